This design comes from an exercise in tuning for small area on the open sky130 flow, not from production work.
Only simulation tests tie the RTL to the original design; equivalence was not proved.
Order is by start time. A run may have started before the one above it ended, and the first run may already hold edits.
Not every run is shown, and edits may drop behaviour that the tests do not exercise.
Power and IR drop assume default switching activity.

<file path="design/flow/design.v">
package vstu_pkg;
  typedef enum logic [1:0] {
    VSEW_8  = 2'd0,
    VSEW_16 = 2'd1,
    VSEW_32 = 2'd2,
    VSEW_64 = 2'd3
  } vsew_e;
  typedef logic [$clog2(8)-1:0] vinsn_id_t;
  typedef struct packed {
    vinsn_id_t             id;
    logic [8-1:0] vl;
    vsew_e                 vsew;
  } store_req_t;
  typedef logic [8-1:0] done_vec_t;
  typedef logic [4*8*8-1:0] vrf_word_t;
  typedef logic [7:0] burst_len_t;
  typedef struct packed {
    burst_len_t len;
  } burst_req_t;
  typedef struct packed {
    logic [8*8-1:0] data;
    logic [8-1:0]   strb;
    logic                         last;
  } w_beat_t;
endpackage
`timescale 1ns/1ps
module store_insn_queue (
  input  logic                 clk_i,
  input  logic                 rst_ni,
  input  vstu_pkg::store_req_t req_i,
  input  logic                 req_valid_i,
  output logic                 req_ready_o,
  input  vstu_pkg::done_vec_t  running_i,
  output vstu_pkg::store_req_t issue_o,
  output logic                 issue_valid_o,
  input  logic                 issue_done_i,
  input  logic                 b_valid_i,
  output logic                 b_ready_o,
  output logic                 store_pending_o,
  output logic                 store_complete_o,
  output vstu_pkg::done_vec_t  done_o
);
  localparam int unsigned DEPTH = 4;
  localparam int unsigned PNT_W = (DEPTH > 1) ? $clog2(DEPTH) : 1;
  localparam int unsigned CNT_W = $clog2(DEPTH + 1);
  localparam int unsigned REQ_W = $clog2(8) + 8 + 2;
  logic [REQ_W-1:0] entries_q [0:DEPTH-1];
  logic [PNT_W-1:0] accept_pnt_q;
  logic [PNT_W-1:0] issue_pnt_q;
  logic [PNT_W-1:0] commit_pnt_q;
  logic [CNT_W-1:0] issue_cnt_q, issue_cnt_d;
  logic [CNT_W-1:0] commit_cnt_q, commit_cnt_d;
  vstu_pkg::done_vec_t running_q, running_d;
  vstu_pkg::done_vec_t done_q, done_d;
  logic req_ready_q;
  logic accept;
  logic b_fire;
  vstu_pkg::store_req_t commit_entry;
  function automatic logic [PNT_W-1:0] bump(input logic [PNT_W-1:0] pnt);
    logic [PNT_W-1:0] nxt;
    if (pnt == PNT_W'(DEPTH - 1)) begin
      nxt = '0;
    end else begin
      nxt = pnt + 1'b1;
    end
    bump = nxt;
  endfunction
  assign accept      = req_valid_i && req_ready_q && !running_q[req_i.id];
  assign req_ready_o = req_ready_q;
  assign commit_entry = entries_q[commit_pnt_q];
  assign issue_o       = entries_q[issue_pnt_q];
  assign issue_valid_o = (issue_cnt_q != '0);
  assign b_ready_o        = (commit_cnt_q != issue_cnt_q);
  assign b_fire           = b_valid_i && b_ready_o;
  assign store_complete_o = b_fire;
  assign store_pending_o  = (commit_cnt_q != '0);
  assign done_o           = done_q;
  always_comb begin : p_next
    issue_cnt_d  = issue_cnt_q + CNT_W'(accept) - CNT_W'(issue_done_i);
    commit_cnt_d = commit_cnt_q + CNT_W'(accept) - CNT_W'(b_fire);
    running_d = running_q & running_i;
    if (accept) begin
      running_d[req_i.id] = 1'b1;
    end
    done_d = '0;
    if (b_fire) begin
      done_d[commit_entry.id] = 1'b1;
    end
  end
  always_ff @(posedge clk_i or negedge rst_ni) begin
    if (!rst_ni) begin
      accept_pnt_q <= '0;
      issue_pnt_q  <= '0;
      commit_pnt_q <= '0;
      issue_cnt_q  <= '0;
      commit_cnt_q <= '0;
      running_q    <= '0;
      done_q       <= '0;
      req_ready_q  <= 1'b1;
    end else begin
      if (accept) begin
        accept_pnt_q <= bump(accept_pnt_q);
      end
      if (issue_done_i) begin
        issue_pnt_q <= bump(issue_pnt_q);
      end
      if (b_fire) begin
        commit_pnt_q <= bump(commit_pnt_q);
      end
      issue_cnt_q  <= issue_cnt_d;
      commit_cnt_q <= commit_cnt_d;
      running_q    <= running_d;
      done_q       <= done_d;
      req_ready_q  <= (commit_cnt_d != CNT_W'(DEPTH));
    end
  end
  always_ff @(posedge clk_i) begin
    if (accept) begin
      entries_q[accept_pnt_q] <= req_i;
    end
  end
endmodule
`timescale 1ns/1ps
module lane_operand_buffer (
  input  logic                                             clk_i,
  input  logic                                             rst_ni,
  input  logic [4-1:0][8*8-1:0] operand_i,
  input  logic [4-1:0]                        operand_valid_i,
  output logic [4-1:0]                        operand_ready_o,
  output vstu_pkg::vrf_word_t                              word_o,
  output logic                                             word_valid_o,
  input  logic                                             word_ready_i
);
  localparam int unsigned LANES  = 4;
  localparam int unsigned LANE_W = 8 * 8;
  logic [LANES-1:0] lane_valid;
  vstu_pkg::vrf_word_t        word_join;
  for (genvar l = 0; l < LANES; l++) begin : gen_lane
    logic              full_q;
    logic [LANE_W-1:0] data_q;
    assign lane_valid[l]                  = full_q || operand_valid_i[l];
    assign word_join[LANE_W*l +: LANE_W]  = full_q ? data_q : operand_i[l];
    assign operand_ready_o[l]             = !full_q;
    always_ff @(posedge clk_i or negedge rst_ni) begin
      if (!rst_ni) begin
        full_q <= 1'b0;
      end else if (word_ready_i) begin
        full_q <= 1'b0;
      end else if (operand_valid_i[l]) begin
        full_q <= 1'b1;
      end
    end
    always_ff @(posedge clk_i) begin
      if (!full_q && operand_valid_i[l]) begin
        data_q <= operand_i[l];
      end
    end
  end
  assign word_valid_o = &lane_valid;
  assign word_o       = word_join;
endmodule
`timescale 1ns/1ps
module w_beat_packer (
  input  logic                 clk_i,
  input  logic                 rst_ni,
  input  vstu_pkg::store_req_t issue_i,
  input  logic                 issue_valid_i,
  output logic                 issue_done_o,
  input  vstu_pkg::vrf_word_t  word_i,
  input  logic                 word_valid_i,
  output logic                 word_ready_o,
  input  vstu_pkg::burst_req_t burst_i,
  input  logic                 burst_valid_i,
  output logic                 burst_ready_o,
  output vstu_pkg::w_beat_t    w_o,
  output logic                 w_valid_o,
  input  logic                 w_ready_i
);
  localparam int unsigned WORD_BYTES = 4 * 8;
  localparam int unsigned BUS_BYTES  = 8;
  localparam int unsigned PNT_W      = $clog2(WORD_BYTES) + 1;
  localparam int unsigned BYTES_W    = 8 + 3;
  logic               loaded_q, loaded_d;
  logic [BYTES_W-1:0] rem_q, rem_d;
  logic [PNT_W-1:0]   vrf_pnt_q, vrf_pnt_d;
  vstu_pkg::burst_len_t         beat_cnt_q, beat_cnt_d;
  logic [BYTES_W-1:0] insn_left;
  logic [BYTES_W-1:0] word_left;
  logic [BYTES_W-1:0] valid_bytes;
  logic               beat_fire;
  vstu_pkg::w_beat_t beat_d;
  vstu_pkg::w_beat_t w_q;
  logic    w_valid_q;
  assign insn_left = loaded_q ? rem_q : (BYTES_W'(issue_i.vl) << issue_i.vsew);
  assign word_left = BYTES_W'(WORD_BYTES) - BYTES_W'(vrf_pnt_q);
  assign beat_fire = issue_valid_i && word_valid_i && burst_valid_i &&
                     (!w_valid_q || w_ready_i);
  always_comb begin : p_pack
    valid_bytes = (word_left < insn_left) ? word_left : insn_left;
    if (valid_bytes > BYTES_W'(BUS_BYTES)) begin
      valid_bytes = BYTES_W'(BUS_BYTES);
    end
    beat_d = '0;
    for (int b = 0; b < BUS_BYTES; b++) begin
      if (BYTES_W'(b) < valid_bytes) begin
        beat_d.data[8*b +: 8] = word_i[8*(int'(vrf_pnt_q) + b) +: 8];
        beat_d.strb[b]        = 1'b1;
      end
    end
    beat_d.last = (beat_cnt_q == burst_i.len);
    rem_d         = rem_q;
    loaded_d      = loaded_q;
    vrf_pnt_d     = vrf_pnt_q;
    beat_cnt_d    = beat_cnt_q;
    word_ready_o  = 1'b0;
    burst_ready_o = 1'b0;
    issue_done_o  = 1'b0;
    if (beat_fire) begin
      rem_d     = insn_left - valid_bytes;
      loaded_d  = 1'b1;
      vrf_pnt_d = vrf_pnt_q + PNT_W'(valid_bytes);
      if (beat_d.last) begin
        burst_ready_o = 1'b1;
        beat_cnt_d    = '0;
      end else begin
        beat_cnt_d = beat_cnt_q + 1'b1;
      end
      if (vrf_pnt_d == PNT_W'(WORD_BYTES) || rem_d == '0) begin
        word_ready_o = 1'b1;
        vrf_pnt_d    = '0;
      end
      if (rem_d == '0) begin
        issue_done_o = 1'b1;
        loaded_d     = 1'b0;
      end
    end
  end
  always_ff @(posedge clk_i or negedge rst_ni) begin
    if (!rst_ni) begin
      loaded_q   <= 1'b0;
      rem_q      <= '0;
      vrf_pnt_q  <= '0;
      beat_cnt_q <= '0;
      w_valid_q  <= 1'b0;
    end else begin
      loaded_q   <= loaded_d;
      rem_q      <= rem_d;
      vrf_pnt_q  <= vrf_pnt_d;
      beat_cnt_q <= beat_cnt_d;
      if (beat_fire) begin
        w_valid_q <= 1'b1;
      end else if (w_ready_i) begin
        w_valid_q <= 1'b0;
      end
    end
  end
  always_ff @(posedge clk_i) begin
    if (beat_fire) begin
      w_q <= beat_d;
    end
  end
  assign w_o       = w_q;
  assign w_valid_o = w_valid_q;
endmodule
`timescale 1ns/1ps
module vstu_top (
  input  logic                                             clk_i,
  input  logic                                             rst_ni,
  input  vstu_pkg::store_req_t                             req_i,
  input  logic                                             req_valid_i,
  output logic                                             req_ready_o,
  input  vstu_pkg::done_vec_t                              running_i,
  input  logic [4-1:0][8*8-1:0] operand_i,
  input  logic [4-1:0]                        operand_valid_i,
  output logic [4-1:0]                        operand_ready_o,
  input  vstu_pkg::burst_req_t                             burst_i,
  input  logic                                             burst_valid_i,
  output logic                                             burst_ready_o,
  output vstu_pkg::w_beat_t                                w_o,
  output logic                                             w_valid_o,
  input  logic                                             w_ready_i,
  input  logic                                             b_valid_i,
  output logic                                             b_ready_o,
  output logic                                             store_pending_o,
  output logic                                             store_complete_o,
  output vstu_pkg::done_vec_t                              done_o
);
  vstu_pkg::store_req_t issue;
  logic       issue_valid;
  logic       issue_done;
  vstu_pkg::vrf_word_t  word;
  logic       word_valid;
  logic       word_ready;
  store_insn_queue u_store_insn_queue (
    .clk_i           (clk_i),
    .rst_ni          (rst_ni),
    .req_i           (req_i),
    .req_valid_i     (req_valid_i),
    .req_ready_o     (req_ready_o),
    .running_i       (running_i),
    .issue_o         (issue),
    .issue_valid_o   (issue_valid),
    .issue_done_i    (issue_done),
    .b_valid_i       (b_valid_i),
    .b_ready_o       (b_ready_o),
    .store_pending_o (store_pending_o),
    .store_complete_o(store_complete_o),
    .done_o          (done_o)
  );
  lane_operand_buffer u_lane_operand_buffer (
    .clk_i          (clk_i),
    .rst_ni         (rst_ni),
    .operand_i      (operand_i),
    .operand_valid_i(operand_valid_i),
    .operand_ready_o(operand_ready_o),
    .word_o         (word),
    .word_valid_o   (word_valid),
    .word_ready_i   (word_ready)
  );
  w_beat_packer u_w_beat_packer (
    .clk_i        (clk_i),
    .rst_ni       (rst_ni),
    .issue_i      (issue),
    .issue_valid_i(issue_valid),
    .issue_done_o (issue_done),
    .word_i       (word),
    .word_valid_i (word_valid),
    .word_ready_o (word_ready),
    .burst_i      (burst_i),
    .burst_valid_i(burst_valid_i),
    .burst_ready_o(burst_ready_o),
    .w_o          (w_o),
    .w_valid_o    (w_valid_o),
    .w_ready_i    (w_ready_i)
  );
endmodule
</file>
<file path="design/flow/constraint.sdc">
create_clock -name core_clock -period 8.0 [get_ports {clk_i}]
set_input_delay 1.6000 -clock core_clock [delete_from_list [all_inputs] [get_ports {clk_i}]]
set_output_delay 1.6000 -clock core_clock [all_outputs]
set_load 0.01 [all_outputs]
</file>
<file path="design/flow/config.mk">
export PLATFORM = sky130hd
export DESIGN_NAME = vstu_top
export DESIGN_NICKNAME = vstu_top
export VERILOG_FILES = /design/flow/design.v
export SDC_FILE = /design/flow/constraint.sdc
export NUM_CORES = 4
export LEC_CHECK = 0
export CAP_MARGIN = 20
export CORE_MARGIN = 2
export CORE_UTILIZATION = 40
export SLEW_MARGIN = 20
</file>
<file path="design/flow/run.sh">
#!/bin/bash
# synth_recipe.tcl (not shown) runs the flow's synth.tcl, then flattens the netlist and writes it again
# the make line also repeats each setting of config.mk as NAME=value (left out here)
make -C /OpenROAD-flow-scripts/flow DESIGN_CONFIG=/design/flow/config.mk WORK_HOME=/design/flow/orfs CLKGATE_MAP_FILE= SYNTH_SCRIPT=/design/flow/synth_recipe.tcl finish
</file>
==> results of run 1 <==
-- cells by family after synthesis --
| group | after synthesis |
|---|---|
| xor gates and xnor gates | 34 |
| muxes | 536 |
| DFF | 441 |
| AOI/OAI and AO/OA | 490 |
| other | 2 |
| buffers and inverters | 237 |
| adders and majority gates | 47 |
| and+or+nand+nor | 643 |
-- metrics by stage --
step	util [%]	power, W	cell area, um2
finish	49.4	0.0151	34500
global route	49.4	0.0159	34500
CTS	49.3	0.0150	34400
detailed placement	46.8	0.0125	32700
global placement	46.8	0.0124	32700
floorplan	-	0.00930	28100
-- registers in the layout (all words and copies together) (netlist names) --
register,cells
u_store_insn_queue.req_ready_q,1
u_store_insn_queue.commit_cnt_q,3
u_lane_operand_buffer.gen_lane.data_q,256
u_w_beat_packer.rem_q,11
u_w_beat_packer.loaded_q,1
u_store_insn_queue.entries_q,52
u_store_insn_queue.running_q,8
u_lane_operand_buffer.gen_lane.full_q,4
u_w_beat_packer.w_q,73
u_store_insn_queue.accept_pnt_q,2
u_store_insn_queue.done_q,8
u_w_beat_packer.beat_cnt_q,8
u_w_beat_packer.w_valid_q,1
u_store_insn_queue.commit_pnt_q,2
u_w_beat_packer.vrf_pnt_q,6
u_store_insn_queue.issue_cnt_q,3
u_store_insn_queue.issue_pnt_q,2
-- cell type report --
cell class / count / area share (%)
Clock buffer: 64 / 4.03
Sequential cell: 441 / 37.7
Antenna cell: 2 / 0.0145
Tap cell: 940 / 3.41
Multi-Input combinational cell: 1758 / 41.3
Clock inverter: 31 / 1.07
Timing Repair Buffer: 422 / 12.0
Inverter: 46 / 0.527
-- metal layers --
| metal | global-route usage, % | vias to the layer above |
|---|---|---|
| li1 | - | 9796 |
| met1 | 36.8 | 10892 |
| met2 | 47.1 | 957 |
| met3 | 4.23 | 241 |
| met4 | 13.5 | 10 |
| met5 | 0 | - |
-- how the worst max path moves through the flow --
stage / startpoint / end / slack (ns) / depth (start not counted)
6_report: u_store_insn_queue.issue_pnt_q[0] / u_store_insn_queue.issue_cnt_q[2] / 0.58 / 28
5_1_grt: u_store_insn_queue.issue_pnt_q[0] / u_store_insn_queue.issue_cnt_q[2] / 0.02 / 29
4_1_cts: u_store_insn_queue.issue_pnt_q[0] / u_store_insn_queue.issue_cnt_q[2] / 0.46 / 29
3_5_place_dp: u_store_insn_queue.issue_pnt_q[0] / u_store_insn_queue.issue_cnt_q[2] / 0.52 / 29
3_3_place_gp: u_store_insn_queue.issue_pnt_q[0] / u_store_insn_queue.issue_cnt_q[2] / 0.54 / 29
2_1_floorplan: u_w_beat_packer.vrf_pnt_q[0] / u_store_insn_queue.issue_cnt_q[2] / 0.67 / 32
-- power groups by stage --
stage | combinational [W] | clock [W] | sequential (W)
2_1_floorplan | 0.00571 | 0 | 0.00359
3_3_place_gp | 0.00867 | 0 | 0.00373
3_5_place_dp | 0.00873 | 0 | 0.00375
4_1_cts | 0.00877 | 0.00250 | 0.00371
5_1_grt | 0.00949 | 0.00259 | 0.00378
6_report | 0.00892 | 0.00247 | 0.00371
-- placed cells by master, fill, tap and decap left out, types with 8 or more instances in the layout --
| master | Yosys | final |
|---|---|---|
| sky130_fd_sc_hd__a21o_1 | 9 | 9 |
| sky130_fd_sc_hd__a21oi_1 | 101 | 101 |
| sky130_fd_sc_hd__a21oi_2 | 12 | 12 |
| sky130_fd_sc_hd__a22o_1 | 8 | 8 |
| sky130_fd_sc_hd__a31oi_1 | 11 | 11 |
| sky130_fd_sc_hd__and3_1 | 13 | 13 |
| sky130_fd_sc_hd__buf_4 | 3 | 36 |
| sky130_fd_sc_hd__clkbuf_1 | 115 | 9 |
| sky130_fd_sc_hd__clkbuf_16 | 0 | 53 |
| sky130_fd_sc_hd__clkdlybuf4s50_1 | 0 | 384 |
| sky130_fd_sc_hd__clkinv_2 | 0 | 12 |
| sky130_fd_sc_hd__dfrtp_1 | 59 | 48 |
| sky130_fd_sc_hd__dfrtp_4 | 0 | 9 |
| sky130_fd_sc_hd__edfxtp_1 | 381 | 381 |
| sky130_fd_sc_hd__ha_1 | 43 | 43 |
| sky130_fd_sc_hd__inv_1 | 39 | 38 |
| sky130_fd_sc_hd__mux2_2 | 92 | 92 |
| sky130_fd_sc_hd__mux2i_1 | 291 | 291 |
| sky130_fd_sc_hd__mux4_2 | 152 | 152 |
| sky130_fd_sc_hd__nand2_1 | 397 | 397 |
| sky130_fd_sc_hd__nand2b_1 | 28 | 28 |
| sky130_fd_sc_hd__nand3_1 | 24 | 24 |
| sky130_fd_sc_hd__nand4_1 | 8 | 8 |
| sky130_fd_sc_hd__nor2_1 | 95 | 95 |
| sky130_fd_sc_hd__nor3_1 | 17 | 17 |
| sky130_fd_sc_hd__nor3_2 | 16 | 16 |
| sky130_fd_sc_hd__o211ai_1 | 65 | 65 |
| sky130_fd_sc_hd__o21ai_0 | 221 | 221 |
| sky130_fd_sc_hd__o221ai_1 | 24 | 24 |
| sky130_fd_sc_hd__o22a_1 | 8 | 8 |
| sky130_fd_sc_hd__xnor2_1 | 23 | 23 |
| sky130_fd_sc_hd__xor2_1 | 11 | 11 |
-- repair_timing --
item / CTS / global route
setup endpoints to repair: 0 / 1
hold endpoints to repair: 0 / 0
gates resized for setup: 0 / 2
==> results by group, run 1 <==
Detailed routing
  – Routed metal-1 wirelength: between 40 and 50 mm
  – Routed wire length: 104 mm
  – DR vias/cell: between 5 and 6
  – Topmost layer with routed signal wires: met5
  – Met3 WL post-DR: 6.65 mm
  – Detail Route Antenna Nets: 0
  – Routed wire length per instance: 28.1 um
  – Via count: about 22000
  – First drt pass iteration count: 6
  – Routed wire length on met2: around 50 mm
  – DRC Markers: 0
  – Initial DRC Count: around 2500

Place
  – Routability cong.: between 0.9 and 1
  – Hpwl dp: between 80 and 90 mm
  – Count of port buffers added during placement: 385
  – Setup slack at placement: around 0.52 ns
  – Inst Count DP: about 3600

Hold path
  – Hold Crit Endpoint: u_store_insn_queue.running_q[0]
  – Worst Min Path Start: u_store_insn_queue.running_q[0]
  – Instance count along the most critical hold path: 1
  – Worst Hold Class: reg2reg

Flow run
  – Max-capacitance violation count: 0

Critical path
  – Reg-to-reg slack, setup: about 0.58 ns
  – CP required: 8.48 ns
  – Slowest-stage cell, CP: sky130_fd_sc_hd__mux4_2
  – CP max FO: 16
  – Type of origin of the critical path: flip-flop
  – Delay-heaviest family, CP: compound AO/OA/AOI/OAI gates
  – Endpoint of the most critical register-to-register path: u_store_insn_queue.issue_cnt_q[2]
  – Startpoint-to-endpoint class of the critical path: reg2reg
  – CP Capture Type: flip-flop
  – Start of the worst register-to-register path: u_store_insn_queue.issue_pnt_q[0]
  – Arrival time of the worst setup path: approximately 7.9 ns
  – Count of cells along the worst register-to-register path: 28
  – Crit-path most repeated cell: sky130_fd_sc_hd__ha_1
  – Combined buffer and inverter count along the critical path: 2
  – Slowest Stage Delay on Critical Path: about 0.73 ns

Synth
  – Number of distinct library cells after synthesis: 74
  – Top cells by instance count after synthesis: sky130_fd_sc_hd__nand2_1 (397), sky130_fd_sc_hd__edfxtp_1 (381), sky130_fd_sc_hd__mux2i_1 (291), sky130_fd_sc_hd__o21ai_0 (221), sky130_fd_sc_hd__mux4_2 (152)
  – Post-synthesis compound-gate area fraction: 10.6%
  – Largest cells by area after synthesis: sky130_fd_sc_hd__edfxtp_1 (41%), sky130_fd_sc_hd__mux4_2 (12%), sky130_fd_sc_hd__mux2i_1 (10%)
  – Proportion of synthesized flip-flops having asynchronous set or reset: between 10 and 15%
  – Cell accounting for the most synthesized area: sky130_fd_sc_hd__edfxtp_1
  – Adder-cell share of the synthesized area: under 10%
  – Area share of xor/xnor cells in the synthesized design: approximately 1.1%
  – Syn Area/Cell: 11.6 um2
  – Number of enable-type register cells in the synthesized netlist: about 380
  – Sequential element share of the synthesized area: approximately 46%
  – Register bit count reported by yosys: roughly 440
  – Portion of netlist area occupied by mux cells: about a quarter
  – Number of warnings printed during yosys synthesis: 3
  – Area share of and/or/nand/nor cells after synthesis: between 10% and 20%
  – Top-count cell post-synth: sky130_fd_sc_hd__nand2_1
  – Mapped Cells: approximately 2400
  – Combined area of all synthesized cells: ~28000 um2
  – Most instantiated flip-flop cell in the synthesis netlist: sky130_fd_sc_hd__edfxtp_1
  – Synth top area share: just over 40%
  – Largest family of logic cells by synthesized area: multiplexers

Die
  – Initial Util: about 40%
  – Die span in y: approximately 270 um
  – Floorplan die area: between 70000 and 80000 um2
  – Die Span X: around 270 um
  – Core Footprint: between 60000 and 70000 um2
  – Num rows: 97
  – Top Ports: 386

Power
  – Switching component of the power: around 0.0070 W
  – Internal power consumption: 0.00811 W
  – Static leakage: roughly 13 nW
  – Share of total power in combinational logic: 59.1%
  – Part of the total power dissipated in sequential elements: around 25%
  – Pwr dens: about 440 nW/um2
  – Maximum resistive drop on vdd: 239 uV
  – Part of the power in the clock network: 16.4%
  – Switching share of total power: 46.3%

Cells and area
  – FF/Latch Area: 13000 um2
  – Net count of the finished layout: between 3000 and 4000
  – Area growth syn-to-layout: 22.7%
  – Share of final-layout standard cells stronger than drive strength 1: roughly 16%
  – Post-route insts no fill: 3704
  – Area occupied by multi-input gates: 14200 um2
  – Layout fillers: 6207

Clocking
  – CTS clock-pin slew for the worst setup and hold paths: about 0.060 ns
  – Cts hold-fix bufs: 0
  – Clock net sink count: 441
  – Number of buffers created by CTS: between 50 and 60
  – Maximum buffer depth of the clock tree: 3
  – CTS Root Buffer Type: sky130_fd_sc_hd__clkbuf_16
  – Number of buffers inserted to repair setup after CTS: 0
  – H-tree Lvls: 2
  – Clock tree from TritonCTS: done
  – Clock latency (worst-skew pair): 0.62 ns

Global route
  – Wire length of the first global-routing pass: ~150 mm
  – Number of antenna violations at the first check in global routing: 9
  – GRT Residual Overflow: 0
  – Global Route Usage Sum: between 20% and 30%
  – Number of global-route vias before repair: between 20000 and 25000
  – Pin count of the biggest net entering global routing: 110

STA
  – Pins Over Slew Limit: 0
  – Final number of hold-violating endpoints: 0
  – Setup violations, final: 0
  – Max-Slew Margin vs Limit: between 10% and 20%
  – Min setup slack post-route: around 0.58 ns
  – Final setup skew: ~0.032 ns
  – Final period demand of the worst path: 7.42 ns
  – Post-route setup TNS: 0 ns
  – Final cycle utilization of the critical path: between 90 and 100%
  – Highest Clock Rate: 135 MHz
  – WHS: 0.483 ns
  – RSZ-0062 raised after global routing: false
  – Pin slew with the least headroom to its limit: approximately 1.3 ns

Run status
  – Run status: complete, no violations
==> run 2: changes to the inputs <==
==> design/flow/design.v (replaced) <==
package vstu_pkg;
  typedef enum logic [1:0] {
    VSEW_8  = 2'd0,
    VSEW_16 = 2'd1,
    VSEW_32 = 2'd2,
    VSEW_64 = 2'd3
  } vsew_e;
  typedef logic [$clog2(8)-1:0] vinsn_id_t;
  typedef struct packed {
    vinsn_id_t             id;
    logic [8-1:0] vl;
    vsew_e                 vsew;
  } store_req_t;
  typedef logic [8-1:0] done_vec_t;
  typedef logic [4*8*8-1:0] vrf_word_t;
  typedef logic [7:0] burst_len_t;
  typedef struct packed {
    burst_len_t len;
  } burst_req_t;
  typedef struct packed {
    logic [8*8-1:0] data;
    logic [8-1:0]   strb;
    logic                         last;
  } w_beat_t;
endpackage
`timescale 1ns/1ps
module store_insn_queue (
  input  logic                 clk_i,
  input  logic                 rst_ni,
  input  vstu_pkg::store_req_t req_i,
  input  logic                 req_valid_i,
  output logic                 req_ready_o,
  input  vstu_pkg::done_vec_t  running_i,
  output vstu_pkg::store_req_t issue_o,
  output logic                 issue_valid_o,
  input  logic                 issue_done_i,
  input  logic                 b_valid_i,
  output logic                 b_ready_o,
  output logic                 store_pending_o,
  output logic                 store_complete_o,
  output vstu_pkg::done_vec_t  done_o
);
  localparam int unsigned DEPTH = 4;
  localparam int unsigned IDX_W = $clog2(DEPTH);
  localparam int unsigned PNT_W = IDX_W + 1;
  localparam int unsigned ID_W  = $clog2(8);
  localparam int unsigned REQ_W = ID_W + 8 + 2;
  logic [REQ_W-1:0] entries_q [0:DEPTH-1];
  logic [PNT_W-1:0] accept_pnt_q, issue_pnt_q, commit_pnt_q;
  vstu_pkg::done_vec_t running_q;
  logic                done_valid_q;
  logic                 full;
  logic                 accept;
  logic                 b_fire;
  logic [IDX_W-1:0]     done_idx;
  vstu_pkg::store_req_t done_entry;
  assign full = (accept_pnt_q[IDX_W] != commit_pnt_q[IDX_W]) &&
                (accept_pnt_q[IDX_W-1:0] == commit_pnt_q[IDX_W-1:0]);
  assign accept      = req_valid_i && !full && !running_q[req_i.id];
  assign req_ready_o = !full;
  assign issue_o       = entries_q[issue_pnt_q[IDX_W-1:0]];
  assign issue_valid_o = (accept_pnt_q != issue_pnt_q);
  assign b_ready_o        = (issue_pnt_q != commit_pnt_q);
  assign b_fire           = b_valid_i && b_ready_o;
  assign store_complete_o = b_fire;
  assign store_pending_o  = (accept_pnt_q != commit_pnt_q);
  assign done_idx   = commit_pnt_q[IDX_W-1:0] - 1'b1;
  assign done_entry = entries_q[done_idx];
  always_comb begin : p_done
    done_o = '0;
    if (done_valid_q) begin
      done_o[done_entry.id] = 1'b1;
    end
  end
  always_ff @(posedge clk_i or negedge rst_ni) begin
    if (!rst_ni) begin
      accept_pnt_q <= '0;
      issue_pnt_q  <= '0;
      commit_pnt_q <= '0;
      running_q    <= '0;
      done_valid_q <= 1'b0;
    end else begin
      accept_pnt_q <= accept_pnt_q + PNT_W'(accept);
      issue_pnt_q  <= issue_pnt_q + PNT_W'(issue_done_i);
      commit_pnt_q <= commit_pnt_q + PNT_W'(b_fire);
      running_q    <= (running_q & running_i) |
                      (accept ? (vstu_pkg::done_vec_t'(1) << req_i.id) : '0);
      done_valid_q <= b_fire;
    end
  end
  always_ff @(posedge clk_i) begin
    if (accept) begin
      entries_q[accept_pnt_q[IDX_W-1:0]] <= req_i;
    end
  end
endmodule
`timescale 1ns/1ps
module lane_operand_buffer (
  input  logic                                             clk_i,
  input  logic                                             rst_ni,
  input  logic [4-1:0][8*8-1:0] operand_i,
  input  logic [4-1:0]                        operand_valid_i,
  output logic [4-1:0]                        operand_ready_o,
  output vstu_pkg::vrf_word_t                              word_o,
  output logic                                             word_valid_o,
  input  logic                                             word_ready_i
);
  localparam int unsigned LANES  = 4;
  localparam int unsigned LANE_W = 8 * 8;
  logic [LANES-1:0] lane_valid;
  for (genvar l = 0; l < LANES; l++) begin : gen_lane
    logic              full_q;
    logic [LANE_W-1:0] data_q;
    logic [LANE_W-1:0] lane_d;
    assign lane_d = ({LANE_W{full_q}} & data_q) | ({LANE_W{!full_q}} & operand_i[l]);
    assign lane_valid[l]               = full_q || operand_valid_i[l];
    assign word_o[LANE_W*l +: LANE_W]  = lane_d;
    assign operand_ready_o[l]          = !full_q;
    always_ff @(posedge clk_i or negedge rst_ni) begin
      if (!rst_ni) begin
        full_q <= 1'b0;
      end else if (word_ready_i) begin
        full_q <= 1'b0;
      end else if (operand_valid_i[l]) begin
        full_q <= 1'b1;
      end
    end
    always_ff @(posedge clk_i) begin
      data_q <= lane_d;
    end
  end
  assign word_valid_o = &lane_valid;
endmodule
`timescale 1ns/1ps
module w_beat_packer (
  input  logic                 clk_i,
  input  logic                 rst_ni,
  input  vstu_pkg::store_req_t issue_i,
  input  logic                 issue_valid_i,
  output logic                 issue_done_o,
  input  vstu_pkg::vrf_word_t  word_i,
  input  logic                 word_valid_i,
  output logic                 word_ready_o,
  input  vstu_pkg::burst_req_t burst_i,
  input  logic                 burst_valid_i,
  output logic                 burst_ready_o,
  output vstu_pkg::w_beat_t    w_o,
  output logic                 w_valid_o,
  input  logic                 w_ready_i
);
  localparam int unsigned LANES     = 4;
  localparam int unsigned BUS_BYTES = 8;
  localparam int unsigned LANE_W    = 8 * 8;
  localparam int unsigned VL_W      = 8;
  logic [VL_W-1:0]      store_beat_q;
  vstu_pkg::burst_len_t beat_cnt_q;
  logic                 w_valid_q;
  logic [LANE_W-1:0]    w_data_q;
  logic [2:0]           w_top_q;
  logic                 w_last_q;
  logic [VL_W-1:0]      vl_m1;
  logic [VL_W-1:0]      last_beat;
  logic [2:0]           tail_top;
  logic                 store_end;
  logic                 burst_end;
  logic                 slot_free;
  logic                 beat_fire;
  logic [2:0]           top_d;
  logic [BUS_BYTES-1:0] strb_d;
  logic [LANES-1:0]     lane_sel;
  assign vl_m1 = issue_i.vl - 1'b1;
  always_comb begin : p_size
    unique case (issue_i.vsew)
      vstu_pkg::VSEW_8: begin
        last_beat = {3'b000, vl_m1[VL_W-1:3]};
        tail_top  = vl_m1[2:0];
      end
      vstu_pkg::VSEW_16: begin
        last_beat = {2'b00, vl_m1[VL_W-1:2]};
        tail_top  = {vl_m1[1:0], 1'b1};
      end
      vstu_pkg::VSEW_32: begin
        last_beat = {1'b0, vl_m1[VL_W-1:1]};
        tail_top  = {vl_m1[0], 2'b11};
      end
      default: begin
        last_beat = vl_m1;
        tail_top  = 3'b111;
      end
    endcase
  end
  assign store_end = (store_beat_q == last_beat);
  assign burst_end = (beat_cnt_q == burst_i.len);
  assign top_d     = store_end ? tail_top : 3'b111;
  assign slot_free = !w_valid_q || w_ready_i;
  assign beat_fire = issue_valid_i && word_valid_i && burst_valid_i && slot_free;
  assign burst_ready_o = beat_fire && burst_end;
  assign issue_done_o  = beat_fire && store_end;
  assign word_ready_o  = beat_fire && (store_end || (store_beat_q[1:0] == 2'(LANES - 1)));
  for (genvar b = 0; b < BUS_BYTES; b++) begin : gen_strb
    assign strb_d[b] = (3'(b) <= top_d);
  end
  for (genvar l = 0; l < LANES; l++) begin : gen_sel
    assign lane_sel[l] = (store_beat_q[1:0] == 2'(l));
  end
  logic [LANE_W-1:0] w_data_d;
  always_comb begin : p_data
    for (int b = 0; b < BUS_BYTES; b++) begin
      w_data_d[8*b +: 8] = {8{!slot_free}} & w_data_q[8*b +: 8];
      for (int l = 0; l < LANES; l++) begin
        w_data_d[8*b +: 8] = w_data_d[8*b +: 8] |
          ({8{slot_free && lane_sel[l] && strb_d[b]}} & word_i[LANE_W*l + 8*b +: 8]);
      end
    end
  end
  always_ff @(posedge clk_i or negedge rst_ni) begin
    if (!rst_ni) begin
      store_beat_q <= '0;
      beat_cnt_q   <= '0;
      w_valid_q    <= 1'b0;
    end else begin
      if (beat_fire) begin
        store_beat_q <= store_end ? '0 : store_beat_q + 1'b1;
        beat_cnt_q   <= burst_end ? '0 : beat_cnt_q + 1'b1;
      end
      w_valid_q <= beat_fire || (w_valid_q && !w_ready_i);
    end
  end
  always_ff @(posedge clk_i) begin
    w_data_q <= w_data_d;
    if (slot_free) begin
      w_top_q  <= top_d;
      w_last_q <= burst_end;
    end
  end
  for (genvar b = 0; b < BUS_BYTES; b++) begin : gen_strb_o
    assign w_o.strb[b] = (3'(b) <= w_top_q);
  end
  assign w_o.data  = w_data_q;
  assign w_o.last  = w_last_q;
  assign w_valid_o = w_valid_q;
endmodule
`timescale 1ns/1ps
module vstu_top (
  input  logic                                             clk_i,
  input  logic                                             rst_ni,
  input  vstu_pkg::store_req_t                             req_i,
  input  logic                                             req_valid_i,
  output logic                                             req_ready_o,
  input  vstu_pkg::done_vec_t                              running_i,
  input  logic [4-1:0][8*8-1:0] operand_i,
  input  logic [4-1:0]                        operand_valid_i,
  output logic [4-1:0]                        operand_ready_o,
  input  vstu_pkg::burst_req_t                             burst_i,
  input  logic                                             burst_valid_i,
  output logic                                             burst_ready_o,
  output vstu_pkg::w_beat_t                                w_o,
  output logic                                             w_valid_o,
  input  logic                                             w_ready_i,
  input  logic                                             b_valid_i,
  output logic                                             b_ready_o,
  output logic                                             store_pending_o,
  output logic                                             store_complete_o,
  output vstu_pkg::done_vec_t                              done_o
);
  vstu_pkg::store_req_t issue;
  logic       issue_valid;
  logic       issue_done;
  vstu_pkg::vrf_word_t  word;
  logic       word_valid;
  logic       word_ready;
  store_insn_queue u_store_insn_queue (
    .clk_i           (clk_i),
    .rst_ni          (rst_ni),
    .req_i           (req_i),
    .req_valid_i     (req_valid_i),
    .req_ready_o     (req_ready_o),
    .running_i       (running_i),
    .issue_o         (issue),
    .issue_valid_o   (issue_valid),
    .issue_done_i    (issue_done),
    .b_valid_i       (b_valid_i),
    .b_ready_o       (b_ready_o),
    .store_pending_o (store_pending_o),
    .store_complete_o(store_complete_o),
    .done_o          (done_o)
  );
  lane_operand_buffer u_lane_operand_buffer (
    .clk_i          (clk_i),
    .rst_ni         (rst_ni),
    .operand_i      (operand_i),
    .operand_valid_i(operand_valid_i),
    .operand_ready_o(operand_ready_o),
    .word_o         (word),
    .word_valid_o   (word_valid),
    .word_ready_i   (word_ready)
  );
  w_beat_packer u_w_beat_packer (
    .clk_i        (clk_i),
    .rst_ni       (rst_ni),
    .issue_i      (issue),
    .issue_valid_i(issue_valid),
    .issue_done_o (issue_done),
    .word_i       (word),
    .word_valid_i (word_valid),
    .word_ready_o (word_ready),
    .burst_i      (burst_i),
    .burst_valid_i(burst_valid_i),
    .burst_ready_o(burst_ready_o),
    .w_o          (w_o),
    .w_valid_o    (w_valid_o),
    .w_ready_i    (w_ready_i)
  );
endmodule
==> results by group, run 2 <==
Place
  – Routability cong.: ~0.85
  – Hpwl dp: roughly 34 mm
  – Setup slack at placement: ~2.4 ns
  – DP Area: 20800 um2
  – Count of port buffers added during placement: between 300 and 400

Power
  – Maximum resistive drop on vdd: approximately 240 uV
  – Share of total power in combinational logic: 42.8%
  – Static leakage: roughly 8.7 nW
  – Part of the total power dissipated in sequential elements: between 30% and 40%
  – Pwr dens: ~440 nW/um2
  – Internal power consumption: approximately 0.0065 W
  – Power after layout: 0.00983 W
  – Switching component of the power: 0.00331 W
  – Switching share of total power: 33.7%
  – Part of the power in the clock network: around a fifth

Cells and area
  – Net count of the finished layout: ~2000
  – Share of final-layout standard cells stronger than drive strength 1: 22.7%
  – Most frequent cells in the layout: sky130_fd_sc_hd__clkdlybuf4s50_1 (383), sky130_fd_sc_hd__dfxtp_1 (320), sky130_fd_sc_hd__mux2_2 (256), sky130_fd_sc_hd__a22oi_1 (129), sky130_fd_sc_hd__nand2_1 (89)
  – Max FFs per register: around 260
  – Area growth syn-to-layout: 34.8%
  – Top register by number of flip-flops: u_lane_operand_buffer.gen_lane.data_q
  – Layout fillers: 3570
  – Design Area, Final: between 20000 and 25000 um2
  – Leading cell type in the layout, fill and taps excluded: sky130_fd_sc_hd__clkdlybuf4s50_1

Detailed routing
  – Detail Route Antenna Nets: 0
  – Initial DRC Count: 547
  – Via count: about 12000
  – Routed wire length per instance: 21.9 um
  – DRC Markers: 0
  – DR vias/cell: 5.29
  – Routed wire length: roughly 49 mm
  – First drt pass iteration count: 4

Synth
  – Register bit count reported by yosys: ~420
  – Portion of netlist area occupied by mux cells: 19.9%
  – Number of distinct library cells after synthesis: between 80 and 90
  – Combined area of all synthesized cells: about 17000 um2
  – Synth top area share: about two fifths
  – Top cells by instance count after synthesis: sky130_fd_sc_hd__dfxtp_1 (320), sky130_fd_sc_hd__mux2_2 (256), sky130_fd_sc_hd__a22oi_1 (129), sky130_fd_sc_hd__nand2_1 (89), sky130_fd_sc_hd__clkbuf_1 (62)
  – Top-count cell post-synth: sky130_fd_sc_hd__dfxtp_1
  – Proportion of synthesized flip-flops having asynchronous set or reset: 9.40%
  – Number of warnings printed during yosys synthesis: 3
  – Adder-cell share of the synthesized area: under 10%
  – Area share of and/or/nand/nor cells after synthesis: about 6.6%
  – Post-synthesis compound-gate area fraction: 12.5%
  – Most instantiated flip-flop cell in the synthesis netlist: sky130_fd_sc_hd__dfxtp_1
  – Area share of xor/xnor cells in the synthesized design: under 10%
  – Largest cells by area after synthesis: sky130_fd_sc_hd__dfxtp_1 (39%), sky130_fd_sc_hd__mux2_2 (17%), sky130_fd_sc_hd__edfxtp_1 (10%)
  – Syn Area/Cell: 12.6 um2
  – Sequential element share of the synthesized area: 54.9%
  – Cell accounting for the most synthesized area: sky130_fd_sc_hd__dfxtp_1
  – Largest family of logic cells by synthesized area: multiplexers
  – Number of enable-type register cells in the synthesized netlist: 56
  – Mapped Cells: around 1300

STA
  – Final number of hold-violating endpoints: 0
  – Final cycle utilization of the critical path: 69.7%
  – Pins Over Slew Limit: 0
  – Highest Clock Rate: between 150 and 200 MHz
  – Final period demand of the worst path: roughly 5.6 ns
  – Post-route setup TNS: 0 ns
  – WHS: about 0.47 ns
  – Pin slew with the least headroom to its limit: about 1 ns
  – Final setup skew: approximately 0.014 ns
  – Min setup slack post-route: 2.42 ns
  – Setup violations, final: 0
  – Max-Slew Margin vs Limit: between 30% and 40%
  – RSZ-0062 raised after global routing: false

Die
  – Die span in y: a little over 200 um
  – Die Span X: 207 um
  – Initial Util: ~41%
  – Floorplan die area: 42900 um2
  – Top Ports: around 390
  – Num rows: 74
  – Core Footprint: ~41000 um2

Clocking
  – Number of buffers inserted to repair setup after CTS: 0
  – Clock net sink count: around 420
  – Clock latency (worst-skew pair): between 0.5 and 0.6 ns
  – Maximum buffer depth of the clock tree: 3
  – Number of gates resized after CTS: 0
  – Cts hold-fix bufs: 0
  – H-tree Lvls: 2
  – Clock tree from TritonCTS: done
  – Number of buffers created by CTS: 46
  – CTS clock-pin slew for the worst setup and hold paths: ~0.06 ns
  – CTS Root Buffer Type: sky130_fd_sc_hd__clkbuf_16

Global route
  – Number of global-route vias before repair: 12028
  – GRT Residual Overflow: 0
  – Global Route Usage Sum: 22.6%
  – Pin count of the biggest net entering global routing: 66
  – Number of antenna violations at the first check in global routing: 22
  – Wire length of the first global-routing pass: approximately 74 mm

Critical path
  – Arrival time of the worst setup path: a little under 4 ns
  – Type of origin of the critical path: primary input
  – CP Capture Type: primary output
  – CP max FO: 15
  – CP required: about 6.4 ns
  – Startpoint-to-endpoint class of the critical path: in2out

Hold path
  – Worst Hold Class: reg2reg

Flow run
  – Max-capacitance violation count: 0

Run status
  – Run status: complete, no violations
## run 2: path summary, 6_finish.rpt
path / from / end / slack (ns) / cells after the start
setup / recovery: operand_valid_i[2] / burst_ready_o / 2.42 / 6
hold / removal: u_lane_operand_buffer.gen_lane[0].data_q[46] / u_lane_operand_buffer.gen_lane[0].data_q[46] / 0.47 / 1
setup reg to reg: u_store_insn_queue.issue_pnt_q[0] / u_store_insn_queue.issue_pnt_q[2] / 3.24 / 14
hold reg to reg: u_lane_operand_buffer.gen_lane[0].data_q[46] / u_lane_operand_buffer.gen_lane[0].data_q[46] / 0.47 / 1
max in group asynchronous: rst_ni / u_lane_operand_buffer.gen_lane[3].full_q / 6.18 / 1
min in group asynchronous: rst_ni / u_store_insn_queue.running_q[7] / 1.15 / 1
## run 2: area by class of cell
cell class / instances / area [um2] / area share, %
sequential: 415 / 9080 / 40.8
multi-input combinational: 797 / 6990 / 31.4
timing repair buffer: 399 / 3950 / 17.8
clock buffer: 65 / 1320 / 5.95
tap: 532 / 666 / 2.99
clock inverter: 20 / 123 / 0.551
inverter: 22 / 82.6 / 0.371
antenna: 10 / 25.0 / 0.113
## run 2: per-stage QoR
step | utilization, % | cells
2_1_floorplan | - | 1315
4_1_cts | 54.5 | 2250
6_report | 54.6 | 2260
5_1_grt | 54.6 | 2255
3_3_place_gp | 51.0 | 2165
3_5_place_dp | 51.0 | 2165
## run 2: cells by family (layout without fill, tap and decap cells)
logic type      count (synthesis)  in the layout
other cells                     1             11
fa+ha+maj                      19             19
flops                         415            415
simple gates                  210            210
buf+inv                       103            506
mux                           275            275
xor+xnor                       34             34
compound gates                258            258
## run 2: critical path, cell delays in order
cell and delay, ns:
sky130_fd_sc_hd__clkdlybuf4s50_1 0.45, sky130_fd_sc_hd__nor2_1 0.05, sky130_fd_sc_hd__nor4_1 0.41, sky130_fd_sc_hd__nand4_1 0.55, sky130_fd_sc_hd__nor3_1 0.34, sky130_fd_sc_hd__clkdlybuf4s50_1 0.58
## run 2: per-layer routing
metal / part of all wire, % / wire, um / vias to the layer above / track usage (%)
met4: 2.7 / 1350 / 26 / 7.81
met5: 0.33 / 165 / - / 0
met2: 47 / 23100 / 368 / 36.6
met1: 43 / 21200 / 5821 / 28.4
met3: 7.4 / 3640 / 99 / 7.35
li1: - / - / 5639 / -
## run 2: power groups by stage
stage	clock network (W)	registers, W	logic, W
6_report	0.00200	0.00362	0.00421
3_5_place_dp	0	0.00366	0.00422
2_1_floorplan	0	0.00352	0.00300
3_3_place_gp	0	0.00363	0.00415
4_1_cts	0.00206	0.00362	0.00424
5_1_grt	0.00215	0.00373	0.00458
==> run 3: changes to the inputs <==
==> design/flow/flow/run.sh (new file) <==
#!/bin/bash
# Standard layout, with port buffers of the smallest buffer and a leaner clock tree
export BUFFER_PORTS_ARGS="-buffer_cell sky130_fd_sc_hd__buf_1"
export CTS_ARGS="-sink_clustering_enable -repair_clock_nets -dont_use_dummy_load -buf_list sky130_fd_sc_hd__clkbuf_4 -sink_clustering_size 8 -sink_clustering_max_diameter 40"
bash standard.sh > standard.log 2>&1
==> design/flow/standard.sh (new file) <==
#!/bin/bash
# synth_recipe.tcl (not shown) runs the flow's synth.tcl, then flattens the netlist and writes it again
# the make line also repeats each setting of config.mk as NAME=value (left out here)
make -C /OpenROAD-flow-scripts/flow DESIGN_CONFIG=/design/flow/config.mk WORK_HOME=/design/flow/orfs CLKGATE_MAP_FILE= SYNTH_SCRIPT=/design/flow/synth_recipe.tcl "${@:-finish}"
removed: design/flow/run.sh
==> results by group, run 3 <==
Run status
  – Run status: complete, no violations

Synth
  – Sequential element share of the synthesized area: between 50% and 60%
  – Top cells by instance count after synthesis: sky130_fd_sc_hd__dfxtp_1 (320), sky130_fd_sc_hd__mux2_2 (256), sky130_fd_sc_hd__a22oi_1 (129), sky130_fd_sc_hd__nand2_1 (89), sky130_fd_sc_hd__clkbuf_1 (62)
  – Number of enable-type register cells in the synthesized netlist: 56
  – Mapped Cells: about 1300
  – Top-count cell post-synth: sky130_fd_sc_hd__dfxtp_1
  – Proportion of synthesized flip-flops having asynchronous set or reset: under 10%
  – Combined area of all synthesized cells: between 15000 and 20000 um2
  – Number of warnings printed during yosys synthesis: 3
  – Syn Area/Cell: about 13 um2
  – Largest cells by area after synthesis: sky130_fd_sc_hd__dfxtp_1 (39%), sky130_fd_sc_hd__mux2_2 (17%), sky130_fd_sc_hd__edfxtp_1 (10%)
  – Synth top area share: between 30% and 40%
  – Register bit count reported by yosys: slightly above 400
  – Cell accounting for the most synthesized area: sky130_fd_sc_hd__dfxtp_1
  – Most instantiated flip-flop cell in the synthesis netlist: sky130_fd_sc_hd__dfxtp_1
  – Number of distinct library cells after synthesis: 85

Critical path
  – Type of origin of the critical path: flip-flop
  – Count of cells along the worst register-to-register path: 13
  – Start of the worst register-to-register path: u_store_insn_queue.issue_pnt_q[0]
  – Reg-to-reg slack, setup: 2.80 ns
  – Slowest-stage cell, CP: sky130_fd_sc_hd__nor4_4
  – Combined buffer and inverter count along the critical path: 1
  – CP required: roughly 8.6 ns
  – CP max FO: 13
  – Slowest Stage Delay on Critical Path: roughly 0.93 ns
  – Arrival time of the worst setup path: just under 6 ns
  – Crit-path most repeated cell: sky130_fd_sc_hd__ha_1
  – Startpoint-to-endpoint class of the critical path: reg2reg
  – Chain of cells forming the critical path: mux4_1, inv_1, ha_1, or3b_4, o211a_1, o311ai_0, o2111a_2, o211ai_2, nor4_4, and2_2, ha_1, ha_1, xor2_1
  – CP Capture Type: flip-flop
  – Endpoint of the most critical register-to-register path: u_store_insn_queue.issue_pnt_q[2]
  – Endpoint of the most critical setup path: u_store_insn_queue.issue_pnt_q[2]
  – Delay-heaviest family, CP: simple AND/OR/NAND/NOR gates
  – Logic depth of the worst setup path including buffers: 13
  – Crit. Startpoint: u_store_insn_queue.issue_pnt_q[0]

Cells and area
  – Top register by number of flip-flops: u_lane_operand_buffer.gen_lane.data_q
  – Most frequent cells in the layout: sky130_fd_sc_hd__buf_1 (383), sky130_fd_sc_hd__dfxtp_1 (320), sky130_fd_sc_hd__mux2_2 (256), sky130_fd_sc_hd__a22oi_1 (129), sky130_fd_sc_hd__nand2_1 (89)
  – Net count of the finished layout: 2018
  – Area growth syn-to-layout: 14.6%
  – Share of final-layout standard cells stronger than drive strength 1: approximately 23%
  – Leading cell type in the layout, fill and taps excluded: sky130_fd_sc_hd__buf_1
  – End-of-flow core utilization: 46.4%
  – Max FFs per register: 256

Clocking
  – Number of buffers inserted to repair setup after CTS: 0
  – Clock latency (worst-skew pair): ~0.77 ns
  – Cts hold-fix bufs: 0
  – H-tree Lvls: 3
  – Number of gates resized after CTS: 0
  – Clock tree from TritonCTS: done
  – Clock net sink count: around 420
  – CTS Root Buffer Type: sky130_fd_sc_hd__clkbuf_4
  – Number of buffers created by CTS: 70
  – CTS clock-pin slew for the worst setup and hold paths: approximately 0.070 ns
  – Maximum buffer depth of the clock tree: 3

Power
  – Static leakage: 7.29 nW
  – Maximum resistive drop on vdd: between 150 and 200 uV
  – Pwr dens: roughly 460 nW/um2

STA
  – Final cycle utilization of the critical path: between 60% and 70%
  – RSZ-0062 raised after global routing: false
  – Min setup slack post-route: between 2 and 3 ns
  – Highest Clock Rate: between 150 and 200 MHz
  – Pins Over Slew Limit: 0
  – Setup violations, final: 0
  – Post-route setup TNS: 0 ns
  – WHS: roughly 0.47 ns
  – Final period demand of the worst path: approximately 5.2 ns
  – Pin slew with the least headroom to its limit: 1.07 ns
  – Final number of hold-violating endpoints: 0
  – Final setup skew: between 0.1 and 0.15 ns
  – Max-Slew Margin vs Limit: approximately 28%

Place
  – Count of port buffers added during placement: about 380
  – Setup slack at placement: around 2.7 ns
  – Hpwl dp: 32.3 mm
  – Routability cong.: 0.872

Detailed routing
  – First drt pass iteration count: 5
  – DRC Markers: 0
  – Routed wire length: about 47 mm
  – Via count: between 10000 and 15000
  – Detail Route Antenna Nets: 0
  – Initial DRC Count: ~570
  – DR vias/cell: around 5.4
  – Routed wire length per instance: between 20 and 25 um

Die
  – Top Ports: between 300 and 400
  – Die span in y: 207 um
  – Floorplan die area: 42900 um2
  – Initial Util: around 41%
  – Num rows: 74
  – Die Span X: between 200 and 250 um
  – Core Footprint: a little over 40000 um2

Global route
  – Global Route Usage Sum: around 22%
  – Pin count of the biggest net entering global routing: 66
  – Number of antenna violations at the first check in global routing: 6
  – GRT Residual Overflow: 0
  – Wire length of the first global-routing pass: 71.2 mm
  – Number of global-route vias before repair: around 12000

Hold path
  – Worst Hold Class: reg2reg

Flow run
  – Max-capacitance violation count: 0
[run 3: changes by cell type in the layout (fill, tap and decap cells not counted)]
| cell | before | now |
|---|---|---|
| sky130_fd_sc_hd__buf_4 | 15 | 14 |
| sky130_fd_sc_hd__inv_16 | 1 | 0 |
| sky130_fd_sc_hd__clkinvlp_4 | 2 | 0 |
| sky130_fd_sc_hd__inv_6 | 2 | 0 |
| sky130_fd_sc_hd__clkinv_4 | 1 | 0 |
| sky130_fd_sc_hd__clkinv_2 | 7 | 0 |
| sky130_fd_sc_hd__clkbuf_1 | 10 | 0 |
| sky130_fd_sc_hd__buf_1 | 0 | 383 |
| sky130_fd_sc_hd__clkdlybuf4s50_1 | 383 | 0 |
| sky130_fd_sc_hd__diode_2 | 10 | 6 |
| sky130_fd_sc_hd__clkbuf_8 | 8 | 0 |
| sky130_fd_sc_hd__clkbuf_4 | 0 | 70 |
| sky130_fd_sc_hd__clkbuf_16 | 47 | 0 |
| sky130_fd_sc_hd__clkinv_1 | 7 | 0 |
[run 3: cells by family after synthesis]
group / after synthesis / share of synthesized area [%]
other: 1 / 0.0227
xor gates and xnor gates: 34 / 1.80
AOI/OAI and AO/OA: 258 / 12.5
adders and majority gates: 19 / 1.44
and+or+nand+nor: 210 / 6.62
DFF: 415 / 54.9
buffers and inverters: 103 / 2.83
muxes: 275 / 19.9
[run 3: cell type report]
type / instances / area [um2]
diodes: 6 / 15.0
clock buffers: 70 / 526
fillers: 3890 / 21800
inverters: 22 / 82.6
multi-input cells: 797 / 6990
flip-flops and latches: 415 / 9080
well taps: 532 / 666
repair buffers: 398 / 1550
[run 3: worst min path at each step]
| stage | slack, ns | endpoint | startpoint | cells after the start |
|---|---|---|---|---|
| 2_1_floorplan | 0.44 | u_store_insn_queue.running_q[7] | u_store_insn_queue.running_q[7] | 2 |
| 3_3_place_gp | 0.45 | u_lane_operand_buffer.gen_lane[2].data_q[22] | u_lane_operand_buffer.gen_lane[2].data_q[22] | 1 |
| 3_5_place_dp | 0.46 | u_lane_operand_buffer.gen_lane[3].data_q[38] | u_lane_operand_buffer.gen_lane[3].data_q[38] | 1 |
| 4_1_cts | 0.47 | u_lane_operand_buffer.gen_lane[2].data_q[47] | u_lane_operand_buffer.gen_lane[2].data_q[47] | 1 |
| 5_1_grt | 0.48 | u_lane_operand_buffer.gen_lane[2].data_q[47] | u_lane_operand_buffer.gen_lane[2].data_q[47] | 1 |
| 6_report | 0.47 | u_lane_operand_buffer.gen_lane[2].data_q[24] | u_lane_operand_buffer.gen_lane[2].data_q[24] | 1 |
[run 3: worst register-to-register path: stages (launching register included)]
cell and delay [ns]:
sky130_fd_sc_hd__dfrtp_1 0.78, sky130_fd_sc_hd__mux4_1 0.75, sky130_fd_sc_hd__inv_1 0.16, sky130_fd_sc_hd__ha_1 0.21
sky130_fd_sc_hd__or3b_4 0.42, sky130_fd_sc_hd__o211a_1 0.25, sky130_fd_sc_hd__o311ai_0 0.31, sky130_fd_sc_hd__o2111a_2 0.26
sky130_fd_sc_hd__o211ai_2 0.12, sky130_fd_sc_hd__nor4_4 0.94, sky130_fd_sc_hd__and2_2 0.45, sky130_fd_sc_hd__ha_1 0.19
sky130_fd_sc_hd__ha_1 0.15, sky130_fd_sc_hd__xor2_1 0.14
[run 3: layer usage]
| layer | up-vias | share of wire (%) | track usage, % | routed length (um) |
|---|---|---|---|---|
| met5 | - | 0.040 | 0 | 19 |
| met4 | 2 | 3.0 | 7.27 | 1400 |
| met3 | 101 | 6.1 | 5.26 | 2860 |
| met2 | 412 | 47 | 35.5 | 22200 |
| met1 | 5820 | 44 | 27.9 | 20700 |
| li1 | 5650 | - | - | - |
[run 3: power by group]
group	leakage (nW)	total (W)	switching [W]	internal, W
combinational	3.27	0.00393	0.00206	0.00187
clock	0.322	0.00109	0.000693	0.000402
sequential	3.69	0.00361	0.000457	0.00316
[run 3: metrics by stage]
| step | instance area [um2] | power (W) | instances |
|---|---|---|---|
| global route | 18900 | 0.00925 | 2239 |
| finish | 18900 | 0.00864 | 2240 |
| CTS | 18900 | 0.00871 | 2234 |
| detailed placement | 18400 | 0.00761 | 2164 |
| global placement | 18400 | 0.00748 | 2164 |
| floorplan | 16500 | 0.00652 | 1315 |
==> run 4: changes to the inputs <==
==> design/flow/flow/run.sh (replaced) <==
#!/bin/bash
# Standard layout, with port buffers of the smallest buffer and a leaner clock tree
export BUFFER_PORTS_ARGS="-buffer_cell sky130_fd_sc_hd__buf_1"
export CTS_ARGS="-sink_clustering_enable -repair_clock_nets -dont_use_dummy_load -buf_list sky130_fd_sc_hd__clkbuf_8 -sink_clustering_size 16 -sink_clustering_max_diameter 60"
bash standard.sh > standard.log 2>&1
==> results by group, run 4 <==
Clocking
  – Clock tree from TritonCTS: done
  – Number of buffers created by CTS: 37
  – Cts hold-fix bufs: 0
  – Clock net sink count: just over 400
  – CTS Root Buffer Type: sky130_fd_sc_hd__clkbuf_8
  – Number of gates resized after CTS: 0
  – Number of buffers inserted to repair setup after CTS: 0
  – CTS clock-pin slew for the worst setup and hold paths: ~0.080 ns
  – Maximum buffer depth of the clock tree: 3
  – H-tree Lvls: 2
  – Clock latency (worst-skew pair): 0.61 ns

Place
  – Hpwl dp: between 30 and 40 mm
  – Inst Count DP: 2164
  – Routability cong.: 0.872
  – Setup slack at placement: ~2.7 ns
  – Count of port buffers added during placement: between 300 and 400

Synth
  – Largest family of logic cells by synthesized area: multiplexers
  – Synth top area share: between 30% and 40%
  – Number of warnings printed during yosys synthesis: 3
  – Top-count cell post-synth: sky130_fd_sc_hd__dfxtp_1
  – Register bit count reported by yosys: 415
  – Proportion of synthesized flip-flops having asynchronous set or reset: a little under a tenth
  – Area share of xor/xnor cells in the synthesized design: under 10%
  – Adder-cell share of the synthesized area: 1.44%
  – Sequential element share of the synthesized area: a little over half
  – Number of distinct library cells after synthesis: 85
  – Cell accounting for the most synthesized area: sky130_fd_sc_hd__dfxtp_1
  – Area share of and/or/nand/nor cells after synthesis: under 10%
  – Most instantiated flip-flop cell in the synthesis netlist: sky130_fd_sc_hd__dfxtp_1
  – Mapped Cells: between 1000 and 1500
  – Largest cells by area after synthesis: sky130_fd_sc_hd__dfxtp_1 (39%), sky130_fd_sc_hd__mux2_2 (17%), sky130_fd_sc_hd__edfxtp_1 (10%)
  – Top cells by instance count after synthesis: sky130_fd_sc_hd__dfxtp_1 (320), sky130_fd_sc_hd__mux2_2 (256), sky130_fd_sc_hd__a22oi_1 (129), sky130_fd_sc_hd__nand2_1 (89), sky130_fd_sc_hd__clkbuf_1 (62)
  – Number of enable-type register cells in the synthesized netlist: between 50 and 60
  – Post-synthesis compound-gate area fraction: about 13%
  – Portion of netlist area occupied by mux cells: 19.9%
  – Syn Area/Cell: 12.6 um2
  – Combined area of all synthesized cells: between 15000 and 20000 um2

STA
  – Min setup slack post-route: around 2.8 ns
  – Final cycle utilization of the critical path: roughly 65%
  – Setup violations, final: 0
  – Final number of hold-violating endpoints: 0
  – Post-route setup TNS: 0 ns
  – Max-Slew Margin vs Limit: between 20 and 30%
  – Pin slew with the least headroom to its limit: approximately 1.1 ns
  – Final period demand of the worst path: between 5 and 6 ns
  – RSZ-0062 raised after global routing: false
  – Pins Over Slew Limit: 0
  – Highest Clock Rate: between 150 and 200 MHz
  – Final setup skew: 0.0749 ns

Detailed routing
  – Detail Route Antenna Nets: 0
  – Routed wire length: about 47 mm
  – Via count: between 10000 and 15000
  – Initial DRC Count: 584
  – DR vias/cell: approximately 5.4
  – DRC Markers: 0
  – Routed wire length per instance: between 20 and 25 um
  – First drt pass iteration count: 5

Critical path
  – Count of cells along the worst register-to-register path: 13
  – Endpoint of the most critical register-to-register path: u_store_insn_queue.issue_pnt_q[2]
  – Reg-to-reg slack, setup: 2.83 ns
  – Type of origin of the critical path: flip-flop
  – CP max FO: 13
  – Startpoint-to-endpoint class of the critical path: reg2reg
  – CP Capture Type: flip-flop
  – CP required: roughly 8.5 ns
  – Start of the worst register-to-register path: u_store_insn_queue.issue_pnt_q[0]
  – Arrival time of the worst setup path: 5.66 ns

Hold path
  – Hold Crit Endpoint: u_store_insn_queue.running_q[5]
  – Worst Hold Class: reg2reg
  – Worst Min Path Start: u_store_insn_queue.running_q[5]
  – Instance count along the most critical hold path: 2

Cells and area
  – Share of final-layout standard cells stronger than drive strength 1: between 20 and 25%
  – Area growth syn-to-layout: 14.4%
  – Top register by number of flip-flops: u_lane_operand_buffer.gen_lane.data_q
  – End-of-flow core utilization: a little under half
  – Leading cell type in the layout, fill and taps excluded: sky130_fd_sc_hd__buf_1
  – Post-route insts no fill: roughly 2200
  – Most frequent cells in the layout: sky130_fd_sc_hd__buf_1 (383), sky130_fd_sc_hd__dfxtp_1 (320), sky130_fd_sc_hd__mux2_2 (256), sky130_fd_sc_hd__a22oi_1 (129), sky130_fd_sc_hd__nand2_1 (89)
  – Max FFs per register: between 200 and 300
  – Net count of the finished layout: 1985

Global route
  – Number of antenna violations at the first check in global routing: 5
  – Number of global-route vias before repair: 11667
  – Pin count of the biggest net entering global routing: 66
  – Wire length of the first global-routing pass: just over 70 mm
  – Global Route Usage Sum: a little over a fifth
  – GRT Residual Overflow: 0

Die
  – Top Ports: about 390
  – Die span in y: 207 um
  – Floorplan die area: roughly 43000 um2
  – Num rows: 74
  – Die Span X: 207 um
  – Core Footprint: just over 40000 um2
  – Initial Util: between 40% and 50%

Power
  – Static leakage: 7.23 nW
  – Pwr dens: about 460 nW/um2
  – Maximum resistive drop on vdd: ~150 uV

Run status
  – Run status: complete, no violations

Flow run
  – Max-capacitance violation count: 0
## run 4: worst max-delay path, stage by stage, from the launching register on
cell and delay [ns]:
sky130_fd_sc_hd__dfrtp_1 0.77, sky130_fd_sc_hd__mux4_1 0.74, sky130_fd_sc_hd__inv_1 0.16, sky130_fd_sc_hd__ha_1 0.21, sky130_fd_sc_hd__or3b_4 0.42, sky130_fd_sc_hd__o211a_1 0.25, sky130_fd_sc_hd__o311ai_0 0.31, sky130_fd_sc_hd__o2111a_2 0.26
sky130_fd_sc_hd__o211ai_2 0.12, sky130_fd_sc_hd__nor4_4 0.94, sky130_fd_sc_hd__and2_2 0.45, sky130_fd_sc_hd__ha_1 0.19, sky130_fd_sc_hd__ha_1 0.15, sky130_fd_sc_hd__xor2_1 0.14
## run 4: layer usage
metal  global-route usage [%]  up-vias  wire length [um]  part of all wire, %
li1                         -     5560                 -                    -
met1                     28.0     5869             20700                   44
met2                     35.3      365             22400                   48
met3                     4.82       65              2680                  5.7
met4                     5.71        2               998                  2.1
met5                        0        -                19                0.041
## run 4: how the worst max path moves through the flow
stage	startpoint	endpoint	slack, ns	depth (start not counted)
CTS	u_store_insn_queue.issue_pnt_q[0]	u_store_insn_queue.issue_pnt_q[2]	2.74	13
global route	u_store_insn_queue.issue_pnt_q[0]	u_store_insn_queue.issue_pnt_q[2]	2.46	13
detailed placement	u_store_insn_queue.issue_pnt_q[0]	u_w_beat_packer.w_data_q[30]	2.72	11
floorplan	operand_valid_i[2]	burst_ready_o	3.68	5
global placement	u_store_insn_queue.issue_pnt_q[0]	u_store_insn_queue.issue_pnt_q[2]	2.77	13
finish	u_store_insn_queue.issue_pnt_q[0]	u_store_insn_queue.issue_pnt_q[2]	2.83	13
## run 4: layout make-up
type                    count  area (um2)
repair buffers            398        1550
clock buffers              37         509
fillers                  3867       21900
multi-input cells         797        6990
flip-flops and latches    415        9080
inverters                  22        82.6
diodes                      4        10.0
well taps                 532         666
## run 4: metrics by stage
| stage | area, um2 | power [W] | hold WS, ns |
|---|---|---|---|
| 5_1_grt | 18900 | 0.00922 | 0.488 |
| 3_5_place_dp | 18400 | 0.00761 | 0.458 |
| 3_3_place_gp | 18400 | 0.00748 | 0.454 |
| 6_report | 18900 | 0.00862 | 0.474 |
| 4_1_cts | 18900 | 0.00869 | 0.477 |
| 2_1_floorplan | 16500 | 0.00652 | 0.442 |
## run 4: report_power, final
group	leakage [nW]	total [W]	internal, W	switching (W)
clock	0.266	0.00107	0.000415	0.000655
combinational	3.27	0.00393	0.00187	0.00206
sequential	3.69	0.00361	0.00316	0.000456
## run 4: cell families after synthesis
| group | count (synthesis) |
|---|---|
| buf+inv | 103 |
| other cells | 1 |
| flops | 415 |
| xor+xnor | 34 |
| mux | 275 |
| compound gates | 258 |
| simple gates | 210 |
| fa+ha+maj | 19 |
==> run 5: changes to the inputs <==
==> design/flow/flow/run.sh (replaced) <==
#!/bin/bash
# Layout flow: the standard ORFS flow (standard.sh) with three changes:
#  - synthesis is synth_recipe.tcl unchanged except that Yosys's abc call maps the
#    combinational logic with flow/abc_area.script (area-oriented) instead of ORFS's
#    speed script; flip-flop mapping, flattening and renaming are untouched
#  - port buffers use the smallest buffer cell
#  - the clock tree uses clkbuf_8 sink clusters and no dummy loads
# Each tool's output goes to a log file in this folder.
set -euo pipefail
HERE=$(pwd)
ABC_SCRIPT=$HERE/flow/abc_area.script
source $HERE/flow/settings.sh

# ORFS synth.tcl with the abc script argument replaced
sed 's#^\(\s*\)log_cmd abc {\*}$abc_args#\1set abc_args [lreplace $abc_args 1 1 '"$ABC_SCRIPT"']\n&#' \
  $FLOW_HOME/scripts/synth.tcl > $HERE/synth_area.tcl
grep -q "lreplace \$abc_args 1 1 $ABC_SCRIPT" $HERE/synth_area.tcl
sed 's#source $::env(SCRIPTS_DIR)/synth.tcl#source '"$HERE"'/synth_area.tcl#' \
  $HERE/synth_recipe.tcl > $HERE/synth_recipe_area.tcl
grep -q "source $HERE/synth_area.tcl" $HERE/synth_recipe_area.tcl

export BUFFER_PORTS_ARGS="-buffer_cell sky130_fd_sc_hd__buf_1"
export CTS_ARGS="-sink_clustering_enable -repair_clock_nets -dont_use_dummy_load $CTS_EXTRA"
bash standard.sh SYNTH_SCRIPT=$HERE/synth_recipe_area.tcl finish > $HERE/standard.log 2>&1
==> design/flow/flow/abc_area.script (new file) <==
&get -n
&st
&dch
&nf -a
&put
topo
stime -c
==> design/flow/flow/settings.sh (new file) <==
CTS_EXTRA="-buf_list sky130_fd_sc_hd__clkbuf_8 -sink_clustering_size 16 -sink_clustering_max_diameter 60"
==> results by group, run 5 <==
Synth
  – Number of enable-type register cells in the synthesized netlist: 56
  – Mapped Cells: around 1200
  – Top-count cell post-synth: sky130_fd_sc_hd__dfxtp_1
  – Cell accounting for the most synthesized area: sky130_fd_sc_hd__dfxtp_1
  – Synth top area share: between 40% and 50%
  – Sequential element share of the synthesized area: 57.8%
  – Largest cells by area after synthesis: sky130_fd_sc_hd__dfxtp_1 (41%), sky130_fd_sc_hd__mux2_1 (18%), sky130_fd_sc_hd__edfxtp_1 (11%)
  – Syn Area/Cell: approximately 13 um2
  – Number of distinct library cells after synthesis: 48
  – Register bit count reported by yosys: roughly 420
  – Number of warnings printed during yosys synthesis: 3
  – Proportion of synthesized flip-flops having asynchronous set or reset: about a tenth
  – Most instantiated flip-flop cell in the synthesis netlist: sky130_fd_sc_hd__dfxtp_1
  – Top cells by instance count after synthesis: sky130_fd_sc_hd__dfxtp_1 (320), sky130_fd_sc_hd__mux2_1 (256), sky130_fd_sc_hd__nand3_1 (93), sky130_fd_sc_hd__nand2_1 (81), sky130_fd_sc_hd__a22oi_1 (73)
  – Combined area of all synthesized cells: between 15000 and 20000 um2

STA
  – Final period demand of the worst path: a little under 6 ns
  – Final number of hold-violating endpoints: 0
  – Min setup slack post-route: between 2 and 2.5 ns
  – Final cycle utilization of the critical path: approximately 72%
  – Post-route setup TNS: 0 ns
  – Final setup skew: 0.0730 ns
  – RSZ-0062 raised after global routing: false
  – Max-Slew Margin vs Limit: 32.8%
  – Pins Over Slew Limit: 0
  – Pin slew with the least headroom to its limit: 1.00 ns
  – Highest Clock Rate: around 170 MHz
  – Setup violations, final: 0

Critical path
  – Arrival time of the worst setup path: 6.26 ns
  – Chain of cells forming the critical path: mux4_2, clkinv_1, ha_1, nor3b_1, xor2_1, a222oi_1, mux2i_1, xnor2_1, or4_1, nor3_2, nand2_1, a32oi_1, nand4_1
  – Startpoint-to-endpoint class of the critical path: reg2reg
  – CP Capture Type: flip-flop
  – Count of cells along the worst register-to-register path: 13
  – Delay-heaviest family, CP: simple AND/OR/NAND/NOR gates
  – Combined buffer and inverter count along the critical path: 1
  – CP required: 8.49 ns
  – Slowest-stage cell, CP: sky130_fd_sc_hd__dfrtp_1
  – Endpoint of the most critical register-to-register path: u_w_beat_packer.w_data_q[47]
  – Reg-to-reg slack, setup: approximately 2.2 ns
  – Slowest Stage Delay on Critical Path: 0.82 ns
  – Endpoint of the most critical setup path: u_w_beat_packer.w_data_q[47]
  – CP max FO: 24
  – Start of the worst register-to-register path: u_store_insn_queue.issue_pnt_q[0]
  – Crit. Startpoint: u_store_insn_queue.issue_pnt_q[0]
  – Type of origin of the critical path: flip-flop
  – Logic depth of the worst setup path including buffers: 13

Die
  – Top Ports: around 390
  – Die span in y: 202 um
  – Initial Util: roughly 40%
  – Die Span X: just over 200 um
  – Num rows: 72
  – Core Footprint: ~39000 um2
  – Floorplan die area: between 40000 and 50000 um2

Flow run
  – Max-capacitance violation count: 0

Clocking
  – Cts hold-fix bufs: 0
  – Clock tree from TritonCTS: done
  – Number of gates resized after CTS: 0
  – Number of buffers created by CTS: 37
  – Number of buffers inserted to repair setup after CTS: 0
  – Clock net sink count: 415
  – CTS Root Buffer Type: sky130_fd_sc_hd__clkbuf_8
  – H-tree Lvls: 2
  – CTS clock-pin slew for the worst setup and hold paths: roughly 0.10 ns
  – Clock latency (worst-skew pair): between 0.6 and 0.7 ns
  – Maximum buffer depth of the clock tree: 3

Cells and area
  – Area growth syn-to-layout: 18.0%
  – Share of final-layout standard cells stronger than drive strength 1: under 10%
  – Most frequent cells in the layout: sky130_fd_sc_hd__buf_1 (383), sky130_fd_sc_hd__dfxtp_1 (320), sky130_fd_sc_hd__mux2_1 (256), sky130_fd_sc_hd__nand3_1 (93), sky130_fd_sc_hd__nand2_1 (81)
  – Area occupied by multi-input gates: 6550 um2
  – End-of-flow core utilization: between 40% and 50%
  – Leading cell type in the layout, fill and taps excluded: sky130_fd_sc_hd__buf_1
  – Net count of the finished layout: about 2000
  – Top register by number of flip-flops: u_lane_operand_buffer.gen_lane.data_q
  – Max FFs per register: about 260
  – Layout fillers: between 3000 and 4000
  – FF/Latch Area: between 9000 and 10000 um2

Detailed routing
  – First drt pass iteration count: 7
  – Routed wire length: 44.5 mm
  – Via count: between 10000 and 15000
  – Detail Route Antenna Nets: 0
  – Routed wire length per instance: between 20 and 25 um
  – DR vias/cell: around 5.3
  – Initial DRC Count: roughly 620
  – DRC Markers: 0

Global route
  – GRT Residual Overflow: 0
  – Wire length of the first global-routing pass: just under 70 mm
  – Pin count of the biggest net entering global routing: 66
  – Number of antenna violations at the first check in global routing: 3
  – Number of global-route vias before repair: roughly 12000
  – Global Route Usage Sum: a little over a fifth

Place
  – Setup slack at placement: between 2 and 2.5 ns
  – Routability cong.: about 0.84
  – Count of port buffers added during placement: ~380
  – Hpwl dp: around 32 mm

Power
  – Pwr dens: between 400 and 500 nW/um2
  – Static leakage: between 6 and 7 nW
  – Maximum resistive drop on vdd: 155 uV

Hold path
  – Instance count along the most critical hold path: 1
  – Worst Hold Class: reg2reg

Run status
  – Run status: complete, no violations
==> run 5: cell count changes after synthesis, moves of 27 or more <==
cell                       previous run  this run
sky130_fd_sc_hd__mux2_1               0       256
sky130_fd_sc_hd__mux2_2             256         0
sky130_fd_sc_hd__nand3_1             20        93
sky130_fd_sc_hd__clkbuf_1            62         0
sky130_fd_sc_hd__a22oi_1            129        73
sky130_fd_sc_hd__a22o_1              56         2
sky130_fd_sc_hd__nand4_1              4        31
==> run 5: worst min-delay path by stage <==
| stage | from | to | slack [ns] |
|---|---|---|---|
| after global placement | u_lane_operand_buffer.gen_lane[3].data_q[56] | u_lane_operand_buffer.gen_lane[3].data_q[56] | 0.45 |
| final | u_lane_operand_buffer.gen_lane[2].data_q[31] | u_lane_operand_buffer.gen_lane[2].data_q[31] | 0.46 |
| after floorplan | u_store_insn_queue.running_q[0] | u_store_insn_queue.running_q[0] | 0.44 |
| after detailed placement | u_lane_operand_buffer.gen_lane[3].data_q[23] | u_lane_operand_buffer.gen_lane[3].data_q[23] | 0.45 |
| after global routing | u_lane_operand_buffer.gen_lane[2].data_q[31] | u_lane_operand_buffer.gen_lane[2].data_q[31] | 0.48 |
| after CTS | u_lane_operand_buffer.gen_lane[2].data_q[31] | u_lane_operand_buffer.gen_lane[2].data_q[31] | 0.46 |
==> run 5: cell families after synthesis <==
kind of cell	after synthesis	synth area share, %
AOI/OAI and AO/OA	163	7.90
xor gates and xnor gates	34	1.90
adders and majority gates	19	1.52
buffers and inverters	27	0.694
DFF	415	57.8
muxes	271	20.5
other	1	0.0239
and+or+nand+nor	310	9.69
==> run 5: metal layers <==
| layer | up-vias | wire [um] | track usage, % |
|---|---|---|---|
| met5 | - | 0 | 0 |
| met3 | 69 | 3030 | 4.34 |
| li1 | 5548 | - | - |
| met2 | 405 | 21800 | 36.7 |
| met4 | 0 | 1340 | 7.72 |
| met1 | 5590 | 18300 | 26.9 |
==> run 5: power by group <==
part / total (W) / internal, W / switching [W] / leakage (nW)
logic: 0.00307 / 0.00133 / 0.00174 / 2.93
clock network: 0.00107 / 0.000414 / 0.000651 / 0.266
registers: 0.00362 / 0.00315 / 0.000465 / 3.69
total: 0.00775 / 0.00489 / 0.00286 / 6.88
==> run 5: final cells by class <==
class | instances | share of cell area (%)
Inverter | 24 | 0.487
Tap cell | 518 | 3.50
Multi-Input combinational cell | 798 | 35.4
Clock buffer | 37 | 2.75
Timing Repair Buffer | 406 | 8.69
Antenna cell | 4 | 0.0541
Sequential cell | 415 | 49.1
==> run 5: metrics by stage <==
stage | hold WS [ns] | std cells | cell area, um2 | power, W
floorplan | 0.437 | 1240 | 15700 | 0.00569
global placement | 0.446 | 2161 | 18000 | 0.00664
detailed placement | 0.452 | 2161 | 18000 | 0.00675
CTS | 0.464 | 2198 | 18500 | 0.00783
global route | 0.484 | 2200 | 18500 | 0.00832
finish | 0.460 | 2202 | 18500 | 0.00775
==> run 6: changes to the inputs <==
--- a/design/flow/design.v
+++ b/design/flow/design.v
@@ -215,18 +215,24 @@
   end
   always_ff @(posedge clk_i or negedge rst_ni) begin
     if (!rst_ni) begin
-      store_beat_q <= '0;
-      beat_cnt_q   <= '0;
-      w_valid_q    <= 1'b0;
+      w_valid_q <= 1'b0;
     end else begin
-      if (beat_fire) begin
-        store_beat_q <= store_end ? '0 : store_beat_q + 1'b1;
-        beat_cnt_q   <= burst_end ? '0 : beat_cnt_q + 1'b1;
-      end
       w_valid_q <= beat_fire || (w_valid_q && !w_ready_i);
     end
   end
   always_ff @(posedge clk_i) begin
+    if (!issue_valid_i || (beat_fire && store_end)) begin
+      store_beat_q <= '0;
+    end else if (beat_fire) begin
+      store_beat_q <= store_beat_q + 1'b1;
+    end
+    if (!issue_valid_i || (beat_fire && burst_end)) begin
+      beat_cnt_q <= '0;
+    end else if (beat_fire) begin
+      beat_cnt_q <= beat_cnt_q + 1'b1;
+    end
+  end
+  always_ff @(posedge clk_i) begin
     w_data_q <= w_data_d;
     if (slot_free) begin
       w_top_q  <= top_d;
==> results by group, run 6 <==
STA
  – Pins Over Slew Limit: 0
  – RSZ-0062 raised after global routing: false
  – Highest Clock Rate: roughly 180 MHz
  – Min setup slack post-route: roughly 2.4 ns
  – Max-Slew Margin vs Limit: approximately 18%
  – WHS: ~0.46 ns
  – Final period demand of the worst path: roughly 5.6 ns
  – Final cycle utilization of the critical path: roughly 70%
  – Pin slew with the least headroom to its limit: around 1.2 ns
  – Final number of hold-violating endpoints: 0
  – Post-route setup TNS: 0 ns
  – Setup violations, final: 0
  – Final setup skew: 0.0713 ns

Cells and area
  – Max FFs per register: 256
  – Most frequent cells in the layout: sky130_fd_sc_hd__buf_1 (384), sky130_fd_sc_hd__dfxtp_1 (336), sky130_fd_sc_hd__mux2_1 (256), sky130_fd_sc_hd__nand3_1 (96), sky130_fd_sc_hd__nand2_1 (80)
  – Area growth syn-to-layout: 18.2%
  – Layout fillers: around 3700
  – Net count of the finished layout: 1997
  – Share of final-layout standard cells stronger than drive strength 1: 5.18%
  – Leading cell type in the layout, fill and taps excluded: sky130_fd_sc_hd__buf_1
  – Top register by number of flip-flops: u_lane_operand_buffer.gen_lane.data_q

Detailed routing
  – Routed metal-1 wirelength: roughly 20 mm
  – Initial DRC Count: between 400 and 500
  – Routed wire length on met2: 21.3 mm
  – Routed wire length: 44.7 mm
  – Routed wire length per instance: between 20 and 25 um
  – Topmost layer with routed signal wires: met4
  – Detail Route Antenna Nets: 0
  – Met3 WL post-DR: approximately 2.5 mm
  – DRC Markers: 0
  – Via count: between 10000 and 15000
  – First drt pass iteration count: 7
  – DR vias/cell: roughly 5.3

Critical path
  – Count of cells along the worst register-to-register path: 14
  – Endpoint of the most critical register-to-register path: u_w_beat_packer.w_data_q[43]
  – Slowest-stage cell, CP: sky130_fd_sc_hd__nor3_2
  – Reg-to-reg slack, setup: 2.38 ns
  – CP required: between 8 and 9 ns
  – CP max FO: 24
  – CP Capture Type: flip-flop
  – Type of origin of the critical path: flip-flop
  – Crit-path most repeated cell: sky130_fd_sc_hd__clkinv_1
  – Chain of cells forming the critical path: mux4_2, clkinv_1, ha_1, clkinv_1, o31a_1, or2_0, a221oi_1, a22oi_1, xnor2_1, o2111ai_1, nor3_2, nand2_1, a32oi_1, nand4_1
  – Slowest Stage Delay on Critical Path: slightly below 0.9 ns
  – Start of the worst register-to-register path: u_store_insn_queue.issue_pnt_q[0]
  – Arrival time of the worst setup path: 6.08 ns
  – Startpoint-to-endpoint class of the critical path: reg2reg

Power
  – Pwr dens: between 400 and 500 nW/um2
  – Power after layout: approximately 0.0080 W
  – Static leakage: roughly 6.8 nW
  – Maximum resistive drop on vdd: 189 uV

Hold path
  – Instance count along the most critical hold path: 2
  – Worst Min Path Start: u_store_insn_queue.running_q[7]
  – Worst Hold Class: reg2reg
  – Hold Crit Endpoint: u_store_insn_queue.running_q[7]

Die
  – Initial Util: slightly above 40%
  – Die Span X: 202 um
  – Floorplan die area: 40700 um2
  – Core Footprint: 38600 um2
  – Num rows: 72
  – Top Ports: 386
  – Die span in y: about 200 um

Synth
  – Top cells by instance count after synthesis: sky130_fd_sc_hd__dfxtp_1 (336), sky130_fd_sc_hd__mux2_1 (256), sky130_fd_sc_hd__nand3_1 (96), sky130_fd_sc_hd__nand2_1 (80), sky130_fd_sc_hd__a22oi_1 (73)
  – Syn Area/Cell: between 10 and 15 um2
  – Register bit count reported by yosys: just over 400
  – Number of warnings printed during yosys synthesis: 3
  – Proportion of synthesized flip-flops having asynchronous set or reset: about 5.5%
  – Number of distinct library cells after synthesis: 48
  – Largest cells by area after synthesis: sky130_fd_sc_hd__dfxtp_1 (43%), sky130_fd_sc_hd__mux2_1 (18%), sky130_fd_sc_hd__edfxtp_1 (11%)
  – Sequential element share of the synthesized area: 57.4%
  – Cell accounting for the most synthesized area: sky130_fd_sc_hd__dfxtp_1
  – Mapped Cells: between 1000 and 1500
  – Most instantiated flip-flop cell in the synthesis netlist: sky130_fd_sc_hd__dfxtp_1
  – Combined area of all synthesized cells: around 16000 um2
  – Top-count cell post-synth: sky130_fd_sc_hd__dfxtp_1
  – Synth top area share: around 43%
  – Number of enable-type register cells in the synthesized netlist: 56

Place
  – Setup slack at placement: 2.36 ns
  – Hpwl dp: 31.4 mm
  – Count of port buffers added during placement: between 300 and 400
  – Routability cong.: between 0.8 and 0.9

Global route
  – Wire length of the first global-routing pass: between 60 and 70 mm
  – Pin count of the biggest net entering global routing: 65
  – Number of antenna violations at the first check in global routing: 3
  – Global Route Usage Sum: a little over a fifth
  – GRT Residual Overflow: 0
  – Number of global-route vias before repair: 11796

Flow run
  – Max-capacitance violation count: 0

Clocking
  – Clock latency (worst-skew pair): approximately 0.61 ns
  – CTS clock-pin slew for the worst setup and hold paths: around 0.070 ns
  – Cts hold-fix bufs: 0
  – Maximum buffer depth of the clock tree: 3
  – Number of gates resized after CTS: 0
  – Clock net sink count: approximately 420
  – Number of buffers created by CTS: 37
  – Number of buffers inserted to repair setup after CTS: 0
  – CTS Root Buffer Type: sky130_fd_sc_hd__clkbuf_8
  – H-tree Lvls: 2
  – Clock tree from TritonCTS: done

Run status
  – Run status: complete, no violations
-- run 6: cell types whose count changed after synthesis, sizes merged, moves of 3 or more --
cell	change
dfxtp	+16
a21oi	-4
dfrtp	-16
xnor2	+7
nor2b	+3
nor2	+6
a311oi	+4
nor3	-10
nand3	+3
xor2	-6
-- run 6: final cells by class --
| cell class | instances | area, um2 | share of cell area, % |
|---|---|---|---|
| repair buffers | 404 | 1600 | 8.64 |
| flip-flops and latches | 415 | 9000 | 48.6 |
| inverters | 24 | 90.1 | 0.487 |
| clock buffers | 37 | 509 | 2.75 |
| well taps | 518 | 648 | 3.50 |
| diodes | 4 | 10.0 | 0.0541 |
| multi-input cells | 801 | 6650 | 35.9 |
-- run 6: worst max-delay path by stage --
stage | depth (start not counted) | slack, ns | from | endpoint
floorplan | 4 | 1.45 | w_ready_i | burst_ready_o
CTS | 14 | 2.38 | u_store_insn_queue.issue_pnt_q[0] | u_w_beat_packer.w_data_q[43]
finish | 14 | 2.38 | u_store_insn_queue.issue_pnt_q[0] | u_w_beat_packer.w_data_q[43]
global placement | 14 | 2.12 | u_store_insn_queue.issue_pnt_q[0] | u_w_beat_packer.w_data_q[44]
global route | 14 | 1.71 | u_store_insn_queue.issue_pnt_q[0] | u_w_beat_packer.w_data_q[46]
detailed placement | 14 | 2.36 | u_store_insn_queue.issue_pnt_q[0] | u_w_beat_packer.w_data_q[44]
-- run 6: logic make-up after synthesis --
family                   count (synthesis)  share of synthesized area [%]
AO/OA/AOI/OAI                          164                           8.13
XOR/XNOR                                35                           1.96
adder cells (fa/ha/maj)                 19                           1.52
buffers and inverters                   27                          0.696
flip-flops                             415                           57.4
multiplexers                           272                           20.6
other                                    1                         0.0240
AND/OR/NAND/NOR                        310                           9.70
-- run 6: report_power, final --
part	internal (W)	switching (W)
registers	0.00315	0.000447
clock network	0.000415	0.000668
logic	0.00143	0.00189
-- run 6: metal layers --
layer | vias to the layer above | track usage (%)
met3 | 64 | 4.77
met4 | 0 | 6.64
met2 | 324 | 36.0
met1 | 5654 | 28.0
met5 | - | 0
li1 | 5551 | -
-- run 6: per-stage QoR --
step,util [%],std cells,area [um2]
finish,47.9,2203,18500
floorplan,-,1243,15600
CTS,47.8,2199,18500
global route,47.9,2201,18500
detailed placement,46.5,2162,18000
global placement,46.4,2161,17900
-- run 6: critical path, delay by kind of cell (launching register included) --
family	cells	cell delay [ns]
adders and majority gates	1	0.19
and+or+nand+nor	4	1.98
buffers and inverters	2	0.22
muxes	1	0.67
DFF	1	0.84
AOI/OAI and AO/OA	5	1.43
xor gates and xnor gates	1	0.17
==> run 7: changes to the inputs <==
==> design/flow/flow/settings.sh (replaced) <==
CTS_EXTRA="-buf_list sky130_fd_sc_hd__clkbuf_16 -sink_clustering_size 30 -sink_clustering_max_diameter 60"
==> results by group, run 7 <==
Cells and area
  – Leading cell type in the layout, fill and taps excluded: sky130_fd_sc_hd__buf_1
  – Most frequent cells in the layout: sky130_fd_sc_hd__buf_1 (384), sky130_fd_sc_hd__dfxtp_1 (336), sky130_fd_sc_hd__mux2_1 (256), sky130_fd_sc_hd__nand3_1 (96), sky130_fd_sc_hd__nand2_1 (80)
  – FF/Latch Area: approximately 9000 um2
  – Share of final-layout standard cells stronger than drive strength 1: a little over 5%
  – Top register by number of flip-flops: u_lane_operand_buffer.gen_lane.data_q
  – Area occupied by multi-input gates: around 6600 um2
  – Max FFs per register: 256
  – Layout fillers: between 3000 and 4000
  – Net count of the finished layout: approximately 2000
  – Design Area, Final: approximately 19000 um2
  – Area growth syn-to-layout: 20.6%

Power
  – Part of the total power dissipated in sequential elements: a little over two fifths
  – Switching share of total power: between 30 and 40%
  – Maximum resistive drop on vdd: 180 uV
  – Pwr dens: around 450 nW/um2
  – Internal power consumption: around 0.0053 W
  – Static leakage: between 6 and 7 nW
  – Part of the power in the clock network: 17.7%
  – Share of total power in combinational logic: between 30 and 40%
  – Switching component of the power: between 0.003 and 0.004 W

Detailed routing
  – Via count: between 10000 and 15000
  – Initial DRC Count: about 530
  – DR vias/cell: 5.30
  – First drt pass iteration count: 6
  – Routed wire length: around 45 mm
  – DRC Markers: 0
  – Routed wire length per instance: around 20 um
  – Detail Route Antenna Nets: 0

Die
  – Core Footprint: around 39000 um2
  – Floorplan die area: a little over 40000 um2
  – Initial Util: just over 40%
  – Die span in y: 202 um
  – Num rows: just over 70
  – Top Ports: between 300 and 400
  – Die Span X: 202 um

STA
  – Highest Clock Rate: roughly 180 MHz
  – Post-route setup TNS: 0 ns
  – RSZ-0062 raised after global routing: false
  – Pin slew with the least headroom to its limit: approximately 1.2 ns
  – Final cycle utilization of the critical path: around 70%
  – Pins Over Slew Limit: 0
  – Max-Slew Margin vs Limit: about a fifth
  – Final setup skew: 0.0528 ns
  – Final period demand of the worst path: ~5.6 ns
  – Final number of hold-violating endpoints: 0
  – Setup violations, final: 0

Synth
  – Syn Area/Cell: ~13 um2
  – Top cells by instance count after synthesis: sky130_fd_sc_hd__dfxtp_1 (336), sky130_fd_sc_hd__mux2_1 (256), sky130_fd_sc_hd__nand3_1 (96), sky130_fd_sc_hd__nand2_1 (80), sky130_fd_sc_hd__a22oi_1 (73)
  – Synth top area share: 43.0%
  – Mapped Cells: 1243
  – Proportion of synthesized flip-flops having asynchronous set or reset: ~5.5%
  – Number of warnings printed during yosys synthesis: 3
  – Top-count cell post-synth: sky130_fd_sc_hd__dfxtp_1
  – Number of distinct library cells after synthesis: 48
  – Register bit count reported by yosys: between 400 and 500
  – Largest cells by area after synthesis: sky130_fd_sc_hd__dfxtp_1 (43%), sky130_fd_sc_hd__mux2_1 (18%), sky130_fd_sc_hd__edfxtp_1 (11%)
  – Combined area of all synthesized cells: 15600 um2
  – Cell accounting for the most synthesized area: sky130_fd_sc_hd__dfxtp_1
  – Number of enable-type register cells in the synthesized netlist: between 50 and 60
  – Most instantiated flip-flop cell in the synthesis netlist: sky130_fd_sc_hd__dfxtp_1
  – Sequential element share of the synthesized area: 57.4%

Critical path
  – Crit. Startpoint: u_store_insn_queue.issue_pnt_q[0]
  – CP max FO: 24
  – CP Capture Type: flip-flop
  – Slowest-stage cell, CP: sky130_fd_sc_hd__nor3_2
  – Delay-heaviest family, CP: simple AND/OR/NAND/NOR gates
  – Logic depth of the worst setup path including buffers: 14
  – Arrival time of the worst setup path: approximately 6.0 ns
  – Crit-path most repeated cell: sky130_fd_sc_hd__clkinv_1
  – Slowest Stage Delay on Critical Path: around 0.87 ns
  – Start of the worst register-to-register path: u_store_insn_queue.issue_pnt_q[0]
  – Chain of cells forming the critical path: mux4_2, clkinv_1, ha_1, clkinv_1, o31a_1, or2_0, a221oi_1, a22oi_1, xnor2_1, o2111ai_1, nor3_2, nand2_1, a32oi_1, nand4_1
  – Count of cells along the worst register-to-register path: 14
  – CP required: approximately 8.4 ns
  – Startpoint-to-endpoint class of the critical path: reg2reg
  – Combined buffer and inverter count along the critical path: 2
  – Type of origin of the critical path: flip-flop

Place
  – Routability cong.: 0.807
  – DP Area: ~18000 um2
  – Hpwl dp: 31.4 mm
  – Count of port buffers added during placement: ~380

Clocking
  – Number of gates resized after CTS: 0
  – H-tree Lvls: 2
  – Cts hold-fix bufs: 0
  – Clock latency (worst-skew pair): between 0.5 and 0.6 ns
  – CTS Root Buffer Type: sky130_fd_sc_hd__clkbuf_16
  – CTS clock-pin slew for the worst setup and hold paths: 0.06 ns
  – Number of buffers created by CTS: 35
  – Clock net sink count: 415
  – Maximum buffer depth of the clock tree: 3
  – Clock tree from TritonCTS: done
  – Number of buffers inserted to repair setup after CTS: 0

Run status
  – Run status: complete, no violations

Global route
  – Number of global-route vias before repair: between 10000 and 15000
  – Number of antenna violations at the first check in global routing: 7
  – Pin count of the biggest net entering global routing: 65
  – Global Route Usage Sum: 21.5%
  – GRT Residual Overflow: 0
  – Wire length of the first global-routing pass: between 60 and 70 mm

Flow run
  – Max-capacitance violation count: 0

Hold path
  – Worst Min Path Start: u_lane_operand_buffer.gen_lane[3].data_q[54]
  – Worst Hold Class: reg2reg
  – Instance count along the most critical hold path: 1
## run 7: changes by cell type in the layout (fill, tap and decap cells not counted), sizes merged
cell    previous run  this run
clkbuf            37        35
diode              4         8
## run 7: routing by layer
layer	vias to the layer above	track usage (%)	part of all wire, %
met3	64	4.26	5.7
met4	0	7.17	2.5
li1	5565	-	-
met2	345	36.1	48
met1	5704	27.9	44
met5	-	0	0
## run 7: per-stage QoR
stage / setup slack (ns) / total power, W / util, % / hold WS (ns) / instances
3_5_place_dp: 2.36 / 0.00699 / 46.5 / 0.451 / 2162
6_report: 2.38 / 0.00841 / 48.8 / 0.461 / 2205
4_1_cts: 2.37 / 0.00849 / 48.8 / 0.466 / 2197
2_1_floorplan: 1.45 / 0.00584 / - / 0.432 / 1243
5_1_grt: 1.73 / 0.00899 / 48.8 / 0.479 / 2202
3_3_place_gp: 2.12 / 0.00687 / 46.4 / 0.444 / 2161
## run 7: worst paths after layout
path,end,slack (ns)
setup / recovery,u_w_beat_packer.w_data_q[42],2.38
hold / removal,u_lane_operand_buffer.gen_lane[3].data_q[54],0.46
setup reg to reg,u_w_beat_packer.w_data_q[42],2.38
hold reg to reg,u_lane_operand_buffer.gen_lane[3].data_q[54],0.46
max in group asynchronous,u_lane_operand_buffer.gen_lane[2].full_q,6.69
min in group asynchronous,u_store_insn_queue.running_q[7],1.03
## run 7: power by group through the flow
stage / sequential, W / combinational (W) / clock, W
after floorplan: 0.00369 / 0.00215 / 0
after global placement: 0.00362 / 0.00325 / 0
after detailed placement: 0.00366 / 0.00333 / 0
after CTS: 0.00362 / 0.00335 / 0.00153
after global routing: 0.00372 / 0.00367 / 0.00161
final: 0.00360 / 0.00333 / 0.00148
## run 7: cell families after synthesis
logic type               after synthesis  synth area share (%)
flip-flops                           415                  57.4
adder cells (fa/ha/maj)               19                  1.52
AND/OR/NAND/NOR                      310                  9.70
AO/OA/AOI/OAI                        164                  8.13
other                                  1                0.0240
multiplexers                         272                  20.6
XOR/XNOR                              35                  1.96
buffers and inverters                 27                 0.696
## run 7: layout make-up
type / instances / area share, %
inverter: 24 / 0.477
tap: 518 / 3.43
multi-input combinational: 801 / 35.2
clock buffer: 35 / 4.64
antenna: 8 / 0.106
timing repair buffer: 404 / 8.47
sequential: 415 / 47.7
==> run 8: changes to the inputs <==
==> design/flow/flow/settings.sh (replaced) <==
CTS_EXTRA="-buf_list sky130_fd_sc_hd__clkbuf_8 -sink_clustering_size 20 -sink_clustering_max_diameter 50"
==> results by group, run 8 <==
Clocking
  – Number of gates resized after CTS: 0
  – Clock net sink count: a little over 400
  – Clock tree from TritonCTS: done
  – CTS Root Buffer Type: sky130_fd_sc_hd__clkbuf_8
  – Clock latency (worst-skew pair): about 0.63 ns
  – Number of buffers inserted to repair setup after CTS: 0
  – H-tree Lvls: 2
  – Number of buffers created by CTS: 45
  – Cts hold-fix bufs: 0
  – Maximum buffer depth of the clock tree: 3
  – CTS clock-pin slew for the worst setup and hold paths: approximately 0.070 ns

Global route
  – Number of global-route vias before repair: between 10000 and 15000
  – Pin count of the biggest net entering global routing: 65
  – Number of antenna violations at the first check in global routing: 6
  – Wire length of the first global-routing pass: a little under 70 mm
  – Global Route Usage Sum: between 20% and 30%
  – GRT Residual Overflow: 0

STA
  – Post-route setup TNS: 0 ns
  – Max-Slew Margin vs Limit: 16.9%
  – Pin slew with the least headroom to its limit: ~1.2 ns
  – Highest Clock Rate: about 180 MHz
  – Final setup skew: 0.0536 ns
  – Final number of hold-violating endpoints: 0
  – Pins Over Slew Limit: 0
  – Setup violations, final: 0
  – Min setup slack post-route: 2.38 ns
  – Final cycle utilization of the critical path: between 70% and 80%
  – RSZ-0062 raised after global routing: false
  – Final period demand of the worst path: 5.62 ns

Hold path
  – Worst Min Path Start: u_lane_operand_buffer.gen_lane[3].data_q[54]
  – Worst Hold Class: reg2reg
  – Instance count along the most critical hold path: 1
  – Hold Crit Endpoint: u_lane_operand_buffer.gen_lane[3].data_q[54]

Power
  – Part of the total power dissipated in sequential elements: between 40% and 50%
  – Switching component of the power: 0.00304 W
  – Power after layout: 0.00812 W
  – Static leakage: roughly 7 nW
  – Pwr dens: 436 nW/um2
  – Part of the power in the clock network: 14.7%
  – Share of total power in combinational logic: about two fifths
  – Switching share of total power: roughly 37%
  – Maximum resistive drop on vdd: roughly 170 uV
  – Internal power consumption: 0.00508 W

Cells and area
  – Share of final-layout standard cells stronger than drive strength 1: 5.62%
  – Area growth syn-to-layout: 19.0%
  – End-of-flow core utilization: between 40% and 50%
  – Net count of the finished layout: around 2000
  – Leading cell type in the layout, fill and taps excluded: sky130_fd_sc_hd__buf_1
  – Max FFs per register: ~260
  – Most frequent cells in the layout: sky130_fd_sc_hd__buf_1 (384), sky130_fd_sc_hd__dfxtp_1 (336), sky130_fd_sc_hd__mux2_1 (256), sky130_fd_sc_hd__nand3_1 (96), sky130_fd_sc_hd__nand2_1 (80)
  – Layout fillers: about 3600
  – Top register by number of flip-flops: u_lane_operand_buffer.gen_lane.data_q

Synth
  – Proportion of synthesized flip-flops having asynchronous set or reset: between 5 and 6%
  – Top cells by instance count after synthesis: sky130_fd_sc_hd__dfxtp_1 (336), sky130_fd_sc_hd__mux2_1 (256), sky130_fd_sc_hd__nand3_1 (96), sky130_fd_sc_hd__nand2_1 (80), sky130_fd_sc_hd__a22oi_1 (73)
  – Most instantiated flip-flop cell in the synthesis netlist: sky130_fd_sc_hd__dfxtp_1
  – Combined area of all synthesized cells: 15600 um2
  – Register bit count reported by yosys: ~420
  – Number of enable-type register cells in the synthesized netlist: 56
  – Synth top area share: between 40% and 50%
  – Cell accounting for the most synthesized area: sky130_fd_sc_hd__dfxtp_1
  – Largest cells by area after synthesis: sky130_fd_sc_hd__dfxtp_1 (43%), sky130_fd_sc_hd__mux2_1 (18%), sky130_fd_sc_hd__edfxtp_1 (11%)
  – Top-count cell post-synth: sky130_fd_sc_hd__dfxtp_1
  – Number of distinct library cells after synthesis: 48
  – Mapped Cells: around 1200
  – Sequential element share of the synthesized area: a little under three fifths
  – Syn Area/Cell: 12.6 um2
  – Number of warnings printed during yosys synthesis: 3

Place
  – Hpwl dp: roughly 31 mm
  – Setup slack at placement: 2.36 ns
  – Routability cong.: 0.807
  – Count of port buffers added during placement: between 300 and 400

Detailed routing
  – DR vias/cell: ~5.3
  – First drt pass iteration count: 5
  – Initial DRC Count: about 460
  – Routed wire length per instance: 20.3 um
  – DRC Markers: 0
  – Via count: ~12000
  – Routed wire length: between 40 and 50 mm
  – Detail Route Antenna Nets: 0

Critical path
  – Endpoint of the most critical register-to-register path: u_w_beat_packer.w_data_q[42]
  – Count of cells along the worst register-to-register path: 14
  – Startpoint-to-endpoint class of the critical path: reg2reg
  – Start of the worst register-to-register path: u_store_insn_queue.issue_pnt_q[0]
  – Reg-to-reg slack, setup: between 2 and 2.5 ns
  – CP required: roughly 8.5 ns
  – CP Capture Type: flip-flop
  – CP max FO: 24
  – Type of origin of the critical path: flip-flop
  – Arrival time of the worst setup path: roughly 6.1 ns

Die
  – Core Footprint: just under 40000 um2
  – Floorplan die area: around 40000 um2
  – Die span in y: approximately 200 um
  – Die Span X: ~200 um
  – Initial Util: between 40% and 50%
  – Top Ports: just under 400
  – Num rows: a little over 70

Flow run
  – Max-capacitance violation count: 0

Run status
  – Run status: complete, no violations
[run 8: cell counts after synthesis]
No cell type changed its count.
[run 8: per-stage QoR]
stage,cell area [um2],hold slack (ns),std cells
2_1_floorplan,15600,0.432,1243
3_3_place_gp,17900,0.444,2161
3_5_place_dp,18000,0.451,2162
4_1_cts,18600,0.464,2207
5_1_grt,18600,0.480,2212
6_report,18600,0.461,2213
[run 8: layout make-up]
class,instances,area (um2),share of cell area [%]
flip-flops and latches,415,9000,48.3
diodes,6,15.0,0.0807
clock buffers,45,619,3.33
repair buffers,404,1600,8.59
multi-input cells,801,6650,35.7
inverters,24,90.1,0.484
well taps,518,648,3.48
[run 8: critical path, cell delays in order (launching register included)]
cell	delay [ns]
sky130_fd_sc_hd__dfrtp_1	0.84
sky130_fd_sc_hd__mux4_2	0.67
sky130_fd_sc_hd__clkinv_1	0.10
sky130_fd_sc_hd__ha_1	0.19
sky130_fd_sc_hd__clkinv_1	0.12
sky130_fd_sc_hd__o31a_1	0.32
sky130_fd_sc_hd__or2_0	0.27
sky130_fd_sc_hd__a221oi_1	0.31
sky130_fd_sc_hd__a22oi_1	0.12
sky130_fd_sc_hd__xnor2_1	0.17
sky130_fd_sc_hd__o2111ai_1	0.31
sky130_fd_sc_hd__nor3_4	0.84
sky130_fd_sc_hd__nand2_1	0.73
sky130_fd_sc_hd__a32oi_1	0.38
sky130_fd_sc_hd__nand4_1	0.12
[run 8: layer usage]
metal / global-route usage [%] / routed length (um)
met1: 28.0 / 19800
met2: 35.6 / 21300
met3: 4.90 / 2660
met4: 7.27 / 1100
met5: 0 / 0
[run 8: worst max-delay path by stage]
stage	end	slack, ns	from	depth (start not counted)
finish	u_w_beat_packer.w_data_q[42]	2.38	u_store_insn_queue.issue_pnt_q[0]	14
global route	u_w_beat_packer.w_data_q[46]	1.68	u_store_insn_queue.issue_pnt_q[0]	14
CTS	u_w_beat_packer.w_data_q[44]	2.36	u_store_insn_queue.issue_pnt_q[0]	14
detailed placement	u_w_beat_packer.w_data_q[44]	2.36	u_store_insn_queue.issue_pnt_q[0]	14
global placement	u_w_beat_packer.w_data_q[44]	2.12	u_store_insn_queue.issue_pnt_q[0]	14
floorplan	burst_ready_o	1.45	w_ready_i	4
[run 8: cell families (layout without fill, tap and decap cells)]
logic type	count (synthesis)	count (layout)	synth area share (%)
buf+inv	27	473	0.696
compound gates	164	164	8.13
simple gates	310	310	9.70
fa+ha+maj	19	19	1.52
flops	415	415	57.4
xor+xnor	35	35	1.96
other cells	1	7	0.0240
mux	272	272	20.6
[run 8: power groups by stage]
stage	Sequential, W	Combinational, W	Clock (W)
finish	0.00360	0.00332	0.00119
global route	0.00371	0.00366	0.00132
detailed placement	0.00366	0.00333	0
floorplan	0.00369	0.00215	0
global placement	0.00362	0.00325	0
CTS	0.00361	0.00334	0.00124
==> run 9: changes to the inputs <==
==> design/flow/flow/settings.sh (replaced) <==
CTS_EXTRA="-buf_list sky130_fd_sc_hd__clkbuf_8 -sink_clustering_size 18 -sink_clustering_max_diameter 80"
==> results by group, run 9 <==
STA
  – Final number of hold-violating endpoints: 0
  – Highest Clock Rate: between 150 and 200 MHz
  – Final setup skew: 0.0563 ns
  – Final cycle utilization of the critical path: 70.1%
  – Max-Slew Margin vs Limit: between 20% and 30%
  – WHS: approximately 0.47 ns
  – Setup violations, final: 0
  – Pin slew with the least headroom to its limit: between 1 and 1.5 ns
  – Final period demand of the worst path: between 5 and 6 ns
  – Post-route setup TNS: 0 ns
  – RSZ-0062 raised after global routing: false
  – Pins Over Slew Limit: 0

Synth
  – Proportion of synthesized flip-flops having asynchronous set or reset: 5.54%
  – Top cells by instance count after synthesis: sky130_fd_sc_hd__dfxtp_1 (336), sky130_fd_sc_hd__mux2_1 (256), sky130_fd_sc_hd__nand3_1 (96), sky130_fd_sc_hd__nand2_1 (80), sky130_fd_sc_hd__a22oi_1 (73)
  – Sequential element share of the synthesized area: 57.4%
  – Number of distinct library cells after synthesis: 48
  – Synth top area share: 43.0%
  – Number of enable-type register cells in the synthesized netlist: 56
  – Cell accounting for the most synthesized area: sky130_fd_sc_hd__dfxtp_1
  – Largest cells by area after synthesis: sky130_fd_sc_hd__dfxtp_1 (43%), sky130_fd_sc_hd__mux2_1 (18%), sky130_fd_sc_hd__edfxtp_1 (11%)
  – Combined area of all synthesized cells: roughly 16000 um2
  – Syn Area/Cell: 12.6 um2
  – Number of warnings printed during yosys synthesis: 3
  – Mapped Cells: between 1000 and 1500
  – Top-count cell post-synth: sky130_fd_sc_hd__dfxtp_1
  – Register bit count reported by yosys: roughly 420
  – Most instantiated flip-flop cell in the synthesis netlist: sky130_fd_sc_hd__dfxtp_1

Critical path
  – Slowest Stage Delay on Critical Path: 0.85 ns
  – Endpoint of the most critical register-to-register path: u_w_beat_packer.w_data_q[44]
  – Arrival time of the worst setup path: slightly above 6 ns
  – Type of origin of the critical path: flip-flop
  – Start of the worst register-to-register path: u_store_insn_queue.issue_pnt_q[0]
  – CP required: roughly 8.5 ns
  – CP Capture Type: flip-flop
  – Startpoint-to-endpoint class of the critical path: reg2reg
  – Crit-path most repeated cell: sky130_fd_sc_hd__clkinv_1
  – Count of cells along the worst register-to-register path: 14
  – CP max FO: 24
  – Reg-to-reg slack, setup: around 2.4 ns
  – Chain of cells forming the critical path: mux4_2, clkinv_1, ha_1, clkinv_1, o31a_1, or2_0, a221oi_1, a22oi_1, xnor2_1, o2111ai_1, nor3_4, nand2_1, a32oi_1, nand4_1
  – Slowest-stage cell, CP: sky130_fd_sc_hd__dfrtp_1

Die
  – Num rows: between 70 and 80
  – Core Footprint: between 30000 and 40000 um2
  – Die span in y: a little over 200 um
  – Die Span X: between 200 and 250 um
  – Initial Util: 40.5%
  – Top Ports: between 300 and 400
  – Floorplan die area: about 41000 um2

Global route
  – Pin count of the biggest net entering global routing: 65
  – GRT Residual Overflow: 0
  – Wire length of the first global-routing pass: between 60 and 70 mm
  – Number of antenna violations at the first check in global routing: 6
  – Number of global-route vias before repair: 11738
  – Global Route Usage Sum: between 20% and 30%

Clocking
  – CTS clock-pin slew for the worst setup and hold paths: ~0.11 ns
  – CTS Root Buffer Type: sky130_fd_sc_hd__clkbuf_8
  – Number of buffers inserted to repair setup after CTS: 0
  – Maximum buffer depth of the clock tree: 3
  – Number of buffers created by CTS: 28
  – Number of gates resized after CTS: 0
  – Clock net sink count: approximately 420
  – H-tree Lvls: 1
  – Cts hold-fix bufs: 0
  – Clock tree from TritonCTS: done
  – Clock latency (worst-skew pair): 0.64 ns

Hold path
  – Instance count along the most critical hold path: 2
  – Worst Hold Class: reg2reg
  – Hold Crit Endpoint: u_store_insn_queue.running_q[7]
  – Worst Min Path Start: u_store_insn_queue.running_q[7]

Detailed routing
  – Routed wire length: 44.6 mm
  – DRC Markers: 0
  – DR vias/cell: roughly 5.3
  – Via count: ~12000
  – First drt pass iteration count: 5
  – Routed wire length per instance: just over 20 um
  – Initial DRC Count: around 460
  – Detail Route Antenna Nets: 0

Cells and area
  – Max FFs per register: 256
  – Leading cell type in the layout, fill and taps excluded: sky130_fd_sc_hd__buf_1
  – Net count of the finished layout: 1988
  – Top register by number of flip-flops: u_lane_operand_buffer.gen_lane.data_q
  – Share of final-layout standard cells stronger than drive strength 1: around 4.7%
  – Area growth syn-to-layout: 17.5%
  – Most frequent cells in the layout: sky130_fd_sc_hd__buf_1 (384), sky130_fd_sc_hd__dfxtp_1 (336), sky130_fd_sc_hd__mux2_1 (256), sky130_fd_sc_hd__nand3_1 (96), sky130_fd_sc_hd__nand2_1 (80)

Run status
  – Run status: complete, no violations

Power
  – Pwr dens: roughly 430 nW/um2
  – Maximum resistive drop on vdd: 178 uV
  – Static leakage: between 6 and 7 nW

Place
  – Hpwl dp: roughly 31 mm
  – Routability cong.: a little over 0.8
  – Count of port buffers added during placement: between 300 and 400

Flow run
  – Max-capacitance violation count: 0
## run 9: cell types whose count changed in the layout (fill, tap and decap cells not counted), sizes merged
cell	delta
diode	+1
clkbuf	-17
## run 9: how the worst max path moves through the flow
stage | slack [ns] | cells after the start | endpoint | start
global route | 1.68 | 14 | u_w_beat_packer.w_data_q[46] | u_store_insn_queue.issue_pnt_q[0]
finish | 2.40 | 14 | u_w_beat_packer.w_data_q[44] | u_store_insn_queue.issue_pnt_q[0]
global placement | 2.12 | 14 | u_w_beat_packer.w_data_q[44] | u_store_insn_queue.issue_pnt_q[0]
detailed placement | 2.36 | 14 | u_w_beat_packer.w_data_q[44] | u_store_insn_queue.issue_pnt_q[0]
CTS | 2.37 | 14 | u_w_beat_packer.w_data_q[42] | u_store_insn_queue.issue_pnt_q[0]
floorplan | 1.45 | 4 | burst_ready_o | w_ready_i
## run 9: critical path: cells and delay by family (launching register included)
kind | cells | cell delay (ns)
simple gates | 4 | 1.95
xor+xnor | 1 | 0.17
fa+ha+maj | 1 | 0.19
buf+inv | 2 | 0.22
flops | 1 | 0.85
compound gates | 5 | 1.46
mux | 1 | 0.67
## run 9: power breakdown
part / total (W) / switching (W) / internal [W]
clock: 0.000961 / 0.000646 / 0.000314
combinational: 0.00332 / 0.00189 / 0.00143
sequential: 0.00359 / 0.000447 / 0.00314
## run 9: layout make-up
type | instances | area (um2)
Antenna cell | 7 | 17.5
Clock buffer | 28 | 385
Fill cell | 3657 | 20300
Inverter | 24 | 90.1
Multi-Input combinational cell | 801 | 6650
Sequential cell | 415 | 9000
Tap cell | 518 | 648
Timing Repair Buffer | 404 | 1600
## run 9: layer usage
metal	share of wire, %	global-route usage (%)
met5	0	0
met4	2.3	6.59
met3	5.5	3.45
met2	48	36.0
met1	45	27.9
## run 9: cell families after synthesis
kind of cell | count (synthesis) | share of synthesized area [%]
flip-flops | 415 | 57.4
AND/OR/NAND/NOR | 310 | 9.70
XOR/XNOR | 35 | 1.96
adder cells (fa/ha/maj) | 19 | 1.52
AO/OA/AOI/OAI | 164 | 8.13
multiplexers | 272 | 20.6
buffers and inverters | 27 | 0.696
other | 1 | 0.0240
## run 9: stage by stage
| step | total power (W) | area (um2) | utilization [%] | worst slack, ns | instances |
|---|---|---|---|---|---|
| after floorplan | 0.00584 | 15600 | - | 1.45 | 1243 |
| after global placement | 0.00687 | 17900 | 46.4 | 2.12 | 2161 |
| after detailed placement | 0.00699 | 18000 | 46.5 | 2.36 | 2162 |
| after CTS | 0.00795 | 18400 | 47.5 | 2.37 | 2190 |
| after global routing | 0.00844 | 18400 | 47.6 | 1.68 | 2195 |
| final | 0.00787 | 18400 | 47.6 | 2.40 | 2197 |
==> run 10: changes to the inputs <==
==> design/flow/flow/abc_area.script (replaced) <==
strash
dch -f
amap
topo
stime -c
==> design/flow/flow/settings.sh (replaced) <==
CTS_EXTRA="-buf_list sky130_fd_sc_hd__clkbuf_8 -sink_clustering_size 17 -sink_clustering_max_diameter 80"
==> results by group, run 10 <==
Die
  – Floorplan die area: ~40000 um2
  – Top Ports: around 390
  – Core Footprint: 37600 um2
  – Die Span X: 199 um
  – Initial Util: 40.5%
  – Die span in y: roughly 200 um
  – Num rows: 71

Synth
  – Largest cells by area after synthesis: sky130_fd_sc_hd__dfxtp_1 (44%), sky130_fd_sc_hd__o22ai_1 (12%), sky130_fd_sc_hd__edfxtp_1 (11%)
  – Proportion of synthesized flip-flops having asynchronous set or reset: about 5.5%
  – Number of enable-type register cells in the synthesized netlist: 56
  – Number of distinct library cells after synthesis: 36
  – Top-count cell post-synth: sky130_fd_sc_hd__dfxtp_1
  – Syn Area/Cell: a little under 10 um2
  – Combined area of all synthesized cells: 15200 um2
  – Sequential element share of the synthesized area: between 50% and 60%
  – Number of warnings printed during yosys synthesis: 3
  – Top cells by instance count after synthesis: sky130_fd_sc_hd__dfxtp_1 (336), sky130_fd_sc_hd__clkinv_1 (331), sky130_fd_sc_hd__o22ai_1 (300), sky130_fd_sc_hd__nor2_1 (199), sky130_fd_sc_hd__a211oi_1 (69)
  – Cell accounting for the most synthesized area: sky130_fd_sc_hd__dfxtp_1
  – Synth top area share: 44.2%
  – Register bit count reported by yosys: 415
  – Mapped Cells: roughly 1600
  – Most instantiated flip-flop cell in the synthesis netlist: sky130_fd_sc_hd__dfxtp_1

STA
  – Final setup skew: approximately 0.046 ns
  – Min setup slack post-route: between 1 and 1.5 ns
  – Final number of hold-violating endpoints: 0
  – Final period demand of the worst path: 6.55 ns
  – Post-route setup TNS: 0 ns
  – Pin slew with the least headroom to its limit: 1.01 ns
  – Highest Clock Rate: about 150 MHz
  – Setup violations, final: 0
  – RSZ-0062 raised after global routing: false
  – Pins Over Slew Limit: 0
  – Max-Slew Margin vs Limit: about 32%
  – Final cycle utilization of the critical path: around four fifths

Hold path
  – Worst Min Path Start: u_lane_operand_buffer.gen_lane[0].data_q[46]
  – Worst Hold Class: reg2reg
  – Hold Crit Endpoint: u_lane_operand_buffer.gen_lane[0].data_q[46]
  – Instance count along the most critical hold path: 2

Detailed routing
  – DRC Markers: 0
  – Via count: ~13000
  – Routed wire length: approximately 50 mm
  – Detail Route Antenna Nets: 0
  – First drt pass iteration count: 5
  – Routed wire length per instance: just under 20 um
  – DR vias/cell: around 5.3
  – Initial DRC Count: roughly 730

Clocking
  – CTS Root Buffer Type: sky130_fd_sc_hd__clkbuf_8
  – CTS clock-pin slew for the worst setup and hold paths: 0.11 ns
  – Number of buffers created by CTS: 29
  – Clock latency (worst-skew pair): 0.63 ns
  – Number of gates resized after CTS: 0
  – Clock net sink count: 415
  – H-tree Lvls: 1
  – Cts hold-fix bufs: 0
  – Number of buffers inserted to repair setup after CTS: 0
  – Maximum buffer depth of the clock tree: 3
  – Clock tree from TritonCTS: done

Global route
  – Number of global-route vias before repair: approximately 13000
  – Met3 Usage GRT: 5.74%
  – Pin count of the biggest net entering global routing: ~70
  – Global routing met1 resource utilization: a little over 30%
  – Wire length of the first global-routing pass: a little over 70 mm
  – Met2 capacity usage during global routing: 38.9%
  – Grt peak-use layer: met2
  – Number of antenna violations at the first check in global routing: 14
  – GRT Residual Overflow: 0
  – Global Route Usage Sum: a little under a quarter

Place
  – Setup slack at placement: 1.64 ns
  – Hpwl dp: around 34 mm
  – Routability cong.: a little under 0.9
  – DP Area: about 17000 um2
  – Count of port buffers added during placement: 384

Critical path
  – CP required: between 8 and 9 ns
  – Endpoint of the most critical register-to-register path: u_w_beat_packer.w_data_q[12]
  – CP Capture Type: flip-flop
  – CP max FO: 24
  – Startpoint-to-endpoint class of the critical path: reg2reg
  – Reg-to-reg slack, setup: 1.45 ns
  – Slowest-stage cell, CP: sky130_fd_sc_hd__dfrtp_1
  – Type of origin of the critical path: flip-flop
  – Arrival time of the worst setup path: 7.03 ns
  – Start of the worst register-to-register path: u_store_insn_queue.issue_pnt_q[0]
  – Chain of cells forming the critical path: clkinv_1, buf_4, o22ai_1, a22o_1, nand2_1, or2_0, nor3_1, nor2_1, a21oi_1, o22a_1, o22ai_1, a22oi_1, o2111ai_1, a2111oi_0, nand2_1, nor4_1, buf_4, clkinv_1, nor3_1, or2_0, nor2_1, a211oi_1, o221ai_1
  – Slowest Stage Delay on Critical Path: between 0.8 and 0.9 ns
  – Count of cells along the worst register-to-register path: 23

Cells and area
  – Area growth syn-to-layout: 17.3%
  – Most frequent cells in the layout: sky130_fd_sc_hd__buf_1 (384), sky130_fd_sc_hd__dfxtp_1 (336), sky130_fd_sc_hd__clkinv_1 (327), sky130_fd_sc_hd__o22ai_1 (300), sky130_fd_sc_hd__nor2_1 (199)
  – Net count of the finished layout: roughly 2300
  – Max FFs per register: 256
  – Design Area, Final: 17900 um2
  – Layout fillers: about 3700
  – Share of final-layout standard cells stronger than drive strength 1: around 2.8%
  – Leading cell type in the layout, fill and taps excluded: sky130_fd_sc_hd__buf_1
  – Top register by number of flip-flops: u_lane_operand_buffer.gen_lane.data_q

Power
  – Maximum resistive drop on vdd: about 160 uV
  – Static leakage: between 6 and 7 nW
  – Share of total power in combinational logic: between 40% and 50%
  – Part of the total power dissipated in sequential elements: a little under half
  – Part of the power in the clock network: 12.7%
  – Internal power consumption: between 0.004 and 0.005 W
  – Pwr dens: 423 nW/um2
  – Switching share of total power: between 40% and 50%
  – Switching component of the power: between 0.003 and 0.004 W

Run status
  – Run status: complete, no violations

Flow run
  – Max-capacitance violation count: 0
-- run 10: cell types whose count changed after synthesis, sizes merged, moves of 61 or more --
cell / before / now
a211oi: 3 / 69
a22oi: 73 / 12
clkinv: 24 / 331
mux2: 256 / 0
nand3: 96 / 7
nor2: 38 / 199
o221ai: 0 / 68
o22ai: 0 / 300
-- run 10: per-layer routing --
layer / vias up / share of wire, %
met5: - / 0.16
met4: 12 / 3.5
met3: 93 / 7.5
met2: 433 / 46
met1: 6332 / 43
li1: 6521 / -
-- run 10: worst max-delay path by stage --
stage                                           start                            to  slack (ns)  cells past startpoint
finish              u_store_insn_queue.issue_pnt_q[0]  u_w_beat_packer.w_data_q[12]        1.45                     23
global route        u_store_insn_queue.issue_pnt_q[0]  u_w_beat_packer.w_data_q[15]        0.87                     23
CTS                 u_store_insn_queue.issue_pnt_q[0]  u_w_beat_packer.w_data_q[11]        1.56                     23
detailed placement  u_store_insn_queue.issue_pnt_q[0]  u_w_beat_packer.w_data_q[15]        1.64                     23
global placement    u_store_insn_queue.issue_pnt_q[0]  u_w_beat_packer.w_data_q[15]        1.95                     23
floorplan                                   w_ready_i  u_w_beat_packer.w_data_q[31]        1.45                      7
-- run 10: final cells by class --
type | count | area, um2 | area share (%)
repair buffers | 401 | 1570 | 8.79
clock buffers | 29 | 399 | 2.24
inverters | 331 | 1240 | 6.96
flip-flops and latches | 415 | 8990 | 50.3
diodes | 15 | 37.5 | 0.210
well taps | 511 | 639 | 3.58
multi-input cells | 823 | 4980 | 27.9
-- run 10: cell families (layout without fill, tap and decap cells) --
kind of cell | count (synthesis) | in the layout | synth area share [%]
AOI/OAI and AO/OA | 503 | 503 | 22.7
adders and majority gates | 19 | 19 | 1.56
buffers and inverters | 334 | 761 | 8.29
DFF | 415 | 415 | 59.0
other | 1 | 16 | 0.0246
and+or+nand+nor | 300 | 300 | 8.36
-- run 10: metrics by stage --
step / hold WS, ns / instances / power [W] / utilization (%)
after floorplan: 0.422 / 1572 / 0.00555 / -
after global placement: 0.430 / 2481 / 0.00651 / 46.4
after CTS: 0.459 / 2510 / 0.00756 / 47.4
after detailed placement: 0.435 / 2481 / 0.00660 / 46.4
after global routing: 0.476 / 2517 / 0.00807 / 47.5
final: 0.455 / 2525 / 0.00756 / 47.5
-- run 10: power groups by stage --
stage	registers, W	logic (W)	clock network, W
after floorplan	0.00352	0.00203	0
after global placement	0.00346	0.00304	0
after detailed placement	0.00349	0.00311	0
after CTS	0.00344	0.00313	0.000987
after global routing	0.00353	0.00350	0.00105
final	0.00345	0.00315	0.000962
-- run 10: worst max-delay path, delay by kind of cell (launching register included) --
| family | cells | cell delay, ns |
|---|---|---|
| AOI/OAI and AO/OA | 10 | 1.92 |
| buffers and inverters | 4 | 1.35 |
| DFF | 1 | 0.84 |
| and+or+nand+nor | 9 | 2.25 |
==> run 11: changes to the inputs <==
==> design/flow/flow/abc_area.script (replaced) <==
strash
dch -f
amap -F 8 -A 16
topo
stime -c
--- a/design/flow/config.mk
+++ b/design/flow/config.mk
@@ -7,5 +7,5 @@
 export LEC_CHECK = 0
 export CAP_MARGIN = 20
 export CORE_MARGIN = 2
-export CORE_UTILIZATION = 40
+export CORE_UTILIZATION = 65
 export SLEW_MARGIN = 20
==> results by group, run 11 <==
Synth
  – Number of warnings printed during yosys synthesis: 3
  – Number of distinct library cells after synthesis: 40
  – Cell accounting for the most synthesized area: sky130_fd_sc_hd__dfxtp_1
  – Proportion of synthesized flip-flops having asynchronous set or reset: 5.54%
  – Top cells by instance count after synthesis: sky130_fd_sc_hd__dfxtp_1 (336), sky130_fd_sc_hd__clkinv_1 (194), sky130_fd_sc_hd__o22a_1 (192), sky130_fd_sc_hd__o22ai_1 (104), sky130_fd_sc_hd__nor2_1 (76)
  – Most instantiated flip-flop cell in the synthesis netlist: sky130_fd_sc_hd__dfxtp_1
  – Sequential element share of the synthesized area: between 60% and 70%
  – Combined area of all synthesized cells: 14800 um2
  – Top-count cell post-synth: sky130_fd_sc_hd__dfxtp_1
  – Number of enable-type register cells in the synthesized netlist: 56
  – Register bit count reported by yosys: 415
  – Synth top area share: 45.5%
  – Mapped Cells: between 1000 and 1500
  – Syn Area/Cell: between 10 and 15 um2
  – Largest cells by area after synthesis: sky130_fd_sc_hd__dfxtp_1 (45%), sky130_fd_sc_hd__edfxtp_1 (11%), sky130_fd_sc_hd__o22a_1 (11%)

Cells and area
  – Most frequent cells in the layout: sky130_fd_sc_hd__buf_1 (384), sky130_fd_sc_hd__dfxtp_1 (336), sky130_fd_sc_hd__o22a_1 (192), sky130_fd_sc_hd__clkinv_1 (189), sky130_fd_sc_hd__o22ai_1 (104)
  – Max FFs per register: ~260
  – Design Area, Final: about 17000 um2
  – Top register by number of flip-flops: u_lane_operand_buffer.gen_lane.data_q
  – End-of-flow core utilization: approximately 76%
  – Net count of the finished layout: 2030
  – Area growth syn-to-layout: 15.5%
  – Post-route insts no fill: ~2000
  – Share of final-layout standard cells stronger than drive strength 1: under 10%
  – Leading cell type in the layout, fill and taps excluded: sky130_fd_sc_hd__buf_1

STA
  – Final cycle utilization of the critical path: between 70% and 80%
  – Min setup slack post-route: 1.65 ns
  – Post-route setup TNS: 0 ns
  – Max-Slew Margin vs Limit: around 35%
  – Final number of hold-violating endpoints: 0
  – Pins Over Slew Limit: 0
  – Pin slew with the least headroom to its limit: ~0.98 ns
  – Highest Clock Rate: between 150 and 200 MHz
  – RSZ-0062 raised after global routing: false
  – Final setup skew: around 0.045 ns
  – Final period demand of the worst path: roughly 6.3 ns
  – Setup violations, final: 0

Detailed routing
  – Detail Route Antenna Nets: 0
  – DR vias/cell: approximately 6.5
  – Initial DRC Count: about 1500
  – First drt pass iteration count: 8
  – Routed wire length per instance: ~23 um
  – Via count: about 13000
  – Routed wire length: around 45 mm
  – DRC Markers: 0

Critical path
  – CP max FO: 24
  – Slowest Stage Delay on Critical Path: ~0.8 ns
  – CP required: around 8.5 ns
  – Type of origin of the critical path: flip-flop
  – Delay-heaviest family, CP: simple AND/OR/NAND/NOR gates
  – Chain of cells forming the critical path: clkinv_1, o22ai_1, o22ai_1, clkinv_1, ha_1, clkinv_1, nor3_1, nor3b_1, a21oi_1, a222oi_1, a21oi_1, a221oi_1, nand4_1, nor3_1, nand3_1, nor3_1, nor2_1, a222oi_1, o221ai_1
  – Slowest-stage cell, CP: sky130_fd_sc_hd__dfrtp_1
  – Startpoint-to-endpoint class of the critical path: reg2reg
  – Combined buffer and inverter count along the critical path: 3
  – CP Capture Type: flip-flop
  – Arrival time of the worst setup path: just under 7 ns

Clocking
  – Clock latency (worst-skew pair): 0.59 ns
  – Number of gates resized after CTS: 0
  – Clock net sink count: approximately 420
  – CTS Root Buffer Type: sky130_fd_sc_hd__clkbuf_8
  – Cts hold-fix bufs: 0
  – Number of buffers created by CTS: 28
  – Clock tree from TritonCTS: done
  – Number of buffers inserted to repair setup after CTS: 0
  – H-tree Lvls: 1
  – Maximum buffer depth of the clock tree: 3
  – CTS clock-pin slew for the worst setup and hold paths: approximately 0.10 ns

Place
  – Count of port buffers added during placement: 384
  – Setup slack at placement: ~1.8 ns
  – Inst Count DP: approximately 2000
  – Hpwl dp: between 30 and 40 mm
  – DP Area: between 15000 and 20000 um2
  – Routability cong.: 0.864

Power
  – Pwr dens: 450 nW/um2
  – Static leakage: about 6.0 nW
  – Maximum resistive drop on vdd: about 240 uV

Die
  – Core Footprint: between 20000 and 25000 um2
  – Die span in y: around 150 um
  – Initial Util: ~66%
  – Floorplan die area: 24000 um2
  – Top Ports: between 300 and 400
  – Die Span X: between 150 and 200 um
  – Num rows: 55

Global route
  – GRT Residual Overflow: 0
  – Grt peak-use layer: met2
  – Global Route Usage Sum: between 30% and 40%
  – Number of antenna violations at the first check in global routing: 3
  – Met2 capacity usage during global routing: between 60% and 70%
  – Global routing met1 resource utilization: approximately 47%
  – Wire length of the first global-routing pass: about 70 mm
  – Pin count of the biggest net entering global routing: 66
  – Number of global-route vias before repair: 12372
  – Met3 Usage GRT: under 10%

Hold path
  – Worst Hold Class: reg2reg

Flow run
  – Max-capacitance violation count: 0

Run status
  – Run status: complete, no violations
[run 11: path summary, 6_finish.rpt]
path                                                                 to                                          from  slack [ns]  depth (start not counted)
max                                        u_w_beat_packer.w_data_q[12]             u_store_insn_queue.issue_pnt_q[0]        1.65                         19
min                        u_lane_operand_buffer.gen_lane[1].data_q[42]  u_lane_operand_buffer.gen_lane[1].data_q[42]        0.46                          2
max reg2reg                                u_w_beat_packer.w_data_q[12]             u_store_insn_queue.issue_pnt_q[0]        1.65                         19
min reg2reg                u_lane_operand_buffer.gen_lane[1].data_q[42]  u_lane_operand_buffer.gen_lane[1].data_q[42]        0.46                          2
max in group asynchronous            u_store_insn_queue.accept_pnt_q[0]                                        rst_ni        6.72                          2
min in group asynchronous      u_lane_operand_buffer.gen_lane[1].full_q                                        rst_ni        0.97                          2
[run 11: worst register-to-register path: stages, from the launching register on]
cell                       delay, ns
sky130_fd_sc_hd__dfrtp_1        0.82
sky130_fd_sc_hd__clkinv_1       0.74
sky130_fd_sc_hd__o22ai_1        0.31
sky130_fd_sc_hd__o22ai_1        0.11
sky130_fd_sc_hd__clkinv_1       0.13
sky130_fd_sc_hd__ha_1           0.16
sky130_fd_sc_hd__clkinv_1       0.09
sky130_fd_sc_hd__nor3_1         0.31
sky130_fd_sc_hd__nor3b_1        0.29
sky130_fd_sc_hd__a21oi_1        0.17
sky130_fd_sc_hd__a222oi_1       0.41
sky130_fd_sc_hd__a21oi_1        0.15
sky130_fd_sc_hd__a221oi_1       0.29
sky130_fd_sc_hd__nand4_1        0.12
sky130_fd_sc_hd__nor3_1         0.30
sky130_fd_sc_hd__nand3_1        0.30
sky130_fd_sc_hd__nor3_1         0.63
sky130_fd_sc_hd__nor2_1         0.31
sky130_fd_sc_hd__a222oi_1       0.40
sky130_fd_sc_hd__o221ai_1       0.18
[run 11: kinds of logic after synthesis]
logic type,synth area share (%)
AOI/OAI and AO/OA,28.1
xor gates and xnor gates,0.0592
adders and majority gates,1.61
buffers and inverters,5.05
DFF,60.7
other,0.0253
and+or+nand+nor,4.46
[run 11: cell type report]
class / count / area, um2
fill: 1652 / 5420
tap: 285 / 357
sequential: 415 / 8990
antenna: 4 / 10.0
clock buffer: 28 / 385
multi-input combinational: 679 / 5060
timing repair buffer: 398 / 1550
inverter: 194 / 728
[run 11: per-stage QoR]
step           total power [W]  hold WS, ns
6_report               0.00769        0.461
5_1_grt                0.00814        0.482
4_1_cts                0.00762        0.465
3_5_place_dp           0.00672        0.439
3_3_place_gp           0.00658        0.431
2_1_floorplan          0.00570        0.422
[run 11: report_power, final]
group	internal, W	total (W)	switching [W]
Combinational	0.00130	0.00328	0.00198
Sequential	0.00309	0.00349	0.000400
Clock	0.000314	0.000922	0.000608
Total	0.00470	0.00769	0.00299
[run 11: per-layer routing]
metal | up-vias | wire (um)
met5 | - | 12
met4 | 2 | 2260
met3 | 141 | 3940
met2 | 733 | 21400
met1 | 6182 | 17500
li1 | 5923 | -
==> run 12: changes to the inputs <==
==> design/flow/config.mk (replaced) <==
export PLATFORM = sky130hd
export DESIGN_NAME = vstu_top
export DESIGN_NICKNAME = vstu_top
export VERILOG_FILES = /design/flow/design.v
export SDC_FILE = /design/flow/constraint.sdc
export NUM_CORES = 4
export LEC_CHECK = 0
export CAP_MARGIN = 0
export CORE_MARGIN = 2
export CORE_UTILIZATION = 40
export SLEW_MARGIN = 0
==> results by group, run 12 <==
Power
  – Part of the power in the clock network: 12.5%
  – Static leakage: between 6 and 7 nW
  – Pwr dens: ~450 nW/um2
  – Share of total power in combinational logic: between 40% and 50%
  – Switching share of total power: 39.3%
  – Part of the total power dissipated in sequential elements: approximately 45%
  – Switching component of the power: around 0.0031 W
  – Maximum resistive drop on vdd: around 180 uV
  – Internal power consumption: approximately 0.0047 W

Clocking
  – Clock tree from TritonCTS: done
  – Number of gates resized after CTS: 0
  – Clock net sink count: around 420
  – Maximum buffer depth of the clock tree: 3
  – Number of buffers created by CTS: 29
  – Clock latency (worst-skew pair): 0.64 ns
  – Number of buffers inserted to repair setup after CTS: 0
  – CTS Root Buffer Type: sky130_fd_sc_hd__clkbuf_8
  – H-tree Lvls: 1
  – CTS clock-pin slew for the worst setup and hold paths: between 0.1 and 0.15 ns
  – Cts hold-fix bufs: 0

Die
  – Core Footprint: 36500 um2
  – Floorplan die area: about 39000 um2
  – Top Ports: roughly 390
  – Initial Util: approximately 41%
  – Num rows: 70
  – Die Span X: approximately 200 um
  – Die span in y: ~200 um

STA
  – Setup violations, final: 0
  – Final setup skew: between 0.05 and 0.06 ns
  – WHS: ~0.46 ns
  – Highest Clock Rate: 152 MHz
  – Pin slew with the least headroom to its limit: 1.03 ns
  – RSZ-0062 raised after global routing: false
  – Final cycle utilization of the critical path: 82.1%
  – Final number of hold-violating endpoints: 0
  – Max-Slew Margin vs Limit: a little under a third
  – Min setup slack post-route: approximately 1.4 ns
  – Final period demand of the worst path: around 6.6 ns
  – Post-route setup TNS: 0 ns
  – Pins Over Slew Limit: 0

Cells and area
  – Net count of the finished layout: a little over 2000
  – Area growth syn-to-layout: 17.3%
  – Max FFs per register: 256
  – Layout fillers: approximately 3400
  – Post-route insts no fill: about 2200
  – End-of-flow core utilization: between 40% and 50%
  – Most frequent cells in the layout: sky130_fd_sc_hd__buf_1 (384), sky130_fd_sc_hd__dfxtp_1 (336), sky130_fd_sc_hd__o22a_1 (192), sky130_fd_sc_hd__clkinv_1 (189), sky130_fd_sc_hd__o22ai_1 (104)
  – Leading cell type in the layout, fill and taps excluded: sky130_fd_sc_hd__buf_1
  – Share of final-layout standard cells stronger than drive strength 1: 3.20%
  – Top register by number of flip-flops: u_lane_operand_buffer.gen_lane.data_q

Place
  – Setup slack at placement: 1.48 ns
  – Hpwl dp: between 30 and 40 mm
  – Inst Count DP: ~2200
  – Count of port buffers added during placement: 384
  – Routability cong.: 0.836

Critical path
  – Slowest-stage cell, CP: sky130_fd_sc_hd__dfrtp_1
  – CP required: roughly 8.5 ns
  – Startpoint-to-endpoint class of the critical path: reg2reg
  – CP Capture Type: flip-flop
  – CP max FO: 24
  – Delay-heaviest family, CP: simple AND/OR/NAND/NOR gates
  – Type of origin of the critical path: flip-flop
  – Chain of cells forming the critical path: clkinv_1, o22ai_1, o22ai_1, clkinv_1, ha_1, clkinv_1, nor3_1, nor3b_1, a21oi_1, a222oi_1, a21oi_1, a221oi_1, nand4_1, nor3_1, nand3_1, nor3_1, nor2_1, a222oi_1, o221ai_1
  – Arrival time of the worst setup path: approximately 7.0 ns
  – Combined buffer and inverter count along the critical path: 3
  – Slowest Stage Delay on Critical Path: 0.85 ns

Synth
  – Number of warnings printed during yosys synthesis: 3
  – Register bit count reported by yosys: 415
  – Number of distinct library cells after synthesis: 40
  – Sequential element share of the synthesized area: 60.7%
  – Largest cells by area after synthesis: sky130_fd_sc_hd__dfxtp_1 (45%), sky130_fd_sc_hd__edfxtp_1 (11%), sky130_fd_sc_hd__o22a_1 (11%)
  – Top-count cell post-synth: sky130_fd_sc_hd__dfxtp_1
  – Syn Area/Cell: ~11 um2
  – Mapped Cells: 1291
  – Cell accounting for the most synthesized area: sky130_fd_sc_hd__dfxtp_1
  – Proportion of synthesized flip-flops having asynchronous set or reset: 5.54%
  – Most instantiated flip-flop cell in the synthesis netlist: sky130_fd_sc_hd__dfxtp_1
  – Top cells by instance count after synthesis: sky130_fd_sc_hd__dfxtp_1 (336), sky130_fd_sc_hd__clkinv_1 (194), sky130_fd_sc_hd__o22a_1 (192), sky130_fd_sc_hd__o22ai_1 (104), sky130_fd_sc_hd__nor2_1 (76)
  – Number of enable-type register cells in the synthesized netlist: between 50 and 60
  – Combined area of all synthesized cells: between 10000 and 15000 um2
  – Synth top area share: 45.5%

Flow run
  – Max-capacitance violation count: 0

Detailed routing
  – DRC Markers: 0
  – Initial DRC Count: 953
  – Routed wire length: around 50 mm
  – First drt pass iteration count: 9
  – DR vias/cell: ~5.8
  – Routed wire length per instance: 22.6 um
  – Via count: around 13000
  – Detail Route Antenna Nets: 0

Global route
  – Number of global-route vias before repair: roughly 12000
  – Global Route Usage Sum: between 20% and 30%
  – GRT Residual Overflow: 0
  – Pin count of the biggest net entering global routing: 74
  – Number of antenna violations at the first check in global routing: 5
  – Wire length of the first global-routing pass: 73.6 mm

Hold path
  – Worst Hold Class: reg2reg

Run status
  – Run status: complete, no violations
[run 12: power by group through the flow]
| stage | Sequential (W) | Combinational (W) | Clock, W |
|---|---|---|---|
| 2_1_floorplan | 0.00355 | 0.00215 | 0 |
| 3_3_place_gp | 0.00352 | 0.00319 | 0 |
| 3_5_place_dp | 0.00354 | 0.00327 | 0 |
| 4_1_cts | 0.00349 | 0.00328 | 0.00100 |
| 5_1_grt | 0.00359 | 0.00363 | 0.00106 |
| 6_report | 0.00350 | 0.00329 | 0.000970 |
[run 12: cells by family after synthesis]
kind of cell	after synthesis	share of synthesized area, %
AO/OA/AOI/OAI	510	28.1
flip-flops	415	60.7
buffers and inverters	197	5.05
AND/OR/NAND/NOR	148	4.46
adder cells (fa/ha/maj)	19	1.61
XOR/XNOR	1	0.0592
other	1	0.0253
[run 12: worst reg2reg max path, cell delays in order, from the launching register on]
cell	delay, ns
sky130_fd_sc_hd__dfrtp_1	0.85
sky130_fd_sc_hd__clkinv_1	0.76
sky130_fd_sc_hd__o22ai_1	0.30
sky130_fd_sc_hd__o22ai_1	0.13
sky130_fd_sc_hd__clkinv_1	0.13
sky130_fd_sc_hd__ha_1	0.16
sky130_fd_sc_hd__clkinv_1	0.09
sky130_fd_sc_hd__nor3_1	0.30
sky130_fd_sc_hd__nor3b_1	0.29
sky130_fd_sc_hd__a21oi_1	0.16
sky130_fd_sc_hd__a222oi_1	0.37
sky130_fd_sc_hd__a21oi_1	0.14
sky130_fd_sc_hd__a221oi_1	0.27
sky130_fd_sc_hd__nand4_1	0.12
sky130_fd_sc_hd__nor3_1	0.36
sky130_fd_sc_hd__nand3_1	0.34
sky130_fd_sc_hd__nor3_1	0.67
sky130_fd_sc_hd__nor2_1	0.33
sky130_fd_sc_hd__a222oi_1	0.44
sky130_fd_sc_hd__o221ai_1	0.19
[run 12: through the flow]
stage          total power, W  cell area (um2)
2_1_floorplan         0.00570            14800
3_3_place_gp          0.00671            16900
3_5_place_dp          0.00681            16900
4_1_cts               0.00778            17300
5_1_grt               0.00828            17300
6_report              0.00776            17300
[run 12: worst paths after layout]
path	cells past startpoint	end	start	slack, ns
setup / recovery	19	u_w_beat_packer.w_data_q[11]	u_store_insn_queue.issue_pnt_q[0]	1.43
hold / removal	2	u_lane_operand_buffer.gen_lane[1].data_q[55]	u_lane_operand_buffer.gen_lane[1].data_q[55]	0.46
setup reg to reg	19	u_w_beat_packer.w_data_q[11]	u_store_insn_queue.issue_pnt_q[0]	1.43
hold reg to reg	2	u_lane_operand_buffer.gen_lane[1].data_q[55]	u_lane_operand_buffer.gen_lane[1].data_q[55]	0.46
max in group asynchronous	2	u_lane_operand_buffer.gen_lane[2].full_q	rst_ni	6.76
min in group asynchronous	2	u_store_insn_queue.issue_pnt_q[1]	rst_ni	0.96
[run 12: layout make-up]
type                    instances  area (um2)  area share, %
multi-input cells             679        5060           29.2
diodes                          5        12.5         0.0721
inverters                     194         728           4.20
repair buffers                401        1570           9.05
clock buffers                  29         399           2.30
flip-flops and latches        415        8990           51.8
well taps                     468         586           3.38
[run 12: routing by layer]
layer  up-vias  wire (um)  track usage, %
met3        68       3140            4.30
li1       5923          -               -
met1      6191      22100            33.4
met2       479      23200            40.9
met4         2       1110            6.73
met5         -         13               0
==> run 13: changes to the inputs <==
--- a/design/flow/config.mk
+++ b/design/flow/config.mk
@@ -5,7 +5,7 @@
 export SDC_FILE = /design/flow/constraint.sdc
 export NUM_CORES = 4
 export LEC_CHECK = 0
-export CAP_MARGIN = 0
+export CAP_MARGIN = 20
 export CORE_MARGIN = 2
 export CORE_UTILIZATION = 40
-export SLEW_MARGIN = 0
+export SLEW_MARGIN = 20
==> results by group, run 13 <==
Cells and area
  – Design Area, Final: between 15000 and 20000 um2
  – Post-route insts no fill: between 2000 and 2500
  – Max FFs per register: around 260
  – Area occupied by multi-input gates: 5060 um2
  – Top register by number of flip-flops: u_lane_operand_buffer.gen_lane.data_q
  – Area growth syn-to-layout: 17.3%
  – Most frequent cells in the layout: sky130_fd_sc_hd__buf_1 (384), sky130_fd_sc_hd__dfxtp_1 (336), sky130_fd_sc_hd__o22a_1 (192), sky130_fd_sc_hd__clkinv_1 (189), sky130_fd_sc_hd__o22ai_1 (104)
  – Leading cell type in the layout, fill and taps excluded: sky130_fd_sc_hd__buf_1
  – Share of final-layout standard cells stronger than drive strength 1: between 3 and 4%
  – Layout fillers: 3407
  – FF/Latch Area: between 8000 and 9000 um2
  – Net count of the finished layout: between 2000 and 2500

Synth
  – Proportion of synthesized flip-flops having asynchronous set or reset: approximately 5.5%
  – Most instantiated flip-flop cell in the synthesis netlist: sky130_fd_sc_hd__dfxtp_1
  – Top cells by instance count after synthesis: sky130_fd_sc_hd__dfxtp_1 (336), sky130_fd_sc_hd__clkinv_1 (194), sky130_fd_sc_hd__o22a_1 (192), sky130_fd_sc_hd__o22ai_1 (104), sky130_fd_sc_hd__nor2_1 (76)
  – Combined area of all synthesized cells: 14800 um2
  – Mapped Cells: around 1300
  – Top-count cell post-synth: sky130_fd_sc_hd__dfxtp_1
  – Register bit count reported by yosys: around 420
  – Synth top area share: 45.5%
  – Cell accounting for the most synthesized area: sky130_fd_sc_hd__dfxtp_1
  – Largest cells by area after synthesis: sky130_fd_sc_hd__dfxtp_1 (45%), sky130_fd_sc_hd__edfxtp_1 (11%), sky130_fd_sc_hd__o22a_1 (11%)
  – Number of distinct library cells after synthesis: 40
  – Number of warnings printed during yosys synthesis: 3
  – Syn Area/Cell: between 10 and 15 um2
  – Number of enable-type register cells in the synthesized netlist: between 50 and 60
  – Sequential element share of the synthesized area: between 60% and 70%

Detailed routing
  – Routed wire length: approximately 50 mm
  – Detail Route Antenna Nets: 0
  – DRC Markers: 0
  – Initial DRC Count: 953
  – Via count: around 13000
  – Routed wire length per instance: about 23 um
  – First drt pass iteration count: 9
  – DR vias/cell: 5.78

Critical path
  – Count of cells along the worst register-to-register path: 19
  – Arrival time of the worst setup path: 7.03 ns
  – Reg-to-reg slack, setup: between 1 and 1.5 ns
  – Endpoint of the most critical register-to-register path: u_w_beat_packer.w_data_q[11]
  – CP Capture Type: flip-flop
  – Start of the worst register-to-register path: u_store_insn_queue.issue_pnt_q[0]
  – CP required: between 8 and 9 ns
  – Type of origin of the critical path: flip-flop
  – Startpoint-to-endpoint class of the critical path: reg2reg
  – CP max FO: 24

STA
  – Final number of hold-violating endpoints: 0
  – WHS: between 0.4 and 0.5 ns
  – Post-route setup TNS: 0 ns
  – RSZ-0062 raised after global routing: false
  – Setup violations, final: 0
  – Final setup skew: approximately 0.052 ns
  – Final cycle utilization of the critical path: 82.1%
  – Max-Slew Margin vs Limit: a little under a third
  – Highest Clock Rate: about 150 MHz
  – Pins Over Slew Limit: 0
  – Pin slew with the least headroom to its limit: between 1 and 1.5 ns
  – Final period demand of the worst path: about 6.6 ns

Global route
  – Pin count of the biggest net entering global routing: between 70 and 80
  – GRT Residual Overflow: 0
  – Number of antenna violations at the first check in global routing: 5
  – Global Route Usage Sum: roughly a quarter
  – Wire length of the first global-routing pass: around 74 mm
  – Number of global-route vias before repair: approximately 12000

Die
  – Core Footprint: about 37000 um2
  – Num rows: 70
  – Top Ports: slightly below 400
  – Floorplan die area: 38500 um2
  – Die Span X: between 150 and 200 um
  – Die span in y: approximately 200 um
  – Initial Util: around two fifths

Clocking
  – Number of gates resized after CTS: 0
  – H-tree Lvls: 1
  – Maximum buffer depth of the clock tree: 3
  – CTS clock-pin slew for the worst setup and hold paths: roughly 0.11 ns
  – Clock tree from TritonCTS: done
  – CTS Root Buffer Type: sky130_fd_sc_hd__clkbuf_8
  – Number of buffers inserted to repair setup after CTS: 0
  – Number of buffers created by CTS: 29
  – Clock net sink count: 415
  – Cts hold-fix bufs: 0
  – Clock latency (worst-skew pair): ~0.64 ns

Place
  – Count of port buffers added during placement: approximately 380
  – DP Area: 16900 um2
  – Routability cong.: between 0.8 and 0.9
  – Inst Count DP: around 2200
  – Hpwl dp: about 34 mm

Run status
  – Run status: complete, no violations

Flow run
  – Max-capacitance violation count: 0

Hold path
  – Hold Crit Endpoint: u_lane_operand_buffer.gen_lane[1].data_q[55]
  – Instance count along the most critical hold path: 2
  – Worst Hold Class: reg2reg
  – Worst Min Path Start: u_lane_operand_buffer.gen_lane[1].data_q[55]

Power
  – Pwr dens: roughly 450 nW/um2
  – Maximum resistive drop on vdd: 177 uV
  – Static leakage: approximately 6 nW
## run 13: power by group
| part | leakage (nW) | internal (W) | total (W) | switching, W |
|---|---|---|---|---|
| clock | 0.209 | 0.000325 | 0.000970 | 0.000645 |
| combinational | 2.23 | 0.00130 | 0.00329 | 0.00200 |
| sequential | 3.61 | 0.00308 | 0.00350 | 0.000412 |
| total | 6.05 | 0.00471 | 0.00776 | 0.00305 |
## run 13: worst max-delay path, stage by stage, from the launching register on
cell and delay, ns:
sky130_fd_sc_hd__dfrtp_1 0.85, sky130_fd_sc_hd__clkinv_1 0.76, sky130_fd_sc_hd__o22ai_1 0.30, sky130_fd_sc_hd__o22ai_1 0.13, sky130_fd_sc_hd__clkinv_1 0.13, sky130_fd_sc_hd__ha_1 0.16
sky130_fd_sc_hd__clkinv_1 0.09, sky130_fd_sc_hd__nor3_1 0.30, sky130_fd_sc_hd__nor3b_1 0.29, sky130_fd_sc_hd__a21oi_1 0.16, sky130_fd_sc_hd__a222oi_1 0.37, sky130_fd_sc_hd__a21oi_1 0.14
sky130_fd_sc_hd__a221oi_1 0.27, sky130_fd_sc_hd__nand4_1 0.12, sky130_fd_sc_hd__nor3_1 0.36, sky130_fd_sc_hd__nand3_1 0.34, sky130_fd_sc_hd__nor3_1 0.67, sky130_fd_sc_hd__nor2_1 0.33
sky130_fd_sc_hd__a222oi_1 0.44, sky130_fd_sc_hd__o221ai_1 0.19
## run 13: worst max path at each step
stage	start	to	slack, ns	cells after the start
2_1_floorplan	w_ready_i	burst_ready_o	3.03	3
3_3_place_gp	u_store_insn_queue.issue_pnt_q[0]	u_w_beat_packer.w_data_q[8]	1.81	19
3_5_place_dp	u_store_insn_queue.issue_pnt_q[0]	u_w_beat_packer.w_data_q[11]	1.48	19
4_1_cts	u_store_insn_queue.issue_pnt_q[0]	u_w_beat_packer.w_data_q[11]	1.37	19
5_1_grt	u_store_insn_queue.issue_pnt_q[0]	u_w_beat_packer.w_data_q[11]	0.57	19
6_report	u_store_insn_queue.issue_pnt_q[0]	u_w_beat_packer.w_data_q[11]	1.43	19
## run 13: logic make-up (layout without fill, tap and decap cells)
group                    after synthesis  count (layout)  synth area share (%)
other                                  1               6                0.0253
buffers and inverters                197             624                  5.05
XOR/XNOR                               1               1                0.0592
flip-flops                           415             415                  60.7
AO/OA/AOI/OAI                        510             510                  28.1
adder cells (fa/ha/maj)               19              19                  1.61
AND/OR/NAND/NOR                      148             148                  4.46
## run 13: final cells by class
class,count,area share (%)
multi-input combinational,679,29.2
inverter,194,4.20
antenna,5,0.0721
sequential,415,51.8
clock buffer,29,2.30
timing repair buffer,401,9.05
tap,468,3.38
## run 13: layer usage
metal | vias to the layer above | part of all wire (%) | GRT usage (%)
met3 | 68 | 6.3 | 4.30
met1 | 6191 | 45 | 33.4
met5 | - | 0.026 | 0
li1 | 5923 | - | -
met4 | 2 | 2.2 | 6.73
met2 | 479 | 47 | 40.9
## run 13: per-stage QoR
step                      power [W]  setup slack, ns  util (%)
after floorplan             0.00570             3.03         -
after global placement      0.00671             1.81      46.4
after global routing        0.00828            0.575      47.5
final                       0.00776             1.43      47.5
after detailed placement    0.00681             1.48      46.4
after CTS                   0.00778             1.37      47.5
==> run 14: changes to the inputs <==
--- a/design/flow/config.mk
+++ b/design/flow/config.mk
@@ -8,4 +8,5 @@
 export CAP_MARGIN = 20
 export CORE_MARGIN = 2
 export CORE_UTILIZATION = 40
+export GPL_TIMING_DRIVEN = 0
 export SLEW_MARGIN = 20
==> results by group, run 14 <==
Run status
  – Run status: complete, no violations

Critical path
  – CP Capture Type: flip-flop
  – Startpoint-to-endpoint class of the critical path: reg2reg
  – Count of cells along the worst register-to-register path: 19
  – Chain of cells forming the critical path: clkinv_1, o22ai_1, o22ai_1, clkinv_1, ha_1, clkinv_1, nor3_1, nor3b_1, a21oi_1, a222oi_1, a21oi_1, a221oi_1, nand4_1, nor3_1, nand3_1, nor3_1, nor2_1, a222oi_1, o221ai_1
  – Slowest-stage cell, CP: sky130_fd_sc_hd__dfrtp_1
  – Reg-to-reg slack, setup: around 0.96 ns
  – Endpoint of the most critical register-to-register path: u_w_beat_packer.w_data_q[8]
  – CP max FO: 24
  – Crit. Startpoint: u_store_insn_queue.issue_pnt_q[0]
  – Arrival time of the worst setup path: between 7 and 8 ns
  – CP required: roughly 8.5 ns
  – Start of the worst register-to-register path: u_store_insn_queue.issue_pnt_q[0]
  – Slowest Stage Delay on Critical Path: ~0.93 ns
  – Type of origin of the critical path: flip-flop

Synth
  – Top-count cell post-synth: sky130_fd_sc_hd__dfxtp_1
  – Sequential element share of the synthesized area: 60.7%
  – Mapped Cells: approximately 1300
  – Top cells by instance count after synthesis: sky130_fd_sc_hd__dfxtp_1 (336), sky130_fd_sc_hd__clkinv_1 (194), sky130_fd_sc_hd__o22a_1 (192), sky130_fd_sc_hd__o22ai_1 (104), sky130_fd_sc_hd__nor2_1 (76)
  – Proportion of synthesized flip-flops having asynchronous set or reset: under 10%
  – Combined area of all synthesized cells: ~15000 um2
  – Syn Area/Cell: approximately 11 um2
  – Register bit count reported by yosys: 415
  – Most instantiated flip-flop cell in the synthesis netlist: sky130_fd_sc_hd__dfxtp_1
  – Cell accounting for the most synthesized area: sky130_fd_sc_hd__dfxtp_1
  – Synth top area share: between 40% and 50%
  – Number of distinct library cells after synthesis: 40
  – Largest cells by area after synthesis: sky130_fd_sc_hd__dfxtp_1 (45%), sky130_fd_sc_hd__edfxtp_1 (11%), sky130_fd_sc_hd__o22a_1 (11%)
  – Number of warnings printed during yosys synthesis: 3
  – Number of enable-type register cells in the synthesized netlist: between 50 and 60

STA
  – Pins Over Slew Limit: 0
  – Highest Clock Rate: 142 MHz
  – Final setup skew: about 0.025 ns
  – Pin slew with the least headroom to its limit: 0.944 ns
  – Setup violations, final: 0
  – Final cycle utilization of the critical path: 88.1%
  – Final period demand of the worst path: roughly 7.0 ns
  – Max-Slew Margin vs Limit: between 30% and 40%
  – WHS: 0.459 ns
  – RSZ-0062 raised after global routing: false
  – Final number of hold-violating endpoints: 0

Detailed routing
  – Routed wire length: about 49 mm
  – Via count: ~12000
  – Initial DRC Count: around 1000
  – First drt pass iteration count: 6
  – Detail Route Antenna Nets: 0
  – DRC Markers: 0
  – Routed wire length per instance: around 22 um
  – DR vias/cell: roughly 5.7

Clocking
  – Clock net sink count: between 400 and 500
  – CTS clock-pin slew for the worst setup and hold paths: roughly 0.12 ns
  – H-tree Lvls: 1
  – Number of buffers created by CTS: 28
  – Maximum buffer depth of the clock tree: 3
  – Number of buffers inserted to repair setup after CTS: 0
  – Clock latency (worst-skew pair): around 0.63 ns
  – Cts hold-fix bufs: 0
  – Clock tree from TritonCTS: done
  – CTS Root Buffer Type: sky130_fd_sc_hd__clkbuf_8
  – Number of gates resized after CTS: 0

Die
  – Top Ports: 386
  – Die Span X: 196 um
  – Floorplan die area: slightly below 40000 um2
  – Num rows: 70
  – Core Footprint: 36500 um2
  – Initial Util: around two fifths
  – Die span in y: 196 um

Place
  – Routability cong.: roughly 0.82
  – Count of port buffers added during placement: 384
  – Hpwl dp: between 30 and 40 mm

Global route
  – Pin count of the biggest net entering global routing: 78
  – Number of global-route vias before repair: roughly 12000
  – Wire length of the first global-routing pass: approximately 72 mm
  – GRT Residual Overflow: 0
  – Number of antenna violations at the first check in global routing: 11
  – Global Route Usage Sum: between 20 and 25%

Power
  – Static leakage: between 6 and 7 nW
  – Part of the power in the clock network: about an eighth
  – Pwr dens: 445 nW/um2
  – Switching share of total power: approximately 40%
  – Internal power consumption: 0.00470 W
  – Share of total power in combinational logic: 42.3%
  – Switching component of the power: 0.00304 W
  – Maximum resistive drop on vdd: between 200 and 250 uV
  – Part of the total power dissipated in sequential elements: a little under half

Hold path
  – Instance count along the most critical hold path: 2
  – Worst Hold Class: reg2reg
  – Hold Crit Endpoint: u_lane_operand_buffer.gen_lane[1].data_q[20]
  – Worst Min Path Start: u_lane_operand_buffer.gen_lane[1].data_q[20]

Cells and area
  – Max FFs per register: approximately 260
  – Area growth syn-to-layout: 17.5%
  – Top register by number of flip-flops: u_lane_operand_buffer.gen_lane.data_q
  – Net count of the finished layout: ~2000
  – Share of final-layout standard cells stronger than drive strength 1: 2.93%
  – Layout fillers: approximately 3500
  – Leading cell type in the layout, fill and taps excluded: sky130_fd_sc_hd__buf_1
  – Most frequent cells in the layout: sky130_fd_sc_hd__buf_1 (384), sky130_fd_sc_hd__dfxtp_1 (336), sky130_fd_sc_hd__o22a_1 (192), sky130_fd_sc_hd__clkinv_1 (189), sky130_fd_sc_hd__o22ai_1 (104)
  – End-of-flow core utilization: between 40% and 50%

Flow run
  – Max-capacitance violation count: 0
## run 14: cell counts after synthesis
Identical to the previous run, type by type.
## run 14: worst max-delay path by stage
stage	endpoint
after floorplan	burst_ready_o
after global placement	operand_ready_o[1]
after detailed placement	u_w_beat_packer.w_data_q[8]
after CTS	u_w_beat_packer.w_data_q[8]
after global routing	u_w_beat_packer.w_data_q[13]
final	u_w_beat_packer.w_data_q[8]
## run 14: stage by stage
stage,setup TNS (ns),cells,instance area [um2],setup WS (ns),power [W]
floorplan,0,1291,14800,3.03,0.00570
global placement,-0.0976,2143,16800,-0.0854,0.00670
detailed placement,0,2149,17000,1.04,0.00682
CTS,0,2177,17400,1.03,0.00777
global route,0,2182,17400,0.321,0.00827
finish,0,2185,17400,0.956,0.00774
## run 14: cell families (layout without fill, tap and decap cells)
logic type,Yosys count,in the layout,share of synthesized area [%]
AO/OA/AOI/OAI,510,510,28.1
flip-flops,415,415,60.7
buffers and inverters,197,615,5.05
AND/OR/NAND/NOR,148,148,4.46
adder cells (fa/ha/maj),19,19,1.61
other,1,9,0.0253
XOR/XNOR,1,1,0.0592
## run 14: metal layers
| metal | wire, um | part of all wire [%] | GRT usage (%) | up-vias |
|---|---|---|---|---|
| met4 | 1600 | 3.3 | 8.08 | 10 |
| met1 | 20700 | 42 | 31.3 | 6007 |
| met5 | 66 | 0.13 | 0 | - |
| met2 | 23000 | 47 | 40.9 | 430 |
| li1 | - | - | - | 5925 |
| met3 | 3580 | 7.3 | 5.29 | 94 |
## run 14: area by class of cell
| type | count | area [um2] | share of cell area, % |
|---|---|---|---|
| buffer | 3 | 18.8 | 0.108 |
| sequential | 415 | 9000 | 51.8 |
| multi-input combinational | 679 | 5080 | 29.2 |
| inverter | 194 | 753 | 4.33 |
| clock buffer | 28 | 385 | 2.22 |
| tap | 468 | 586 | 3.37 |
| timing repair buffer | 390 | 1550 | 8.89 |
| antenna | 8 | 20.0 | 0.115 |
## run 14: critical path: cells and delay by family, from the launching register on
family | cells | cell delay [ns]
AND/OR/NAND/NOR | 7 | 2.52
buffers and inverters | 3 | 1.12
adder cells (fa/ha/maj) | 1 | 0.16
AO/OA/AOI/OAI | 8 | 2.16
flip-flops | 1 | 0.93
## run 14: power by group through the flow
| stage | Clock, W | Combinational [W] | Sequential [W] |
|---|---|---|---|
| final | 0.000951 | 0.00327 | 0.00352 |
| after global routing | 0.00105 | 0.00361 | 0.00361 |
| after CTS | 0.000980 | 0.00327 | 0.00351 |
| after detailed placement | 0 | 0.00326 | 0.00356 |
| after global placement | 0 | 0.00311 | 0.00359 |
| after floorplan | 0 | 0.00215 | 0.00355 |
==> run 15: changes to the inputs <==
--- a/design/flow/config.mk
+++ b/design/flow/config.mk
@@ -7,6 +7,5 @@
 export LEC_CHECK = 0
 export CAP_MARGIN = 20
 export CORE_MARGIN = 2
-export CORE_UTILIZATION = 40
-export GPL_TIMING_DRIVEN = 0
+export CORE_UTILIZATION = 50
 export SLEW_MARGIN = 20
==> results by group, run 15 <==
Clocking
  – Clock tree from TritonCTS: done
  – Number of gates resized after CTS: 0
  – Number of buffers created by CTS: 28
  – Clock net sink count: 415
  – H-tree Lvls: 1
  – Maximum buffer depth of the clock tree: 3
  – CTS clock-pin slew for the worst setup and hold paths: roughly 0.11 ns
  – CTS Root Buffer Type: sky130_fd_sc_hd__clkbuf_8
  – Number of buffers inserted to repair setup after CTS: 0
  – Cts hold-fix bufs: 0
  – Clock latency (worst-skew pair): about 0.59 ns

Power
  – Maximum resistive drop on vdd: roughly 180 uV
  – Static leakage: just over 6 nW
  – Pwr dens: around 450 nW/um2

Global route
  – GRT Residual Overflow: 0
  – Global routing met1 resource utilization: 39.1%
  – Met2 capacity usage during global routing: a little under half
  – Number of global-route vias before repair: about 12000
  – Wire length of the first global-routing pass: just under 70 mm
  – Global Route Usage Sum: approximately 29%
  – Grt peak-use layer: met2
  – Pin count of the biggest net entering global routing: 67
  – Met3 Usage GRT: 3.49%
  – Number of antenna violations at the first check in global routing: 13

Synth
  – Top cells by instance count after synthesis: sky130_fd_sc_hd__dfxtp_1 (336), sky130_fd_sc_hd__clkinv_1 (194), sky130_fd_sc_hd__o22a_1 (192), sky130_fd_sc_hd__o22ai_1 (104), sky130_fd_sc_hd__nor2_1 (76)
  – Most instantiated flip-flop cell in the synthesis netlist: sky130_fd_sc_hd__dfxtp_1
  – Proportion of synthesized flip-flops having asynchronous set or reset: 5.54%
  – Top-count cell post-synth: sky130_fd_sc_hd__dfxtp_1
  – Sequential element share of the synthesized area: between 60% and 70%
  – Synth top area share: a little under half
  – Cell accounting for the most synthesized area: sky130_fd_sc_hd__dfxtp_1
  – Syn Area/Cell: between 10 and 15 um2
  – Number of distinct library cells after synthesis: 40
  – Register bit count reported by yosys: 415
  – Number of enable-type register cells in the synthesized netlist: 56
  – Number of warnings printed during yosys synthesis: 3
  – Mapped Cells: between 1000 and 1500
  – Largest cells by area after synthesis: sky130_fd_sc_hd__dfxtp_1 (45%), sky130_fd_sc_hd__edfxtp_1 (11%), sky130_fd_sc_hd__o22a_1 (11%)
  – Combined area of all synthesized cells: between 10000 and 15000 um2

STA
  – Final setup skew: between 0.04 and 0.05 ns
  – Pin slew with the least headroom to its limit: 1.12 ns
  – Final number of hold-violating endpoints: 0
  – Final cycle utilization of the critical path: 81.4%
  – WHS: 0.458 ns
  – Pins Over Slew Limit: 0
  – Post-route setup TNS: 0 ns
  – Final period demand of the worst path: 6.51 ns
  – Setup violations, final: 0
  – Max-Slew Margin vs Limit: approximately 25%
  – Highest Clock Rate: 154 MHz
  – RSZ-0062 raised after global routing: false

Critical path
  – CP required: ~8.5 ns
  – Endpoint of the most critical register-to-register path: u_w_beat_packer.w_data_q[15]
  – Slowest Stage Delay on Critical Path: between 0.8 and 0.9 ns
  – CP max FO: 24
  – Startpoint-to-endpoint class of the critical path: reg2reg
  – Slowest-stage cell, CP: sky130_fd_sc_hd__dfrtp_1
  – Start of the worst register-to-register path: u_store_insn_queue.issue_pnt_q[0]
  – Delay-heaviest family, CP: simple AND/OR/NAND/NOR gates
  – Combined buffer and inverter count along the critical path: 3
  – Chain of cells forming the critical path: clkinv_1, o22ai_1, o22ai_1, clkinv_1, ha_1, clkinv_1, nor3_1, nor3b_1, a21oi_1, a222oi_1, a21oi_1, a221oi_1, nand4_1, nor3_1, nand3_1, nor3_1, nor2_1, a222oi_1, o221ai_1
  – Count of cells along the worst register-to-register path: 19
  – Arrival time of the worst setup path: between 6 and 7 ns
  – Type of origin of the critical path: flip-flop
  – Reg-to-reg slack, setup: ~1.5 ns
  – CP Capture Type: flip-flop

Cells and area
  – Most frequent cells in the layout: sky130_fd_sc_hd__buf_1 (384), sky130_fd_sc_hd__dfxtp_1 (336), sky130_fd_sc_hd__o22a_1 (192), sky130_fd_sc_hd__clkinv_1 (189), sky130_fd_sc_hd__o22ai_1 (104)
  – Net count of the finished layout: 2033
  – Area occupied by multi-input gates: just over 5000 um2
  – Layout fillers: 2580
  – Leading cell type in the layout, fill and taps excluded: sky130_fd_sc_hd__buf_1
  – FF/Latch Area: about 9000 um2
  – Top register by number of flip-flops: u_lane_operand_buffer.gen_lane.data_q
  – Area growth syn-to-layout: 16.6%
  – Max FFs per register: around 260
  – Share of final-layout standard cells stronger than drive strength 1: under 10%
  – Post-route insts no fill: 2115

Die
  – Die span in y: between 150 and 200 um
  – Core Footprint: approximately 29000 um2
  – Die Span X: ~180 um
  – Num rows: between 60 and 70
  – Initial Util: 51.1%
  – Floorplan die area: roughly 31000 um2
  – Top Ports: 386

Flow run
  – Max-capacitance violation count: 0

Place
  – Routability cong.: approximately 0.85
  – Hpwl dp: roughly 31 mm
  – Inst Count DP: around 2100
  – Count of port buffers added during placement: between 300 and 400

Detailed routing
  – DRC Markers: 0
  – Routed wire length: around 47 mm
  – Routed wire length per instance: around 22 um
  – Detail Route Antenna Nets: 0
  – Initial DRC Count: between 1000 and 1500
  – DR vias/cell: about 5.9
  – Via count: approximately 12000
  – First drt pass iteration count: 7

Run status
  – Run status: complete, no violations

Hold path
  – Worst Min Path Start: u_lane_operand_buffer.gen_lane[1].data_q[17]
  – Instance count along the most critical hold path: 2
  – Worst Hold Class: reg2reg
  – Hold Crit Endpoint: u_lane_operand_buffer.gen_lane[1].data_q[17]
-- run 15: cell types whose count changed in the layout (fill, tap and decap cells not counted), moves of 3 or more --
cell                       delta
sky130_fd_sc_hd__diode_2      +6
sky130_fd_sc_hd__inv_2        +5
sky130_fd_sc_hd__dfrtp_4      -4
sky130_fd_sc_hd__buf_4       +13
sky130_fd_sc_hd__dfrtp_2      +4
sky130_fd_sc_hd__buf_12       -3
sky130_fd_sc_hd__clkinv_4     -5
-- run 15: worst register-to-register path: cells and delay by family (launching register included) --
family	cells	cell delay (ns)
buffers and inverters	3	0.93
AND/OR/NAND/NOR	7	2.41
AO/OA/AOI/OAI	8	2.04
adder cells (fa/ha/maj)	1	0.15
flip-flops	1	0.84
-- run 15: metrics by stage --
stage          setup WS [ns]  utilization [%]  total power (W)  area [um2]
2_1_floorplan           3.03                -          0.00570       14800
3_3_place_gp            1.89             58.2          0.00665       16800
3_5_place_dp            1.62             58.2          0.00674       16800
4_1_cts                 1.50             59.5          0.00767       17200
5_1_grt                0.804             59.6          0.00818       17200
6_report                1.49             59.6          0.00768       17200
-- run 15: power breakdown --
part	internal [W]	switching (W)	total [W]
clock network	0.000314	0.000625	0.000939
logic	0.00130	0.00197	0.00327
registers	0.00309	0.000389	0.00347
total	0.00470	0.00298	0.00768
-- run 15: routing by layer --
layer	vias to the layer above	share of wire (%)
met5	-	0.024
met4	2	2.8
met3	66	6.2
met2	464	48
met1	5982	43
li1	5933	-
-- run 15: final cells by class --
cell class | count | share of cell area (%)
sequential | 415 | 52.1
multi-input combinational | 679 | 29.3
timing repair buffer | 401 | 9.10
inverter | 194 | 4.22
tap | 384 | 2.79
clock buffer | 28 | 2.23
antenna | 14 | 0.203
-- run 15: cells by family (layout without fill, tap and decap cells) --
family          after synthesis  in the layout  synth area share [%]
fa+ha+maj                    19             19                  1.61
compound gates              510            510                  28.1
xor+xnor                      1              1                0.0592
simple gates                148            148                  4.46
other cells                   1             15                0.0253
buf+inv                     197            623                  5.05
flops                       415            415                  60.7
-- run 15: worst max-delay path by stage --
stage	startpoint	endpoint	slack, ns	cells past startpoint
after floorplan	w_ready_i	burst_ready_o	3.03	3
after global placement	u_store_insn_queue.issue_pnt_q[0]	u_w_beat_packer.w_data_q[11]	1.89	19
after detailed placement	u_store_insn_queue.issue_pnt_q[0]	u_w_beat_packer.w_data_q[11]	1.62	19
after CTS	u_store_insn_queue.issue_pnt_q[0]	u_w_beat_packer.w_data_q[15]	1.50	19
after global routing	u_store_insn_queue.issue_pnt_q[0]	u_w_beat_packer.w_data_q[15]	0.80	19
final	u_store_insn_queue.issue_pnt_q[0]	u_w_beat_packer.w_data_q[15]	1.49	19
==> run 16: changes to the inputs <==
--- a/design/flow/config.mk
+++ b/design/flow/config.mk
@@ -7,5 +7,6 @@
 export LEC_CHECK = 0
 export CAP_MARGIN = 20
 export CORE_MARGIN = 2
-export CORE_UTILIZATION = 50
+export CORE_UTILIZATION = 40
+export PLACE_DENSITY = 0.75
 export SLEW_MARGIN = 20
==> results by group, run 16 <==
Flow run
  – Max-capacitance violation count: 0

STA
  – Max-Slew Margin vs Limit: approximately 44%
  – Setup violations, final: 0
  – Final period demand of the worst path: ~6.5 ns
  – RSZ-0062 raised after global routing: false
  – Highest Clock Rate: 155 MHz
  – Final number of hold-violating endpoints: 0
  – Final setup skew: roughly 0.064 ns
  – Pin slew with the least headroom to its limit: 0.843 ns
  – Final cycle utilization of the critical path: between 80% and 90%
  – Post-route setup TNS: 0 ns
  – Pins Over Slew Limit: 0

Critical path
  – Crit. Startpoint: u_store_insn_queue.issue_pnt_q[0]
  – Type of origin of the critical path: flip-flop
  – CP max FO: 24
  – CP required: about 8.5 ns
  – Count of cells along the worst register-to-register path: 19
  – Arrival time of the worst setup path: about 7 ns
  – Endpoint of the most critical setup path: u_w_beat_packer.w_data_q[11]
  – Start of the worst register-to-register path: u_store_insn_queue.issue_pnt_q[0]
  – Reg-to-reg slack, setup: 1.55 ns
  – Startpoint-to-endpoint class of the critical path: reg2reg
  – Endpoint of the most critical register-to-register path: u_w_beat_packer.w_data_q[11]
  – CP Capture Type: flip-flop

Clocking
  – Number of buffers inserted to repair setup after CTS: 0
  – Clock latency (worst-skew pair): roughly 0.65 ns
  – CTS clock-pin slew for the worst setup and hold paths: roughly 0.11 ns
  – CTS Root Buffer Type: sky130_fd_sc_hd__clkbuf_8
  – Clock net sink count: between 400 and 500
  – Cts hold-fix bufs: 0
  – Number of gates resized after CTS: 0
  – Clock tree from TritonCTS: done
  – Number of buffers created by CTS: 28
  – H-tree Lvls: 1
  – Maximum buffer depth of the clock tree: 3

Synth
  – Number of warnings printed during yosys synthesis: 3
  – Top-count cell post-synth: sky130_fd_sc_hd__dfxtp_1
  – Sequential element share of the synthesized area: 60.7%
  – Most instantiated flip-flop cell in the synthesis netlist: sky130_fd_sc_hd__dfxtp_1
  – Synth top area share: a little under half
  – Register bit count reported by yosys: 415
  – Cell accounting for the most synthesized area: sky130_fd_sc_hd__dfxtp_1
  – Proportion of synthesized flip-flops having asynchronous set or reset: between 5 and 6%
  – Syn Area/Cell: between 10 and 15 um2
  – Combined area of all synthesized cells: 14800 um2
  – Top cells by instance count after synthesis: sky130_fd_sc_hd__dfxtp_1 (336), sky130_fd_sc_hd__clkinv_1 (194), sky130_fd_sc_hd__o22a_1 (192), sky130_fd_sc_hd__o22ai_1 (104), sky130_fd_sc_hd__nor2_1 (76)
  – Largest cells by area after synthesis: sky130_fd_sc_hd__dfxtp_1 (45%), sky130_fd_sc_hd__edfxtp_1 (11%), sky130_fd_sc_hd__o22a_1 (11%)
  – Number of enable-type register cells in the synthesized netlist: 56
  – Mapped Cells: around 1300
  – Number of distinct library cells after synthesis: 40

Cells and area
  – Leading cell type in the layout, fill and taps excluded: sky130_fd_sc_hd__buf_1
  – FF/Latch Area: approximately 9000 um2
  – Area growth syn-to-layout: 17.3%
  – Design Area, Final: roughly 17000 um2
  – Layout fillers: 3443
  – Net count of the finished layout: ~2000
  – Top register by number of flip-flops: u_lane_operand_buffer.gen_lane.data_q
  – Area occupied by multi-input gates: roughly 5100 um2
  – Most frequent cells in the layout: sky130_fd_sc_hd__buf_1 (384), sky130_fd_sc_hd__dfxtp_1 (336), sky130_fd_sc_hd__o22a_1 (192), sky130_fd_sc_hd__clkinv_1 (189), sky130_fd_sc_hd__o22ai_1 (104)
  – Max FFs per register: 256
  – Share of final-layout standard cells stronger than drive strength 1: approximately 3.4%

Place
  – Hpwl dp: 33.9 mm
  – Count of port buffers added during placement: roughly 380
  – DP Area: between 15000 and 20000 um2
  – Routability cong.: 0.904

Run status
  – Run status: complete, no violations

Detailed routing
  – First drt pass iteration count: 7
  – Met3 WL post-DR: about 4 mm
  – Routed wire length per instance: approximately 22 um
  – Initial DRC Count: 1031
  – Routed wire length: 48.8 mm
  – Topmost layer with routed signal wires: met5
  – Detail Route Antenna Nets: 0
  – Via count: 12843
  – Routed wire length on met2: between 20 and 25 mm
  – DR vias/cell: 5.86
  – DRC Markers: 0
  – Routed metal-1 wirelength: roughly 20 mm

Power
  – Internal power consumption: ~0.0047 W
  – Static leakage: around 6.1 nW
  – Maximum resistive drop on vdd: ~190 uV
  – Pwr dens: about 450 nW/um2
  – Part of the total power dissipated in sequential elements: about 45%
  – Switching component of the power: roughly 0.003 W
  – Switching share of total power: 39.6%
  – Part of the power in the clock network: about 12%
  – Share of total power in combinational logic: a little over two fifths

Die
  – Core Footprint: between 30000 and 40000 um2
  – Initial Util: between 40% and 50%
  – Top Ports: 386
  – Num rows: 70
  – Die span in y: around 200 um
  – Die Span X: a little under 200 um
  – Floorplan die area: ~39000 um2

Global route
  – GRT Residual Overflow: 0
  – Global Route Usage Sum: between 20% and 30%
  – Number of global-route vias before repair: approximately 13000
  – Pin count of the biggest net entering global routing: 52
  – Number of antenna violations at the first check in global routing: 5
  – Wire length of the first global-routing pass: approximately 73 mm

Hold path
  – Worst Hold Class: reg2reg
==> run 16: cell counts after synthesis <==
Identical to the previous run, type by type.
==> run 16: power groups by stage <==
stage | sequential, W | clock, W | combinational (W)
after global placement | 0.00348 | 0 | 0.00321
after detailed placement | 0.00352 | 0 | 0.00332
final | 0.00348 | 0.000945 | 0.00336
after floorplan | 0.00355 | 0 | 0.00215
after CTS | 0.00347 | 0.000966 | 0.00333
after global routing | 0.00357 | 0.00104 | 0.00368
==> run 16: worst min-delay path by stage <==
stage / startpoint / endpoint / slack, ns / cells past startpoint
after CTS: u_lane_operand_buffer.gen_lane[1].data_q[44] / u_lane_operand_buffer.gen_lane[1].data_q[44] / 0.46 / 2
after global placement: u_lane_operand_buffer.gen_lane[1].data_q[32] / u_lane_operand_buffer.gen_lane[1].data_q[32] / 0.43 / 2
after floorplan: u_lane_operand_buffer.gen_lane[1].data_q[15] / u_lane_operand_buffer.gen_lane[1].data_q[15] / 0.42 / 2
final: u_lane_operand_buffer.gen_lane[1].data_q[35] / u_lane_operand_buffer.gen_lane[1].data_q[35] / 0.46 / 2
after global routing: u_lane_operand_buffer.gen_lane[1].data_q[29] / u_lane_operand_buffer.gen_lane[1].data_q[29] / 0.47 / 2
after detailed placement: u_lane_operand_buffer.gen_lane[1].data_q[61] / u_lane_operand_buffer.gen_lane[1].data_q[61] / 0.44 / 2
==> run 16: logic make-up after synthesis <==
kind of cell / Yosys count / share of synthesized area, %
compound gates: 510 / 28.1
xor+xnor: 1 / 0.0592
fa+ha+maj: 19 / 1.61
buf+inv: 197 / 5.05
flops: 415 / 60.7
other cells: 1 / 0.0253
simple gates: 148 / 4.46
==> run 16: per-stage QoR <==
step / total power [W] / utilization, % / setup slack (ns) / hold slack, ns / cells
after global routing: 0.00829 / 47.5 / 0.791 / 0.474 / 2189
after detailed placement: 0.00684 / 46.4 / 1.57 / 0.437 / 2160
after CTS: 0.00777 / 47.5 / 1.57 / 0.461 / 2188
after floorplan: 0.00570 / - / 3.03 / 0.422 / 1291
after global placement: 0.00669 / 46.4 / 1.82 / 0.430 / 2160
final: 0.00779 / 47.5 / 1.55 / 0.459 / 2192
==> run 16: cell type report <==
type                    count  area share [%]
inverters                 194            4.20
diodes                      4          0.0577
flip-flops and latches    415            51.8
well taps                 468            3.37
repair buffers            404            9.17
clock buffers              28            2.22
multi-input cells         679            29.2
==> run 16: layer usage <==
metal | up-vias | track usage (%)
met5 | - | 0
met4 | 6 | 10.1
met3 | 114 | 5.38
met2 | 620 | 41.3
met1 | 6163 | 29.7
li1 | 5940 | -
==> run 16: worst max-delay path, cell delays in order, from the launching register on <==
cell	delay (ns)
sky130_fd_sc_hd__dfrtp_1	0.85
sky130_fd_sc_hd__clkinv_1	0.74
sky130_fd_sc_hd__o22ai_1	0.29
sky130_fd_sc_hd__o22ai_1	0.13
sky130_fd_sc_hd__clkinv_1	0.13
sky130_fd_sc_hd__ha_1	0.16
sky130_fd_sc_hd__clkinv_1	0.09
sky130_fd_sc_hd__nor3_1	0.33
sky130_fd_sc_hd__nor3b_1	0.29
sky130_fd_sc_hd__a21oi_1	0.17
sky130_fd_sc_hd__a222oi_1	0.40
sky130_fd_sc_hd__a21oi_1	0.14
sky130_fd_sc_hd__a221oi_1	0.30
sky130_fd_sc_hd__nand4_1	0.12
sky130_fd_sc_hd__nor3_1	0.34
sky130_fd_sc_hd__nand3_1	0.31
sky130_fd_sc_hd__nor3_1	0.65
sky130_fd_sc_hd__nor2_1	0.32
sky130_fd_sc_hd__a222oi_1	0.43
sky130_fd_sc_hd__o221ai_1	0.18
==> run 17: changes to the inputs <==
--- a/design/flow/design.v
+++ b/design/flow/design.v
@@ -157,7 +157,6 @@
   logic                 w_valid_q;
   logic [LANE_W-1:0]    w_data_q;
   logic [2:0]           w_top_q;
-  logic                 w_last_q;
   logic [VL_W-1:0]      vl_m1;
   logic [VL_W-1:0]      last_beat;
   logic [2:0]           tail_top;
@@ -235,15 +234,14 @@
   always_ff @(posedge clk_i) begin
     w_data_q <= w_data_d;
     if (slot_free) begin
-      w_top_q  <= top_d;
-      w_last_q <= burst_end;
+      w_top_q <= top_d;
     end
   end
   for (genvar b = 0; b < BUS_BYTES; b++) begin : gen_strb_o
     assign w_o.strb[b] = (3'(b) <= w_top_q);
   end
   assign w_o.data  = w_data_q;
-  assign w_o.last  = w_last_q;
+  assign w_o.last  = (beat_cnt_q == '0);
   assign w_valid_o = w_valid_q;
 endmodule
 `timescale 1ns/1ps
--- a/design/flow/config.mk
+++ b/design/flow/config.mk
@@ -7,6 +7,5 @@
 export LEC_CHECK = 0
 export CAP_MARGIN = 20
 export CORE_MARGIN = 2
-export CORE_UTILIZATION = 40
-export PLACE_DENSITY = 0.75
+export CORE_UTILIZATION = 50
 export SLEW_MARGIN = 20
==> results by group, run 17 <==
Clocking
  – Clock tree from TritonCTS: done
  – CTS clock-pin slew for the worst setup and hold paths: around 0.12 ns
  – Clock latency (worst-skew pair): ~0.60 ns
  – Number of gates resized after CTS: 0
  – Clock net sink count: around 410
  – Maximum buffer depth of the clock tree: 3
  – H-tree Lvls: 1
  – Number of buffers inserted to repair setup after CTS: 0
  – Cts hold-fix bufs: 0
  – CTS Root Buffer Type: sky130_fd_sc_hd__clkbuf_8
  – Number of buffers created by CTS: 28

Cells and area
  – Top register by number of flip-flops: u_lane_operand_buffer.gen_lane.data_q
  – Area growth syn-to-layout: 16.6%
  – Post-route insts no fill: between 2000 and 2500
  – Share of final-layout standard cells stronger than drive strength 1: under 10%
  – Most frequent cells in the layout: sky130_fd_sc_hd__buf_1 (384), sky130_fd_sc_hd__dfxtp_1 (336), sky130_fd_sc_hd__o22a_1 (192), sky130_fd_sc_hd__clkinv_1 (189), sky130_fd_sc_hd__o22ai_1 (105)
  – Leading cell type in the layout, fill and taps excluded: sky130_fd_sc_hd__buf_1
  – Net count of the finished layout: around 2000
  – End-of-flow core utilization: 59.6%
  – Max FFs per register: 256

Place
  – Count of port buffers added during placement: about 380
  – Inst Count DP: a little over 2000
  – Hpwl dp: about 32 mm
  – Routability cong.: 0.897

Die
  – Core Footprint: 28900 um2
  – Initial Util: roughly 51%
  – Top Ports: just under 400
  – Num rows: 62
  – Floorplan die area: 30900 um2
  – Die span in y: roughly 180 um
  – Die Span X: between 150 and 200 um

Critical path
  – Slowest-stage cell, CP: sky130_fd_sc_hd__dfrtp_1
  – Arrival time of the worst setup path: 6.83 ns
  – Startpoint-to-endpoint class of the critical path: reg2reg
  – CP required: about 8.5 ns
  – Type of origin of the critical path: flip-flop
  – Combined buffer and inverter count along the critical path: 3
  – Chain of cells forming the critical path: clkinv_1, o22ai_1, o22ai_1, clkinv_1, ha_1, clkinv_1, nor2_1, nand2_1, nor3_1, a21oi_1, a222oi_1, a21oi_1, a221oi_1, nand4_1, nor3_1, nand3_1, nor3_1, nor2_1, a222oi_1, o221ai_1
  – CP Capture Type: flip-flop
  – Delay-heaviest family, CP: simple AND/OR/NAND/NOR gates
  – CP max FO: 24
  – Slowest Stage Delay on Critical Path: 0.85 ns

Flow run
  – Max-capacitance violation count: 0

Hold path
  – Worst Hold Class: reg2reg

STA
  – RSZ-0062 raised after global routing: false
  – WHS: 0.463 ns
  – Final number of hold-violating endpoints: 0
  – Final setup skew: between 0.04 and 0.05 ns
  – Post-route setup TNS: 0 ns
  – Pins Over Slew Limit: 0
  – Highest Clock Rate: 157 MHz
  – Max-Slew Margin vs Limit: between 20% and 30%
  – Setup violations, final: 0
  – Final period demand of the worst path: ~6.4 ns
  – Final cycle utilization of the critical path: 79.9%
  – Pin slew with the least headroom to its limit: ~1.1 ns

Run status
  – Run status: complete, no violations

Synth
  – Number of warnings printed during yosys synthesis: 3
  – Proportion of synthesized flip-flops having asynchronous set or reset: under 10%
  – Top-count cell post-synth: sky130_fd_sc_hd__dfxtp_1
  – Mapped Cells: around 1300
  – Most instantiated flip-flop cell in the synthesis netlist: sky130_fd_sc_hd__dfxtp_1
  – Syn Area/Cell: about 11 um2
  – Sequential element share of the synthesized area: 60.6%
  – Top cells by instance count after synthesis: sky130_fd_sc_hd__dfxtp_1 (336), sky130_fd_sc_hd__clkinv_1 (194), sky130_fd_sc_hd__o22a_1 (192), sky130_fd_sc_hd__o22ai_1 (105), sky130_fd_sc_hd__a222oi_1 (73)
  – Cell accounting for the most synthesized area: sky130_fd_sc_hd__dfxtp_1
  – Synth top area share: 45.5%
  – Number of distinct library cells after synthesis: 39
  – Register bit count reported by yosys: between 400 and 500
  – Combined area of all synthesized cells: ~15000 um2
  – Largest cells by area after synthesis: sky130_fd_sc_hd__dfxtp_1 (46%), sky130_fd_sc_hd__o22a_1 (11%), sky130_fd_sc_hd__edfxtp_1 (11%)
  – Number of enable-type register cells in the synthesized netlist: 55

Detailed routing
  – Initial DRC Count: approximately 1100
  – DR vias/cell: 5.97
  – Routed wire length: 47.6 mm
  – Routed wire length per instance: about 23 um
  – Detail Route Antenna Nets: 0
  – DRC Markers: 0
  – First drt pass iteration count: 6
  – Via count: between 10000 and 15000

Global route
  – Number of global-route vias before repair: 12140
  – Wire length of the first global-routing pass: a little over 70 mm
  – GRT Residual Overflow: 0
  – Number of antenna violations at the first check in global routing: 10
  – Global Route Usage Sum: between 20% and 30%
  – Pin count of the biggest net entering global routing: 75

Power
  – Maximum resistive drop on vdd: between 200 and 250 uV
  – Static leakage: roughly 6.0 nW
  – Pwr dens: around 480 nW/um2
## run 17: cell families (layout without fill, tap and decap cells)
logic type	count (synthesis)	after routing	synth area share, %
and+or+nand+nor	150	150	4.52
AOI/OAI and AO/OA	509	509	28.1
buffers and inverters	196	624	5.00
other	1	10	0.0254
adders and majority gates	20	20	1.69
xor gates and xnor gates	1	1	0.0593
DFF	414	414	60.6
## run 17: cell type report
| class | instances | area (um2) |
|---|---|---|
| sequential | 414 | 8960 |
| tap | 384 | 480 |
| fill | 2609 | 11700 |
| timing repair buffer | 402 | 1580 |
| clock buffer | 28 | 385 |
| inverter | 194 | 728 |
| antenna | 9 | 22.5 |
| multi-input combinational | 681 | 5080 |
## run 17: worst paths after layout
kind / from / endpoint / slack (ns) / cells past startpoint
worst max-delay path: u_store_insn_queue.issue_pnt_q[0] / u_w_beat_packer.w_data_q[13] / 1.61 / 20
worst min-delay path: u_lane_operand_buffer.gen_lane[1].data_q[32] / u_lane_operand_buffer.gen_lane[1].data_q[32] / 0.46 / 2
worst max register to register: u_store_insn_queue.issue_pnt_q[0] / u_w_beat_packer.w_data_q[13] / 1.61 / 20
worst min register to register: u_lane_operand_buffer.gen_lane[1].data_q[32] / u_lane_operand_buffer.gen_lane[1].data_q[32] / 0.46 / 2
max in group asynchronous: rst_ni / u_store_insn_queue.running_q[7] / 6.71 / 2
min in group asynchronous: rst_ni / u_store_insn_queue.issue_pnt_q[0] / 0.96 / 2
## run 17: layer usage
layer	track usage, %	share of wire (%)
met4	11.0	3.2
met2	48.6	47
met1	39.6	43
met3	4.05	6.9
met5	0	0.086
## run 17: per-stage QoR
step                      power (W)  instance area, um2  setup WS [ns]
after global placement      0.00718               16800           2.13
after floorplan             0.00603               14800           2.76
final                       0.00822               17200           1.61
after global routing        0.00876               17200          0.900
after CTS                   0.00820               17200           1.74
after detailed placement    0.00727               16800           1.75
## run 17: tightest hold or removal path: stages, from the launching register on
cell	delay (ns)
sky130_fd_sc_hd__dfxtp_1	0.32
sky130_fd_sc_hd__o22ai_1	0.07
sky130_fd_sc_hd__clkinv_1	0.05
## run 17: power breakdown
| group | switching (W) | leakage (nW) | internal [W] |
|---|---|---|---|
| sequential | 0.000398 | 3.60 | 0.00310 |
| combinational | 0.00231 | 2.22 | 0.00147 |
| clock | 0.000631 | 0.201 | 0.000314 |
==> run 18: changes to the inputs <==
==> design/flow/flow/abc_area.script (replaced) <==
strash
dch -f
amap -F 8 -A 16
strash
dch -f
amap -F 8 -A 16
topo
stime -c
==> design/flow/flow/settings.sh (replaced) <==
CTS_EXTRA="-buf_list sky130_fd_sc_hd__clkbuf_8 -sink_clustering_size 16 -sink_clustering_max_diameter 80"
==> results by group, run 18 <==
Run status
  – Run status: complete, no violations

Synth
  – Synth top area share: between 40 and 50%
  – Register bit count reported by yosys: 414
  – Largest family of logic cells by synthesized area: compound AO/OA/AOI/OAI gates
  – Top cells by instance count after synthesis: sky130_fd_sc_hd__dfxtp_1 (336), sky130_fd_sc_hd__a22o_1 (196), sky130_fd_sc_hd__clkinv_1 (129), sky130_fd_sc_hd__nand2_1 (101), sky130_fd_sc_hd__o22ai_1 (86)
  – Mapped Cells: 1303
  – Syn Area/Cell: ~11 um2
  – Area share of and/or/nand/nor cells after synthesis: 6.60%
  – Cell accounting for the most synthesized area: sky130_fd_sc_hd__dfxtp_1
  – Top-count cell post-synth: sky130_fd_sc_hd__dfxtp_1
  – Number of warnings printed during yosys synthesis: 3
  – Number of enable-type register cells in the synthesized netlist: 55
  – Area share of xor/xnor cells in the synthesized design: 0%
  – Post-synthesis compound-gate area fraction: between 20% and 30%
  – Largest cells by area after synthesis: sky130_fd_sc_hd__dfxtp_1 (46%), sky130_fd_sc_hd__a22o_1 (12%), sky130_fd_sc_hd__edfxtp_1 (11%)
  – Proportion of synthesized flip-flops having asynchronous set or reset: between 5 and 6%
  – Adder-cell share of the synthesized area: 1.70%
  – Combined area of all synthesized cells: between 10000 and 15000 um2
  – Most instantiated flip-flop cell in the synthesis netlist: sky130_fd_sc_hd__dfxtp_1
  – Portion of netlist area occupied by mux cells: 0%
  – Number of distinct library cells after synthesis: 40
  – Sequential element share of the synthesized area: 60.8%

Power
  – Maximum resistive drop on vdd: ~260 uV
  – Power after layout: 0.00743 W
  – Pwr dens: ~430 nW/um2
  – Static leakage: just over 6 nW

Clocking
  – Clock tree from TritonCTS: done
  – Clock net sink count: 414
  – Cts hold-fix bufs: 0
  – Number of buffers inserted to repair setup after CTS: 0
  – CTS Root Buffer Type: sky130_fd_sc_hd__clkbuf_8
  – H-tree Lvls: 1
  – Maximum buffer depth of the clock tree: 3
  – Number of buffers created by CTS: 29
  – CTS clock-pin slew for the worst setup and hold paths: roughly 0.10 ns
  – Clock latency (worst-skew pair): about 0.61 ns
  – Number of gates resized after CTS: 0

Die
  – Top Ports: slightly below 400
  – Die span in y: about 180 um
  – Initial Util: about half
  – Num rows: just over 60
  – Core Footprint: about 29000 um2
  – Die Span X: between 150 and 200 um
  – Floorplan die area: a little over 30000 um2

Global route
  – Wire length of the first global-routing pass: roughly 70 mm
  – Pin count of the biggest net entering global routing: between 60 and 70
  – Met3 Usage GRT: about 5.4%
  – Number of antenna violations at the first check in global routing: 15
  – Met2 capacity usage during global routing: 47.2%
  – Grt peak-use layer: met2
  – Number of global-route vias before repair: 12093
  – Global routing met1 resource utilization: between 30 and 40%
  – GRT Residual Overflow: 0
  – Global Route Usage Sum: 29.0%

STA
  – Max-Slew Margin vs Limit: a little over a third
  – Setup violations, final: 0
  – Min setup slack post-route: around 1.6 ns
  – Final setup skew: between 0.03 and 0.04 ns
  – Final cycle utilization of the critical path: approximately four fifths
  – Post-route setup TNS: 0 ns
  – Final number of hold-violating endpoints: 0
  – Final period demand of the worst path: between 6 and 7 ns
  – Pins Over Slew Limit: 0
  – Pin slew with the least headroom to its limit: around 0.97 ns
  – RSZ-0062 raised after global routing: false
  – Highest Clock Rate: approximately 160 MHz

Hold path
  – Worst Hold Class: reg2reg

Detailed routing
  – Initial DRC Count: about 1200
  – Routed wire length: 46.8 mm
  – Detail Route Antenna Nets: 0
  – DR vias/cell: slightly below 6
  – Via count: ~13000
  – First drt pass iteration count: 8
  – Routed wire length per instance: 22.0 um
  – DRC Markers: 0

Place
  – Routability cong.: between 0.8 and 0.9
  – Setup slack at placement: 1.62 ns
  – Count of port buffers added during placement: 384
  – Hpwl dp: ~32 mm
  – DP Area: 16800 um2

Cells and area
  – Most frequent cells in the layout: sky130_fd_sc_hd__buf_1 (384), sky130_fd_sc_hd__dfxtp_1 (336), sky130_fd_sc_hd__a22o_1 (196), sky130_fd_sc_hd__clkinv_1 (125), sky130_fd_sc_hd__nand2_1 (101)
  – End-of-flow core utilization: between 50 and 60%
  – Share of final-layout standard cells stronger than drive strength 1: 3.18%
  – Max FFs per register: approximately 260
  – Design Area, Final: approximately 17000 um2
  – Leading cell type in the layout, fill and taps excluded: sky130_fd_sc_hd__buf_1
  – Area occupied by multi-input gates: around 5300 um2
  – Layout fillers: around 2600
  – Top register by number of flip-flops: u_lane_operand_buffer.gen_lane.data_q
  – FF/Latch Area: approximately 9000 um2
  – Area growth syn-to-layout: 16.9%
  – Net count of the finished layout: a little over 2000

Critical path
  – Start of the worst register-to-register path: u_store_insn_queue.issue_pnt_q[0]
  – Endpoint of the most critical setup path: u_w_beat_packer.w_data_q[15]
  – Endpoint of the most critical register-to-register path: u_w_beat_packer.w_data_q[15]
  – CP required: 8.48 ns
  – Arrival time of the worst setup path: about 6.9 ns
  – Crit. Startpoint: u_store_insn_queue.issue_pnt_q[0]
  – Startpoint-to-endpoint class of the critical path: reg2reg
  – Type of origin of the critical path: flip-flop
  – Reg-to-reg slack, setup: about 1.6 ns
  – CP max FO: 24
  – Count of cells along the worst register-to-register path: 19
  – CP Capture Type: flip-flop

Flow run
  – Max-capacitance violation count: 0
-- run 18: changes by cell type in the layout (fill, tap and decap cells not counted), moves of 4 or more --
cell                       change
sky130_fd_sc_hd__o22ai_1      -19
sky130_fd_sc_hd__a22o_1      +193
sky130_fd_sc_hd__and3_1        +4
sky130_fd_sc_hd__nand2_1      +78
sky130_fd_sc_hd__o22a_1      -182
sky130_fd_sc_hd__diode_2       +6
sky130_fd_sc_hd__o221ai_1     -61
sky130_fd_sc_hd__o211ai_1     +64
sky130_fd_sc_hd__a21oi_1       -6
sky130_fd_sc_hd__clkinv_1     -64
sky130_fd_sc_hd__nor2_1        +7
sky130_fd_sc_hd__o21ai_0      +11
-- run 18: how the worst min path moves through the flow --
stage / slack [ns] / cells past startpoint / from / endpoint
global route: 0.49 / 2 / u_lane_operand_buffer.gen_lane[1].data_q[7] / u_lane_operand_buffer.gen_lane[1].data_q[7]
global placement: 0.44 / 2 / u_lane_operand_buffer.gen_lane[1].data_q[4] / u_lane_operand_buffer.gen_lane[1].data_q[4]
finish: 0.47 / 2 / u_lane_operand_buffer.gen_lane[1].data_q[52] / u_lane_operand_buffer.gen_lane[1].data_q[52]
CTS: 0.47 / 2 / u_lane_operand_buffer.gen_lane[1].data_q[5] / u_lane_operand_buffer.gen_lane[1].data_q[5]
detailed placement: 0.45 / 2 / u_lane_operand_buffer.gen_lane[1].data_q[53] / u_lane_operand_buffer.gen_lane[1].data_q[53]
floorplan: 0.43 / 2 / u_lane_operand_buffer.gen_lane[1].data_q[15] / u_lane_operand_buffer.gen_lane[1].data_q[15]
-- run 18: logic make-up after synthesis --
| group | after synthesis |
|---|---|
| adder cells (fa/ha/maj) | 20 |
| AO/OA/AOI/OAI | 505 |
| buffers and inverters | 131 |
| AND/OR/NAND/NOR | 232 |
| flip-flops | 414 |
| other | 1 |
-- run 18: cell type report --
cell class | count | share of cell area (%)
repair buffers | 401 | 9.11
clock buffers | 29 | 2.32
inverters | 129 | 2.81
multi-input cells | 758 | 30.8
flip-flops and latches | 414 | 52.0
well taps | 384 | 2.79
diodes | 15 | 0.218
-- run 18: report_power, final --
part	switching, W	leakage [nW]	total [W]	internal, W
combinational	0.00184	2.41	0.00308	0.00124
sequential	0.000367	3.59	0.00340	0.00303
clock	0.000621	0.209	0.000946	0.000324
-- run 18: through the flow --
stage | hold WS, ns | instances
floorplan | 0.433 | 1303
global placement | 0.440 | 2086
detailed placement | 0.448 | 2086
CTS | 0.474 | 2115
global route | 0.487 | 2125
finish | 0.472 | 2130
-- run 18: metal layers --
| layer | share of wire, % | vias to the layer above |
|---|---|---|
| met2 | 46 | 571 |
| met5 | 0.098 | - |
| met4 | 3.2 | 8 |
| met3 | 8.2 | 84 |
| li1 | - | 5955 |
| met1 | 42 | 6051 |
-- run 18: critical path, stage by stage (launching register included) --
cell	delay, ns
sky130_fd_sc_hd__dfrtp_1	0.85
sky130_fd_sc_hd__clkinv_1	0.31
sky130_fd_sc_hd__o22a_1	0.27
sky130_fd_sc_hd__o22ai_1	0.37
sky130_fd_sc_hd__ha_1	0.24
sky130_fd_sc_hd__clkinv_1	0.09
sky130_fd_sc_hd__or3_1	0.40
sky130_fd_sc_hd__nor3_1	0.19
sky130_fd_sc_hd__a21oi_1	0.17
sky130_fd_sc_hd__a222oi_1	0.37
sky130_fd_sc_hd__o21ai_0	0.16
sky130_fd_sc_hd__a221o_1	0.37
sky130_fd_sc_hd__a211oi_1	0.18
sky130_fd_sc_hd__nand4_1	0.21
sky130_fd_sc_hd__a2111oi_0	0.59
sky130_fd_sc_hd__clkinv_1	0.23
sky130_fd_sc_hd__nor3_1	0.46
sky130_fd_sc_hd__nor2_1	0.26
sky130_fd_sc_hd__a222oi_1	0.41
sky130_fd_sc_hd__o211ai_1	0.15

port drivers added, routing unchanged:
The flow's constraints put no driver on any port. The routed layouts listed below were extracted and timed again, unchanged, in two steps.
Step 1 (the two cells are an assumption about what drives the block):
set clk [get_ports {clk_i}]
set_driving_cell -lib_cell sky130_fd_sc_hd__clkbuf_16 $clk
set_driving_cell -lib_cell sky130_fd_sc_hd__buf_2 [delete_from_list [all_inputs] $clk]
Step 2 also shifts input and output timing later by t, the mid clock arrival at the registers, as if the neighbouring blocks saw the same clock.
a / b / c = ideal / step 1 / step 2; a / b = the first two.
run | t (ns) | setup slack, ns | cell pins on the clock port's net
run 1 | 0.669 | 0.577 / 0.577 / 0.577 | 1
run 2 | 0.623 | 2.424 / 2.399 / 2.399 | 1
run 3 | 0.767 | 2.799 / 2.799 / 2.799 | 1
run 4 | 0.611 | 2.827 / 2.827 / 2.827 | 1
run 5 | 0.621 | 2.231 / 2.231 / 2.231 | 1
run 6 | 0.625 | 2.381 / 2.381 / 2.381 | 1
run 7 | 0.568 | 2.376 / 2.376 / 2.376 | 1
run 8 | 0.649 | 2.375 / 2.375 / 2.375 | 1
run 9 | 0.663 | 2.395 / 2.395 / 2.395 | 1
run 10 | 0.650 | 1.450 / 1.450 / 1.450 | 1
run 11 | 0.619 | 1.651 / 1.651 / 1.651 | 1
run 12 | 0.661 | 1.435 / 1.435 / 1.435 | 1
run 13 | 0.661 | 1.435 / 1.435 / 1.435 | 1
run 14 | 0.671 | 0.956 / 0.956 / 0.956 | 1
run 15 | 0.623 | 1.492 / 1.492 / 1.492 | 1
run 16 | 0.663 | 1.550 / 1.550 / 1.550 | 1
run 17 | 0.635 | 1.611 / 1.611 / 1.611 | 1
run 18 | 0.640 | 1.601 / 1.601 / 1.601 | 1
After both steps every run listed still meets setup and hold. For run 2, which loses most, drivers alone change the setup slack by -0.025 ns; drivers and shift together by -0.025 ns.
